Source: an optimization exercise on an open RTL-to-GDS flow (aim: small area). Production flows keep margins and buffers that such runs may drop. Function was checked by simulation only, so behaviour that the tests miss may differ from the original. Order is by start time. A run may have started before the one above it ended, and the first run may already hold edits. Not every run is shown, and edits may drop behaviour that the tests do not exercise. The flow treats the clock pin as an ideal source, which a real chip does not have. Power is estimated from default activity; no workload was simulated.

==> design.v <==
package cgra_types_pkg;
    typedef logic [32-1:0] word_t;
    typedef logic [8-1:0] addr_t;
    typedef logic [32-1:0] cfg_word_t;    
    typedef struct packed {
        word_t pe3;
        word_t pe2;
        word_t pe1;
        word_t pe0;
    } row_edge_t;
    typedef struct packed {
        logic  rd;
        logic  wr;
        addr_t addr;
        word_t wdata;
    } bank_req_t;
endpackage
package cgra_isa_pkg;
    typedef logic [2:0] pe_op_e;
    localparam pe_op_e op_pass = 0;
    localparam pe_op_e op_add = 1;
    localparam pe_op_e op_sub = 2;
    localparam pe_op_e op_mul = 3;
    localparam pe_op_e op_and = 4;
    localparam pe_op_e op_or = 5;
    localparam pe_op_e op_xor = 6;
    typedef logic [2:0] port_sel_e;
    localparam port_sel_e sel_n = 0;
    localparam port_sel_e sel_s = 1;
    localparam port_sel_e sel_w = 2;
    localparam port_sel_e sel_e = 3;
    localparam port_sel_e sel_self = 4;
    typedef logic [1:0] lsu_mode_e;
    localparam lsu_mode_e lsu_idle = 0;
    localparam lsu_mode_e lsu_load = 1;
    localparam lsu_mode_e lsu_store = 2;
    typedef struct packed {
        pe_op_e    op;
        port_sel_e src_a;
        port_sel_e src_b;
        logic [3:0] out_mask;    
    } pe_inst_t;
    typedef struct packed {
        lsu_mode_e mode;
        logic [8-1:0] base;
        logic [8-1:0] stride;
    } lsu_inst_t;
    localparam int mask_n = 3;
    localparam int mask_s = 2;
    localparam int mask_w = 1;
    localparam int mask_e = 0;
    function automatic logic [32-1:0] pe_pick(port_sel_e sel, logic [32-1:0] n, logic [32-1:0] s, logic [32-1:0] w,
                                      logic [32-1:0] e, logic [32-1:0] self);
        case (sel)
            sel_n: pe_pick = n;
            sel_s: pe_pick = s;
            sel_w: pe_pick = w;
            sel_e: pe_pick = e;
            sel_self: pe_pick = self;    
            default: pe_pick = '0;
        endcase
    endfunction
    function automatic logic [32-1:0] pe_alu(pe_op_e op, logic [32-1:0] a, logic [32-1:0] b);
        case (op)
            op_add: pe_alu = a + b;
            op_sub: pe_alu = a - b;
            op_mul: pe_alu = a * b;      
            op_and: pe_alu = a & b;
            op_or: pe_alu = a | b;
            op_xor: pe_alu = a ^ b;
            default: pe_alu = a;          
        endcase
    endfunction
endpackage
`timescale 1ns/1ps
module pe_d (
    input  logic      clk,
    input  logic      rst,
    input  logic      init,
    input  logic      run,
    input  cgra_types_pkg::cfg_word_t inst_in,
    input  cgra_types_pkg::word_t     din_n,
    input  cgra_types_pkg::word_t     din_s,
    input  cgra_types_pkg::word_t     din_w,
    input  cgra_types_pkg::word_t     din_e,
    output cgra_types_pkg::word_t     dout_n,
    output cgra_types_pkg::word_t     dout_s,
    output cgra_types_pkg::word_t     dout_w,
    output cgra_types_pkg::word_t     dout_e
);
    cgra_isa_pkg::pe_inst_t inst;
    cgra_types_pkg::word_t    res;
    cgra_types_pkg::word_t    opa;
    cgra_types_pkg::word_t    opb;
    always_ff @(posedge clk) begin
        if (rst) begin
            inst <= '0;
        end else if (init) begin
            inst <= inst_in[31 -: 13];    
        end
    end
    assign opa = cgra_isa_pkg::pe_pick(inst.src_a, din_n, din_s, din_w, din_e, res);
    assign opb = cgra_isa_pkg::pe_pick(inst.src_b, din_n, din_s, din_w, din_e, res);
    always_ff @(posedge clk) begin
        if (rst) begin
            res <= '0;
        end else if (run) begin
            res <= cgra_isa_pkg::pe_alu(inst.op, opa, opb);    
        end
    end
    assign dout_n = inst.out_mask[cgra_isa_pkg::mask_n] ? res : '0;
    assign dout_s = inst.out_mask[cgra_isa_pkg::mask_s] ? res : '0;
    assign dout_w = inst.out_mask[cgra_isa_pkg::mask_w] ? res : '0;
    assign dout_e = inst.out_mask[cgra_isa_pkg::mask_e] ? res : '0;
endmodule
`timescale 1ns/1ps
module pe_c (
    input  logic      clk,
    input  logic      rst,
    input  logic      init,
    input  logic      run,
    input  cgra_types_pkg::cfg_word_t inst_in,
    input  cgra_types_pkg::word_t     din_n,
    input  cgra_types_pkg::word_t     din_s,
    input  cgra_types_pkg::word_t     din_w,
    output cgra_types_pkg::word_t     dout_n,
    output cgra_types_pkg::word_t     dout_s,
    output cgra_types_pkg::word_t     dout_w
);
    cgra_isa_pkg::pe_inst_t inst;
    cgra_types_pkg::word_t    res;
    cgra_types_pkg::word_t    opa;
    cgra_types_pkg::word_t    opb;
    always_ff @(posedge clk) begin
        if (rst) begin
            inst <= '0;
        end else if (init) begin
            inst <= inst_in[31 -: 13];
        end
    end
    assign opa = cgra_isa_pkg::pe_pick(inst.src_a, din_n, din_s, din_w, '0, res);
    assign opb = cgra_isa_pkg::pe_pick(inst.src_b, din_n, din_s, din_w, '0, res);
    always_ff @(posedge clk) begin
        if (rst) begin
            res <= '0;
        end else if (run) begin
            res <= cgra_isa_pkg::pe_alu(inst.op, opa, opb);
        end
    end
    assign dout_n = inst.out_mask[cgra_isa_pkg::mask_n] ? res : '0;
    assign dout_s = inst.out_mask[cgra_isa_pkg::mask_s] ? res : '0;
    assign dout_w = inst.out_mask[cgra_isa_pkg::mask_w] ? res : '0;    
endmodule
`timescale 1ns/1ps
module lsu (
    input  logic      clk,
    input  logic      rst,
    input  logic      init,
    input  logic      run,
    input  cgra_types_pkg::cfg_word_t inst_in,
    input  cgra_types_pkg::word_t     pe_in,
    input  cgra_types_pkg::word_t     bank_rdata,
    output cgra_types_pkg::word_t     lsu_to_pe,
    output cgra_types_pkg::bank_req_t req
);
    cgra_isa_pkg::lsu_inst_t inst;
    cgra_types_pkg::addr_t     count;
    logic      streaming;
    logic      rd_q;
    always_ff @(posedge clk) begin
        if (rst) begin
            inst <= '0;
        end else if (init) begin
            inst <= inst_in[17:0];    
        end
    end
    assign streaming = run && (inst.mode == cgra_isa_pkg::lsu_load || inst.mode == cgra_isa_pkg::lsu_store);
    always_ff @(posedge clk) begin
        if (rst || init) begin
            count <= '0;
        end else if (streaming) begin
            count <= count + 1'b1;
        end
    end
    always_comb begin
        req.rd    = run && inst.mode == cgra_isa_pkg::lsu_load;
        req.wr    = run && inst.mode == cgra_isa_pkg::lsu_store;
        req.addr  = inst.base + count * inst.stride;    
        req.wdata = pe_in;
    end
    always_ff @(posedge clk) begin
        if (rst) begin
            rd_q      <= 1'b0;
            lsu_to_pe <= '0;
        end else begin
            rd_q <= req.rd;
            if (rd_q) begin
                lsu_to_pe <= bank_rdata;
            end
        end
    end
endmodule
`timescale 1ns/1ps
module pe_row (
    input  logic       clk,
    input  logic       rst,
    input  logic       init_en,
    input  logic       run,
    input  logic [4:0] init_sel,
    input  cgra_types_pkg::cfg_word_t  pe_config,
    input  cgra_types_pkg::row_edge_t  n_in,
    input  cgra_types_pkg::row_edge_t  s_in,
    output cgra_types_pkg::row_edge_t  n_out,
    output cgra_types_pkg::row_edge_t  s_out,
    input  cgra_types_pkg::word_t      bank_rdata,
    output cgra_types_pkg::bank_req_t  req
);
    localparam int last = 4 - 1;
    logic [4:0] init_unit;
    cgra_types_pkg::word_t [4-1:0] n_in_w, s_in_w, n_out_w, s_out_w;
    cgra_types_pkg::word_t      w_in  [4];    
    cgra_types_pkg::word_t      w_out [4];    
    assign init_unit = init_sel & {5{init_en}};    
    assign n_in_w = n_in;
    assign s_in_w = s_in;
    assign n_out  = n_out_w;
    assign s_out  = s_out_w;
    lsu lsu_i (
        .clk        (clk),
        .rst        (rst),
        .init       (init_unit[4]),
        .run        (run),
        .inst_in    (pe_config),
        .pe_in      (w_out[0]),
        .bank_rdata (bank_rdata),
        .lsu_to_pe  (w_in[0]),
        .req        (req)
    );
    for (genvar i = 0; i < last; i++) begin : g_pe
        pe_d pe_d_i (
            .clk     (clk),
            .rst     (rst),
            .init    (init_unit[last-i]),
            .run     (run),
            .inst_in (pe_config),
            .din_n   (n_in_w[i]),
            .din_s   (s_in_w[i]),
            .din_w   (w_in[i]),
            .din_e   (w_out[i+1]),
            .dout_n  (n_out_w[i]),
            .dout_s  (s_out_w[i]),
            .dout_w  (w_out[i]),
            .dout_e  (w_in[i+1])
        );
    end
    pe_c pe_c_i (
        .clk     (clk),
        .rst     (rst),
        .init    (init_unit[0]),
        .run     (run),
        .inst_in (pe_config),
        .din_n   (n_in_w[last]),
        .din_s   (s_in_w[last]),
        .din_w   (w_in[last]),
        .dout_n  (n_out_w[last]),
        .dout_s  (s_out_w[last]),
        .dout_w  (w_out[last])
    );
endmodule
`timescale 1ns/1ps
module cbg_bank (
    input  logic      clk,
    input  logic      rst,
    input  logic      run,
    input  cgra_types_pkg::bank_req_t req,
    input  logic      host_we,
    input  cgra_types_pkg::addr_t     host_addr,
    input  cgra_types_pkg::word_t     host_wdata,
    output cgra_types_pkg::word_t     rdata
);
    cgra_types_pkg::word_t mem [256];
    always_ff @(posedge clk) begin
        if (req.wr) begin
            mem[req.addr] <= req.wdata;
        end else if (host_we && !run) begin
            mem[host_addr] <= host_wdata;    
        end
    end
    always_ff @(posedge clk) begin
        if (rst) begin
            rdata <= '0;
        end else if (req.rd) begin
            rdata <= mem[req.addr];
        end
    end
endmodule
`timescale 1ns/1ps
module cgra_row_top (
    input  logic       clk,
    input  logic       rst,
    input  logic       init_en,
    input  logic       run,
    input  logic [4:0] init_sel,
    input  cgra_types_pkg::cfg_word_t  pe_config,
    input  cgra_types_pkg::row_edge_t  n_in,
    input  cgra_types_pkg::row_edge_t  s_in,
    output cgra_types_pkg::row_edge_t  n_out,
    output cgra_types_pkg::row_edge_t  s_out,
    input  logic       host_we,
    input  cgra_types_pkg::addr_t      host_addr,
    input  cgra_types_pkg::word_t      host_wdata
);
    cgra_types_pkg::bank_req_t req;
    cgra_types_pkg::word_t     bank_rdata;
    pe_row pe_row_i (
        .clk        (clk),
        .rst        (rst),
        .init_en    (init_en),
        .run        (run),
        .init_sel   (init_sel),
        .pe_config  (pe_config),
        .n_in       (n_in),
        .s_in       (s_in),
        .n_out      (n_out),
        .s_out      (s_out),
        .bank_rdata (bank_rdata),
        .req        (req)
    );
    cbg_bank cbg_bank_i (
        .clk        (clk),
        .rst        (rst),
        .run        (run),
        .req        (req),
        .host_we    (host_we),
        .host_addr  (host_addr),
        .host_wdata (host_wdata),
        .rdata      (bank_rdata)
    );
endmodule
==> run.sh <==
#!/bin/bash
# synth_recipe.tcl (not shown) runs the flow's synth.tcl, then flattens the netlist and writes it again
# the make line also repeats each setting of config.mk as NAME=value (left out here)
make -C /OpenROAD-flow-scripts/flow DESIGN_CONFIG=/design/flow/config.mk WORK_HOME=/design/flow/orfs CLKGATE_MAP_FILE= SYNTH_SCRIPT=/design/flow/synth_recipe.tcl finish
==> config.mk <==
export PLATFORM = sky130hd
export DESIGN_NAME = cgra_row_top
export DESIGN_NICKNAME = cgra_row_top
export VERILOG_FILES = /design/flow/design.v
export SDC_FILE = /design/flow/constraint.sdc
export NUM_CORES = 8
export LEC_CHECK = 0
export CAP_MARGIN = 20
export CORE_MARGIN = 2
export CORE_UTILIZATION = 30
export PLACE_DENSITY = 0.42
export SLEW_MARGIN = 20
export SYNTH_MEMORY_MAX_BITS = 8192
==> constraint.sdc <==
create_clock -name core_clock -period 13.0 [get_ports {clk}]
set_input_delay 2.6000 -clock core_clock [delete_from_list [all_inputs] [get_ports {clk}]]
set_output_delay 2.6000 -clock core_clock [all_outputs]
set_load 0.01 [all_outputs]
==> reports/results.md, run 1 <==
## Status
• outcome: timing/DRC/antenna clean

## Drt
• Vias per Instance: 5.26
• wire length per cell after detailed routing: 36.0 µm
• total wire length: 1610 mm
• number of violations reported at the end of detailed-routing iteration 0: 25673
• iteration count of the initial detailed-routing pass: 6
• detailed-route via count: 235386
• antenna-violating nets left: 0
• final routed DRC violation total: 0

## Yosys
• area share of the leading cell type in the synthesized netlist: 59.9%
• synthesized flop and latch total: 8462
• count of synthesis-stage warnings from yosys: 7
• most frequently used cell type in the post-synthesis netlist: edfxtp_1
• proportion of synthesized flip-flops having asynchronous set or reset: 0%
• synth unique cells: 107
• cell types with the highest counts after synthesis: 8192 x edfxtp_1, 2688 x mux4_2, 2060 x inv_1
• sequential share of the synthesized area: 61.2%
• Avg Synthesized Cell Area: 16.8 µm²
• number of synthesized flops with an enable pin: 8192
• ranking of synthesized cells by area: edfxtp_1 60%, mux4_2 15%, fa_1 8.1%, ha_1 2.7%, inv_1 1.9%
• Synth Cell Area: 0.411 mm²
• Most used DFF post-synth: edfxtp_1
• post-synthesis cell count: 24400
• most area-hungry cell type in the Yosys netlist: edfxtp_1

## Placement
• HPWL after DPL: 1070 mm
• RD Place Congestion: 0.961
• Buffers on Ports: 592

## Setup path
• slowest CP cell: clkdlybuf4s50_1
• launching instance or port of the critical path: n_in[69]
• startpoint of the most critical register-to-register path: pe_row_i.g_pe[0].pe_d_i.inst[6]
• required time of the worst setup path: 13.99 ns
• capturing element type of the critical path: flop
• Largest stage delay, worst path: 0.79 ns
• cell seen most often among critical-path stages: fa_1
• crit path max fanout: 17
• Critical Path Source Type: input port
• data arrival at the endpoint of the critical path: 12.06 ns
• critical setup path kind: input port to flop

## Timing
• setup repair after global routing missed its margin: false
• final count of pins violating max slew: 0
• Worst Hold Slack: 0.453 ns
• clock period minus worst slack: 11.07 ns
• final total negative setup slack: 0 ns
• Worst slew margin: 11.5%
• Setup-failing EPs final: 0
• Hold Violations, Final: 0
• Final Cycle Share: 85.2%
• Peak Freq: 90.3 MHz
• clock skew: 0.155 ns
• slew at the pin closest to its max-slew limit: 1.33 ns

## CTS
• Resized cells post-CTS: 0
• Clock Path Buffers: 5
• CTS Root Cell: clkbuf_16
• sinks on the clock net: 8462
• # H-tree levels: 6
• TritonCTS clock tree: built
• later-pin clock latency in the skew report: 1.28 ns
• number of buffers created by CTS: 918
• clock edge transition at the registers on the reported setup and hold paths: 0.05 ns
• CTS hold repair buffers: 0
• Post CTS Setup Buffer Count: 0

## Global routing
• wire length of the first global-routing pass: 2170 mm
• total global routing overflow: 0
• number of antenna violations at the first check in global routing: 206
• All-Layer GR Usage: 22.9%
• via count of the first global-routing pass: 241994
• largest net degree at the start of global routing: 205

## Pwr
• switching power summed over all nets: 52.0 mW
• clock share of power: 20.9%
• Reg power frac: 24.6%
• maximum vdd drop: 0.00146 V
• leak pwr: 163 nW
• Logic pwr share: 54.5%
• fraction of power spent switching nets: 42.4%
• power per standard cell area: 258 mW/mm²
• Internal Pwr Total: 70.6 mW

## Hold path
• startpoint of the lowest-slack hold path: pe_row_i.g_pe[2].pe_d_i.res[26]
• path class of the lowest-slack min-delay path: flop to flop

## Floorplanning
• standard-cell rows: 429
• height of the die: 1.17 mm
• Placeable Area: 1.36 mm²
• count of pins on the block boundary: 594
• Die Area: 1.38 mm²
• initial cell density of the core: 30.1%
• horizontal die dimension: 1.17 mm

## Finish
• area growth from synthesis to layout: 15.9%
• layout cell share with drive strength beyond 1: 21.6%
• NumNets Final: 28572

## Flow run
• max-cap viol count: 0

## registers in the layout (all words and copies together) (netlist names)
| register | flops |
|---|---|
| pe_row_i.lsu_i.count | 8 |
| pe_row_i.lsu_i.lsu_to_pe | 32 |
| pe_row_i.lsu_i.rd_q | 1 |
| cbg_bank_i.rdata | 32 |
| pe_row_i.pe_c_i.res | 32 |
| pe_row_i.lsu_i.inst | 18 |
| cbg_bank_i.mem | 8192 |
| pe_row_i.pe_c_i.inst | 12 |
| pe_row_i.g_pe.pe_d_i.res | 96 |
| pe_row_i.g_pe.pe_d_i.inst | 39 |
## cell usage in the layout, fill, tap and decap left out, types with 43 or more instances in the layout
cell type and instances:
mux2_2 44, clkbuf_1 237, clkinv_2 153, and2_1 288, fa_1 1653, o21ai_2 69
nor2_4 262, ha_1 892, xnor2_1 481, a21oi_1 469, edfxtp_1 8192, nand2_1 1516
o21a_1 128, inv_1 2059, nand3_1 51, o21ai_0 250, buf_4 1107, nor2b_1 47
nor2_1 1464, a21o_1 120, buf_12 62, a221oi_1 152, diode_2 147, a22oi_1 196
dfxtp_1 237, clkinv_1 279, o21ai_1 106, xor2_1 93, mux2i_1 337, a211oi_1 43
o211ai_1 59, clkbuf_16 921, nand2b_1 52, o22ai_1 138, a2bb2oi_1 149, nor3_1 69
bufinv_16 67, mux4_2 2688, nand3b_1 54, clkdlybuf4s50_1 590
## worst max-delay path: cells and delay by family
kind                     cells  cell delay [ns]
AO/OA/AOI/OAI               10             2.38
multiplexers                 1             0.35
buffers and inverters        7             1.83
AND/OR/NAND/NOR              3             0.33
XOR/XNOR                     1             0.20
adder cells (fa/ha/maj)      9             4.35
## per-layer routing
metal	vias to the layer above	global-route usage [%]	part of all wire (%)
met5	-	0	0.020
met4	50	10.9	5.5
met3	2336	3.98	6.2
met2	8718	36.5	47
met1	129114	30.5	42
li1	95168	-	-
## stage by stage
step	util, %	instance area [µm²]	power, mW	setup WS (ns)	cells
final	34.9	476000	123	1.93	44710
after global routing	34.9	476000	130	1.63	44612
after CTS	34.8	475000	123	2.21	44554
after detailed placement	32.7	446000	97.1	0.925	42857
after global placement	32.7	446000	97.2	0.885	42857
after floorplan	-	411000	72.4	-2.60	24400
## final timing paths
path	end	slack, ns	depth (start not counted)
worst max register to register	pe_row_i.g_pe[0].pe_d_i.res[23]	2.23	28
worst min register to register	pe_row_i.g_pe[2].pe_d_i.res[26]	0.45	2
worst min-delay path	pe_row_i.g_pe[2].pe_d_i.res[26]	0.45	2
worst max-delay path	pe_row_i.g_pe[2].pe_d_i.res[27]	1.93	31
## kinds of logic (layout without fill, tap and decap cells)
group	count (synthesis)	in the layout	share of synthesized area (%)
XOR/XNOR	582	582	1.26
multiplexers	3086	3086	15.7
adder cells (fa/ha/maj)	2550	2550	10.8
flip-flops	8462	8462	61.2
buffers and inverters	3545	5606	3.33
AO/OA/AOI/OAI	2186	2186	3.59
other	0	147	0
AND/OR/NAND/NOR	3989	3989	4.10
## power groups by stage
stage          clock, mW  combinational [mW]  sequential, mW
2_1_floorplan          0                41.6            30.9
3_3_place_gp           0                66.5            30.7
3_5_place_dp           0                66.4            30.7
4_1_cts             26.3                66.9            30.1
5_1_grt             27.3                72.2            30.1
6_report            25.7                66.8            30.2
## final cells by class
| cell class | count | area, µm² |
|---|---|---|
| well taps | 18102 | 22600 |
| inverters | 2139 | 8030 |
| clock buffers | 1167 | 24100 |
| repair buffers | 1770 | 15700 |
| multi-input cells | 12393 | 149000 |
| clock inverters | 530 | 5200 |
| diodes | 147 | 368 |
| fillers | 130027 | 889000 |
| flip-flops and latches | 8462 | 251000 |
==> inputs of run 2 (changes only) <==
==> design.v (replaced) <==
package cgra_types_pkg;
    typedef logic [32-1:0] word_t;
    typedef logic [8-1:0] addr_t;
    typedef logic [32-1:0] cfg_word_t;    
    typedef struct packed {
        word_t pe3;
        word_t pe2;
        word_t pe1;
        word_t pe0;
    } row_edge_t;
    typedef struct packed {
        logic  rd;
        logic  wr;
        addr_t addr;
        word_t wdata;
    } bank_req_t;
endpackage
package cgra_isa_pkg;
    typedef logic [2:0] pe_op_e;
    localparam pe_op_e op_pass = 0;
    localparam pe_op_e op_add = 1;
    localparam pe_op_e op_sub = 2;
    localparam pe_op_e op_mul = 3;
    localparam pe_op_e op_and = 4;
    localparam pe_op_e op_or = 5;
    localparam pe_op_e op_xor = 6;
    typedef logic [2:0] port_sel_e;
    localparam port_sel_e sel_n = 0;
    localparam port_sel_e sel_s = 1;
    localparam port_sel_e sel_w = 2;
    localparam port_sel_e sel_e = 3;
    localparam port_sel_e sel_self = 4;
    typedef logic [1:0] lsu_mode_e;
    localparam lsu_mode_e lsu_idle = 0;
    localparam lsu_mode_e lsu_load = 1;
    localparam lsu_mode_e lsu_store = 2;
    typedef struct packed {
        pe_op_e    op;
        port_sel_e src_a;
        port_sel_e src_b;
        logic [3:0] out_mask;    
    } pe_inst_t;
    typedef struct packed {
        lsu_mode_e mode;
        logic [8-1:0] base;
        logic [8-1:0] stride;
    } lsu_inst_t;
    localparam int mask_n = 3;
    localparam int mask_s = 2;
    localparam int mask_w = 1;
    localparam int mask_e = 0;
    function automatic logic [32-1:0] pe_pick(port_sel_e sel, logic [32-1:0] n, logic [32-1:0] s, logic [32-1:0] w,
                                      logic [32-1:0] e, logic [32-1:0] self);
        case (sel)
            sel_n: pe_pick = n;
            sel_s: pe_pick = s;
            sel_w: pe_pick = w;
            sel_e: pe_pick = e;
            sel_self: pe_pick = self;    
            default: pe_pick = '0;
        endcase
    endfunction
    function automatic logic [32-1:0] pe_alu(pe_op_e op, logic [32-1:0] a, logic [32-1:0] b);
        case (op)
            op_add: pe_alu = a + b;
            op_sub: pe_alu = a - b;
            op_mul: pe_alu = a * b;      
            op_and: pe_alu = a & b;
            op_or: pe_alu = a | b;
            op_xor: pe_alu = a ^ b;
            default: pe_alu = a;          
        endcase
    endfunction
endpackage
`timescale 1ns/1ps
module pe_opsel (
    input  logic [31:0] n, s, w, e, self,
    input  logic [4:0]  sel,           
    output logic [31:0] y
);
    assign y = (n & {32{sel[0]}}) | (s & {32{sel[1]}}) | (w & {32{sel[2]}}) |
               (e & {32{sel[3]}}) | (self & {32{sel[4]}});
endmodule
module pe_logic (
    input  logic [31:0] a, b,
    input  logic [3:0]  t,
    output logic [31:0] y
);
    always_comb begin
        for (int j = 0; j < 32; j++)
            y[j] = a[j] ? (b[j] ? t[3] : t[2]) : (b[j] ? t[1] : t[0]);
    end
endmodule
module pe_fa (input logic a, b, ci, output logic s, co);
    assign s  = a ^ b ^ ci;
    assign co = (a & b) | (a & ci) | (b & ci);
endmodule
module pe_add #(parameter int RIPPLE = 12) (
    input  logic [31:0] a, b,
    input  logic        ci,
    output logic [31:0] y
);
    logic [RIPPLE:0] cy;
    assign cy[0] = ci;
    for (genvar j = 0; j < RIPPLE; j++) begin : g_fa
        pe_fa u (.a(a[j]), .b(b[j]), .ci(cy[j]), .s(y[j]), .co(cy[j+1]));
    end
    assign y[31:RIPPLE] = a[31:RIPPLE] + b[31:RIPPLE] + {{(31-RIPPLE){1'b0}}, cy[RIPPLE]};
endmodule
module pe_res (
    input  logic        clk,
    input  logic [31:0] l, sum, prod,
    input  logic        gl, gs, gp,
    output logic [31:0] res_n,
    output logic [31:0] res
);
    always_ff @(posedge clk) begin
        res_n <= ~((l & {32{gl}}) | (sum & {32{gs}}) | (prod & {32{gp}}));
    end
    assign res = ~res_n;
endmodule
module pe_d (
    input  logic        clk,
    input  logic        rst,
    input  logic        init,
    input  logic        run,
    input  logic [12:0] inst_in,
    input  logic [31:0] din_n,
    input  logic [31:0] din_s,
    input  logic [31:0] din_w,
    input  logic        w_ok,
    input  logic [31:0] din_e,
    input  logic        e_ok,
    output logic [31:0] res,
    output logic [31:0] res_n,
    output logic [3:0]  mask
);
    logic [2:0]  op, src_a, src_b;
    logic [4:0]  sel_a, sel_b;
    logic [3:0]  t;
    logic        gl, gs, gp, sub;
    logic [31:0] opa, opb, lres, sum, prod;
    always_ff @(posedge clk) begin
        if (rst) begin
            {op, src_a, src_b, mask} <= '0;
        end else if (init) begin
            {op, src_a, src_b, mask} <= inst_in;
        end
    end
    assign sel_a = {!run || src_a == 3'd4, run && src_a == 3'd3 && e_ok,
                    run && src_a == 3'd2 && w_ok, run && src_a == 3'd1, run && src_a == 3'd0};
    assign sel_b = {src_b == 3'd4, src_b == 3'd3 && e_ok, src_b == 3'd2 && w_ok,
                    src_b == 3'd1, src_b == 3'd0};
    always_comb begin
        if (!run) t = 4'b1100;             
        else case (op)
            3'd1:    t = 4'b1010;          
            3'd2:    t = 4'b0101;          
            3'd4:    t = 4'b1000;          
            3'd5:    t = 4'b1110;          
            3'd6:    t = 4'b0110;          
            default: t = 4'b1100;          
        endcase
    end
    assign sub = (op == 3'd2);
    assign gs  = !rst && run && (op == 3'd1 || op == 3'd2);
    assign gp  = !rst && run && op == 3'd3;
    assign gl  = !rst && !(gs || gp);
    pe_opsel u_opa (.n(din_n), .s(din_s), .w(din_w), .e(din_e), .self(res), .sel(sel_a), .y(opa));
    pe_opsel u_opb (.n(din_n), .s(din_s), .w(din_w), .e(din_e), .self(res), .sel(sel_b), .y(opb));
    pe_logic u_log (.a(opa), .b(opb), .t(t), .y(lres));
    pe_add   u_add (.a(opa), .b(lres), .ci(sub), .y(sum));
    mul32lo  u_mul (.na(~opa), .b(opb), .p(prod));
    pe_res   u_res (.clk(clk), .l(lres), .sum(sum), .prod(prod), .gl(gl), .gs(gs), .gp(gp),
                    .res_n(res_n), .res(res));
endmodule
`timescale 1ns/1ps
module mul_fa (input logic a, b, ci, output logic s, co);
    assign s  = a ^ b ^ ci;
    assign co = (a & b) | (a & ci) | (b & ci);
endmodule
module mul_ha (input logic a, b, output logic s, co);
    assign s  = a ^ b;
    assign co = a & b;
endmodule
module mul_booth_row #(parameter int W = 32) (
    input  logic         none,
    input  logic         ntwo,
    input  logic         neg,
    input  logic [W-1:0] na,
    output logic [W-1:0] pp
);
    always_comb begin
        pp[0] = ~(none | na[0]) ^ neg;
        for (int j = 1; j < W; j++)
            pp[j] = ~((none | na[j]) & (ntwo | na[j-1])) ^ neg;
    end
endmodule
module mul32lo (
    input  logic [31:0] na,
    input  logic [31:0] b,
    output logic [31:0] p
);
    logic [15:0] none, ntwo, neg;
    logic [32:0] bx;
    logic [31:0] ra, rb;
    logic [10:0] cy;
    assign bx = {b, 1'b0};
    always_comb begin
        for (int i = 0; i < 16; i++) begin
            none[i] = ~(bx[2*i+1] ^ bx[2*i]);
            ntwo[i] = ~((bx[2*i+2] & ~bx[2*i+1] & ~bx[2*i]) | (~bx[2*i+2] & bx[2*i+1] & bx[2*i]));
            neg[i]  = bx[2*i+2] & ~(bx[2*i+1] & bx[2*i]);
        end
    end
    logic s0;
    logic c1;
    logic s2;
    logic c3;
    logic s4;
    logic c5;
    logic s6;
    logic c7;
    logic s8;
    logic c9;
    logic s10;
    logic c11;
    logic s12;
    logic c13;
    logic s14;
    logic c15;
    logic s16;
    logic c17;
    logic s18;
    logic c19;
    logic s20;
    logic c21;
    logic s22;
    logic c23;
    logic s24;
    logic c25;
    logic s26;
    logic c27;
    logic s28;
    logic c29;
    logic s30;
    logic c31;
    logic x32;
    logic x33;
    logic x34;
    logic x35;
    logic s36;
    logic c37;
    logic s38;
    logic c39;
    logic s40;
    logic c41;
    logic s42;
    logic c43;
    logic s44;
    logic c45;
    logic s46;
    logic c47;
    logic s48;
    logic c49;
    logic s50;
    logic c51;
    logic s52;
    logic c53;
    logic s54;
    logic c55;
    logic s56;
    logic c57;
    logic s58;
    logic c59;
    logic s60;
    logic c61;
    logic s62;
    logic c63;
    logic s64;
    logic c65;
    logic s66;
    logic c67;
    logic s68;
    logic c69;
    logic s70;
    logic c71;
    logic s72;
    logic c73;
    logic s74;
    logic c75;
    logic s76;
    logic c77;
    logic s78;
    logic c79;
    logic s80;
    logic c81;
    logic s82;
    logic c83;
    logic s84;
    logic c85;
    logic s86;
    logic c87;
    logic s88;
    logic c89;
    logic s90;
    logic c91;
    logic s92;
    logic c93;
    logic s94;
    logic c95;
    logic s96;
    logic c97;
    logic s98;
    logic c99;
    logic s100;
    logic c101;
    logic s102;
    logic c103;
    logic s104;
    logic c105;
    logic s106;
    logic c107;
    logic s108;
    logic c109;
    logic s110;
    logic c111;
    logic s112;
    logic c113;
    logic s114;
    logic c115;
    logic s116;
    logic c117;
    logic s118;
    logic c119;
    logic s120;
    logic c121;
    logic s122;
    logic c123;
    logic s124;
    logic c125;
    logic s126;
    logic c127;
    logic s128;
    logic c129;
    logic s130;
    logic c131;
    logic x132;
    logic x133;
    logic x134;
    logic x135;
    logic s136;
    logic c137;
    logic s138;
    logic c139;
    logic s140;
    logic c141;
    logic s142;
    logic c143;
    logic s144;
    logic c145;
    logic s146;
    logic c147;
    logic s148;
    logic c149;
    logic s150;
    logic c151;
    logic s152;
    logic c153;
    logic s154;
    logic c155;
    logic s156;
    logic c157;
    logic s158;
    logic c159;
    logic s160;
    logic c161;
    logic s162;
    logic c163;
    logic s164;
    logic c165;
    logic s166;
    logic c167;
    logic s168;
    logic c169;
    logic s170;
    logic c171;
    logic s172;
    logic c173;
    logic s174;
    logic c175;
    logic s176;
    logic c177;
    logic s178;
    logic c179;
    logic s180;
    logic c181;
    logic s182;
    logic c183;
    logic s184;
    logic c185;
    logic s186;
    logic c187;
    logic s188;
    logic c189;
    logic s190;
    logic c191;
    logic s192;
    logic c193;
    logic s194;
    logic c195;
    logic s196;
    logic c197;
    logic s198;
    logic c199;
    logic s200;
    logic c201;
    logic s202;
    logic c203;
    logic s204;
    logic c205;
    logic s206;
    logic c207;
    logic s208;
    logic c209;
    logic s210;
    logic c211;
    logic s212;
    logic c213;
    logic s214;
    logic c215;
    logic s216;
    logic c217;
    logic s218;
    logic c219;
    logic s220;
    logic c221;
    logic s222;
    logic c223;
    logic s224;
    logic c225;
    logic s226;
    logic c227;
    logic s228;
    logic c229;
    logic s230;
    logic c231;
    logic s232;
    logic c233;
    logic s234;
    logic c235;
    logic s236;
    logic c237;
    logic s238;
    logic c239;
    logic s240;
    logic c241;
    logic s242;
    logic c243;
    logic s244;
    logic c245;
    logic s246;
    logic c247;
    logic s248;
    logic c249;
    logic x250;
    logic x251;
    logic x252;
    logic s253;
    logic c254;
    logic s255;
    logic c256;
    logic s257;
    logic c258;
    logic s259;
    logic c260;
    logic s261;
    logic c262;
    logic s263;
    logic c264;
    logic s265;
    logic c266;
    logic s267;
    logic c268;
    logic s269;
    logic c270;
    logic s271;
    logic c272;
    logic s273;
    logic c274;
    logic s275;
    logic c276;
    logic s277;
    logic c278;
    logic s279;
    logic c280;
    logic s281;
    logic c282;
    logic s283;
    logic c284;
    logic s285;
    logic c286;
    logic s287;
    logic c288;
    logic s289;
    logic c290;
    logic s291;
    logic c292;
    logic s293;
    logic c294;
    logic s295;
    logic c296;
    logic s297;
    logic c298;
    logic s299;
    logic c300;
    logic s301;
    logic c302;
    logic s303;
    logic c304;
    logic s305;
    logic c306;
    logic s307;
    logic c308;
    logic s309;
    logic c310;
    logic s311;
    logic c312;
    logic s313;
    logic c314;
    logic s315;
    logic c316;
    logic s317;
    logic c318;
    logic s319;
    logic c320;
    logic s321;
    logic c322;
    logic s323;
    logic c324;
    logic s325;
    logic c326;
    logic s327;
    logic c328;
    logic s329;
    logic c330;
    logic s331;
    logic c332;
    logic s333;
    logic c334;
    logic s335;
    logic c336;
    logic s337;
    logic c338;
    logic s339;
    logic c340;
    logic s341;
    logic c342;
    logic s343;
    logic c344;
    logic s345;
    logic c346;
    logic s347;
    logic c348;
    logic x349;
    logic x350;
    logic s351;
    logic c352;
    logic s353;
    logic c354;
    logic s355;
    logic c356;
    logic s357;
    logic c358;
    logic s359;
    logic c360;
    logic s361;
    logic c362;
    logic s363;
    logic c364;
    logic s365;
    logic c366;
    logic s367;
    logic c368;
    logic s369;
    logic c370;
    logic s371;
    logic c372;
    logic s373;
    logic c374;
    logic s375;
    logic c376;
    logic s377;
    logic c378;
    logic s379;
    logic c380;
    logic s381;
    logic c382;
    logic s383;
    logic c384;
    logic s385;
    logic c386;
    logic s387;
    logic c388;
    logic s389;
    logic c390;
    logic s391;
    logic c392;
    logic s393;
    logic c394;
    logic s395;
    logic c396;
    logic s397;
    logic c398;
    logic s399;
    logic c400;
    logic s401;
    logic c402;
    logic s403;
    logic c404;
    logic x405;
    logic s406;
    logic c407;
    logic s408;
    logic c409;
    logic s410;
    logic c411;
    logic s412;
    logic c413;
    logic s414;
    logic c415;
    logic s416;
    logic c417;
    logic s418;
    logic c419;
    logic s420;
    logic c421;
    logic s422;
    logic c423;
    logic s424;
    logic c425;
    logic s426;
    logic c427;
    logic s428;
    logic c429;
    logic s430;
    logic c431;
    logic s432;
    logic c433;
    logic s434;
    logic c435;
    logic s436;
    logic c437;
    logic s438;
    logic c439;
    logic s440;
    logic c441;
    logic s442;
    logic c443;
    logic s444;
    logic c445;
    logic s446;
    logic c447;
    logic s448;
    logic c449;
    logic s450;
    logic c451;
    logic s452;
    logic c453;
    logic s454;
    logic c455;
    logic s456;
    logic c457;
    logic s458;
    logic c459;
    logic s460;
    logic c461;
    logic s462;
    logic c463;
    logic x464;
    logic [31:0] pp0;
    mul_booth_row #(.W(32)) u_row0 (.none(none[0]), .ntwo(ntwo[0]), .neg(neg[0]), .na(na[31:0]), .pp(pp0));
    logic [29:0] pp1;
    mul_booth_row #(.W(30)) u_row1 (.none(none[1]), .ntwo(ntwo[1]), .neg(neg[1]), .na(na[29:0]), .pp(pp1));
    logic [27:0] pp2;
    mul_booth_row #(.W(28)) u_row2 (.none(none[2]), .ntwo(ntwo[2]), .neg(neg[2]), .na(na[27:0]), .pp(pp2));
    logic [25:0] pp3;
    mul_booth_row #(.W(26)) u_row3 (.none(none[3]), .ntwo(ntwo[3]), .neg(neg[3]), .na(na[25:0]), .pp(pp3));
    logic [23:0] pp4;
    mul_booth_row #(.W(24)) u_row4 (.none(none[4]), .ntwo(ntwo[4]), .neg(neg[4]), .na(na[23:0]), .pp(pp4));
    logic [21:0] pp5;
    mul_booth_row #(.W(22)) u_row5 (.none(none[5]), .ntwo(ntwo[5]), .neg(neg[5]), .na(na[21:0]), .pp(pp5));
    logic [19:0] pp6;
    mul_booth_row #(.W(20)) u_row6 (.none(none[6]), .ntwo(ntwo[6]), .neg(neg[6]), .na(na[19:0]), .pp(pp6));
    logic [17:0] pp7;
    mul_booth_row #(.W(18)) u_row7 (.none(none[7]), .ntwo(ntwo[7]), .neg(neg[7]), .na(na[17:0]), .pp(pp7));
    logic [15:0] pp8;
    mul_booth_row #(.W(16)) u_row8 (.none(none[8]), .ntwo(ntwo[8]), .neg(neg[8]), .na(na[15:0]), .pp(pp8));
    logic [13:0] pp9;
    mul_booth_row #(.W(14)) u_row9 (.none(none[9]), .ntwo(ntwo[9]), .neg(neg[9]), .na(na[13:0]), .pp(pp9));
    logic [11:0] pp10;
    mul_booth_row #(.W(12)) u_row10 (.none(none[10]), .ntwo(ntwo[10]), .neg(neg[10]), .na(na[11:0]), .pp(pp10));
    logic [9:0] pp11;
    mul_booth_row #(.W(10)) u_row11 (.none(none[11]), .ntwo(ntwo[11]), .neg(neg[11]), .na(na[9:0]), .pp(pp11));
    logic [7:0] pp12;
    mul_booth_row #(.W(8)) u_row12 (.none(none[12]), .ntwo(ntwo[12]), .neg(neg[12]), .na(na[7:0]), .pp(pp12));
    logic [5:0] pp13;
    mul_booth_row #(.W(6)) u_row13 (.none(none[13]), .ntwo(ntwo[13]), .neg(neg[13]), .na(na[5:0]), .pp(pp13));
    logic [3:0] pp14;
    mul_booth_row #(.W(4)) u_row14 (.none(none[14]), .ntwo(ntwo[14]), .neg(neg[14]), .na(na[3:0]), .pp(pp14));
    logic [1:0] pp15;
    mul_booth_row #(.W(2)) u_row15 (.none(none[15]), .ntwo(ntwo[15]), .neg(neg[15]), .na(na[1:0]), .pp(pp15));
    mul_ha u_ha1 (.a(pp0[24]), .b(pp1[22]), .s(s0), .co(c1));
    mul_ha u_ha2 (.a(pp0[25]), .b(pp1[23]), .s(s2), .co(c3));
    mul_fa u_fa1 (.a(pp0[26]), .b(pp1[24]), .ci(pp2[22]), .s(s4), .co(c5));
    mul_ha u_ha3 (.a(pp3[20]), .b(pp4[18]), .s(s6), .co(c7));
    mul_fa u_fa2 (.a(pp0[27]), .b(pp1[25]), .ci(pp2[23]), .s(s8), .co(c9));
    mul_ha u_ha4 (.a(pp3[21]), .b(pp4[19]), .s(s10), .co(c11));
    mul_fa u_fa3 (.a(pp0[28]), .b(pp1[26]), .ci(pp2[24]), .s(s12), .co(c13));
    mul_fa u_fa4 (.a(pp3[22]), .b(pp4[20]), .ci(pp5[18]), .s(s14), .co(c15));
    mul_ha u_ha5 (.a(pp6[16]), .b(pp7[14]), .s(s16), .co(c17));
    mul_fa u_fa5 (.a(pp0[29]), .b(pp1[27]), .ci(pp2[25]), .s(s18), .co(c19));
    mul_fa u_fa6 (.a(pp3[23]), .b(pp4[21]), .ci(pp5[19]), .s(s20), .co(c21));
    mul_ha u_ha6 (.a(pp6[17]), .b(pp7[15]), .s(s22), .co(c23));
    mul_fa u_fa7 (.a(pp0[30]), .b(pp1[28]), .ci(pp2[26]), .s(s24), .co(c25));
    mul_fa u_fa8 (.a(pp3[24]), .b(pp4[22]), .ci(pp5[20]), .s(s26), .co(c27));
    mul_fa u_fa9 (.a(pp6[18]), .b(pp7[16]), .ci(pp8[14]), .s(s28), .co(c29));
    mul_ha u_ha7 (.a(pp9[12]), .b(pp10[10]), .s(s30), .co(c31));
    assign x32 = pp0[31] ^ pp1[29] ^ pp2[27];
    assign x33 = pp3[25] ^ pp4[23] ^ pp5[21];
    assign x34 = pp6[19] ^ pp7[17] ^ pp8[15];
    assign x35 = pp9[13] ^ pp10[11];
    mul_ha u_ha8 (.a(pp0[16]), .b(pp1[14]), .s(s36), .co(c37));
    mul_ha u_ha9 (.a(pp0[17]), .b(pp1[15]), .s(s38), .co(c39));
    mul_fa u_fa10 (.a(pp0[18]), .b(pp1[16]), .ci(pp2[14]), .s(s40), .co(c41));
    mul_ha u_ha10 (.a(pp3[12]), .b(pp4[10]), .s(s42), .co(c43));
    mul_fa u_fa11 (.a(pp0[19]), .b(pp1[17]), .ci(pp2[15]), .s(s44), .co(c45));
    mul_ha u_ha11 (.a(pp3[13]), .b(pp4[11]), .s(s46), .co(c47));
    mul_fa u_fa12 (.a(pp0[20]), .b(pp1[18]), .ci(pp2[16]), .s(s48), .co(c49));
    mul_fa u_fa13 (.a(pp3[14]), .b(pp4[12]), .ci(pp5[10]), .s(s50), .co(c51));
    mul_ha u_ha12 (.a(pp6[8]), .b(pp7[6]), .s(s52), .co(c53));
    mul_fa u_fa14 (.a(pp0[21]), .b(pp1[19]), .ci(pp2[17]), .s(s54), .co(c55));
    mul_fa u_fa15 (.a(pp3[15]), .b(pp4[13]), .ci(pp5[11]), .s(s56), .co(c57));
    mul_ha u_ha13 (.a(pp6[9]), .b(pp7[7]), .s(s58), .co(c59));
    mul_fa u_fa16 (.a(pp0[22]), .b(pp1[20]), .ci(pp2[18]), .s(s60), .co(c61));
    mul_fa u_fa17 (.a(pp3[16]), .b(pp4[14]), .ci(pp5[12]), .s(s62), .co(c63));
    mul_fa u_fa18 (.a(pp6[10]), .b(pp7[8]), .ci(pp8[6]), .s(s64), .co(c65));
    mul_ha u_ha14 (.a(pp9[4]), .b(pp10[2]), .s(s66), .co(c67));
    mul_fa u_fa19 (.a(pp0[23]), .b(pp1[21]), .ci(pp2[19]), .s(s68), .co(c69));
    mul_fa u_fa20 (.a(pp3[17]), .b(pp4[15]), .ci(pp5[13]), .s(s70), .co(c71));
    mul_fa u_fa21 (.a(pp6[11]), .b(pp7[9]), .ci(pp8[7]), .s(s72), .co(c73));
    mul_ha u_ha15 (.a(pp9[5]), .b(pp10[3]), .s(s74), .co(c75));
    mul_fa u_fa22 (.a(s0), .b(pp2[20]), .ci(pp3[18]), .s(s76), .co(c77));
    mul_fa u_fa23 (.a(pp4[16]), .b(pp5[14]), .ci(pp6[12]), .s(s78), .co(c79));
    mul_fa u_fa24 (.a(pp7[10]), .b(pp8[8]), .ci(pp9[6]), .s(s80), .co(c81));
    mul_fa u_fa25 (.a(pp10[4]), .b(pp11[2]), .ci(pp12[0]), .s(s82), .co(c83));
    mul_fa u_fa26 (.a(c1), .b(s2), .ci(pp2[21]), .s(s84), .co(c85));
    mul_fa u_fa27 (.a(pp3[19]), .b(pp4[17]), .ci(pp5[15]), .s(s86), .co(c87));
    mul_fa u_fa28 (.a(pp6[13]), .b(pp7[11]), .ci(pp8[9]), .s(s88), .co(c89));
    mul_fa u_fa29 (.a(pp9[7]), .b(pp10[5]), .ci(pp11[3]), .s(s90), .co(c91));
    mul_fa u_fa30 (.a(c3), .b(s4), .ci(s6), .s(s92), .co(c93));
    mul_fa u_fa31 (.a(pp5[16]), .b(pp6[14]), .ci(pp7[12]), .s(s94), .co(c95));
    mul_fa u_fa32 (.a(pp8[10]), .b(pp9[8]), .ci(pp10[6]), .s(s96), .co(c97));
    mul_fa u_fa33 (.a(pp11[4]), .b(pp12[2]), .ci(pp13[0]), .s(s98), .co(c99));
    mul_fa u_fa34 (.a(c5), .b(c7), .ci(s8), .s(s100), .co(c101));
    mul_fa u_fa35 (.a(s10), .b(pp5[17]), .ci(pp6[15]), .s(s102), .co(c103));
    mul_fa u_fa36 (.a(pp7[13]), .b(pp8[11]), .ci(pp9[9]), .s(s104), .co(c105));
    mul_fa u_fa37 (.a(pp10[7]), .b(pp11[5]), .ci(pp12[3]), .s(s106), .co(c107));
    mul_fa u_fa38 (.a(c9), .b(c11), .ci(s12), .s(s108), .co(c109));
    mul_fa u_fa39 (.a(s14), .b(s16), .ci(pp8[12]), .s(s110), .co(c111));
    mul_fa u_fa40 (.a(pp9[10]), .b(pp10[8]), .ci(pp11[6]), .s(s112), .co(c113));
    mul_fa u_fa41 (.a(pp12[4]), .b(pp13[2]), .ci(pp14[0]), .s(s114), .co(c115));
    mul_fa u_fa42 (.a(c13), .b(c15), .ci(c17), .s(s116), .co(c117));
    mul_fa u_fa43 (.a(s18), .b(s20), .ci(s22), .s(s118), .co(c119));
    mul_fa u_fa44 (.a(pp8[13]), .b(pp9[11]), .ci(pp10[9]), .s(s120), .co(c121));
    mul_fa u_fa45 (.a(pp11[7]), .b(pp12[5]), .ci(pp13[3]), .s(s122), .co(c123));
    mul_fa u_fa46 (.a(c19), .b(c21), .ci(c23), .s(s124), .co(c125));
    mul_fa u_fa47 (.a(s24), .b(s26), .ci(s28), .s(s126), .co(c127));
    mul_fa u_fa48 (.a(s30), .b(pp11[8]), .ci(pp12[6]), .s(s128), .co(c129));
    mul_fa u_fa49 (.a(pp13[4]), .b(pp14[2]), .ci(pp15[0]), .s(s130), .co(c131));
    assign x132 = c25 ^ c27 ^ c29;
    assign x133 = c31 ^ x32 ^ x33;
    assign x134 = x34 ^ x35 ^ pp11[9];
    assign x135 = pp12[7] ^ pp13[5] ^ pp14[3];
    mul_ha u_ha16 (.a(pp0[10]), .b(pp1[8]), .s(s136), .co(c137));
    mul_ha u_ha17 (.a(pp0[11]), .b(pp1[9]), .s(s138), .co(c139));
    mul_fa u_fa50 (.a(pp0[12]), .b(pp1[10]), .ci(pp2[8]), .s(s140), .co(c141));
    mul_ha u_ha18 (.a(pp3[6]), .b(pp4[4]), .s(s142), .co(c143));
    mul_fa u_fa51 (.a(pp0[13]), .b(pp1[11]), .ci(pp2[9]), .s(s144), .co(c145));
    mul_ha u_ha19 (.a(pp3[7]), .b(pp4[5]), .s(s146), .co(c147));
    mul_fa u_fa52 (.a(pp0[14]), .b(pp1[12]), .ci(pp2[10]), .s(s148), .co(c149));
    mul_fa u_fa53 (.a(pp3[8]), .b(pp4[6]), .ci(pp5[4]), .s(s150), .co(c151));
    mul_ha u_ha20 (.a(pp6[2]), .b(pp7[0]), .s(s152), .co(c153));
    mul_fa u_fa54 (.a(pp0[15]), .b(pp1[13]), .ci(pp2[11]), .s(s154), .co(c155));
    mul_fa u_fa55 (.a(pp3[9]), .b(pp4[7]), .ci(pp5[5]), .s(s156), .co(c157));
    mul_ha u_ha21 (.a(pp6[3]), .b(pp7[1]), .s(s158), .co(c159));
    mul_fa u_fa56 (.a(s36), .b(pp2[12]), .ci(pp3[10]), .s(s160), .co(c161));
    mul_fa u_fa57 (.a(pp4[8]), .b(pp5[6]), .ci(pp6[4]), .s(s162), .co(c163));
    mul_fa u_fa58 (.a(pp7[2]), .b(pp8[0]), .ci(neg[8]), .s(s164), .co(c165));
    mul_fa u_fa59 (.a(c37), .b(s38), .ci(pp2[13]), .s(s166), .co(c167));
    mul_fa u_fa60 (.a(pp3[11]), .b(pp4[9]), .ci(pp5[7]), .s(s168), .co(c169));
    mul_fa u_fa61 (.a(pp6[5]), .b(pp7[3]), .ci(pp8[1]), .s(s170), .co(c171));
    mul_fa u_fa62 (.a(c39), .b(s40), .ci(s42), .s(s172), .co(c173));
    mul_fa u_fa63 (.a(pp5[8]), .b(pp6[6]), .ci(pp7[4]), .s(s174), .co(c175));
    mul_fa u_fa64 (.a(pp8[2]), .b(pp9[0]), .ci(neg[9]), .s(s176), .co(c177));
    mul_fa u_fa65 (.a(c41), .b(c43), .ci(s44), .s(s178), .co(c179));
    mul_fa u_fa66 (.a(s46), .b(pp5[9]), .ci(pp6[7]), .s(s180), .co(c181));
    mul_fa u_fa67 (.a(pp7[5]), .b(pp8[3]), .ci(pp9[1]), .s(s182), .co(c183));
    mul_fa u_fa68 (.a(c45), .b(c47), .ci(s48), .s(s184), .co(c185));
    mul_fa u_fa69 (.a(s50), .b(s52), .ci(pp8[4]), .s(s186), .co(c187));
    mul_fa u_fa70 (.a(pp9[2]), .b(pp10[0]), .ci(neg[10]), .s(s188), .co(c189));
    mul_fa u_fa71 (.a(c49), .b(c51), .ci(c53), .s(s190), .co(c191));
    mul_fa u_fa72 (.a(s54), .b(s56), .ci(s58), .s(s192), .co(c193));
    mul_fa u_fa73 (.a(pp8[5]), .b(pp9[3]), .ci(pp10[1]), .s(s194), .co(c195));
    mul_fa u_fa74 (.a(c55), .b(c57), .ci(c59), .s(s196), .co(c197));
    mul_fa u_fa75 (.a(s60), .b(s62), .ci(s64), .s(s198), .co(c199));
    mul_fa u_fa76 (.a(s66), .b(pp11[0]), .ci(neg[11]), .s(s200), .co(c201));
    mul_fa u_fa77 (.a(c61), .b(c63), .ci(c65), .s(s202), .co(c203));
    mul_fa u_fa78 (.a(c67), .b(s68), .ci(s70), .s(s204), .co(c205));
    mul_fa u_fa79 (.a(s72), .b(s74), .ci(pp11[1]), .s(s206), .co(c207));
    mul_fa u_fa80 (.a(c69), .b(c71), .ci(c73), .s(s208), .co(c209));
    mul_fa u_fa81 (.a(c75), .b(s76), .ci(s78), .s(s210), .co(c211));
    mul_fa u_fa82 (.a(s80), .b(s82), .ci(neg[12]), .s(s212), .co(c213));
    mul_fa u_fa83 (.a(c77), .b(c79), .ci(c81), .s(s214), .co(c215));
    mul_fa u_fa84 (.a(c83), .b(s84), .ci(s86), .s(s216), .co(c217));
    mul_fa u_fa85 (.a(s88), .b(s90), .ci(pp12[1]), .s(s218), .co(c219));
    mul_fa u_fa86 (.a(c85), .b(c87), .ci(c89), .s(s220), .co(c221));
    mul_fa u_fa87 (.a(c91), .b(s92), .ci(s94), .s(s222), .co(c223));
    mul_fa u_fa88 (.a(s96), .b(s98), .ci(neg[13]), .s(s224), .co(c225));
    mul_fa u_fa89 (.a(c93), .b(c95), .ci(c97), .s(s226), .co(c227));
    mul_fa u_fa90 (.a(c99), .b(s100), .ci(s102), .s(s228), .co(c229));
    mul_fa u_fa91 (.a(s104), .b(s106), .ci(pp13[1]), .s(s230), .co(c231));
    mul_fa u_fa92 (.a(c101), .b(c103), .ci(c105), .s(s232), .co(c233));
    mul_fa u_fa93 (.a(c107), .b(s108), .ci(s110), .s(s234), .co(c235));
    mul_fa u_fa94 (.a(s112), .b(s114), .ci(neg[14]), .s(s236), .co(c237));
    mul_fa u_fa95 (.a(c109), .b(c111), .ci(c113), .s(s238), .co(c239));
    mul_fa u_fa96 (.a(c115), .b(s116), .ci(s118), .s(s240), .co(c241));
    mul_fa u_fa97 (.a(s120), .b(s122), .ci(pp14[1]), .s(s242), .co(c243));
    mul_fa u_fa98 (.a(c117), .b(c119), .ci(c121), .s(s244), .co(c245));
    mul_fa u_fa99 (.a(c123), .b(s124), .ci(s126), .s(s246), .co(c247));
    mul_fa u_fa100 (.a(s128), .b(s130), .ci(neg[15]), .s(s248), .co(c249));
    assign x250 = c125 ^ c127 ^ c129;
    assign x251 = c131 ^ x132 ^ x133;
    assign x252 = x134 ^ x135 ^ pp15[1];
    mul_ha u_ha22 (.a(pp0[6]), .b(pp1[4]), .s(s253), .co(c254));
    mul_ha u_ha23 (.a(pp0[7]), .b(pp1[5]), .s(s255), .co(c256));
    mul_fa u_fa101 (.a(pp0[8]), .b(pp1[6]), .ci(pp2[4]), .s(s257), .co(c258));
    mul_ha u_ha24 (.a(pp3[2]), .b(pp4[0]), .s(s259), .co(c260));
    mul_fa u_fa102 (.a(pp0[9]), .b(pp1[7]), .ci(pp2[5]), .s(s261), .co(c262));
    mul_ha u_ha25 (.a(pp3[3]), .b(pp4[1]), .s(s263), .co(c264));
    mul_fa u_fa103 (.a(s136), .b(pp2[6]), .ci(pp3[4]), .s(s265), .co(c266));
    mul_fa u_fa104 (.a(pp4[2]), .b(pp5[0]), .ci(neg[5]), .s(s267), .co(c268));
    mul_fa u_fa105 (.a(c137), .b(s138), .ci(pp2[7]), .s(s269), .co(c270));
    mul_fa u_fa106 (.a(pp3[5]), .b(pp4[3]), .ci(pp5[1]), .s(s271), .co(c272));
    mul_fa u_fa107 (.a(c139), .b(s140), .ci(s142), .s(s273), .co(c274));
    mul_fa u_fa108 (.a(pp5[2]), .b(pp6[0]), .ci(neg[6]), .s(s275), .co(c276));
    mul_fa u_fa109 (.a(c141), .b(c143), .ci(s144), .s(s277), .co(c278));
    mul_fa u_fa110 (.a(s146), .b(pp5[3]), .ci(pp6[1]), .s(s279), .co(c280));
    mul_fa u_fa111 (.a(c145), .b(c147), .ci(s148), .s(s281), .co(c282));
    mul_fa u_fa112 (.a(s150), .b(s152), .ci(neg[7]), .s(s283), .co(c284));
    mul_fa u_fa113 (.a(c149), .b(c151), .ci(c153), .s(s285), .co(c286));
    mul_fa u_fa114 (.a(s154), .b(s156), .ci(s158), .s(s287), .co(c288));
    mul_fa u_fa115 (.a(c155), .b(c157), .ci(c159), .s(s289), .co(c290));
    mul_fa u_fa116 (.a(s160), .b(s162), .ci(s164), .s(s291), .co(c292));
    mul_fa u_fa117 (.a(c161), .b(c163), .ci(c165), .s(s293), .co(c294));
    mul_fa u_fa118 (.a(s166), .b(s168), .ci(s170), .s(s295), .co(c296));
    mul_fa u_fa119 (.a(c167), .b(c169), .ci(c171), .s(s297), .co(c298));
    mul_fa u_fa120 (.a(s172), .b(s174), .ci(s176), .s(s299), .co(c300));
    mul_fa u_fa121 (.a(c173), .b(c175), .ci(c177), .s(s301), .co(c302));
    mul_fa u_fa122 (.a(s178), .b(s180), .ci(s182), .s(s303), .co(c304));
    mul_fa u_fa123 (.a(c179), .b(c181), .ci(c183), .s(s305), .co(c306));
    mul_fa u_fa124 (.a(s184), .b(s186), .ci(s188), .s(s307), .co(c308));
    mul_fa u_fa125 (.a(c185), .b(c187), .ci(c189), .s(s309), .co(c310));
    mul_fa u_fa126 (.a(s190), .b(s192), .ci(s194), .s(s311), .co(c312));
    mul_fa u_fa127 (.a(c191), .b(c193), .ci(c195), .s(s313), .co(c314));
    mul_fa u_fa128 (.a(s196), .b(s198), .ci(s200), .s(s315), .co(c316));
    mul_fa u_fa129 (.a(c197), .b(c199), .ci(c201), .s(s317), .co(c318));
    mul_fa u_fa130 (.a(s202), .b(s204), .ci(s206), .s(s319), .co(c320));
    mul_fa u_fa131 (.a(c203), .b(c205), .ci(c207), .s(s321), .co(c322));
    mul_fa u_fa132 (.a(s208), .b(s210), .ci(s212), .s(s323), .co(c324));
    mul_fa u_fa133 (.a(c209), .b(c211), .ci(c213), .s(s325), .co(c326));
    mul_fa u_fa134 (.a(s214), .b(s216), .ci(s218), .s(s327), .co(c328));
    mul_fa u_fa135 (.a(c215), .b(c217), .ci(c219), .s(s329), .co(c330));
    mul_fa u_fa136 (.a(s220), .b(s222), .ci(s224), .s(s331), .co(c332));
    mul_fa u_fa137 (.a(c221), .b(c223), .ci(c225), .s(s333), .co(c334));
    mul_fa u_fa138 (.a(s226), .b(s228), .ci(s230), .s(s335), .co(c336));
    mul_fa u_fa139 (.a(c227), .b(c229), .ci(c231), .s(s337), .co(c338));
    mul_fa u_fa140 (.a(s232), .b(s234), .ci(s236), .s(s339), .co(c340));
    mul_fa u_fa141 (.a(c233), .b(c235), .ci(c237), .s(s341), .co(c342));
    mul_fa u_fa142 (.a(s238), .b(s240), .ci(s242), .s(s343), .co(c344));
    mul_fa u_fa143 (.a(c239), .b(c241), .ci(c243), .s(s345), .co(c346));
    mul_fa u_fa144 (.a(s244), .b(s246), .ci(s248), .s(s347), .co(c348));
    assign x349 = c245 ^ c247 ^ c249;
    assign x350 = x250 ^ x251 ^ x252;
    mul_ha u_ha26 (.a(pp0[4]), .b(pp1[2]), .s(s351), .co(c352));
    mul_ha u_ha27 (.a(pp0[5]), .b(pp1[3]), .s(s353), .co(c354));
    mul_fa u_fa145 (.a(s253), .b(pp2[2]), .ci(pp3[0]), .s(s355), .co(c356));
    mul_fa u_fa146 (.a(c254), .b(s255), .ci(pp2[3]), .s(s357), .co(c358));
    mul_fa u_fa147 (.a(c256), .b(s257), .ci(s259), .s(s359), .co(c360));
    mul_fa u_fa148 (.a(c258), .b(c260), .ci(s261), .s(s361), .co(c362));
    mul_fa u_fa149 (.a(c262), .b(c264), .ci(s265), .s(s363), .co(c364));
    mul_fa u_fa150 (.a(c266), .b(c268), .ci(s269), .s(s365), .co(c366));
    mul_fa u_fa151 (.a(c270), .b(c272), .ci(s273), .s(s367), .co(c368));
    mul_fa u_fa152 (.a(c274), .b(c276), .ci(s277), .s(s369), .co(c370));
    mul_fa u_fa153 (.a(c278), .b(c280), .ci(s281), .s(s371), .co(c372));
    mul_fa u_fa154 (.a(c282), .b(c284), .ci(s285), .s(s373), .co(c374));
    mul_fa u_fa155 (.a(c286), .b(c288), .ci(s289), .s(s375), .co(c376));
    mul_fa u_fa156 (.a(c290), .b(c292), .ci(s293), .s(s377), .co(c378));
    mul_fa u_fa157 (.a(c294), .b(c296), .ci(s297), .s(s379), .co(c380));
    mul_fa u_fa158 (.a(c298), .b(c300), .ci(s301), .s(s381), .co(c382));
    mul_fa u_fa159 (.a(c302), .b(c304), .ci(s305), .s(s383), .co(c384));
    mul_fa u_fa160 (.a(c306), .b(c308), .ci(s309), .s(s385), .co(c386));
    mul_fa u_fa161 (.a(c310), .b(c312), .ci(s313), .s(s387), .co(c388));
    mul_fa u_fa162 (.a(c314), .b(c316), .ci(s317), .s(s389), .co(c390));
    mul_fa u_fa163 (.a(c318), .b(c320), .ci(s321), .s(s391), .co(c392));
    mul_fa u_fa164 (.a(c322), .b(c324), .ci(s325), .s(s393), .co(c394));
    mul_fa u_fa165 (.a(c326), .b(c328), .ci(s329), .s(s395), .co(c396));
    mul_fa u_fa166 (.a(c330), .b(c332), .ci(s333), .s(s397), .co(c398));
    mul_fa u_fa167 (.a(c334), .b(c336), .ci(s337), .s(s399), .co(c400));
    mul_fa u_fa168 (.a(c338), .b(c340), .ci(s341), .s(s401), .co(c402));
    mul_fa u_fa169 (.a(c342), .b(c344), .ci(s345), .s(s403), .co(c404));
    assign x405 = c346 ^ c348 ^ x349;
    mul_ha u_ha28 (.a(pp0[2]), .b(pp1[0]), .s(s406), .co(c407));
    mul_ha u_ha29 (.a(pp0[3]), .b(pp1[1]), .s(s408), .co(c409));
    mul_fa u_fa170 (.a(s351), .b(pp2[0]), .ci(neg[2]), .s(s410), .co(c411));
    mul_fa u_fa171 (.a(c352), .b(s353), .ci(pp2[1]), .s(s412), .co(c413));
    mul_fa u_fa172 (.a(c354), .b(s355), .ci(neg[3]), .s(s414), .co(c415));
    mul_fa u_fa173 (.a(c356), .b(s357), .ci(pp3[1]), .s(s416), .co(c417));
    mul_fa u_fa174 (.a(c358), .b(s359), .ci(neg[4]), .s(s418), .co(c419));
    mul_fa u_fa175 (.a(c360), .b(s361), .ci(s263), .s(s420), .co(c421));
    mul_fa u_fa176 (.a(c362), .b(s363), .ci(s267), .s(s422), .co(c423));
    mul_fa u_fa177 (.a(c364), .b(s365), .ci(s271), .s(s424), .co(c425));
    mul_fa u_fa178 (.a(c366), .b(s367), .ci(s275), .s(s426), .co(c427));
    mul_fa u_fa179 (.a(c368), .b(s369), .ci(s279), .s(s428), .co(c429));
    mul_fa u_fa180 (.a(c370), .b(s371), .ci(s283), .s(s430), .co(c431));
    mul_fa u_fa181 (.a(c372), .b(s373), .ci(s287), .s(s432), .co(c433));
    mul_fa u_fa182 (.a(c374), .b(s375), .ci(s291), .s(s434), .co(c435));
    mul_fa u_fa183 (.a(c376), .b(s377), .ci(s295), .s(s436), .co(c437));
    mul_fa u_fa184 (.a(c378), .b(s379), .ci(s299), .s(s438), .co(c439));
    mul_fa u_fa185 (.a(c380), .b(s381), .ci(s303), .s(s440), .co(c441));
    mul_fa u_fa186 (.a(c382), .b(s383), .ci(s307), .s(s442), .co(c443));
    mul_fa u_fa187 (.a(c384), .b(s385), .ci(s311), .s(s444), .co(c445));
    mul_fa u_fa188 (.a(c386), .b(s387), .ci(s315), .s(s446), .co(c447));
    mul_fa u_fa189 (.a(c388), .b(s389), .ci(s319), .s(s448), .co(c449));
    mul_fa u_fa190 (.a(c390), .b(s391), .ci(s323), .s(s450), .co(c451));
    mul_fa u_fa191 (.a(c392), .b(s393), .ci(s327), .s(s452), .co(c453));
    mul_fa u_fa192 (.a(c394), .b(s395), .ci(s331), .s(s454), .co(c455));
    mul_fa u_fa193 (.a(c396), .b(s397), .ci(s335), .s(s456), .co(c457));
    mul_fa u_fa194 (.a(c398), .b(s399), .ci(s339), .s(s458), .co(c459));
    mul_fa u_fa195 (.a(c400), .b(s401), .ci(s343), .s(s460), .co(c461));
    mul_fa u_fa196 (.a(c402), .b(s403), .ci(s347), .s(s462), .co(c463));
    assign x464 = c404 ^ x405 ^ x350;
    assign ra = {c463, c461, c459, c457, c455, c453, c451, c449, c447, c445, c443, c441, c439, c437, c435, c433, c431, c429, c427, c425, c423, c421, c419, c417, c415, c413, c411, c409, c407, s406, pp0[1], pp0[0]};
    assign rb = {x464, s462, s460, s458, s456, s454, s452, s450, s448, s446, s444, s442, s440, s438, s436, s434, s432, s430, s428, s426, s424, s422, s420, s418, s416, s414, s412, s410, s408, neg[1], 1'b0, neg[0]};
    assign cy[0] = 1'b0;
    mul_fa u_fa197 (.a(ra[0]), .b(rb[0]), .ci(cy[0]), .s(p[0]), .co(cy[1]));
    mul_fa u_fa198 (.a(ra[1]), .b(rb[1]), .ci(cy[1]), .s(p[1]), .co(cy[2]));
    mul_fa u_fa199 (.a(ra[2]), .b(rb[2]), .ci(cy[2]), .s(p[2]), .co(cy[3]));
    mul_fa u_fa200 (.a(ra[3]), .b(rb[3]), .ci(cy[3]), .s(p[3]), .co(cy[4]));
    mul_fa u_fa201 (.a(ra[4]), .b(rb[4]), .ci(cy[4]), .s(p[4]), .co(cy[5]));
    mul_fa u_fa202 (.a(ra[5]), .b(rb[5]), .ci(cy[5]), .s(p[5]), .co(cy[6]));
    mul_fa u_fa203 (.a(ra[6]), .b(rb[6]), .ci(cy[6]), .s(p[6]), .co(cy[7]));
    mul_fa u_fa204 (.a(ra[7]), .b(rb[7]), .ci(cy[7]), .s(p[7]), .co(cy[8]));
    mul_fa u_fa205 (.a(ra[8]), .b(rb[8]), .ci(cy[8]), .s(p[8]), .co(cy[9]));
    mul_fa u_fa206 (.a(ra[9]), .b(rb[9]), .ci(cy[9]), .s(p[9]), .co(cy[10]));
    assign p[31:10] = ra[31:10] + rb[31:10] + {21'b0, cy[10]};
endmodule
`timescale 1ns/1ps
module lsu (
    input  logic        clk,
    input  logic        rst,
    input  logic        init,
    input  logic        run,
    input  logic [17:0] inst_in,
    output logic        rd,           
    output logic        wr,           
    output logic [7:0]  addr,         
    output logic [7:0]  raddr_q,      
    input  logic [31:0] bank_rdata,   
    output logic [31:0] lsu_to_pe
);
    logic [1:0] mode;
    logic [7:0] stride;
    logic       rd_q;
    assign rd = run && mode == 2'd1;
    assign wr = run && mode == 2'd2;
    always_ff @(posedge clk) begin
        if (rst) begin
            mode   <= '0;
            stride <= '0;
            addr   <= '0;
        end else if (init) begin
            mode   <= inst_in[17:16];
            stride <= inst_in[7:0];
            addr   <= inst_in[15:8];
        end else if (rd || wr) begin
            addr   <= addr + stride;
        end
    end
    always_ff @(posedge clk) raddr_q <= addr;
    always_ff @(posedge clk) begin
        if (rst) begin
            rd_q      <= 1'b0;
            lsu_to_pe <= '0;
        end else begin
            rd_q <= rd;
            if (rd_q) lsu_to_pe <= bank_rdata;
        end
    end
endmodule
`timescale 1ns/1ps
module pe_row (
    input  logic         clk,
    input  logic         rst,
    input  logic         init_en,
    input  logic         run,
    input  logic [4:0]   init_sel,
    input  logic [31:0]  pe_config,
    input  logic [127:0] n_in,
    input  logic [127:0] s_in,
    output logic [127:0] n_out,
    output logic [127:0] s_out,
    output logic         ls_rd,
    output logic         ls_wr,
    output logic [7:0]   ls_addr,
    output logic [31:0]  ls_wdata,
    output logic [7:0]   ls_raddr,
    input  logic [31:0]  bank_rdata
);
    logic [4:0]  init_unit;
    logic [31:0] res   [4];
    logic [31:0] res_n [4];
    logic [3:0]  mask  [4];
    logic [31:0] ld;
    assign init_unit = init_sel & {5{init_en}};    
    lsu lsu_i (
        .clk        (clk),
        .rst        (rst),
        .init       (init_unit[4]),
        .run        (run),
        .inst_in    (pe_config[17:0]),
        .rd         (ls_rd),
        .wr         (ls_wr),
        .addr       (ls_addr),
        .raddr_q    (ls_raddr),
        .bank_rdata (bank_rdata),
        .lsu_to_pe  (ld)
    );
    assign ls_wdata = ~(res_n[0] | {32{~mask[0][1]}});
    for (genvar k = 0; k < 4; k++) begin : g_pe
        pe_d pe_i (
            .clk     (clk),
            .rst     (rst),
            .init    (init_unit[3-k]),
            .run     (run),
            .inst_in (pe_config[31:19]),
            .din_n   (n_in[32*k +: 32]),
            .din_s   (s_in[32*k +: 32]),
            .din_w   (k == 0 ? ld : res[k == 0 ? 0 : k-1]),
            .w_ok    (k == 0 ? 1'b1 : mask[k == 0 ? 0 : k-1][0]),
            .din_e   (k == 3 ? 32'b0 : res[k == 3 ? 3 : k+1]),
            .e_ok    (k == 3 ? 1'b0 : mask[k == 3 ? 3 : k+1][1]),
            .res     (res[k]),
            .res_n   (res_n[k]),
            .mask    (mask[k])
        );
        assign n_out[32*k +: 32] = ~(res_n[k] | {32{~mask[k][3]}});
        assign s_out[32*k +: 32] = ~(res_n[k] | {32{~mask[k][2]}});
    end
endmodule
`timescale 1ns/1ps
module mem_word (
    input  logic        clk,
    input  logic        sel,
    input  logic        nsel,
    input  logic [31:0] wcol,      
    output logic [31:0] q
);
    always_ff @(posedge clk) begin
        q <= ~((q | {32{sel}}) & (wcol | {32{nsel}}));
    end
endmodule
module mem_aoi222 (input logic a1, b1, a2, b2, a3, b3, output logic y);
    assign y = ~((a1 & b1) | (a2 & b2) | (a3 & b3));
endmodule
module mem_nand4 (input logic a, b, c, d, output logic y);
    assign y = ~(a & b & c & d);
endmodule
module mem_nand2 (input logic a, b, output logic y);
    assign y = ~(a & b);
endmodule
module mem_rmux (
    input  logic [255:0] d,
    input  logic [255:0] s,
    output logic         y
);
    logic [85:0] l1;
    logic [21:0] l2;
    for (genvar i = 0; i < 85; i++) begin : g_l1
        mem_aoi222 u (.a1(d[3*i]), .b1(s[3*i]), .a2(d[3*i+1]), .b2(s[3*i+1]),
                      .a3(d[3*i+2]), .b3(s[3*i+2]), .y(l1[i]));
    end
    mem_nand2 u_l1 (.a(d[255]), .b(s[255]), .y(l1[85]));
    for (genvar i = 0; i < 21; i++) begin : g_l2
        mem_nand4 u (.a(l1[4*i]), .b(l1[4*i+1]), .c(l1[4*i+2]), .d(l1[4*i+3]), .y(l2[i]));
    end
    mem_nand2 u_l2 (.a(l1[84]), .b(l1[85]), .y(l2[21]));
    assign y = |l2;
endmodule
module cbg_bank (
    input  logic        clk,
    input  logic        we,           
    input  logic [7:0]  waddr,
    input  logic [31:0] wdata,
    input  logic [7:0]  raddr,        
    output logic [31:0] rdata
);
    logic         phase;
    logic [31:0]  wcol, rraw;
    logic [255:0] wsel, nwsel, rsel;
    logic [255:0] bits [32];          
    always_ff @(posedge clk) phase <= ~phase;
    assign wcol = wdata ^ {32{phase}};
    always_comb begin
        for (int i = 0; i < 256; i++) begin
            wsel[i]  = we && (waddr == 8'(i));
            nwsel[i] = !(we && (waddr == 8'(i)));
            rsel[i]  = (raddr == 8'(i));
        end
    end
    for (genvar i = 0; i < 256; i++) begin : g_row
        logic [31:0] q;
        mem_word word_i (
            .clk  (clk),
            .sel  (wsel[i]),
            .nsel (nwsel[i]),
            .wcol (wcol),
            .q    (q)
        );
        for (genvar j = 0; j < 32; j++) begin : g_bit
            assign bits[j][i] = q[j];
        end
    end
    for (genvar j = 0; j < 32; j++) begin : g_rd
        mem_rmux rmux_i (.d(bits[j]), .s(rsel), .y(rraw[j]));
    end
    assign rdata = rraw ^ {32{phase}};
endmodule
`timescale 1ns/1ps
module cgra_row_top (
    input  logic       clk,
    input  logic       rst,
    input  logic       init_en,
    input  logic       run,
    input  logic [4:0] init_sel,
    input  cgra_types_pkg::cfg_word_t  pe_config,
    input  cgra_types_pkg::row_edge_t  n_in,
    input  cgra_types_pkg::row_edge_t  s_in,
    output cgra_types_pkg::row_edge_t  n_out,
    output cgra_types_pkg::row_edge_t  s_out,
    input  logic       host_we,
    input  cgra_types_pkg::addr_t      host_addr,
    input  cgra_types_pkg::word_t      host_wdata
);
    logic        ls_rd, ls_wr;
    logic [7:0]  ls_addr, ls_raddr;
    logic [31:0] ls_wdata, bank_rdata;
    pe_row pe_row_i (
        .clk        (clk),
        .rst        (rst),
        .init_en    (init_en),
        .run        (run),
        .init_sel   (init_sel),
        .pe_config  (pe_config),
        .n_in       (n_in),
        .s_in       (s_in),
        .n_out      (n_out),
        .s_out      (s_out),
        .ls_rd      (ls_rd),
        .ls_wr      (ls_wr),
        .ls_addr    (ls_addr),
        .ls_wdata   (ls_wdata),
        .ls_raddr   (ls_raddr),
        .bank_rdata (bank_rdata)
    );
    cbg_bank cbg_bank_i (
        .clk   (clk),
        .we    (ls_wr || (host_we && !run)),
        .waddr (run ? ls_addr : host_addr),
        .wdata (run ? ls_wdata : host_wdata),
        .raddr (ls_raddr),
        .rdata (bank_rdata)
    );
endmodule
--- a/config.mk
+++ b/config.mk
@@ -9,5 +9,9 @@
 export CORE_MARGIN = 2
-export CORE_UTILIZATION = 30
-export PLACE_DENSITY = 0.42
+export CORE_UTILIZATION = 40
+export CTS_BUF_LIST = sky130_fd_sc_hd__clkbuf_16
+export CTS_CLUSTER_DIAMETER = 60
+export CTS_CLUSTER_SIZE = 30
+export PLACE_DENSITY = 0.46
 export SLEW_MARGIN = 20
+export SYNTH_HIERARCHICAL = 1
 export SYNTH_MEMORY_MAX_BITS = 8192
==> reports/results.md, run 2 <==
## Status
• outcome: complete, but fails checks
• reasons for failing layout checks: max-slew violations

## Pwr
• maximum vdd drop: 0.00156 V
• power per standard cell area: 305 mW/mm²
• leak pwr: 139 nW
• total chip power: 115 mW

## Timing
• final count of pins violating max slew: 66
• Final Cycle Share: 86.2%
• Peak Freq: 89.2 MHz
• Hold Violations, Final: 0
• Worst slew margin: -230%
• final total negative setup slack: 0 ns
• setup repair after global routing missed its margin: false
• slew at the pin closest to its max-slew limit: 4.91 ns
• Setup-failing EPs final: 0
• clock skew: 0.0923 ns
• clock period minus worst slack: 11.21 ns

## Finish
• area growth from synthesis to layout: 11.6%
• largest registers in the final layout: cbg_bank_i.g_row.word_i.q (8192), pe_row_i.g_pe.pe_i.u_res.res_n (128), pe_row_i.lsu_i.lsu_to_pe (32)
• NumNets Final: 32043
• total of fill cells in the finished design: 79183
• register with the highest flop count: cbg_bank_i.g_row.word_i.q
• layout cell share with drive strength beyond 1: 11.3%
• number of flip-flops in the largest register: 8192
• leading cell type in the layout, fill and taps excluded: o22ai_1
• commonest non-fill, non-tap cells in the layout: 9197 x o22ai_1, 8427 x dfxtp_1, 3104 x a222oi_1

## Global routing
• total global routing overflow: 0
• number of antenna violations at the first check in global routing: 133
• wire length of the first global-routing pass: 2230 mm
• All-Layer GR Usage: 35.4%
• largest net degree at the start of global routing: 138
• via count of the first global-routing pass: 282418

## CTS
• TritonCTS clock tree: built
• CTS hold repair buffers: 0
• Clock Path Buffers: 4
• sinks on the clock net: 8431
• number of buffers created by CTS: 606
• CTS Root Cell: clkbuf_16
• Resized cells post-CTS: 0
• later-pin clock latency in the skew report: 1.21 ns
• Post CTS Setup Buffer Count: 0
• clock edge transition at the registers on the reported setup and hold paths: 0.08 ns
• # H-tree levels: 6

## Setup path
• Largest stage delay, worst path: 0.63 ns
• critical setup path kind: input port to flop
• Critical Path Source Type: input port
• required time of the worst setup path: 14.01 ns
• capturing element type of the critical path: flop
• minimum setup slack among reg-to-reg paths: 2.95 ns
• crit path max fanout: 42
• data arrival at the endpoint of the critical path: 12.22 ns
• slowest CP cell: buf_6
• cell seen most often among critical-path stages: fa_1

## Floorplanning
• initial cell density of the core: 40.1%
• height of the die: 925 µm
• standard-cell rows: 338
• count of pins on the block boundary: 594
• Die Area: 0.855 mm²
• horizontal die dimension: 925 µm
• Placeable Area: 0.846 mm²

## Drt
• wire length per cell after detailed routing: 37.8 µm
• detailed-route via count: 302080
• iteration count of the initial detailed-routing pass: 17
• Vias per Instance: 7.12
• total wire length: 1610 mm
• final routed DRC violation total: 0
• number of violations reported at the end of detailed-routing iteration 0: 48897
• antenna-violating nets left: 0

## Yosys
• count of synthesis-stage warnings from yosys: 35
• Avg Synthesized Cell Area: 11.2 µm²
• post-synthesis cell count: 30326
• Synth Cell Area: 0.339 mm²

## Placement
• HPWL after DPL: 993 mm
• Buffers on Ports: 592
• RD Place Congestion: 0.955

## Flow run
• max-cap viol count: 0

## Hold path
• path class of the lowest-slack min-delay path: flop to flop

## run 2: layout make-up
| class | count | area [µm²] | area share, % |
|---|---|---|---|
| diodes | 240 | 601 | 0.159 |
| clock buffers | 609 | 15200 | 4.03 |
| clock inverters | 512 | 6510 | 1.72 |
| inverters | 400 | 1500 | 0.397 |
| multi-input cells | 19185 | 156000 | 41.2 |
| flip-flops and latches | 8431 | 169000 | 44.6 |
| well taps | 11220 | 14000 | 3.71 |
| repair buffers | 1857 | 15900 | 4.20 |
## run 2: final timing paths
| check | startpoint | to | depth (start not counted) |
|---|---|---|---|
| min reg2reg | cbg_bank_i.g_row[150].word_i.q[21] | cbg_bank_i.g_row[150].word_i.q[21] | 1 |
| max | run | pe_row_i.g_pe[3].pe_i.u_res.res_n[30] | 26 |
| min | cbg_bank_i.g_row[150].word_i.q[21] | cbg_bank_i.g_row[150].word_i.q[21] | 1 |
| max reg2reg | pe_row_i.g_pe[0].pe_i.src_b[2] | pe_row_i.g_pe[0].pe_i.u_res.res_n[30] | 24 |
## run 2: report_power, final
part           internal (mW)  total, mW  switching (mW)
clock                   10.1       21.2            11.1
combinational           25.8       65.2            39.4
sequential              27.8       28.9            1.13
total                   63.7        115            51.7
## run 2: per-stage QoR
step	std cells	util [%]	hold WS, ns	worst slack, ns	cell area [µm²]
floorplan	30396	-	0.363	0.121	339000
global placement	41084	42.1	0.428	0.861	356000
detailed placement	41086	42.1	0.436	0.804	356000
CTS	42207	44.6	0.447	1.96	378000
global route	42414	44.7	0.455	1.55	378000
finish	42454	44.7	0.445	1.79	378000
## run 2: per-layer routing
metal	global-route usage (%)	vias to the layer above	part of all wire (%)
met5	0.0885	-	0.031
met4	18.5	66	6.2
met3	8.95	2934	11
met2	52.3	17553	43
met1	47.7	154790	40
li1	-	126737	-
## run 2: worst max-delay path: cells and delay by family
kind	cells	cell delay, ns
XOR/XNOR	1	0.16
buffers and inverters	1	0.63
adder cells (fa/ha/maj)	14	5.86
AO/OA/AOI/OAI	4	0.93
multiplexers	1	0.46
AND/OR/NAND/NOR	5	1.48
==> inputs of run 3 (changes only) <==
==> design.v (replaced) <==
package cgra_types_pkg;
    typedef logic [32-1:0] word_t;
    typedef logic [8-1:0] addr_t;
    typedef logic [32-1:0] cfg_word_t;    
    typedef struct packed {
        word_t pe3;
        word_t pe2;
        word_t pe1;
        word_t pe0;
    } row_edge_t;
    typedef struct packed {
        logic  rd;
        logic  wr;
        addr_t addr;
        word_t wdata;
    } bank_req_t;
endpackage
package cgra_isa_pkg;
    typedef logic [2:0] pe_op_e;
    localparam pe_op_e op_pass = 0;
    localparam pe_op_e op_add = 1;
    localparam pe_op_e op_sub = 2;
    localparam pe_op_e op_mul = 3;
    localparam pe_op_e op_and = 4;
    localparam pe_op_e op_or = 5;
    localparam pe_op_e op_xor = 6;
    typedef logic [2:0] port_sel_e;
    localparam port_sel_e sel_n = 0;
    localparam port_sel_e sel_s = 1;
    localparam port_sel_e sel_w = 2;
    localparam port_sel_e sel_e = 3;
    localparam port_sel_e sel_self = 4;
    typedef logic [1:0] lsu_mode_e;
    localparam lsu_mode_e lsu_idle = 0;
    localparam lsu_mode_e lsu_load = 1;
    localparam lsu_mode_e lsu_store = 2;
    typedef struct packed {
        pe_op_e    op;
        port_sel_e src_a;
        port_sel_e src_b;
        logic [3:0] out_mask;    
    } pe_inst_t;
    typedef struct packed {
        lsu_mode_e mode;
        logic [8-1:0] base;
        logic [8-1:0] stride;
    } lsu_inst_t;
    localparam int mask_n = 3;
    localparam int mask_s = 2;
    localparam int mask_w = 1;
    localparam int mask_e = 0;
    function automatic logic [32-1:0] pe_pick(port_sel_e sel, logic [32-1:0] n, logic [32-1:0] s, logic [32-1:0] w,
                                      logic [32-1:0] e, logic [32-1:0] self);
        case (sel)
            sel_n: pe_pick = n;
            sel_s: pe_pick = s;
            sel_w: pe_pick = w;
            sel_e: pe_pick = e;
            sel_self: pe_pick = self;    
            default: pe_pick = '0;
        endcase
    endfunction
    function automatic logic [32-1:0] pe_alu(pe_op_e op, logic [32-1:0] a, logic [32-1:0] b);
        case (op)
            op_add: pe_alu = a + b;
            op_sub: pe_alu = a - b;
            op_mul: pe_alu = a * b;      
            op_and: pe_alu = a & b;
            op_or: pe_alu = a | b;
            op_xor: pe_alu = a ^ b;
            default: pe_alu = a;          
        endcase
    endfunction
endpackage
`timescale 1ns/1ps
module pe_opsel #(parameter bit HAS_E = 1) (
    input  logic [31:0] n, s, w, e, self,
    input  logic [4:0]  sel,           
    output logic [31:0] y
);
    if (HAS_E) begin : g_e
        assign y = (n & {32{sel[0]}}) | (s & {32{sel[1]}}) | (w & {32{sel[2]}}) |
                   (e & {32{sel[3]}}) | (self & {32{sel[4]}});
    end else begin : g_no_e
        assign y = (n & {32{sel[0]}}) | (s & {32{sel[1]}}) | (w & {32{sel[2]}}) |
                   (self & {32{sel[4]}});
    end
endmodule
module pe_logic (
    input  logic [31:0] a, b,
    input  logic [3:0]  t,
    output logic [31:0] y
);
    always_comb begin
        for (int j = 0; j < 32; j++)
            y[j] = a[j] ? (b[j] ? t[3] : t[2]) : (b[j] ? t[1] : t[0]);
    end
endmodule
module pe_res (
    input  logic        clk,
    input  logic [31:0] l, prod,
    input  logic        gl, gp,
    output logic [31:0] res_n,
    output logic [31:0] res
);
    always_ff @(posedge clk) begin
        res_n <= ~((l & {32{gl}}) | (prod & {32{gp}}));
    end
    assign res = ~res_n;
endmodule
module pe_d #(parameter bit HAS_E = 1) (
    input  logic        clk,
    input  logic        rst,
    input  logic        init,
    input  logic        run,
    input  logic [12:0] inst_in,
    input  logic [31:0] din_n,
    input  logic [31:0] din_s,
    input  logic [31:0] din_w,
    input  logic        w_ok,
    input  logic [31:0] din_e,
    input  logic        e_ok,
    output logic [31:0] res,
    output logic [31:0] res_n,
    output logic [3:0]  mask,
    output logic [3:0]  mask_n
);
    logic [2:0]  op, src_a, src_b;
    logic [4:0]  sel_a, sel_b;
    logic [3:0]  t;
    logic        gl, gp, addsub, sub;
    logic [31:0] opa, opb, bb, lres, prod;
    always_ff @(posedge clk) begin
        if (rst) begin
            {op, src_a, src_b, mask} <= '0;
        end else if (init) begin
            {op, src_a, src_b, mask} <= inst_in;
        end
    end
    assign sel_a = {!run || src_a == 3'd4, HAS_E && run && src_a == 3'd3 && e_ok,
                    run && src_a == 3'd2 && w_ok, run && src_a == 3'd1, run && src_a == 3'd0};
    assign sel_b = {src_b == 3'd4, HAS_E && src_b == 3'd3 && e_ok, src_b == 3'd2 && w_ok,
                    src_b == 3'd1, src_b == 3'd0};
    assign mask_n = ~mask;
    always_comb begin
        if (!run) t = 4'b1100;             
        else case (op)
            3'd1:    t = 4'b1010;          
            3'd2:    t = 4'b0101;          
            3'd3:    t = 4'b0000;          
            3'd4:    t = 4'b1000;          
            3'd5:    t = 4'b1110;          
            3'd6:    t = 4'b0110;          
            default: t = 4'b1100;          
        endcase
    end
    assign addsub = (op == 3'd1 || op == 3'd2);
    assign sub    = (op == 3'd2);
    assign bb     = {opb[31:1] & {31{!addsub}}, opb[0] | addsub};
    assign gp     = !rst && run && (addsub || op == 3'd3);
    assign gl     = !rst && !gp;
    pe_opsel #(.HAS_E(HAS_E)) u_opa (.n(din_n), .s(din_s), .w(din_w), .e(din_e), .self(res), .sel(sel_a), .y(opa));
    pe_opsel #(.HAS_E(HAS_E)) u_opb (.n(din_n), .s(din_s), .w(din_w), .e(din_e), .self(res), .sel(sel_b), .y(opb));
    pe_logic u_log (.a(opa), .b(opb), .t(t), .y(lres));
    mul32lo  u_mul (.na(~opa), .b(bb), .x(lres), .ci(sub), .p(prod));
    pe_res   u_res (.clk(clk), .l(lres), .prod(prod), .gl(gl), .gp(gp), .res_n(res_n), .res(res));
endmodule
`timescale 1ns/1ps
module mul_fa (input logic a, b, ci, output logic s, co);
    assign s  = a ^ b ^ ci;
    assign co = (a & b) | (a & ci) | (b & ci);
endmodule
module mul_ha (input logic a, b, output logic s, co);
    assign s  = a ^ b;
    assign co = a & b;
endmodule
module mul_bk #(parameter int N = 22, parameter int LG = 5) (    
    input  logic [N-1:0] p, g,
    input  logic         ci,
    output logic [N-1:0] s
);
    logic [N-1:0] gg, pp;
    logic [N:0]   c;
    always_comb begin
        gg = g;
        pp = p;
        gg[0] = g[0] | (p[0] & ci);
        for (int i = 1; i <= LG; i++)
            for (int j = 2**i - 1; j < N; j = j + 2**i) begin
                gg[j] = gg[j] | (pp[j] & gg[j - 2**(i-1)]);
                pp[j] = pp[j] & pp[j - 2**(i-1)];
            end
        for (int i = LG - 1; i > 0; i--)
            for (int j = 3 * 2**(i-1) - 1; j < N; j = j + 2**i) begin
                gg[j] = gg[j] | (pp[j] & gg[j - 2**(i-1)]);
                pp[j] = pp[j] & pp[j - 2**(i-1)];
            end
        c[0] = ci;
        for (int j = 0; j < N; j++) c[j+1] = gg[j];
        s = p ^ c[N-1:0];
    end
endmodule
module mul_booth_row #(parameter int W = 32) (
    input  logic         none,
    input  logic         ntwo,
    input  logic         neg,
    input  logic [W-1:0] na,
    output logic [W-1:0] pp
);
    always_comb begin
        pp[0] = ~(none | na[0]) ^ neg;
        for (int j = 1; j < W; j++)
            pp[j] = ~((none | na[j]) & (ntwo | na[j-1])) ^ neg;
    end
endmodule
module mul32lo (
    input  logic [31:0] na,
    input  logic [31:0] b,
    input  logic [31:0] x,
    input  logic        ci,
    output logic [31:0] p
);
    logic [15:0] none, ntwo, neg;
    logic [32:0] bx;
    logic [31:0] ra, rb;
    logic [10:0] cy;
    assign bx = {b, 1'b0};
    always_comb begin
        for (int i = 0; i < 16; i++) begin
            none[i] = ~(bx[2*i+1] ^ bx[2*i]);
            ntwo[i] = ~((bx[2*i+2] & ~bx[2*i+1] & ~bx[2*i]) | (~bx[2*i+2] & bx[2*i+1] & bx[2*i]));
            neg[i]  = bx[2*i+2] & ~(bx[2*i+1] & bx[2*i]);
        end
    end
    logic s0;
    logic c1;
    logic s2;
    logic c3;
    logic s4;
    logic c5;
    logic s6;
    logic c7;
    logic s8;
    logic c9;
    logic s10;
    logic c11;
    logic s12;
    logic c13;
    logic s14;
    logic c15;
    logic s16;
    logic c17;
    logic s18;
    logic c19;
    logic s20;
    logic c21;
    logic s22;
    logic c23;
    logic s24;
    logic c25;
    logic s26;
    logic c27;
    logic s28;
    logic c29;
    logic s30;
    logic c31;
    logic s32;
    logic c33;
    logic s34;
    logic c35;
    logic s36;
    logic c37;
    logic s38;
    logic c39;
    logic s40;
    logic c41;
    logic s42;
    logic c43;
    logic s44;
    logic c45;
    logic s46;
    logic c47;
    logic s48;
    logic c49;
    logic x50;
    logic x51;
    logic x52;
    logic x53;
    logic x54;
    logic s55;
    logic c56;
    logic s57;
    logic c58;
    logic s59;
    logic c60;
    logic s61;
    logic c62;
    logic s63;
    logic c64;
    logic s65;
    logic c66;
    logic s67;
    logic c68;
    logic s69;
    logic c70;
    logic s71;
    logic c72;
    logic s73;
    logic c74;
    logic s75;
    logic c76;
    logic s77;
    logic c78;
    logic s79;
    logic c80;
    logic s81;
    logic c82;
    logic s83;
    logic c84;
    logic s85;
    logic c86;
    logic s87;
    logic c88;
    logic s89;
    logic c90;
    logic s91;
    logic c92;
    logic s93;
    logic c94;
    logic s95;
    logic c96;
    logic s97;
    logic c98;
    logic s99;
    logic c100;
    logic s101;
    logic c102;
    logic s103;
    logic c104;
    logic s105;
    logic c106;
    logic s107;
    logic c108;
    logic s109;
    logic c110;
    logic s111;
    logic c112;
    logic s113;
    logic c114;
    logic s115;
    logic c116;
    logic s117;
    logic c118;
    logic s119;
    logic c120;
    logic s121;
    logic c122;
    logic s123;
    logic c124;
    logic s125;
    logic c126;
    logic s127;
    logic c128;
    logic s129;
    logic c130;
    logic s131;
    logic c132;
    logic s133;
    logic c134;
    logic s135;
    logic c136;
    logic s137;
    logic c138;
    logic s139;
    logic c140;
    logic s141;
    logic c142;
    logic s143;
    logic c144;
    logic s145;
    logic c146;
    logic s147;
    logic c148;
    logic s149;
    logic c150;
    logic s151;
    logic c152;
    logic s153;
    logic c154;
    logic s155;
    logic c156;
    logic s157;
    logic c158;
    logic s159;
    logic c160;
    logic s161;
    logic c162;
    logic s163;
    logic c164;
    logic s165;
    logic c166;
    logic x167;
    logic x168;
    logic x169;
    logic x170;
    logic s171;
    logic c172;
    logic s173;
    logic c174;
    logic s175;
    logic c176;
    logic s177;
    logic c178;
    logic s179;
    logic c180;
    logic s181;
    logic c182;
    logic s183;
    logic c184;
    logic s185;
    logic c186;
    logic s187;
    logic c188;
    logic s189;
    logic c190;
    logic s191;
    logic c192;
    logic s193;
    logic c194;
    logic s195;
    logic c196;
    logic s197;
    logic c198;
    logic s199;
    logic c200;
    logic s201;
    logic c202;
    logic s203;
    logic c204;
    logic s205;
    logic c206;
    logic s207;
    logic c208;
    logic s209;
    logic c210;
    logic s211;
    logic c212;
    logic s213;
    logic c214;
    logic s215;
    logic c216;
    logic s217;
    logic c218;
    logic s219;
    logic c220;
    logic s221;
    logic c222;
    logic s223;
    logic c224;
    logic s225;
    logic c226;
    logic s227;
    logic c228;
    logic s229;
    logic c230;
    logic s231;
    logic c232;
    logic s233;
    logic c234;
    logic s235;
    logic c236;
    logic s237;
    logic c238;
    logic s239;
    logic c240;
    logic s241;
    logic c242;
    logic s243;
    logic c244;
    logic s245;
    logic c246;
    logic s247;
    logic c248;
    logic s249;
    logic c250;
    logic s251;
    logic c252;
    logic s253;
    logic c254;
    logic s255;
    logic c256;
    logic s257;
    logic c258;
    logic s259;
    logic c260;
    logic s261;
    logic c262;
    logic s263;
    logic c264;
    logic s265;
    logic c266;
    logic s267;
    logic c268;
    logic s269;
    logic c270;
    logic s271;
    logic c272;
    logic s273;
    logic c274;
    logic s275;
    logic c276;
    logic s277;
    logic c278;
    logic s279;
    logic c280;
    logic s281;
    logic c282;
    logic s283;
    logic c284;
    logic s285;
    logic c286;
    logic s287;
    logic c288;
    logic s289;
    logic c290;
    logic s291;
    logic c292;
    logic s293;
    logic c294;
    logic s295;
    logic c296;
    logic x297;
    logic x298;
    logic x299;
    logic s300;
    logic c301;
    logic s302;
    logic c303;
    logic s304;
    logic c305;
    logic s306;
    logic c307;
    logic s308;
    logic c309;
    logic s310;
    logic c311;
    logic s312;
    logic c313;
    logic s314;
    logic c315;
    logic s316;
    logic c317;
    logic s318;
    logic c319;
    logic s320;
    logic c321;
    logic s322;
    logic c323;
    logic s324;
    logic c325;
    logic s326;
    logic c327;
    logic s328;
    logic c329;
    logic s330;
    logic c331;
    logic s332;
    logic c333;
    logic s334;
    logic c335;
    logic s336;
    logic c337;
    logic s338;
    logic c339;
    logic s340;
    logic c341;
    logic s342;
    logic c343;
    logic s344;
    logic c345;
    logic s346;
    logic c347;
    logic s348;
    logic c349;
    logic s350;
    logic c351;
    logic s352;
    logic c353;
    logic s354;
    logic c355;
    logic s356;
    logic c357;
    logic s358;
    logic c359;
    logic s360;
    logic c361;
    logic s362;
    logic c363;
    logic s364;
    logic c365;
    logic s366;
    logic c367;
    logic s368;
    logic c369;
    logic s370;
    logic c371;
    logic s372;
    logic c373;
    logic s374;
    logic c375;
    logic s376;
    logic c377;
    logic s378;
    logic c379;
    logic s380;
    logic c381;
    logic s382;
    logic c383;
    logic s384;
    logic c385;
    logic s386;
    logic c387;
    logic s388;
    logic c389;
    logic s390;
    logic c391;
    logic s392;
    logic c393;
    logic s394;
    logic c395;
    logic s396;
    logic c397;
    logic s398;
    logic c399;
    logic s400;
    logic c401;
    logic s402;
    logic c403;
    logic x404;
    logic x405;
    logic s406;
    logic c407;
    logic s408;
    logic c409;
    logic s410;
    logic c411;
    logic s412;
    logic c413;
    logic s414;
    logic c415;
    logic s416;
    logic c417;
    logic s418;
    logic c419;
    logic s420;
    logic c421;
    logic s422;
    logic c423;
    logic s424;
    logic c425;
    logic s426;
    logic c427;
    logic s428;
    logic c429;
    logic s430;
    logic c431;
    logic s432;
    logic c433;
    logic s434;
    logic c435;
    logic s436;
    logic c437;
    logic s438;
    logic c439;
    logic s440;
    logic c441;
    logic s442;
    logic c443;
    logic s444;
    logic c445;
    logic s446;
    logic c447;
    logic s448;
    logic c449;
    logic s450;
    logic c451;
    logic s452;
    logic c453;
    logic s454;
    logic c455;
    logic s456;
    logic c457;
    logic s458;
    logic c459;
    logic s460;
    logic c461;
    logic s462;
    logic c463;
    logic s464;
    logic c465;
    logic x466;
    logic s467;
    logic c468;
    logic s469;
    logic c470;
    logic s471;
    logic c472;
    logic s473;
    logic c474;
    logic s475;
    logic c476;
    logic s477;
    logic c478;
    logic s479;
    logic c480;
    logic s481;
    logic c482;
    logic s483;
    logic c484;
    logic s485;
    logic c486;
    logic s487;
    logic c488;
    logic s489;
    logic c490;
    logic s491;
    logic c492;
    logic s493;
    logic c494;
    logic s495;
    logic c496;
    logic s497;
    logic c498;
    logic s499;
    logic c500;
    logic s501;
    logic c502;
    logic s503;
    logic c504;
    logic s505;
    logic c506;
    logic s507;
    logic c508;
    logic s509;
    logic c510;
    logic s511;
    logic c512;
    logic s513;
    logic c514;
    logic s515;
    logic c516;
    logic s517;
    logic c518;
    logic s519;
    logic c520;
    logic s521;
    logic c522;
    logic s523;
    logic c524;
    logic s525;
    logic c526;
    logic s527;
    logic c528;
    logic x529;
    logic [31:0] pp0;
    mul_booth_row #(.W(32)) u_row0 (.none(none[0]), .ntwo(ntwo[0]), .neg(neg[0]), .na(na[31:0]), .pp(pp0));
    logic [29:0] pp1;
    mul_booth_row #(.W(30)) u_row1 (.none(none[1]), .ntwo(ntwo[1]), .neg(neg[1]), .na(na[29:0]), .pp(pp1));
    logic [27:0] pp2;
    mul_booth_row #(.W(28)) u_row2 (.none(none[2]), .ntwo(ntwo[2]), .neg(neg[2]), .na(na[27:0]), .pp(pp2));
    logic [25:0] pp3;
    mul_booth_row #(.W(26)) u_row3 (.none(none[3]), .ntwo(ntwo[3]), .neg(neg[3]), .na(na[25:0]), .pp(pp3));
    logic [23:0] pp4;
    mul_booth_row #(.W(24)) u_row4 (.none(none[4]), .ntwo(ntwo[4]), .neg(neg[4]), .na(na[23:0]), .pp(pp4));
    logic [21:0] pp5;
    mul_booth_row #(.W(22)) u_row5 (.none(none[5]), .ntwo(ntwo[5]), .neg(neg[5]), .na(na[21:0]), .pp(pp5));
    logic [19:0] pp6;
    mul_booth_row #(.W(20)) u_row6 (.none(none[6]), .ntwo(ntwo[6]), .neg(neg[6]), .na(na[19:0]), .pp(pp6));
    logic [17:0] pp7;
    mul_booth_row #(.W(18)) u_row7 (.none(none[7]), .ntwo(ntwo[7]), .neg(neg[7]), .na(na[17:0]), .pp(pp7));
    logic [15:0] pp8;
    mul_booth_row #(.W(16)) u_row8 (.none(none[8]), .ntwo(ntwo[8]), .neg(neg[8]), .na(na[15:0]), .pp(pp8));
    logic [13:0] pp9;
    mul_booth_row #(.W(14)) u_row9 (.none(none[9]), .ntwo(ntwo[9]), .neg(neg[9]), .na(na[13:0]), .pp(pp9));
    logic [11:0] pp10;
    mul_booth_row #(.W(12)) u_row10 (.none(none[10]), .ntwo(ntwo[10]), .neg(neg[10]), .na(na[11:0]), .pp(pp10));
    logic [9:0] pp11;
    mul_booth_row #(.W(10)) u_row11 (.none(none[11]), .ntwo(ntwo[11]), .neg(neg[11]), .na(na[9:0]), .pp(pp11));
    logic [7:0] pp12;
    mul_booth_row #(.W(8)) u_row12 (.none(none[12]), .ntwo(ntwo[12]), .neg(neg[12]), .na(na[7:0]), .pp(pp12));
    logic [5:0] pp13;
    mul_booth_row #(.W(6)) u_row13 (.none(none[13]), .ntwo(ntwo[13]), .neg(neg[13]), .na(na[5:0]), .pp(pp13));
    logic [3:0] pp14;
    mul_booth_row #(.W(4)) u_row14 (.none(none[14]), .ntwo(ntwo[14]), .neg(neg[14]), .na(na[3:0]), .pp(pp14));
    logic [1:0] pp15;
    mul_booth_row #(.W(2)) u_row15 (.none(none[15]), .ntwo(ntwo[15]), .neg(neg[15]), .na(na[1:0]), .pp(pp15));
    mul_ha u_ha1 (.a(pp0[22]), .b(pp1[20]), .s(s0), .co(c1));
    mul_ha u_ha2 (.a(pp0[23]), .b(pp1[21]), .s(s2), .co(c3));
    mul_fa u_fa1 (.a(pp0[24]), .b(pp1[22]), .ci(pp2[20]), .s(s4), .co(c5));
    mul_ha u_ha3 (.a(pp3[18]), .b(pp4[16]), .s(s6), .co(c7));
    mul_fa u_fa2 (.a(pp0[25]), .b(pp1[23]), .ci(pp2[21]), .s(s8), .co(c9));
    mul_ha u_ha4 (.a(pp3[19]), .b(pp4[17]), .s(s10), .co(c11));
    mul_fa u_fa3 (.a(pp0[26]), .b(pp1[24]), .ci(pp2[22]), .s(s12), .co(c13));
    mul_fa u_fa4 (.a(pp3[20]), .b(pp4[18]), .ci(pp5[16]), .s(s14), .co(c15));
    mul_ha u_ha5 (.a(pp6[14]), .b(pp7[12]), .s(s16), .co(c17));
    mul_fa u_fa5 (.a(pp0[27]), .b(pp1[25]), .ci(pp2[23]), .s(s18), .co(c19));
    mul_fa u_fa6 (.a(pp3[21]), .b(pp4[19]), .ci(pp5[17]), .s(s20), .co(c21));
    mul_ha u_ha6 (.a(pp6[15]), .b(pp7[13]), .s(s22), .co(c23));
    mul_fa u_fa7 (.a(pp0[28]), .b(pp1[26]), .ci(pp2[24]), .s(s24), .co(c25));
    mul_fa u_fa8 (.a(pp3[22]), .b(pp4[20]), .ci(pp5[18]), .s(s26), .co(c27));
    mul_fa u_fa9 (.a(pp6[16]), .b(pp7[14]), .ci(pp8[12]), .s(s28), .co(c29));
    mul_ha u_ha7 (.a(pp9[10]), .b(pp10[8]), .s(s30), .co(c31));
    mul_fa u_fa10 (.a(pp0[29]), .b(pp1[27]), .ci(pp2[25]), .s(s32), .co(c33));
    mul_fa u_fa11 (.a(pp3[23]), .b(pp4[21]), .ci(pp5[19]), .s(s34), .co(c35));
    mul_fa u_fa12 (.a(pp6[17]), .b(pp7[15]), .ci(pp8[13]), .s(s36), .co(c37));
    mul_ha u_ha8 (.a(pp9[11]), .b(pp10[9]), .s(s38), .co(c39));
    mul_fa u_fa13 (.a(pp0[30]), .b(pp1[28]), .ci(pp2[26]), .s(s40), .co(c41));
    mul_fa u_fa14 (.a(pp3[24]), .b(pp4[22]), .ci(pp5[20]), .s(s42), .co(c43));
    mul_fa u_fa15 (.a(pp6[18]), .b(pp7[16]), .ci(pp8[14]), .s(s44), .co(c45));
    mul_fa u_fa16 (.a(pp9[12]), .b(pp10[10]), .ci(pp11[8]), .s(s46), .co(c47));
    mul_ha u_ha9 (.a(pp12[6]), .b(pp13[4]), .s(s48), .co(c49));
    assign x50 = pp0[31] ^ pp1[29] ^ pp2[27];
    assign x51 = pp3[25] ^ pp4[23] ^ pp5[21];
    assign x52 = pp6[19] ^ pp7[17] ^ pp8[15];
    assign x53 = pp9[13] ^ pp10[11] ^ pp11[9];
    assign x54 = pp12[7] ^ pp13[5];
    mul_ha u_ha10 (.a(pp0[14]), .b(pp1[12]), .s(s55), .co(c56));
    mul_ha u_ha11 (.a(pp0[15]), .b(pp1[13]), .s(s57), .co(c58));
    mul_fa u_fa17 (.a(pp0[16]), .b(pp1[14]), .ci(pp2[12]), .s(s59), .co(c60));
    mul_ha u_ha12 (.a(pp3[10]), .b(pp4[8]), .s(s61), .co(c62));
    mul_fa u_fa18 (.a(pp0[17]), .b(pp1[15]), .ci(pp2[13]), .s(s63), .co(c64));
    mul_ha u_ha13 (.a(pp3[11]), .b(pp4[9]), .s(s65), .co(c66));
    mul_fa u_fa19 (.a(pp0[18]), .b(pp1[16]), .ci(pp2[14]), .s(s67), .co(c68));
    mul_fa u_fa20 (.a(pp3[12]), .b(pp4[10]), .ci(pp5[8]), .s(s69), .co(c70));
    mul_ha u_ha14 (.a(pp6[6]), .b(pp7[4]), .s(s71), .co(c72));
    mul_fa u_fa21 (.a(pp0[19]), .b(pp1[17]), .ci(pp2[15]), .s(s73), .co(c74));
    mul_fa u_fa22 (.a(pp3[13]), .b(pp4[11]), .ci(pp5[9]), .s(s75), .co(c76));
    mul_ha u_ha15 (.a(pp6[7]), .b(pp7[5]), .s(s77), .co(c78));
    mul_fa u_fa23 (.a(pp0[20]), .b(pp1[18]), .ci(pp2[16]), .s(s79), .co(c80));
    mul_fa u_fa24 (.a(pp3[14]), .b(pp4[12]), .ci(pp5[10]), .s(s81), .co(c82));
    mul_fa u_fa25 (.a(pp6[8]), .b(pp7[6]), .ci(pp8[4]), .s(s83), .co(c84));
    mul_ha u_ha16 (.a(pp9[2]), .b(pp10[0]), .s(s85), .co(c86));
    mul_fa u_fa26 (.a(pp0[21]), .b(pp1[19]), .ci(pp2[17]), .s(s87), .co(c88));
    mul_fa u_fa27 (.a(pp3[15]), .b(pp4[13]), .ci(pp5[11]), .s(s89), .co(c90));
    mul_fa u_fa28 (.a(pp6[9]), .b(pp7[7]), .ci(pp8[5]), .s(s91), .co(c92));
    mul_ha u_ha17 (.a(pp9[3]), .b(pp10[1]), .s(s93), .co(c94));
    mul_fa u_fa29 (.a(s0), .b(pp2[18]), .ci(pp3[16]), .s(s95), .co(c96));
    mul_fa u_fa30 (.a(pp4[14]), .b(pp5[12]), .ci(pp6[10]), .s(s97), .co(c98));
    mul_fa u_fa31 (.a(pp7[8]), .b(pp8[6]), .ci(pp9[4]), .s(s99), .co(c100));
    mul_fa u_fa32 (.a(pp10[2]), .b(pp11[0]), .ci(neg[11]), .s(s101), .co(c102));
    mul_fa u_fa33 (.a(c1), .b(s2), .ci(pp2[19]), .s(s103), .co(c104));
    mul_fa u_fa34 (.a(pp3[17]), .b(pp4[15]), .ci(pp5[13]), .s(s105), .co(c106));
    mul_fa u_fa35 (.a(pp6[11]), .b(pp7[9]), .ci(pp8[7]), .s(s107), .co(c108));
    mul_fa u_fa36 (.a(pp9[5]), .b(pp10[3]), .ci(pp11[1]), .s(s109), .co(c110));
    mul_fa u_fa37 (.a(c3), .b(s4), .ci(s6), .s(s111), .co(c112));
    mul_fa u_fa38 (.a(pp5[14]), .b(pp6[12]), .ci(pp7[10]), .s(s113), .co(c114));
    mul_fa u_fa39 (.a(pp8[8]), .b(pp9[6]), .ci(pp10[4]), .s(s115), .co(c116));
    mul_fa u_fa40 (.a(pp11[2]), .b(pp12[0]), .ci(neg[12]), .s(s117), .co(c118));
    mul_fa u_fa41 (.a(c5), .b(c7), .ci(s8), .s(s119), .co(c120));
    mul_fa u_fa42 (.a(s10), .b(pp5[15]), .ci(pp6[13]), .s(s121), .co(c122));
    mul_fa u_fa43 (.a(pp7[11]), .b(pp8[9]), .ci(pp9[7]), .s(s123), .co(c124));
    mul_fa u_fa44 (.a(pp10[5]), .b(pp11[3]), .ci(pp12[1]), .s(s125), .co(c126));
    mul_fa u_fa45 (.a(c9), .b(c11), .ci(s12), .s(s127), .co(c128));
    mul_fa u_fa46 (.a(s14), .b(s16), .ci(pp8[10]), .s(s129), .co(c130));
    mul_fa u_fa47 (.a(pp9[8]), .b(pp10[6]), .ci(pp11[4]), .s(s131), .co(c132));
    mul_fa u_fa48 (.a(pp12[2]), .b(pp13[0]), .ci(neg[13]), .s(s133), .co(c134));
    mul_fa u_fa49 (.a(c13), .b(c15), .ci(c17), .s(s135), .co(c136));
    mul_fa u_fa50 (.a(s18), .b(s20), .ci(s22), .s(s137), .co(c138));
    mul_fa u_fa51 (.a(pp8[11]), .b(pp9[9]), .ci(pp10[7]), .s(s139), .co(c140));
    mul_fa u_fa52 (.a(pp11[5]), .b(pp12[3]), .ci(pp13[1]), .s(s141), .co(c142));
    mul_fa u_fa53 (.a(c19), .b(c21), .ci(c23), .s(s143), .co(c144));
    mul_fa u_fa54 (.a(s24), .b(s26), .ci(s28), .s(s145), .co(c146));
    mul_fa u_fa55 (.a(s30), .b(pp11[6]), .ci(pp12[4]), .s(s147), .co(c148));
    mul_fa u_fa56 (.a(pp13[2]), .b(pp14[0]), .ci(neg[14]), .s(s149), .co(c150));
    mul_fa u_fa57 (.a(c25), .b(c27), .ci(c29), .s(s151), .co(c152));
    mul_fa u_fa58 (.a(c31), .b(s32), .ci(s34), .s(s153), .co(c154));
    mul_fa u_fa59 (.a(s36), .b(s38), .ci(pp11[7]), .s(s155), .co(c156));
    mul_fa u_fa60 (.a(pp12[5]), .b(pp13[3]), .ci(pp14[1]), .s(s157), .co(c158));
    mul_fa u_fa61 (.a(c33), .b(c35), .ci(c37), .s(s159), .co(c160));
    mul_fa u_fa62 (.a(c39), .b(s40), .ci(s42), .s(s161), .co(c162));
    mul_fa u_fa63 (.a(s44), .b(s46), .ci(s48), .s(s163), .co(c164));
    mul_fa u_fa64 (.a(pp14[2]), .b(pp15[0]), .ci(neg[15]), .s(s165), .co(c166));
    assign x167 = c41 ^ c43 ^ c45;
    assign x168 = c47 ^ c49 ^ x50;
    assign x169 = x51 ^ x52 ^ x53;
    assign x170 = x54 ^ pp14[3] ^ pp15[1];
    mul_ha u_ha18 (.a(pp0[8]), .b(pp1[6]), .s(s171), .co(c172));
    mul_ha u_ha19 (.a(pp0[9]), .b(pp1[7]), .s(s173), .co(c174));
    mul_fa u_fa65 (.a(pp0[10]), .b(pp1[8]), .ci(pp2[6]), .s(s175), .co(c176));
    mul_ha u_ha20 (.a(pp3[4]), .b(pp4[2]), .s(s177), .co(c178));
    mul_fa u_fa66 (.a(pp0[11]), .b(pp1[9]), .ci(pp2[7]), .s(s179), .co(c180));
    mul_ha u_ha21 (.a(pp3[5]), .b(pp4[3]), .s(s181), .co(c182));
    mul_fa u_fa67 (.a(pp0[12]), .b(pp1[10]), .ci(pp2[8]), .s(s183), .co(c184));
    mul_fa u_fa68 (.a(pp3[6]), .b(pp4[4]), .ci(pp5[2]), .s(s185), .co(c186));
    mul_ha u_ha22 (.a(pp6[0]), .b(neg[6]), .s(s187), .co(c188));
    mul_fa u_fa69 (.a(pp0[13]), .b(pp1[11]), .ci(pp2[9]), .s(s189), .co(c190));
    mul_fa u_fa70 (.a(pp3[7]), .b(pp4[5]), .ci(pp5[3]), .s(s191), .co(c192));
    mul_ha u_ha23 (.a(pp6[1]), .b(x[13]), .s(s193), .co(c194));
    mul_fa u_fa71 (.a(s55), .b(pp2[10]), .ci(pp3[8]), .s(s195), .co(c196));
    mul_fa u_fa72 (.a(pp4[6]), .b(pp5[4]), .ci(pp6[2]), .s(s197), .co(c198));
    mul_fa u_fa73 (.a(pp7[0]), .b(neg[7]), .ci(x[14]), .s(s199), .co(c200));
    mul_fa u_fa74 (.a(c56), .b(s57), .ci(pp2[11]), .s(s201), .co(c202));
    mul_fa u_fa75 (.a(pp3[9]), .b(pp4[7]), .ci(pp5[5]), .s(s203), .co(c204));
    mul_fa u_fa76 (.a(pp6[3]), .b(pp7[1]), .ci(x[15]), .s(s205), .co(c206));
    mul_fa u_fa77 (.a(c58), .b(s59), .ci(s61), .s(s207), .co(c208));
    mul_fa u_fa78 (.a(pp5[6]), .b(pp6[4]), .ci(pp7[2]), .s(s209), .co(c210));
    mul_fa u_fa79 (.a(pp8[0]), .b(neg[8]), .ci(x[16]), .s(s211), .co(c212));
    mul_fa u_fa80 (.a(c60), .b(c62), .ci(s63), .s(s213), .co(c214));
    mul_fa u_fa81 (.a(s65), .b(pp5[7]), .ci(pp6[5]), .s(s215), .co(c216));
    mul_fa u_fa82 (.a(pp7[3]), .b(pp8[1]), .ci(x[17]), .s(s217), .co(c218));
    mul_fa u_fa83 (.a(c64), .b(c66), .ci(s67), .s(s219), .co(c220));
    mul_fa u_fa84 (.a(s69), .b(s71), .ci(pp8[2]), .s(s221), .co(c222));
    mul_fa u_fa85 (.a(pp9[0]), .b(neg[9]), .ci(x[18]), .s(s223), .co(c224));
    mul_fa u_fa86 (.a(c68), .b(c70), .ci(c72), .s(s225), .co(c226));
    mul_fa u_fa87 (.a(s73), .b(s75), .ci(s77), .s(s227), .co(c228));
    mul_fa u_fa88 (.a(pp8[3]), .b(pp9[1]), .ci(x[19]), .s(s229), .co(c230));
    mul_fa u_fa89 (.a(c74), .b(c76), .ci(c78), .s(s231), .co(c232));
    mul_fa u_fa90 (.a(s79), .b(s81), .ci(s83), .s(s233), .co(c234));
    mul_fa u_fa91 (.a(s85), .b(neg[10]), .ci(x[20]), .s(s235), .co(c236));
    mul_fa u_fa92 (.a(c80), .b(c82), .ci(c84), .s(s237), .co(c238));
    mul_fa u_fa93 (.a(c86), .b(s87), .ci(s89), .s(s239), .co(c240));
    mul_fa u_fa94 (.a(s91), .b(s93), .ci(x[21]), .s(s241), .co(c242));
    mul_fa u_fa95 (.a(c88), .b(c90), .ci(c92), .s(s243), .co(c244));
    mul_fa u_fa96 (.a(c94), .b(s95), .ci(s97), .s(s245), .co(c246));
    mul_fa u_fa97 (.a(s99), .b(s101), .ci(x[22]), .s(s247), .co(c248));
    mul_fa u_fa98 (.a(c96), .b(c98), .ci(c100), .s(s249), .co(c250));
    mul_fa u_fa99 (.a(c102), .b(s103), .ci(s105), .s(s251), .co(c252));
    mul_fa u_fa100 (.a(s107), .b(s109), .ci(x[23]), .s(s253), .co(c254));
    mul_fa u_fa101 (.a(c104), .b(c106), .ci(c108), .s(s255), .co(c256));
    mul_fa u_fa102 (.a(c110), .b(s111), .ci(s113), .s(s257), .co(c258));
    mul_fa u_fa103 (.a(s115), .b(s117), .ci(x[24]), .s(s259), .co(c260));
    mul_fa u_fa104 (.a(c112), .b(c114), .ci(c116), .s(s261), .co(c262));
    mul_fa u_fa105 (.a(c118), .b(s119), .ci(s121), .s(s263), .co(c264));
    mul_fa u_fa106 (.a(s123), .b(s125), .ci(x[25]), .s(s265), .co(c266));
    mul_fa u_fa107 (.a(c120), .b(c122), .ci(c124), .s(s267), .co(c268));
    mul_fa u_fa108 (.a(c126), .b(s127), .ci(s129), .s(s269), .co(c270));
    mul_fa u_fa109 (.a(s131), .b(s133), .ci(x[26]), .s(s271), .co(c272));
    mul_fa u_fa110 (.a(c128), .b(c130), .ci(c132), .s(s273), .co(c274));
    mul_fa u_fa111 (.a(c134), .b(s135), .ci(s137), .s(s275), .co(c276));
    mul_fa u_fa112 (.a(s139), .b(s141), .ci(x[27]), .s(s277), .co(c278));
    mul_fa u_fa113 (.a(c136), .b(c138), .ci(c140), .s(s279), .co(c280));
    mul_fa u_fa114 (.a(c142), .b(s143), .ci(s145), .s(s281), .co(c282));
    mul_fa u_fa115 (.a(s147), .b(s149), .ci(x[28]), .s(s283), .co(c284));
    mul_fa u_fa116 (.a(c144), .b(c146), .ci(c148), .s(s285), .co(c286));
    mul_fa u_fa117 (.a(c150), .b(s151), .ci(s153), .s(s287), .co(c288));
    mul_fa u_fa118 (.a(s155), .b(s157), .ci(x[29]), .s(s289), .co(c290));
    mul_fa u_fa119 (.a(c152), .b(c154), .ci(c156), .s(s291), .co(c292));
    mul_fa u_fa120 (.a(c158), .b(s159), .ci(s161), .s(s293), .co(c294));
    mul_fa u_fa121 (.a(s163), .b(s165), .ci(x[30]), .s(s295), .co(c296));
    assign x297 = c160 ^ c162 ^ c164;
    assign x298 = c166 ^ x167 ^ x168;
    assign x299 = x169 ^ x170 ^ x[31];
    mul_ha u_ha24 (.a(pp0[4]), .b(pp1[2]), .s(s300), .co(c301));
    mul_ha u_ha25 (.a(pp0[5]), .b(pp1[3]), .s(s302), .co(c303));
    mul_fa u_fa122 (.a(pp0[6]), .b(pp1[4]), .ci(pp2[2]), .s(s304), .co(c305));
    mul_ha u_ha26 (.a(pp3[0]), .b(neg[3]), .s(s306), .co(c307));
    mul_fa u_fa123 (.a(pp0[7]), .b(pp1[5]), .ci(pp2[3]), .s(s308), .co(c309));
    mul_ha u_ha27 (.a(pp3[1]), .b(x[7]), .s(s310), .co(c311));
    mul_fa u_fa124 (.a(s171), .b(pp2[4]), .ci(pp3[2]), .s(s312), .co(c313));
    mul_fa u_fa125 (.a(pp4[0]), .b(neg[4]), .ci(x[8]), .s(s314), .co(c315));
    mul_fa u_fa126 (.a(c172), .b(s173), .ci(pp2[5]), .s(s316), .co(c317));
    mul_fa u_fa127 (.a(pp3[3]), .b(pp4[1]), .ci(x[9]), .s(s318), .co(c319));
    mul_fa u_fa128 (.a(c174), .b(s175), .ci(s177), .s(s320), .co(c321));
    mul_fa u_fa129 (.a(pp5[0]), .b(neg[5]), .ci(x[10]), .s(s322), .co(c323));
    mul_fa u_fa130 (.a(c176), .b(c178), .ci(s179), .s(s324), .co(c325));
    mul_fa u_fa131 (.a(s181), .b(pp5[1]), .ci(x[11]), .s(s326), .co(c327));
    mul_fa u_fa132 (.a(c180), .b(c182), .ci(s183), .s(s328), .co(c329));
    mul_fa u_fa133 (.a(s185), .b(s187), .ci(x[12]), .s(s330), .co(c331));
    mul_fa u_fa134 (.a(c184), .b(c186), .ci(c188), .s(s332), .co(c333));
    mul_fa u_fa135 (.a(s189), .b(s191), .ci(s193), .s(s334), .co(c335));
    mul_fa u_fa136 (.a(c190), .b(c192), .ci(c194), .s(s336), .co(c337));
    mul_fa u_fa137 (.a(s195), .b(s197), .ci(s199), .s(s338), .co(c339));
    mul_fa u_fa138 (.a(c196), .b(c198), .ci(c200), .s(s340), .co(c341));
    mul_fa u_fa139 (.a(s201), .b(s203), .ci(s205), .s(s342), .co(c343));
    mul_fa u_fa140 (.a(c202), .b(c204), .ci(c206), .s(s344), .co(c345));
    mul_fa u_fa141 (.a(s207), .b(s209), .ci(s211), .s(s346), .co(c347));
    mul_fa u_fa142 (.a(c208), .b(c210), .ci(c212), .s(s348), .co(c349));
    mul_fa u_fa143 (.a(s213), .b(s215), .ci(s217), .s(s350), .co(c351));
    mul_fa u_fa144 (.a(c214), .b(c216), .ci(c218), .s(s352), .co(c353));
    mul_fa u_fa145 (.a(s219), .b(s221), .ci(s223), .s(s354), .co(c355));
    mul_fa u_fa146 (.a(c220), .b(c222), .ci(c224), .s(s356), .co(c357));
    mul_fa u_fa147 (.a(s225), .b(s227), .ci(s229), .s(s358), .co(c359));
    mul_fa u_fa148 (.a(c226), .b(c228), .ci(c230), .s(s360), .co(c361));
    mul_fa u_fa149 (.a(s231), .b(s233), .ci(s235), .s(s362), .co(c363));
    mul_fa u_fa150 (.a(c232), .b(c234), .ci(c236), .s(s364), .co(c365));
    mul_fa u_fa151 (.a(s237), .b(s239), .ci(s241), .s(s366), .co(c367));
    mul_fa u_fa152 (.a(c238), .b(c240), .ci(c242), .s(s368), .co(c369));
    mul_fa u_fa153 (.a(s243), .b(s245), .ci(s247), .s(s370), .co(c371));
    mul_fa u_fa154 (.a(c244), .b(c246), .ci(c248), .s(s372), .co(c373));
    mul_fa u_fa155 (.a(s249), .b(s251), .ci(s253), .s(s374), .co(c375));
    mul_fa u_fa156 (.a(c250), .b(c252), .ci(c254), .s(s376), .co(c377));
    mul_fa u_fa157 (.a(s255), .b(s257), .ci(s259), .s(s378), .co(c379));
    mul_fa u_fa158 (.a(c256), .b(c258), .ci(c260), .s(s380), .co(c381));
    mul_fa u_fa159 (.a(s261), .b(s263), .ci(s265), .s(s382), .co(c383));
    mul_fa u_fa160 (.a(c262), .b(c264), .ci(c266), .s(s384), .co(c385));
    mul_fa u_fa161 (.a(s267), .b(s269), .ci(s271), .s(s386), .co(c387));
    mul_fa u_fa162 (.a(c268), .b(c270), .ci(c272), .s(s388), .co(c389));
    mul_fa u_fa163 (.a(s273), .b(s275), .ci(s277), .s(s390), .co(c391));
    mul_fa u_fa164 (.a(c274), .b(c276), .ci(c278), .s(s392), .co(c393));
    mul_fa u_fa165 (.a(s279), .b(s281), .ci(s283), .s(s394), .co(c395));
    mul_fa u_fa166 (.a(c280), .b(c282), .ci(c284), .s(s396), .co(c397));
    mul_fa u_fa167 (.a(s285), .b(s287), .ci(s289), .s(s398), .co(c399));
    mul_fa u_fa168 (.a(c286), .b(c288), .ci(c290), .s(s400), .co(c401));
    mul_fa u_fa169 (.a(s291), .b(s293), .ci(s295), .s(s402), .co(c403));
    assign x404 = c292 ^ c294 ^ c296;
    assign x405 = x297 ^ x298 ^ x299;
    mul_ha u_ha28 (.a(pp0[0]), .b(neg[0]), .s(s406), .co(c407));
    mul_ha u_ha29 (.a(pp0[2]), .b(pp1[0]), .s(s408), .co(c409));
    mul_ha u_ha30 (.a(pp0[3]), .b(pp1[1]), .s(s410), .co(c411));
    mul_fa u_fa170 (.a(s300), .b(pp2[0]), .ci(neg[2]), .s(s412), .co(c413));
    mul_fa u_fa171 (.a(c301), .b(s302), .ci(pp2[1]), .s(s414), .co(c415));
    mul_fa u_fa172 (.a(c303), .b(s304), .ci(s306), .s(s416), .co(c417));
    mul_fa u_fa173 (.a(c305), .b(c307), .ci(s308), .s(s418), .co(c419));
    mul_fa u_fa174 (.a(c309), .b(c311), .ci(s312), .s(s420), .co(c421));
    mul_fa u_fa175 (.a(c313), .b(c315), .ci(s316), .s(s422), .co(c423));
    mul_fa u_fa176 (.a(c317), .b(c319), .ci(s320), .s(s424), .co(c425));
    mul_fa u_fa177 (.a(c321), .b(c323), .ci(s324), .s(s426), .co(c427));
    mul_fa u_fa178 (.a(c325), .b(c327), .ci(s328), .s(s428), .co(c429));
    mul_fa u_fa179 (.a(c329), .b(c331), .ci(s332), .s(s430), .co(c431));
    mul_fa u_fa180 (.a(c333), .b(c335), .ci(s336), .s(s432), .co(c433));
    mul_fa u_fa181 (.a(c337), .b(c339), .ci(s340), .s(s434), .co(c435));
    mul_fa u_fa182 (.a(c341), .b(c343), .ci(s344), .s(s436), .co(c437));
    mul_fa u_fa183 (.a(c345), .b(c347), .ci(s348), .s(s438), .co(c439));
    mul_fa u_fa184 (.a(c349), .b(c351), .ci(s352), .s(s440), .co(c441));
    mul_fa u_fa185 (.a(c353), .b(c355), .ci(s356), .s(s442), .co(c443));
    mul_fa u_fa186 (.a(c357), .b(c359), .ci(s360), .s(s444), .co(c445));
    mul_fa u_fa187 (.a(c361), .b(c363), .ci(s364), .s(s446), .co(c447));
    mul_fa u_fa188 (.a(c365), .b(c367), .ci(s368), .s(s448), .co(c449));
    mul_fa u_fa189 (.a(c369), .b(c371), .ci(s372), .s(s450), .co(c451));
    mul_fa u_fa190 (.a(c373), .b(c375), .ci(s376), .s(s452), .co(c453));
    mul_fa u_fa191 (.a(c377), .b(c379), .ci(s380), .s(s454), .co(c455));
    mul_fa u_fa192 (.a(c381), .b(c383), .ci(s384), .s(s456), .co(c457));
    mul_fa u_fa193 (.a(c385), .b(c387), .ci(s388), .s(s458), .co(c459));
    mul_fa u_fa194 (.a(c389), .b(c391), .ci(s392), .s(s460), .co(c461));
    mul_fa u_fa195 (.a(c393), .b(c395), .ci(s396), .s(s462), .co(c463));
    mul_fa u_fa196 (.a(c397), .b(c399), .ci(s400), .s(s464), .co(c465));
    assign x466 = c401 ^ c403 ^ x404;
    mul_ha u_ha31 (.a(s406), .b(x[0]), .s(s467), .co(c468));
    mul_fa u_fa197 (.a(c407), .b(pp0[1]), .ci(x[1]), .s(s469), .co(c470));
    mul_fa u_fa198 (.a(s408), .b(neg[1]), .ci(x[2]), .s(s471), .co(c472));
    mul_fa u_fa199 (.a(c409), .b(s410), .ci(x[3]), .s(s473), .co(c474));
    mul_fa u_fa200 (.a(c411), .b(s412), .ci(x[4]), .s(s475), .co(c476));
    mul_fa u_fa201 (.a(c413), .b(s414), .ci(x[5]), .s(s477), .co(c478));
    mul_fa u_fa202 (.a(c415), .b(s416), .ci(x[6]), .s(s479), .co(c480));
    mul_fa u_fa203 (.a(c417), .b(s418), .ci(s310), .s(s481), .co(c482));
    mul_fa u_fa204 (.a(c419), .b(s420), .ci(s314), .s(s483), .co(c484));
    mul_fa u_fa205 (.a(c421), .b(s422), .ci(s318), .s(s485), .co(c486));
    mul_fa u_fa206 (.a(c423), .b(s424), .ci(s322), .s(s487), .co(c488));
    mul_fa u_fa207 (.a(c425), .b(s426), .ci(s326), .s(s489), .co(c490));
    mul_fa u_fa208 (.a(c427), .b(s428), .ci(s330), .s(s491), .co(c492));
    mul_fa u_fa209 (.a(c429), .b(s430), .ci(s334), .s(s493), .co(c494));
    mul_fa u_fa210 (.a(c431), .b(s432), .ci(s338), .s(s495), .co(c496));
    mul_fa u_fa211 (.a(c433), .b(s434), .ci(s342), .s(s497), .co(c498));
    mul_fa u_fa212 (.a(c435), .b(s436), .ci(s346), .s(s499), .co(c500));
    mul_fa u_fa213 (.a(c437), .b(s438), .ci(s350), .s(s501), .co(c502));
    mul_fa u_fa214 (.a(c439), .b(s440), .ci(s354), .s(s503), .co(c504));
    mul_fa u_fa215 (.a(c441), .b(s442), .ci(s358), .s(s505), .co(c506));
    mul_fa u_fa216 (.a(c443), .b(s444), .ci(s362), .s(s507), .co(c508));
    mul_fa u_fa217 (.a(c445), .b(s446), .ci(s366), .s(s509), .co(c510));
    mul_fa u_fa218 (.a(c447), .b(s448), .ci(s370), .s(s511), .co(c512));
    mul_fa u_fa219 (.a(c449), .b(s450), .ci(s374), .s(s513), .co(c514));
    mul_fa u_fa220 (.a(c451), .b(s452), .ci(s378), .s(s515), .co(c516));
    mul_fa u_fa221 (.a(c453), .b(s454), .ci(s382), .s(s517), .co(c518));
    mul_fa u_fa222 (.a(c455), .b(s456), .ci(s386), .s(s519), .co(c520));
    mul_fa u_fa223 (.a(c457), .b(s458), .ci(s390), .s(s521), .co(c522));
    mul_fa u_fa224 (.a(c459), .b(s460), .ci(s394), .s(s523), .co(c524));
    mul_fa u_fa225 (.a(c461), .b(s462), .ci(s398), .s(s525), .co(c526));
    mul_fa u_fa226 (.a(c463), .b(s464), .ci(s402), .s(s527), .co(c528));
    assign x529 = c465 ^ x466 ^ x405;
    assign ra = {c528, c526, c524, c522, c520, c518, c516, c514, c512, c510, c508, c506, c504, c502, c500, c498, c496, c494, c492, c490, c488, c486, c484, c482, c480, c478, c476, c474, c472, c470, c468, s467};
    assign rb = {x529, s527, s525, s523, s521, s519, s517, s515, s513, s511, s509, s507, s505, s503, s501, s499, s497, s495, s493, s491, s489, s487, s485, s483, s481, s479, s477, s475, s473, s471, s469, ci};
    assign cy[0] = 1'b0;
    mul_ha u_ha32 (.a(ra[0]), .b(rb[0]), .s(p[0]), .co(cy[1]));
    mul_fa u_fa227 (.a(ra[1]), .b(rb[1]), .ci(cy[1]), .s(p[1]), .co(cy[2]));
    mul_fa u_fa228 (.a(ra[2]), .b(rb[2]), .ci(cy[2]), .s(p[2]), .co(cy[3]));
    mul_fa u_fa229 (.a(ra[3]), .b(rb[3]), .ci(cy[3]), .s(p[3]), .co(cy[4]));
    mul_fa u_fa230 (.a(ra[4]), .b(rb[4]), .ci(cy[4]), .s(p[4]), .co(cy[5]));
    mul_fa u_fa231 (.a(ra[5]), .b(rb[5]), .ci(cy[5]), .s(p[5]), .co(cy[6]));
    mul_fa u_fa232 (.a(ra[6]), .b(rb[6]), .ci(cy[6]), .s(p[6]), .co(cy[7]));
    mul_fa u_fa233 (.a(ra[7]), .b(rb[7]), .ci(cy[7]), .s(p[7]), .co(cy[8]));
    mul_fa u_fa234 (.a(ra[8]), .b(rb[8]), .ci(cy[8]), .s(p[8]), .co(cy[9]));
    mul_fa u_fa235 (.a(ra[9]), .b(rb[9]), .ci(cy[9]), .s(p[9]), .co(cy[10]));
    logic [21:0] hp, hg;
    mul_ha u_ha33 (.a(ra[10]), .b(rb[10]), .s(hp[0]), .co(hg[0]));
    mul_ha u_ha34 (.a(ra[11]), .b(rb[11]), .s(hp[1]), .co(hg[1]));
    mul_ha u_ha35 (.a(ra[12]), .b(rb[12]), .s(hp[2]), .co(hg[2]));
    mul_ha u_ha36 (.a(ra[13]), .b(rb[13]), .s(hp[3]), .co(hg[3]));
    mul_ha u_ha37 (.a(ra[14]), .b(rb[14]), .s(hp[4]), .co(hg[4]));
    mul_ha u_ha38 (.a(ra[15]), .b(rb[15]), .s(hp[5]), .co(hg[5]));
    mul_ha u_ha39 (.a(ra[16]), .b(rb[16]), .s(hp[6]), .co(hg[6]));
    mul_ha u_ha40 (.a(ra[17]), .b(rb[17]), .s(hp[7]), .co(hg[7]));
    mul_ha u_ha41 (.a(ra[18]), .b(rb[18]), .s(hp[8]), .co(hg[8]));
    mul_ha u_ha42 (.a(ra[19]), .b(rb[19]), .s(hp[9]), .co(hg[9]));
    mul_ha u_ha43 (.a(ra[20]), .b(rb[20]), .s(hp[10]), .co(hg[10]));
    mul_ha u_ha44 (.a(ra[21]), .b(rb[21]), .s(hp[11]), .co(hg[11]));
    mul_ha u_ha45 (.a(ra[22]), .b(rb[22]), .s(hp[12]), .co(hg[12]));
    mul_ha u_ha46 (.a(ra[23]), .b(rb[23]), .s(hp[13]), .co(hg[13]));
    mul_ha u_ha47 (.a(ra[24]), .b(rb[24]), .s(hp[14]), .co(hg[14]));
    mul_ha u_ha48 (.a(ra[25]), .b(rb[25]), .s(hp[15]), .co(hg[15]));
    mul_ha u_ha49 (.a(ra[26]), .b(rb[26]), .s(hp[16]), .co(hg[16]));
    mul_ha u_ha50 (.a(ra[27]), .b(rb[27]), .s(hp[17]), .co(hg[17]));
    mul_ha u_ha51 (.a(ra[28]), .b(rb[28]), .s(hp[18]), .co(hg[18]));
    mul_ha u_ha52 (.a(ra[29]), .b(rb[29]), .s(hp[19]), .co(hg[19]));
    mul_ha u_ha53 (.a(ra[30]), .b(rb[30]), .s(hp[20]), .co(hg[20]));
    mul_ha u_ha54 (.a(ra[31]), .b(rb[31]), .s(hp[21]), .co(hg[21]));
    mul_bk #(.N(22), .LG(5)) u_bk (.p(hp), .g(hg), .ci(cy[10]), .s(p[31:10]));
endmodule
`timescale 1ns/1ps
module lsu_ldreg (
    input  logic        clk,
    input  logic        load,
    input  logic        keep,
    input  logic [31:0] d,
    output logic [31:0] q
);
    logic [31:0] q_n;
    always_ff @(posedge clk) q_n <= ~((d & {32{load}}) | (q & {32{keep}}));
    assign q = ~q_n;
endmodule
module lsu (
    input  logic        clk,
    input  logic        rst,
    input  logic        init,
    input  logic        run,
    input  logic [17:0] inst_in,
    output logic        rd,           
    output logic        wr,           
    output logic [7:0]  addr,         
    output logic [7:0]  raddr_q,      
    input  logic [31:0] bank_rdata,   
    output logic [31:0] lsu_to_pe
);
    logic [1:0] mode;
    logic [7:0] stride;
    logic       rd_q;
    assign rd = run && mode == 2'd1;
    assign wr = run && mode == 2'd2;
    always_ff @(posedge clk) begin
        if (rst) begin
            mode   <= '0;
            stride <= '0;
            addr   <= '0;
        end else if (init) begin
            mode   <= inst_in[17:16];
            stride <= inst_in[7:0];
            addr   <= inst_in[15:8];
        end else if (rd || wr) begin
            addr   <= addr + stride;
        end
    end
    always_ff @(posedge clk) raddr_q <= addr;
    always_ff @(posedge clk) begin
        if (rst) rd_q <= 1'b0;
        else     rd_q <= rd;
    end
    lsu_ldreg u_ld (.clk(clk), .load(!rst && rd_q), .keep(!rst && !rd_q), .d(bank_rdata), .q(lsu_to_pe));
endmodule
`timescale 1ns/1ps
module pe_gate (
    input  logic [31:0] res_n,
    input  logic        off,
    output logic [31:0] y
);
    assign y = ~(res_n | {32{off}});
endmodule
module pe_row (
    input  logic         clk,
    input  logic         rst,
    input  logic         init_en,
    input  logic         run,
    input  logic [4:0]   init_sel,
    input  logic [31:0]  pe_config,
    input  logic [127:0] n_in,
    input  logic [127:0] s_in,
    output logic [127:0] n_out,
    output logic [127:0] s_out,
    output logic         ls_rd,
    output logic         ls_wr,
    output logic [7:0]   ls_addr,
    output logic [31:0]  ls_wdata,
    output logic [7:0]   ls_raddr,
    input  logic [31:0]  bank_rdata
);
    logic [4:0]  init_unit;
    logic [31:0] res   [4];
    logic [31:0] res_n [4];
    logic [3:0]  mask  [4];
    logic [3:0]  mask_n [4];
    logic [31:0] ld;
    assign init_unit = init_sel & {5{init_en}};    
    lsu lsu_i (
        .clk        (clk),
        .rst        (rst),
        .init       (init_unit[4]),
        .run        (run),
        .inst_in    (pe_config[17:0]),
        .rd         (ls_rd),
        .wr         (ls_wr),
        .addr       (ls_addr),
        .raddr_q    (ls_raddr),
        .bank_rdata (bank_rdata),
        .lsu_to_pe  (ld)
    );
    pe_gate gate_w (.res_n(res_n[0]), .off(mask_n[0][1]), .y(ls_wdata));
    for (genvar k = 0; k < 4; k++) begin : g_pe
        pe_d #(.HAS_E(k != 3)) pe_i (
            .clk     (clk),
            .rst     (rst),
            .init    (init_unit[3-k]),
            .run     (run),
            .inst_in (pe_config[31:19]),
            .din_n   (n_in[32*k +: 32]),
            .din_s   (s_in[32*k +: 32]),
            .din_w   (k == 0 ? ld : res[k == 0 ? 0 : k-1]),
            .w_ok    (k == 0 ? 1'b1 : mask[k == 0 ? 0 : k-1][0]),
            .din_e   (k == 3 ? 32'b0 : res[k == 3 ? 3 : k+1]),
            .e_ok    (k == 3 ? 1'b0 : mask[k == 3 ? 3 : k+1][1]),
            .res     (res[k]),
            .res_n   (res_n[k]),
            .mask    (mask[k]),
            .mask_n  (mask_n[k])
        );
        pe_gate gate_n (.res_n(res_n[k]), .off(mask_n[k][3]), .y(n_out[32*k +: 32]));
        pe_gate gate_s (.res_n(res_n[k]), .off(mask_n[k][2]), .y(s_out[32*k +: 32]));
    end
endmodule
`timescale 1ns/1ps
module mem_word (
    input  logic        clk,
    input  logic        sel,
    input  logic        nsel,
    input  logic [31:0] wcol,      
    output logic [31:0] q
);
    always_ff @(posedge clk) begin
        q <= ~((q | {32{sel}}) & (wcol | {32{nsel}}));
    end
endmodule
module mem_aoi222 (input logic a1, b1, a2, b2, a3, b3, output logic y);
    assign y = ~((a1 & b1) | (a2 & b2) | (a3 & b3));
endmodule
module mem_nand4 (input logic a, b, c, d, output logic y);
    assign y = ~(a & b & c & d);
endmodule
module mem_nand2 (input logic a, b, output logic y);
    assign y = ~(a & b);
endmodule
module mem_rmux (
    input  logic [255:0] d,
    input  logic [255:0] s,
    output logic         y
);
    logic [85:0] l1;
    logic [21:0] l2;
    for (genvar i = 0; i < 85; i++) begin : g_l1
        mem_aoi222 u (.a1(d[3*i]), .b1(s[3*i]), .a2(d[3*i+1]), .b2(s[3*i+1]),
                      .a3(d[3*i+2]), .b3(s[3*i+2]), .y(l1[i]));
    end
    mem_nand2 u_l1 (.a(d[255]), .b(s[255]), .y(l1[85]));
    for (genvar i = 0; i < 21; i++) begin : g_l2
        mem_nand4 u (.a(l1[4*i]), .b(l1[4*i+1]), .c(l1[4*i+2]), .d(l1[4*i+3]), .y(l2[i]));
    end
    mem_nand2 u_l2 (.a(l1[84]), .b(l1[85]), .y(l2[21]));
    assign y = |l2;
endmodule
module mem_inv (input logic a, output logic y);
    assign y = ~a;
endmodule
module mem_dec (
    input  logic [15:0]  h, l,
    output logic [255:0] sel,
    output logic [255:0] sel_n
);
    for (genvar j = 0; j < 16; j++) begin : g_h
        for (genvar k = 0; k < 16; k++) begin : g_l
            mem_nand2 u_n (.a(h[j]), .b(l[k]), .y(sel_n[16*j + k]));
            mem_inv   u_i (.a(sel_n[16*j + k]), .y(sel[16*j + k]));
        end
    end
endmodule
module mem_dec1 (
    input  logic [15:0]  h_n, l_n,
    output logic [255:0] sel
);
    always_comb begin
        for (int j = 0; j < 16; j++)
            for (int k = 0; k < 16; k++)
                sel[16*j + k] = ~(h_n[j] | l_n[k]);
    end
endmodule
module cbg_bank (
    input  logic        clk,
    input  logic        we,           
    input  logic [7:0]  waddr,
    input  logic [31:0] wdata,
    input  logic [7:0]  raddr,        
    output logic [31:0] rdata
);
    logic         phase;
    logic [31:0]  wcol, rraw;
    logic [255:0] wsel, nwsel, rsel;
    logic [255:0] bits [32];          
    always_ff @(posedge clk) phase <= ~phase;
    assign wcol = wdata ^ {32{phase}};
    logic [15:0] wh, wl, rh, rl;
    always_comb begin
        for (int j = 0; j < 16; j++) begin
            wh[j] = we && waddr[7:4] == 4'(j);
            wl[j] = waddr[3:0] == 4'(j);
            rh[j] = raddr[7:4] == 4'(j);
            rl[j] = raddr[3:0] == 4'(j);
        end
    end
    mem_dec  wdec (.h(wh), .l(wl), .sel(wsel), .sel_n(nwsel));
    mem_dec1 rdec (.h_n(~rh), .l_n(~rl), .sel(rsel));
    for (genvar i = 0; i < 256; i++) begin : g_row
        logic [31:0] q;
        mem_word word_i (
            .clk  (clk),
            .sel  (wsel[i]),
            .nsel (nwsel[i]),
            .wcol (wcol),
            .q    (q)
        );
        for (genvar j = 0; j < 32; j++) begin : g_bit
            assign bits[j][i] = q[j];
        end
    end
    for (genvar j = 0; j < 32; j++) begin : g_rd
        mem_rmux rmux_i (.d(bits[j]), .s(rsel), .y(rraw[j]));
    end
    assign rdata = rraw ^ {32{phase}};
endmodule
`timescale 1ns/1ps
module cgra_row_top (
    input  logic       clk,
    input  logic       rst,
    input  logic       init_en,
    input  logic       run,
    input  logic [4:0] init_sel,
    input  cgra_types_pkg::cfg_word_t  pe_config,
    input  cgra_types_pkg::row_edge_t  n_in,
    input  cgra_types_pkg::row_edge_t  s_in,
    output cgra_types_pkg::row_edge_t  n_out,
    output cgra_types_pkg::row_edge_t  s_out,
    input  logic       host_we,
    input  cgra_types_pkg::addr_t      host_addr,
    input  cgra_types_pkg::word_t      host_wdata
);
    logic        ls_rd, ls_wr;
    logic [7:0]  ls_addr, ls_raddr;
    logic [31:0] ls_wdata, bank_rdata;
    pe_row pe_row_i (
        .clk        (clk),
        .rst        (rst),
        .init_en    (init_en),
        .run        (run),
        .init_sel   (init_sel),
        .pe_config  (pe_config),
        .n_in       (n_in),
        .s_in       (s_in),
        .n_out      (n_out),
        .s_out      (s_out),
        .ls_rd      (ls_rd),
        .ls_wr      (ls_wr),
        .ls_addr    (ls_addr),
        .ls_wdata   (ls_wdata),
        .ls_raddr   (ls_raddr),
        .bank_rdata (bank_rdata)
    );
    cbg_bank cbg_bank_i (
        .clk   (clk),
        .we    (ls_wr || (host_we && !run)),
        .waddr (run ? ls_addr : host_addr),
        .wdata (run ? ls_wdata : host_wdata),
        .raddr (ls_raddr),
        .rdata (bank_rdata)
    );
endmodule
==> reports/results.md, run 3 <==
## Status
• outcome: timing/DRC/antenna clean

## Setup path
• capturing element type of the critical path: flop
• launching instance or port of the critical path: n_in[32]
• data arrival at the endpoint of the critical path: 11.85 ns
• required time of the worst setup path: 13.98 ns
• cell seen most often among critical-path stages: fa_1
• startpoint of the most critical register-to-register path: pe_row_i.g_pe[1].pe_i.src_b[1]
• Critical Path Source Type: input port
• slowest CP cell: clkdlybuf4s50_1
• Largest stage delay, worst path: 0.64 ns
• critical setup path kind: input port to flop
• crit path max fanout: 31
• minimum setup slack among reg-to-reg paths: 2.78 ns

## Floorplanning
• horizontal die dimension: 919 µm
• height of the die: 919 µm
• count of pins on the block boundary: 594
• standard-cell rows: 336
• Placeable Area: 0.835 mm²
• initial cell density of the core: 40.1%
• Die Area: 0.844 mm²

## Timing
• clock period minus worst slack: 10.87 ns
• Final Cycle Share: 83.7%
• final count of pins violating max slew: 0
• Hold Violations, Final: 0
• Worst slew margin: 8.61%
• clock skew: 0.124 ns
• Peak Freq: 92.0 MHz
• Setup-failing EPs final: 0
• setup repair after global routing missed its margin: false
• final total negative setup slack: 0 ns
• setup slack after layout: 2.13 ns
• slew at the pin closest to its max-slew limit: 1.37 ns

## Finish
• register with the highest flop count: cbg_bank_i.g_row.word_i.q
• commonest non-fill, non-tap cells in the layout: 9192 x o22ai_1, 8430 x dfxtp_1, 2912 x a222oi_1
• number of flip-flops in the largest register: 8192
• NumNets Final: 31608
• area growth from synthesis to layout: 11.1%
• leading cell type in the layout, fill and taps excluded: o22ai_1
• layout cell share with drive strength beyond 1: 10.7%
• largest registers in the final layout: cbg_bank_i.g_row.word_i.q (8192), pe_row_i.g_pe.pe_i.u_res.res_n (128), pe_row_i.lsu_i.u_ld.q_n (32)

## Global routing
• total global routing overflow: 0
• largest net degree at the start of global routing: 127
• wire length of the first global-routing pass: 2190 mm
• via count of the first global-routing pass: 275175
• number of antenna violations at the first check in global routing: 137
• All-Layer GR Usage: 35.3%

## Drt
• wire length per cell after detailed routing: 37.5 µm
• number of violations reported at the end of detailed-routing iteration 0: 47562
• Vias per Instance: 7.00
• final routed DRC violation total: 0
• iteration count of the initial detailed-routing pass: 14
• antenna-violating nets left: 0
• detailed-route via count: 294329
• total wire length: 1580 mm

## Hold path
• startpoint of the lowest-slack hold path: cbg_bank_i.g_row[94].word_i.q[28]
• path class of the lowest-slack min-delay path: flop to flop

## CTS
• clock edge transition at the registers on the reported setup and hold paths: 0.07 ns
• later-pin clock latency in the skew report: 1.20 ns
• sinks on the clock net: 8431
• number of buffers created by CTS: 606
• TritonCTS clock tree: built
• Clock Path Buffers: 4
• CTS hold repair buffers: 0
• CTS Root Cell: clkbuf_16
• Post CTS Setup Buffer Count: 0
• Resized cells post-CTS: 0
• # H-tree levels: 6

## Pwr
• maximum vdd drop: 0.00137 V
• leak pwr: 138 nW
• switching power summed over all nets: 49.5 mW
• power per standard cell area: 315 mW/mm²
• clock share of power: 17.8%
• Logic pwr share: 57.1%
• Internal Pwr Total: 67.6 mW
• fraction of power spent switching nets: 42.3%
• Reg power frac: 25.1%

## Placement
• placement-stage worst setup slack: 1.15 ns
• HPWL after DPL: 1010 mm
• RD Place Congestion: 0.980
• Buffers on Ports: 592

## Yosys
• Synth Cell Area: 0.335 mm²
• post-synthesis cell count: 29730
• Avg Synthesized Cell Area: 11.3 µm²
• count of synthesis-stage warnings from yosys: 40

## Flow run
• max-cap viol count: 0

[run 3: cell types whose count changed in the layout (fill, tap and decap cells not counted), sizes merged, moves of 134 or more]
cell,change
a21oi,-134
a222oi,-192
a22oi,+220
and2b,-269
inv,+169
nand2,+206
nand3,-252
nor2,+283
nor3,-255
[run 3: final timing paths]
kind,cells past startpoint,end
max,30,pe_row_i.g_pe[1].pe_i.u_res.res_n[25]
min,1,cbg_bank_i.g_row[94].word_i.q[28]
max reg2reg,31,pe_row_i.g_pe[1].pe_i.u_res.res_n[25]
min reg2reg,1,cbg_bank_i.g_row[94].word_i.q[28]
[run 3: routing by layer]
metal,routed length (µm),vias to the layer above,global-route usage [%]
li1,-,123868,-
met1,634000,150810,47.4
met2,683000,16769,52.5
met3,162000,2820,8.48
met4,98300,62,19.3
met5,414,-,0
[run 3: per-stage QoR]
stage	cell area, µm²	cells	hold slack [ns]	total power, mW	utilization [%]
3_5_place_dp	349000	40539	0.436	96.0	41.8
6_report	372000	42021	0.445	117	44.5
4_1_cts	371000	41654	0.446	117	44.4
5_1_grt	372000	41959	0.454	127	44.5
2_1_floorplan	335000	29731	0.364	78.7	-
3_3_place_gp	349000	40536	0.428	96.3	41.8
[run 3: power by group through the flow]
stage | clock [mW] | sequential, mW | combinational, mW
CTS | 21.0 | 29.3 | 66.7
global placement | 0 | 29.8 | 66.5
floorplan | 0 | 29.4 | 49.3
global route | 22.0 | 29.6 | 75.0
finish | 20.8 | 29.4 | 66.9
detailed placement | 0 | 29.9 | 66.1
[run 3: final cells by class]
type                       count  area, µm²
clock inverter               504       5990
timing repair buffer        1867      15900
tap                        11154      14000
fill                       78762     464000
antenna                      362        906
clock buffer                 611      15300
sequential                  8431     169000
multi-input combinational  18444     148000
inverter                     648       2430
[run 3: worst max-delay path, delay by kind of cell]
family / cells / cell delay [ns]
xor+xnor: 2 / 0.36
buf+inv: 3 / 1.10
fa+ha+maj: 13 / 4.86
simple gates: 4 / 0.86
compound gates: 8 / 2.05
==> inputs of run 4 (changes only) <==
==> flow/run.sh (new file) <==
#!/bin/bash
# Layout flow: the standard flow (standard.sh), with three changes:
#  - clock tree synthesis without dummy loads, in clusters of clkbuf_16
#  - port buffers of the smallest buffer cell
#  - non-critical gates downsized after global routing (RECOVER_POWER)
# make's full output goes to flow.log here; each ORFS step also keeps its own
# log under orfs/logs/.
set -euo pipefail
export CTS_ARGS="-sink_clustering_enable -repair_clock_nets -dont_use_dummy_load -buf_list sky130_fd_sc_hd__clkbuf_16 -sink_clustering_size 30 -sink_clustering_max_diameter 60"
export BUFFER_PORTS_ARGS="-buffer_cell sky130_fd_sc_hd__buf_1"
export RECOVER_POWER=100
bash standard.sh > flow.log 2>&1
==> standard.sh (new file) <==
#!/bin/bash
# synth_recipe.tcl (not shown) runs the flow's synth.tcl, then flattens the netlist and writes it again
# the make line also repeats each setting of config.mk as NAME=value (left out here)
make -C /OpenROAD-flow-scripts/flow DESIGN_CONFIG=/design/flow/config.mk WORK_HOME=/design/flow/orfs CLKGATE_MAP_FILE= SYNTH_SCRIPT=/design/flow/synth_recipe.tcl "${@:-finish}"
--- a/config.mk
+++ b/config.mk
@@ -8,8 +8,7 @@
 export CAP_MARGIN = 20
+export CELL_PAD_IN_SITES_DETAIL_PLACEMENT = 1
+export CELL_PAD_IN_SITES_GLOBAL_PLACEMENT = 1
 export CORE_MARGIN = 2
-export CORE_UTILIZATION = 40
-export CTS_BUF_LIST = sky130_fd_sc_hd__clkbuf_16
-export CTS_CLUSTER_DIAMETER = 60
-export CTS_CLUSTER_SIZE = 30
-export PLACE_DENSITY = 0.46
+export CORE_UTILIZATION = 33
+export PLACE_DENSITY = 0.5
 export SLEW_MARGIN = 20
removed: run.sh
==> reports/results.md, run 4 <==
## Timing
• final total negative setup slack: 0 ns
• Hold Violations, Final: 0
• setup slack after layout: 0.256 ns
• Peak Freq: 78.5 MHz
• clock period minus worst slack: 12.74 ns
• Worst Hold Slack: 0.404 ns
• final count of pins violating max slew: 11789
• slew at the pin closest to its max-slew limit: 4.39 ns
• setup repair after global routing missed its margin: false
• Setup-failing EPs final: 0
• Final Cycle Share: 98.0%
• clock skew: 0.140 ns
• Worst slew margin: -193%

## Setup path
• cell seen most often among critical-path stages: nand4_1
• critical path capture point: pe_row_i.lsu_i.u_ld.q_n[1]
• depth of the critical timing path with buffers and inverters included: 11
• launching instance or port of the critical path: pe_row_i.lsu_i.raddr_q[0]
• required time of the worst setup path: 14.03 ns
• gate family responsible for the most delay along the worst path: simple AND/OR/NAND/NOR gates
• crit path max fanout: 32
• capturing element type of the critical path: flop
• slowest CP cell: clkbuf_1
• critical-path cell list: nor2b_1 > nand2_1 > clkbuf_1 > nor2_1 > a222oi_1 > nand4_1 > nor4_1 > nand4_1 > or4_1 > xor2_1 > a22oi_1
• Critical Path Source Type: flop
• data arrival at the endpoint of the critical path: 13.78 ns
• startpoint of the most critical register-to-register path: pe_row_i.lsu_i.raddr_q[0]
• R2R depth: 11
• minimum setup slack among reg-to-reg paths: 0.26 ns
• Largest stage delay, worst path: 1.95 ns
• critical setup path kind: flop to flop
• worst path bufs/invs: 1
• endpoint of the worst register-to-register path: pe_row_i.lsu_i.u_ld.q_n[1]

## Drt
• total wire length: 1670 mm
• detailed-route via count: 294199
• final routed DRC violation total: 0
• antenna-violating nets left: 0
• wire length per cell after detailed routing: 38.2 µm
• iteration count of the initial detailed-routing pass: 15
• number of violations reported at the end of detailed-routing iteration 0: 38678
• Vias per Instance: 6.73

## Floorplanning
• Placeable Area: 1.01 mm²
• height of the die: 1.01 mm
• Die Area: 1.02 mm²
• count of pins on the block boundary: 594
• horizontal die dimension: 1.01 mm
• standard-cell rows: 369
• initial cell density of the core: 33.1%

## Finish
• register with the highest flop count: cbg_bank_i.g_row.word_i.q
• number of flip-flops in the largest register: 8192
• NumNets Final: 31683
• leading cell type in the layout, fill and taps excluded: o22ai_1
• area growth from synthesis to layout: 8.86%
• largest registers in the final layout: cbg_bank_i.g_row.word_i.q (8192), pe_row_i.g_pe.pe_i.u_res.res_n (128), pe_row_i.lsu_i.u_ld.q_n (32)
• layout cell share with drive strength beyond 1: 7.91%
• commonest non-fill, non-tap cells in the layout: 9192 x o22ai_1, 8431 x dfxtp_1, 2912 x a222oi_1
• share of the core filled with cells in the final layout: 36.1%

## CTS
• sinks on the clock net: 8431
• clock edge transition at the registers on the reported setup and hold paths: 0.06 ns
• Resized cells post-CTS: 0
• CTS Root Cell: clkbuf_16
• Post CTS Setup Buffer Count: 0
• Clock Path Buffers: 5
• later-pin clock latency in the skew report: 1.21 ns
• TritonCTS clock tree: built
• CTS hold repair buffers: 0
• # H-tree levels: 6
• number of buffers created by CTS: 658

## Pwr
• switching power summed over all nets: 48.0 mW
• clock network power: 18.4 mW
• leak pwr: 133 nW
• power drawn by the sequential cells: 29.4 mW
• Internal Pwr Total: 66.6 mW
• clock share of power: 16.0%
• maximum vdd drop: 0.00178 V
• highest-power group: combinational cells
• fraction of power spent switching nets: 41.9%
• total chip power: 115 mW
• combinational gate power: 66.9 mW
• power per standard cell area: 315 mW/mm²
• Logic pwr share: 58.3%
• Reg power frac: 25.7%

## Hold path
• path class of the lowest-slack min-delay path: flop to flop
• startpoint of the lowest-slack hold path: pe_row_i.lsu_i.addr[2]
• instance count along the most critical hold path: 0
• sink of the worst hold path: pe_row_i.lsu_i.raddr_q[2]

## Global routing
• total global routing overflow: 0
• largest net degree at the start of global routing: 133
• wire length of the first global-routing pass: 2310 mm
• number of antenna violations at the first check in global routing: 162
• All-Layer GR Usage: 31.0%
• via count of the first global-routing pass: 288713

## Placement
• Buffers on Ports: 592
• HPWL after DPL: 1070 mm
• RD Place Congestion: 0.897
• placement-stage worst setup slack: 1.10 ns

## Status
• outcome: complete, but fails checks
• reasons for failing layout checks: max-capacitance violations, max-slew violations

## Yosys
• Synth Cell Area: 0.335 mm²
• Avg Synthesized Cell Area: 11.3 µm²
• count of synthesis-stage warnings from yosys: 40
• post-synthesis cell count: 29730

## Flow run
• max-cap viol count: 401

[run 4: metrics by stage]
stage	cells	area [µm²]
final	43739	364000
after global routing	43682	364000
after detailed placement	42762	349000
after floorplan	29731	335000
after CTS	43420	365000
after global placement	42752	349000
[run 4: final cells by class]
class | instances | area, µm²
antenna | 312 | 781
clock buffer | 658 | 16500
fill | 109846 | 646000
inverter | 648 | 2430
multi-input combinational | 18444 | 148000
sequential | 8431 | 169000
tap | 13356 | 16700
timing repair buffer | 1890 | 10800
[run 4: worst max path at each step]
stage / startpoint / endpoint / slack, ns
global placement: run / pe_row_i.g_pe[0].pe_i.u_res.res_n[25] / 1.03
detailed placement: run / pe_row_i.g_pe[0].pe_i.u_res.res_n[25] / 1.10
floorplan: run / cbg_bank_i.g_row[0].word_i.q[0] / 0.12
CTS: run / pe_row_i.g_pe[0].pe_i.u_res.res_n[31] / 2.22
[run 4: power by group through the flow]
stage	Clock [mW]	Combinational [mW]	Sequential, mW
after CTS	18.7	67.8	29.4
after detailed placement	0	67.2	30.0
after global placement	0	67.2	29.8
after floorplan	0	49.3	29.4
[run 4: routing by layer]
layer	routed length [µm]	GRT usage [%]	vias to the layer above
met4	97400	16.2	72
met2	747000	48.2	13017
met5	468	0	-
li1	-	-	123200
met1	697000	41.2	155259
met3	129000	5.48	2651
==> inputs of run 5 (changes only) <==
--- a/design.v
+++ b/design.v
@@ -98,2 +98,9 @@
 endmodule
+module pe_bsel (
+    input  logic [31:0] b,
+    input  logic        keep,
+    output logic [31:0] y
+);
+    assign y = {b[31:1] & {31{keep}}, b[0] | !keep};
+endmodule
 module pe_res (
@@ -158,3 +165,2 @@
     assign sub    = (op == 3'd2);
-    assign bb     = {opb[31:1] & {31{!addsub}}, opb[0] | addsub};
     assign gp     = !rst && run && (addsub || op == 3'd3);
@@ -164,2 +170,3 @@
     pe_logic u_log (.a(opa), .b(opb), .t(t), .y(lres));
+    pe_bsel  u_bsel (.b(opb), .keep(!addsub), .y(bb));
     mul32lo  u_mul (.na(~opa), .b(bb), .x(lres), .ci(sub), .p(prod));
@@ -1290,2 +1297,11 @@
 endmodule
+module mem_wsrc (
+    input  logic        run,
+    input  logic [31:0] st_data,
+    input  logic [31:0] host_data,
+    input  logic        phase,
+    output logic [31:0] wcol
+);
+    assign wcol = (run ? st_data : host_data) ^ {32{phase}};
+endmodule
 module cbg_bank (
@@ -1293,4 +1309,6 @@
     input  logic        we,           
+    input  logic        run,
     input  logic [7:0]  waddr,
-    input  logic [31:0] wdata,
+    input  logic [31:0] st_data,      
+    input  logic [31:0] host_data,    
     input  logic [7:0]  raddr,        
@@ -1302,4 +1320,7 @@
     logic [255:0] bits [32];          
-    always_ff @(posedge clk) phase <= ~phase;
-    assign wcol = wdata ^ {32{phase}};
+    always_ff @(posedge clk) begin
+        if (phase) phase <= 1'b0;
+        else       phase <= 1'b1;
+    end
+    mem_wsrc wsrc (.run(run), .st_data(st_data), .host_data(host_data), .phase(phase), .wcol(wcol));
     logic [15:0] wh, wl, rh, rl;
@@ -1373,4 +1394,6 @@
         .we    (ls_wr || (host_we && !run)),
+        .run   (run),
         .waddr (run ? ls_addr : host_addr),
-        .wdata (run ? ls_wdata : host_wdata),
+        .st_data (ls_wdata),
+        .host_data (host_wdata),
         .raddr (ls_raddr),
==> flow/run.sh (replaced) <==
#!/bin/bash
# Layout flow: the standard flow (standard.sh), with two changes:
#  - clock tree synthesis without dummy loads, in clusters of clkbuf_16 whose
#    size and diameter are picked per layout: after placement, cts_probe.tcl
#    tries each candidate below on the placed design, and the one with the
#    smallest clock-tree area whose estimated flip-flop clock-pin slew stays
#    under PROBE_MAX_PS is used
#  - port buffers of the smallest buffer cell
# Logs: flow_place.log and flow_rest.log (make's output), cts_probe_*.log
# (one per probe) and cts_probe_summary.log; each ORFS step also keeps its
# own log under orfs/logs/.
set -euo pipefail
export BUFFER_PORTS_ARGS="-buffer_cell sky130_fd_sc_hd__buf_1"
bash standard.sh place > flow_place.log 2>&1

PLATFORM_DIR="$FLOW_HOME/platforms/$FLOW_PLATFORM"
export PROBE_RESULTS="$PWD/orfs/results/$FLOW_PLATFORM/cgra_row_top/base"
export PROBE_TECH_LEF="$PLATFORM_DIR/lef/sky130_fd_sc_hd.tlef"
export PROBE_SC_LEF="$PLATFORM_DIR/lef/sky130_fd_sc_hd_merged.lef"
export PROBE_LIB="$PLATFORM_DIR/lib/sky130_fd_sc_hd__tt_025C_1v80.lib"
export PROBE_PLATFORM_DIR="$PLATFORM_DIR"
PROBE_MAX_PS=115
BASE="-sink_clustering_enable -repair_clock_nets -dont_use_dummy_load -buf_list sky130_fd_sc_hd__clkbuf_16"
BEST=""; BEST_AREA=""; LOW=""; LOW_SLEW=""
for C in 40:80 45:90 35:70 40:70 30:70 30:60 25:50; do
  S=${C%:*}; D=${C#*:}
  ARGS="$BASE -sink_clustering_size $S -sink_clustering_max_diameter $D"
  LOG="cts_probe_${S}_${D}.log"
  PROBE_CTS_ARGS="$ARGS" openroad -threads "$NUM_CORES" -exit flow/cts_probe.tcl > "$LOG" 2>&1 || continue
  LINE=$(grep '^PROBE' "$LOG" || true)
  [[ -n "$LINE" ]] || continue
  AREA=$(echo "$LINE" | awk '{print $3}')
  SLEW=$(echo "$LINE" | awk '{print $5}')
  echo "size $S diameter $D: area $AREA slew_ps $SLEW" >> cts_probe_summary.log
  if [[ -z "$LOW" ]] || awk -v a="$SLEW" -v b="$LOW_SLEW" 'BEGIN { exit !(a < b) }'; then
    LOW="$ARGS"; LOW_SLEW="$SLEW"
  fi
  if awk -v s="$SLEW" -v m="$PROBE_MAX_PS" 'BEGIN { exit !(s <= m) }'; then
    if [[ -z "$BEST" ]] || awk -v a="$AREA" -v b="$BEST_AREA" 'BEGIN { exit !(a < b) }'; then
      BEST="$ARGS"; BEST_AREA="$AREA"
    fi
  fi
done
# none under the limit: the one with the lowest slew; none at all: a tight default
export CTS_ARGS="${BEST:-${LOW:-$BASE -sink_clustering_size 25 -sink_clustering_max_diameter 50}}"
echo "chosen: $CTS_ARGS" >> cts_probe_summary.log
bash standard.sh > flow_rest.log 2>&1
==> flow/cts_probe.tcl (new file) <==
# Tries one clock_tree_synthesis setting on the placed design and reports the
# clock tree's cell area and the largest flip-flop clock-pin slew, estimated
# from placement.  Called by run.sh once per candidate setting.
set res $::env(PROBE_RESULTS)
read_lef $::env(PROBE_TECH_LEF)
read_lef $::env(PROBE_SC_LEF)
read_liberty $::env(PROBE_LIB)
read_db $res/3_place.odb
read_sdc $res/3_place.sdc
source $::env(PROBE_PLATFORM_DIR)/setRC.tcl
proc area_of {} {
  set a 0
  foreach inst [[ord::get_db_block] getInsts] {
    set m [$inst getMaster]
    set a [expr {$a + [$m getWidth] * [$m getHeight]}]
  }
  return $a
}
set before [area_of]
eval clock_tree_synthesis $::env(PROBE_CTS_ARGS)
set after [area_of]
set_propagated_clock [all_clocks]
estimate_parasitics -placement
set worst 0
foreach pin [get_pins -hierarchical */CLK] {
  foreach edge {rise fall} {
    set s [get_property $pin slew_max_$edge]
    if {$s > $worst} { set worst $s }
  }
}
puts "PROBE area [expr {($after - $before) / 1e6}] slew_ps [expr {$worst * 1000}]"
--- a/config.mk
+++ b/config.mk
@@ -11,4 +11,4 @@
 export CORE_MARGIN = 2
-export CORE_UTILIZATION = 33
-export PLACE_DENSITY = 0.5
+export CORE_UTILIZATION = 37
+export PLACE_DENSITY = 0.54
 export SLEW_MARGIN = 20
==> reports/results.md, run 5 <==
## Status
• outcome: timing/DRC/antenna clean

## Floorplanning
• standard-cell rows: 348
• count of pins on the block boundary: 594
• initial cell density of the core: 37.2%
• horizontal die dimension: 954 µm
• height of the die: 954 µm
• Die Area: 0.910 mm²
• Placeable Area: 0.899 mm²

## Finish
• register with the highest flop count: cbg_bank_i.g_row.word_i.q
• total of fill cells in the finished design: 96937
• Seq. cell area: 0.169 mm²
• NumNets Final: 31528
• area of the multi-input gates: 0.148 mm²
• largest registers in the final layout: cbg_bank_i.g_row.word_i.q (8192), pe_row_i.g_pe.pe_i.u_res.res_n (128), pe_row_i.lsu_i.u_ld.q_n (32)
• leading cell type in the layout, fill and taps excluded: o22ai_1
• number of flip-flops in the largest register: 8192
• non-filler cells in the finished layout: 42092
• commonest non-fill, non-tap cells in the layout: 9192 x o22ai_1, 8430 x dfxtp_1, 2912 x a222oi_1
• area growth from synthesis to layout: 7.78%
• Non-Filler Cell Area, Final: 0.360 mm²
• layout cell share with drive strength beyond 1: 9.01%

## Global routing
• All-Layer GR Usage: 34.0%
• wire length of the first global-routing pass: 2280 mm
• total global routing overflow: 0
• via count of the first global-routing pass: 284472
• largest net degree at the start of global routing: 133
• number of antenna violations at the first check in global routing: 152

## Setup path
• slowest CP cell: fa_1
• required time of the worst setup path: 13.89 ns
• capturing element type of the critical path: flop
• Largest stage delay, worst path: 0.53 ns
• crit path max fanout: 27
• Critical Path Source Type: input port
• cell seen most often among critical-path stages: fa_1
• critical setup path kind: input port to flop
• data arrival at the endpoint of the critical path: 12.08 ns

## Flow run
• max-cap viol count: 0

## CTS
• later-pin clock latency in the skew report: 1.20 ns
• number of buffers created by CTS: 521
• CTS hold repair buffers: 0
• TritonCTS clock tree: built
• Resized cells post-CTS: 0
• sinks on the clock net: 8431
• Post CTS Setup Buffer Count: 0
• clock edge transition at the registers on the reported setup and hold paths: 0.07 ns

## Drt
• Vias per Instance: 7.00
• metal1 wirelength: 682 mm
• total wire length: 1640 mm
• iteration count of the initial detailed-routing pass: 17
• highest routing layer actually used: met5
• routed wl met2: 715 mm
• wire length per cell after detailed routing: 39.0 µm
• final routed DRC violation total: 0
• number of violations reported at the end of detailed-routing iteration 0: 42711
• antenna-violating nets left: 0
• wire length on met3: 140 mm
• detailed-route via count: 294447

## Pwr
• leak pwr: 133 nW
• maximum vdd drop: 0.00134 V
• power per standard cell area: 315 mW/mm²

## Timing
• Peak Freq: 89.4 MHz
• setup slack after layout: 1.81 ns
• slew at the pin closest to its max-slew limit: 1.36 ns
• Hold Violations, Final: 0
• Final Cycle Share: 86.1%
• clock skew: 0.176 ns
• clock period minus worst slack: 11.19 ns
• setup repair after global routing missed its margin: false
• final count of pins violating max slew: 0
• Setup-failing EPs final: 0
• Worst slew margin: 9.62%

## Placement
• RD Place Congestion: 0.948
• area after detailed placement: 0.346 mm²
• placement-stage worst setup slack: 0.962 ns
• HPWL after DPL: 1060 mm
• Buffers on Ports: 592
• total instance count after detailed placement: 41289

## Yosys
• Synth Cell Area: 0.334 mm²
• Avg Synthesized Cell Area: 11.2 µm²
• count of synthesis-stage warnings from yosys: 40
• post-synthesis cell count: 29703

## Hold path
• path class of the lowest-slack min-delay path: flop to flop

==> run 5: worst max-delay path, delay by kind of cell <==
kind	cells	cell delay, ns
fa+ha+maj	13	5.05
simple gates	6	1.37
compound gates	7	1.64
buf+inv	4	0.99
xor+xnor	2	0.34
==> run 5: report_power, final <==
part	leakage, nW	switching (mW)	internal, mW
clock network	6.42	8.93	7.12
logic	50.1	38.1	29.9
registers	76.4	1.47	28.0
total	133	48.5	65.0
==> run 5: worst paths after layout <==
check | start | to | slack, ns | cells after the start
hold reg to reg | cbg_bank_i.g_row[211].word_i.q[4] | cbg_bank_i.g_row[211].word_i.q[4] | 0.44 | 1
setup reg to reg | pe_row_i.g_pe[1].pe_i.src_b[0] | pe_row_i.g_pe[1].pe_i.u_res.res_n[31] | 2.51 | 30
setup / recovery | run | pe_row_i.g_pe[1].pe_i.u_res.res_n[31] | 1.81 | 32
hold / removal | cbg_bank_i.g_row[211].word_i.q[4] | cbg_bank_i.g_row[211].word_i.q[4] | 0.44 | 1
==> run 5: layout make-up <==
type,instances,share of cell area (%)
Antenna cell,276,0.192
Multi-Input combinational cell,18439,41.0
Tap cell,11900,4.14
Inverter,645,0.673
Clock buffer,521,3.62
Sequential cell,8431,46.9
Timing Repair Buffer,1880,3.46
==> run 5: stage by stage <==
stage | hold slack (ns) | power [mW] | utilization, % | setup TNS [ns]
2_1_floorplan | 0.364 | 78.2 | - | -2697.28
3_5_place_dp | 0.437 | 97.2 | 38.5 | 0
4_1_cts | 0.445 | 114 | 40.0 | 0
3_3_place_gp | 0.428 | 96.8 | 38.5 | 0
5_1_grt | 0.449 | 123 | 40.0 | 0
6_report | 0.444 | 113 | 40.0 | 0
==> run 5: per-layer routing <==
metal	global-route usage [%]	up-vias
met5	0	-
met4	18.1	66
met3	6.41	2540
met2	51.4	14149
met1	46.3	155119
li1	-	122573
==> inputs of run 6 (changes only) <==
--- a/config.mk
+++ b/config.mk
@@ -7,3 +7,3 @@
 export LEC_CHECK = 0
-export CAP_MARGIN = 20
+export CAP_MARGIN = 30
 export CELL_PAD_IN_SITES_DETAIL_PLACEMENT = 1
@@ -11,5 +11,5 @@
 export CORE_MARGIN = 2
-export CORE_UTILIZATION = 37
-export PLACE_DENSITY = 0.54
-export SLEW_MARGIN = 20
+export CORE_UTILIZATION = 42
+export PLACE_DENSITY = 0.59
+export SLEW_MARGIN = 25
 export SYNTH_HIERARCHICAL = 1
==> reports/results.md, run 6 <==
## Status
• outcome: timing/DRC/antenna clean

## Global routing
• wire length of the first global-routing pass: 2200 mm
• via count of the first global-routing pass: 283797
• largest net degree at the start of global routing: 135
• total global routing overflow: 0
• number of antenna violations at the first check in global routing: 140
• All-Layer GR Usage: 37.2%

## Drt
• antenna-violating nets left: 0
• Vias per Instance: 7.25
• total wire length: 1570 mm
• detailed-route via count: 295237
• iteration count of the initial detailed-routing pass: 14
• number of violations reported at the end of detailed-routing iteration 0: 45188
• final routed DRC violation total: 0
• wire length per cell after detailed routing: 38.7 µm

## Timing
• slew at the pin closest to its max-slew limit: 1.32 ns
• setup repair after global routing missed its margin: false
• clock period minus worst slack: 11.05 ns
• Worst slew margin: 12.3%
• Worst Hold Slack: 0.441 ns
• Setup-failing EPs final: 0
• clock skew: 0.201 ns
• Hold Violations, Final: 0
• final count of pins violating max slew: 0
• Final Cycle Share: 85.0%
• Peak Freq: 90.5 MHz

## Placement
• Buffers on Ports: 592
• area after detailed placement: 0.345 mm²
• RD Place Congestion: 0.967
• HPWL after DPL: 1020 mm
• total instance count after detailed placement: 39976

## Floorplanning
• Placeable Area: 0.793 mm²
• initial cell density of the core: 42.1%
• standard-cell rows: 327
• count of pins on the block boundary: 594
• Die Area: 0.802 mm²
• height of the die: 896 µm
• horizontal die dimension: 896 µm

## CTS
• sinks on the clock net: 8431
• later-pin clock latency in the skew report: 1.24 ns
• clock edge transition at the registers on the reported setup and hold paths: 0.05 ns
• number of buffers created by CTS: 473
• CTS hold repair buffers: 0
• Resized cells post-CTS: 0
• Post CTS Setup Buffer Count: 0
• TritonCTS clock tree: built

## Yosys
• Avg Synthesized Cell Area: 11.2 µm²
• post-synthesis cell count: 29703
• count of synthesis-stage warnings from yosys: 40
• Synth Cell Area: 0.334 mm²

## Finish
• share of the core filled with cells in the final layout: 45.1%
• commonest non-fill, non-tap cells in the layout: 9192 x o22ai_1, 8430 x dfxtp_1, 2912 x a222oi_1
• non-filler cells in the finished layout: 40737
• total of fill cells in the finished design: 84322
• register with the highest flop count: cbg_bank_i.g_row.word_i.q
• largest registers in the final layout: cbg_bank_i.g_row.word_i.q (8192), pe_row_i.g_pe.pe_i.u_res.res_n (128), pe_row_i.lsu_i.u_ld.q_n (32)
• area growth from synthesis to layout: 7.15%
• number of flip-flops in the largest register: 8192
• layout cell share with drive strength beyond 1: 9.06%
• leading cell type in the layout, fill and taps excluded: o22ai_1
• Non-Filler Cell Area, Final: 0.358 mm²
• NumNets Final: 31565

## Setup path
• startpoint of the most critical register-to-register path: pe_row_i.g_pe[2].pe_i.src_b[1]
• critical setup path kind: input port to flop
• crit path max fanout: 29
• worst path bufs/invs: 5
• capturing element type of the critical path: flop
• slowest CP cell: fa_1
• cell seen most often among critical-path stages: fa_1
• data arrival at the endpoint of the critical path: 11.96 ns
• R2R depth: 30
• Largest stage delay, worst path: 0.59 ns
• gate family responsible for the most delay along the worst path: adder cells
• endpoint of the worst register-to-register path: pe_row_i.g_pe[2].pe_i.u_res.res_n[31]
• Critical Path Source Type: input port
• minimum setup slack among reg-to-reg paths: 2.58 ns
• required time of the worst setup path: 13.91 ns

## Pwr
• maximum vdd drop: 0.00139 V
• leak pwr: 133 nW
• power per standard cell area: 314 mW/mm²

## Flow run
• max-cap viol count: 0

## Hold path
• instance count along the most critical hold path: 1
• startpoint of the lowest-slack hold path: cbg_bank_i.g_row[120].word_i.q[9]
• path class of the lowest-slack min-delay path: flop to flop
• sink of the worst hold path: cbg_bank_i.g_row[120].word_i.q[9]

run 6: power breakdown:
part / total (mW) / internal [mW] / switching, mW
registers: 29.3 / 28.0 / 1.34
clock network: 15.1 / 6.41 / 8.74
logic: 67.7 / 29.8 / 37.9
total: 112 / 64.2 / 48.0
run 6: layout make-up:
| type | count | area (µm²) | share of cell area, % |
|---|---|---|---|
| antenna | 256 | 641 | 0.179 |
| clock buffer | 473 | 11800 | 3.31 |
| inverter | 645 | 2420 | 0.677 |
| multi-input combinational | 18439 | 148000 | 41.3 |
| sequential | 8431 | 169000 | 47.2 |
| tap | 10528 | 13200 | 3.68 |
| timing repair buffer | 1965 | 13300 | 3.71 |
run 6: metrics by stage:
stage / worst slack, ns / setup TNS [ns] / power (mW)
6_report: 1.95 / 0 / 112
3_5_place_dp: 1.03 / 0 / 96.4
4_1_cts: 2.18 / 0 / 112
5_1_grt: 1.70 / 0 / 120
3_3_place_gp: 1.00 / 0 / 95.8
2_1_floorplan: -0.637 / -2697.28 / 78.2
run 6: per-layer routing:
metal / vias up / wire (µm) / track usage, %
li1: 122729 / - / -
met1: 153891 / 629000 / 49.0
met2: 15474 / 678000 / 55.2
met3: 3073 / 148000 / 8.17
met4: 70 / 120000 / 23.8
met5: - / 496 / 0
run 6: worst max path at each step:
stage / startpoint / end / slack [ns] / cells past startpoint
finish: run / pe_row_i.g_pe[0].pe_i.u_res.res_n[25] / 1.95 / 31
global route: run / pe_row_i.g_pe[1].pe_i.u_res.res_n[25] / 1.70 / 33
CTS: run / pe_row_i.g_pe[1].pe_i.u_res.res_n[25] / 2.18 / 32
detailed placement: run / pe_row_i.g_pe[1].pe_i.u_res.res_n[25] / 1.03 / 32
global placement: run / pe_row_i.g_pe[1].pe_i.u_res.res_n[25] / 1.00 / 32
floorplan: run / cbg_bank_i.g_row[0].word_i.q[12] / -0.64 / 5
==> inputs of run 7 (changes only) <==
--- a/config.mk
+++ b/config.mk
@@ -11,4 +11,4 @@
 export CORE_MARGIN = 2
-export CORE_UTILIZATION = 42
-export PLACE_DENSITY = 0.59
+export CORE_UTILIZATION = 46
+export PLACE_DENSITY = 0.62
 export SLEW_MARGIN = 25
==> reports/results.md, run 7 <==
## Status
• outcome: timing/DRC/antenna clean

## Setup path
• crit path max fanout: 26
• critical path capture point: pe_row_i.g_pe[0].pe_i.u_res.res_n[31]
• capturing element type of the critical path: flop
• Largest stage delay, worst path: 0.57 ns
• minimum setup slack among reg-to-reg paths: 2.70 ns
• startpoint of the most critical register-to-register path: pe_row_i.g_pe[0].pe_i.src_b[0]
• critical setup path kind: input port to flop
• slowest CP cell: nor3_2
• launching instance or port of the critical path: run
• cell seen most often among critical-path stages: fa_1
• required time of the worst setup path: 13.92 ns
• endpoint of the worst register-to-register path: pe_row_i.g_pe[0].pe_i.u_res.res_n[31]
• R2R depth: 31
• Critical Path Source Type: input port
• data arrival at the endpoint of the critical path: 11.91 ns

## Yosys
• Avg Synthesized Cell Area: 11.2 µm²
• post-synthesis cell count: 29703
• Synth Cell Area: 0.334 mm²
• count of synthesis-stage warnings from yosys: 40

## Timing
• Hold Violations, Final: 0
• final total negative setup slack: 0 ns
• Final Cycle Share: 84.5%
• clock skew: 0.194 ns
• Peak Freq: 91.0 MHz
• clock period minus worst slack: 10.99 ns
• Setup-failing EPs final: 0
• final count of pins violating max slew: 0
• setup slack after layout: 2.01 ns
• Worst slew margin: 11.5%
• slew at the pin closest to its max-slew limit: 1.33 ns
• setup repair after global routing missed its margin: false

## Floorplanning
• count of pins on the block boundary: 594
• Placeable Area: 0.723 mm²
• initial cell density of the core: 46.2%
• standard-cell rows: 312
• height of the die: 856 µm
• Die Area: 0.733 mm²
• horizontal die dimension: 856 µm

## Drt
• total wire length: 1560 mm
• antenna-violating nets left: 0
• wire length per cell after detailed routing: 39.2 µm
• Vias per Instance: 7.46
• detailed-route via count: 296223
• final routed DRC violation total: 0
• number of violations reported at the end of detailed-routing iteration 0: 46733
• iteration count of the initial detailed-routing pass: 15

## CTS
• CTS hold repair buffers: 0
• number of buffers created by CTS: 473
• later-pin clock latency in the skew report: 1.21 ns
• Post CTS Setup Buffer Count: 0
• clock edge transition at the registers on the reported setup and hold paths: 0.04 ns
• TritonCTS clock tree: built
• Resized cells post-CTS: 0
• sinks on the clock net: 8431

## Finish
• layout cell share with drive strength beyond 1: 9.08%
• Non-Filler Cell Area, Final: 0.356 mm²
• commonest non-fill, non-tap cells in the layout: 9192 x o22ai_1, 8430 x dfxtp_1, 2912 x a222oi_1
• leading cell type in the layout, fill and taps excluded: o22ai_1
• area growth from synthesis to layout: 6.68%
• share of the core filled with cells in the final layout: 49.3%
• largest registers in the final layout: cbg_bank_i.g_row.word_i.q (8192), pe_row_i.g_pe.pe_i.u_res.res_n (128), pe_row_i.lsu_i.u_ld.q_n (32)
• number of flip-flops in the largest register: 8192
• NumNets Final: 31545
• register with the highest flop count: cbg_bank_i.g_row.word_i.q

## Pwr
• Internal Pwr Total: 64.2 mW
• Reg power frac: 26.0%
• fraction of power spent switching nets: 43.0%
• leak pwr: 133 nW
• power per standard cell area: 317 mW/mm²
• maximum vdd drop: 0.00148 V
• switching power summed over all nets: 48.5 mW
• Logic pwr share: 60.6%
• clock share of power: 13.4%

## Global routing
• All-Layer GR Usage: 40.2%
• largest net degree at the start of global routing: 132
• via count of the first global-routing pass: 283745
• wire length of the first global-routing pass: 2180 mm
• total global routing overflow: 0
• number of antenna violations at the first check in global routing: 148

## Placement
• placement-stage worst setup slack: 1.07 ns
• Buffers on Ports: 592
• RD Place Congestion: 0.971
• area after detailed placement: 0.343 mm²
• HPWL after DPL: 1010 mm

## Hold path
• path class of the lowest-slack min-delay path: flop to flop

## Flow run
• max-cap viol count: 0

==> run 7: worst min-delay path by stage <==
stage	startpoint	endpoint	slack, ns	depth (start not counted)
after floorplan	pe_row_i.lsu_i.addr[7]	pe_row_i.lsu_i.raddr_q[7]	0.36	0
after global placement	cbg_bank_i.g_row[201].word_i.q[5]	cbg_bank_i.g_row[201].word_i.q[5]	0.43	1
after detailed placement	cbg_bank_i.g_row[111].word_i.q[1]	cbg_bank_i.g_row[111].word_i.q[1]	0.44	1
after CTS	cbg_bank_i.g_row[16].word_i.q[8]	cbg_bank_i.g_row[16].word_i.q[8]	0.44	1
after global routing	cbg_bank_i.g_row[16].word_i.q[8]	cbg_bank_i.g_row[16].word_i.q[8]	0.45	1
final	cbg_bank_i.g_row[19].word_i.q[8]	cbg_bank_i.g_row[19].word_i.q[8]	0.44	1
==> run 7: per-stage QoR <==
step | total power, mW | cells | hold WS [ns]
3_5_place_dp | 96.7 | 38997 | 0.437
2_1_floorplan | 78.2 | 29704 | 0.364
6_report | 113 | 39712 | 0.444
4_1_cts | 112 | 39470 | 0.445
5_1_grt | 122 | 39646 | 0.454
3_3_place_gp | 95.6 | 38974 | 0.428
==> run 7: routing by layer <==
metal	global-route usage [%]	share of wire, %
met4	23.6	6.9
met1	54.0	40
met3	9.99	11
met5	0	0.035
met2	58.6	42
==> run 7: cell type report <==
type	instances	area, µm²
repair buffers	1945	13000
clock buffers	473	11800
flip-flops and latches	8431	169000
fillers	76306	366000
multi-input cells	18439	148000
inverters	645	2420
diodes	202	505
well taps	9577	12000
==> run 7: power by group through the flow <==
stage          combinational, mW  clock [mW]  sequential [mW]
4_1_cts                     67.5        15.2             29.3
3_5_place_dp                66.8           0             29.9
3_3_place_gp                65.8           0             29.8
5_1_grt                     75.9        16.1             29.6
2_1_floorplan               48.8           0             29.4
6_report                    68.3        15.1             29.4
==> run 7: critical path, delay by kind of cell <==
family	cells	cell delay [ns]
buf+inv	3	0.80
fa+ha+maj	13	4.69
simple gates	6	1.70
compound gates	7	1.65
xor+xnor	2	0.43
==> inputs of run 8 (changes only) <==
--- a/config.mk
+++ b/config.mk
@@ -11,4 +11,4 @@
 export CORE_MARGIN = 2
-export CORE_UTILIZATION = 46
-export PLACE_DENSITY = 0.62
+export CORE_UTILIZATION = 40
+export PLACE_DENSITY = 0.7
 export SLEW_MARGIN = 25
==> reports/results.md, run 8 <==
## Finish
• Seq. cell area: 0.169 mm²
• area of the multi-input gates: 0.148 mm²
• share of the core filled with cells in the final layout: 42.8%
• number of flip-flops in the largest register: 8192
• commonest non-fill, non-tap cells in the layout: 9192 x o22ai_1, 8430 x dfxtp_1, 2912 x a222oi_1
• register with the highest flop count: cbg_bank_i.g_row.word_i.q
• NumNets Final: 31363
• total of fill cells in the finished design: 89558
• area growth from synthesis to layout: 6.67%
• layout cell share with drive strength beyond 1: 8.80%
• largest registers in the final layout: cbg_bank_i.g_row.word_i.q (8192), pe_row_i.g_pe.pe_i.u_res.res_n (128), pe_row_i.lsu_i.u_ld.q_n (32)
• leading cell type in the layout, fill and taps excluded: o22ai_1

## Floorplanning
• Placeable Area: 0.832 mm²
• initial cell density of the core: 40.1%
• height of the die: 918 µm
• standard-cell rows: 335
• count of pins on the block boundary: 594
• Die Area: 0.842 mm²
• horizontal die dimension: 918 µm

## Pwr
• clock share of power: 12.8%
• Logic pwr share: 60.7%
• switching power summed over all nets: 47.6 mW
• power per standard cell area: 312 mW/mm²
• leak pwr: 131 nW
• fraction of power spent switching nets: 42.8%
• Reg power frac: 26.5%
• maximum vdd drop: 0.00155 V
• Internal Pwr Total: 63.5 mW

## Placement
• Buffers on Ports: 592
• RD Place Congestion: 0.975
• placement-stage worst setup slack: 1.05 ns
• HPWL after DPL: 978 mm

## Setup path
• Largest stage delay, worst path: 0.56 ns
• endpoint of the worst register-to-register path: pe_row_i.g_pe[1].pe_i.u_res.res_n[25]
• slowest CP cell: nor3_2
• capturing element type of the critical path: flop
• data arrival at the endpoint of the critical path: 11.91 ns
• minimum setup slack among reg-to-reg paths: 2.80 ns
• Critical Path Source Type: input port
• cell seen most often among critical-path stages: fa_1
• required time of the worst setup path: 13.92 ns
• critical setup path kind: input port to flop
• crit path max fanout: 31
• R2R depth: 31
• startpoint of the most critical register-to-register path: pe_row_i.g_pe[1].pe_i.u_res.res_n[1]

## Global routing
• via count of the first global-routing pass: 290063
• All-Layer GR Usage: 33.9%
• largest net degree at the start of global routing: 139
• total global routing overflow: 0
• number of antenna violations at the first check in global routing: 153
• wire length of the first global-routing pass: 2130 mm

## CTS
• Post CTS Setup Buffer Count: 0
• CTS hold repair buffers: 0
• clock edge transition at the registers on the reported setup and hold paths: 0.07 ns
• Resized cells post-CTS: 0
• sinks on the clock net: 8431
• number of buffers created by CTS: 424
• TritonCTS clock tree: built
• later-pin clock latency in the skew report: 1.25 ns

## Drt
• iteration count of the initial detailed-routing pass: 17
• number of violations reported at the end of detailed-routing iteration 0: 47594
• antenna-violating nets left: 0
• detailed-route via count: 298692
• Vias per Instance: 7.26
• final routed DRC violation total: 0
• total wire length: 1510 mm
• wire length per cell after detailed routing: 36.8 µm

## Yosys
• post-synthesis cell count: 29703
• Synth Cell Area: 0.334 mm²
• Avg Synthesized Cell Area: 11.2 µm²
• count of synthesis-stage warnings from yosys: 40

## Timing
• final count of pins violating max slew: 0
• slew at the pin closest to its max-slew limit: 1.35 ns
• Hold Violations, Final: 0
• Worst slew margin: 9.91%
• clock period minus worst slack: 10.99 ns
• setup repair after global routing missed its margin: false
• Final Cycle Share: 84.5%
• Peak Freq: 91.0 MHz
• clock skew: 0.200 ns
• Setup-failing EPs final: 0
• setup slack after layout: 2.01 ns

## Hold path
• path class of the lowest-slack min-delay path: flop to flop
• instance count along the most critical hold path: 0
• startpoint of the lowest-slack hold path: pe_row_i.lsu_i.addr[0]
• sink of the worst hold path: pe_row_i.lsu_i.raddr_q[0]

## Flow run
• max-cap viol count: 0

## Status
• outcome: timing/DRC/antenna clean

-- run 8: changes by cell type in the layout (fill, tap and decap cells not counted), sizes merged --
cell,change
buf,-131
inv,+23
clkinv,-23
diode,+62
clkbuf,-51
-- run 8: area by class of cell --
class	instances	area share, %
clock buffers	424	2.98
inverters	645	0.680
diodes	264	0.185
well taps	11121	3.91
multi-input cells	18439	41.5
flip-flops and latches	8431	47.4
repair buffers	1812	3.39
-- run 8: power by group through the flow --
stage               registers (mW)  clock network (mW)  logic (mW)
detailed placement            29.9                   0        65.9
floorplan                     29.4                   0        48.8
CTS                           29.4                14.3        66.6
global route                  29.6                15.1        74.5
finish                        29.4                14.2        67.5
global placement              29.8                   0        65.1
-- run 8: critical path, delay by kind of cell --
family | cells | cell delay (ns)
fa+ha+maj | 13 | 4.82
simple gates | 6 | 1.74
compound gates | 7 | 1.59
buf+inv | 3 | 0.75
xor+xnor | 2 | 0.38
-- run 8: through the flow --
step                      instance area (µm²)  total power [mW]  setup TNS, ns  cells  hold WS, ns
after global placement                 344000              94.8              0  40387        0.428
final                                  356000               111              0  41136        0.401
after floorplan                        334000              78.2       -2697.28  29704        0.364
after detailed placement               344000              95.8              0  40409        0.426
after global routing                   356000               119              0  41042        0.417
after CTS                              355000               110              0  40833        0.392
-- run 8: worst max-delay path by stage --
stage	from	to	depth (start not counted)
global placement	run	pe_row_i.g_pe[0].pe_i.u_res.res_n[25]	31
detailed placement	run	pe_row_i.g_pe[0].pe_i.u_res.res_n[23]	31
CTS	run	pe_row_i.g_pe[0].pe_i.u_res.res_n[23]	31
global route	run	pe_row_i.g_pe[0].pe_i.u_res.res_n[25]	31
floorplan	run	cbg_bank_i.g_row[0].word_i.q[12]	5
finish	run	pe_row_i.g_pe[0].pe_i.u_res.res_n[23]	31
-- run 8: metal layers --
layer / GRT usage [%] / routed length (µm) / up-vias
met4: 23.6 / 119000 / 68
met5: 0.152 / 612 / -
met3: 9.14 / 174000 / 3646
met1: 43.7 / 577000 / 153995
met2: 49.2 / 644000 / 18742
li1: - / - / 122241
==> inputs of run 9 (changes only) <==
--- a/config.mk
+++ b/config.mk
@@ -11,4 +11,4 @@
 export CORE_MARGIN = 2
-export CORE_UTILIZATION = 40
-export PLACE_DENSITY = 0.7
+export CORE_UTILIZATION = 52
+export PLACE_DENSITY = 0.68
 export SLEW_MARGIN = 25
==> reports/results.md, run 9 <==
## Status
• outcome: timing/DRC/antenna clean

## Timing
• Peak Freq: 91.0 MHz
• clock period minus worst slack: 10.99 ns
• clock skew: 0.198 ns
• Worst slew margin: 3.16%
• Hold Violations, Final: 0
• setup repair after global routing missed its margin: false
• Worst Hold Slack: 0.443 ns
• final count of pins violating max slew: 0
• slew at the pin closest to its max-slew limit: 1.45 ns
• Final Cycle Share: 84.6%
• Setup-failing EPs final: 0

## CTS
• TritonCTS clock tree: built
• Post CTS Setup Buffer Count: 0
• Resized cells post-CTS: 0
• clock edge transition at the registers on the reported setup and hold paths: 0.05 ns
• later-pin clock latency in the skew report: 1.23 ns
• CTS hold repair buffers: 0
• sinks on the clock net: 8431
• number of buffers created by CTS: 470

## Drt
• wire length per cell after detailed routing: 39.6 µm
• Vias per Instance: 7.78
• antenna-violating nets left: 0
• iteration count of the initial detailed-routing pass: 15
• number of violations reported at the end of detailed-routing iteration 0: 48466
• total wire length: 1530 mm
• detailed-route via count: 301037
• final routed DRC violation total: 0

## Pwr
• power per standard cell area: 321 mW/mm²
• leak pwr: 132 nW
• maximum vdd drop: 0.00147 V
• total chip power: 114 mW

## Yosys
• count of synthesis-stage warnings from yosys: 40
• post-synthesis cell count: 29703
• Avg Synthesized Cell Area: 11.2 µm²
• Synth Cell Area: 0.334 mm²

## Setup path
• data arrival at the endpoint of the critical path: 11.92 ns
• capturing element type of the critical path: flop
• required time of the worst setup path: 13.93 ns
• cell seen most often among critical-path stages: fa_1
• crit path max fanout: 21
• critical setup path kind: input port to flop
• slowest CP cell: a21o_1
• Critical Path Source Type: input port
• Largest stage delay, worst path: 0.49 ns

## Global routing
• largest net degree at the start of global routing: 149
• via count of the first global-routing pass: 288438
• total global routing overflow: 0
• number of antenna violations at the first check in global routing: 155
• wire length of the first global-routing pass: 2150 mm
• All-Layer GR Usage: 44.7%

## Placement
• Buffers on Ports: 592
• RD Place Congestion: 0.975
• total instance count after detailed placement: 37901
• HPWL after DPL: 979 mm
• area after detailed placement: 0.342 mm²

## Finish
• area growth from synthesis to layout: 6.17%
• non-filler cells in the finished layout: 38675
• number of flip-flops in the largest register: 8192
• register with the highest flop count: cbg_bank_i.g_row.word_i.q
• layout cell share with drive strength beyond 1: 8.82%
• share of the core filled with cells in the final layout: 55.4%
• largest registers in the final layout: cbg_bank_i.g_row.word_i.q (8192), pe_row_i.g_pe.pe_i.u_res.res_n (128), pe_row_i.lsu_i.u_ld.q_n (32)
• commonest non-fill, non-tap cells in the layout: 9192 x o22ai_1, 8430 x dfxtp_1, 2912 x a222oi_1
• leading cell type in the layout, fill and taps excluded: o22ai_1
• NumNets Final: 31434
• Non-Filler Cell Area, Final: 0.355 mm²

## Floorplanning
• initial cell density of the core: 52.1%
• standard-cell rows: 294
• height of the die: 805 µm
• count of pins on the block boundary: 594
• Placeable Area: 0.640 mm²
• Die Area: 0.649 mm²
• horizontal die dimension: 805 µm

## Flow run
• max-cap viol count: 0

## Hold path
• path class of the lowest-slack min-delay path: flop to flop

run 9: metal layers:
layer  global-route usage (%)  part of all wire [%]  vias to the layer above
met5                        0                 0.045                        -
met1                     58.2                    38                   155010
met3                     14.1                    13                     3968
li1                         -                     -                   122500
met4                     29.2                   7.7                      100
met2                     63.9                    42                    19459
run 9: final timing paths:
path	startpoint	to	slack, ns	depth (start not counted)
worst max register to register	pe_row_i.g_pe[3].pe_i.src_b[2]	pe_row_i.g_pe[3].pe_i.u_res.res_n[31]	2.59	32
worst min register to register	cbg_bank_i.g_row[196].word_i.q[14]	cbg_bank_i.g_row[196].word_i.q[14]	0.44	1
worst min-delay path	cbg_bank_i.g_row[196].word_i.q[14]	cbg_bank_i.g_row[196].word_i.q[14]	0.44	1
worst max-delay path	run	pe_row_i.g_pe[1].pe_i.u_res.res_n[31]	2.01	31
run 9: power breakdown:
group / internal (mW) / leakage, nW / switching (mW)
logic: 30.2 / 49.9 / 39.3
registers: 28.0 / 76.4 / 1.38
clock network: 6.37 / 5.79 / 8.63
total: 64.5 / 132 / 49.3
run 9: cell type report:
cell class / count / area (µm²)
multi-input cells: 18439 / 148000
inverters: 645 / 2420
flip-flops and latches: 8431 / 169000
repair buffers: 1837 / 12400
well taps: 8584 / 10700
clock buffers: 470 / 11800
fillers: 67100 / 286000
diodes: 269 / 673
run 9: metrics by stage:
step	worst slack, ns	setup TNS, ns
after floorplan	-0.637	-2697.28
after global placement	1.17	0
after detailed placement	1.14	0
after CTS	2.23	0
after global routing	1.72	0
final	2.01	0
run 9: critical path, delay by kind of cell:
kind,cells,cell delay (ns)
fa+ha+maj,13,4.80
xor+xnor,2,0.38
buf+inv,4,1.14
compound gates,8,1.97
simple gates,4,0.97
==> inputs of run 10 (changes only) <==
--- a/design.v
+++ b/design.v
@@ -98,2 +98,5 @@
 endmodule
+module pe_and2 (input logic a, b, output logic y);
+    assign y = a & b;
+endmodule
 module pe_bsel (
@@ -103,3 +106,6 @@
 );
-    assign y = {b[31:1] & {31{keep}}, b[0] | !keep};
+    for (genvar j = 1; j < 32; j++) begin : g_and
+        pe_and2 u (.a(b[j]), .b(keep), .y(y[j]));
+    end
+    assign y[0] = b[0] | !keep;
 endmodule
@@ -231,2 +237,3 @@
     logic [32:0] bx;
+    logic        nc0;
     logic [31:0] ra, rb;
@@ -240,2 +247,3 @@
         end
+        nc0 = neg[0] | ci;
     end
@@ -705,5 +713,5 @@
     logic c463;
-    logic s464;
-    logic c465;
-    logic x466;
+    logic x464;
+    logic s465;
+    logic c466;
     logic s467;
@@ -768,5 +776,3 @@
     logic c526;
-    logic s527;
-    logic c528;
-    logic x529;
+    logic x527;
     logic [31:0] pp0;
@@ -1013,78 +1019,77 @@
     assign x405 = x297 ^ x298 ^ x299;
-    mul_ha u_ha28 (.a(pp0[0]), .b(neg[0]), .s(s406), .co(c407));
-    mul_ha u_ha29 (.a(pp0[2]), .b(pp1[0]), .s(s408), .co(c409));
-    mul_ha u_ha30 (.a(pp0[3]), .b(pp1[1]), .s(s410), .co(c411));
-    mul_fa u_fa170 (.a(s300), .b(pp2[0]), .ci(neg[2]), .s(s412), .co(c413));
-    mul_fa u_fa171 (.a(c301), .b(s302), .ci(pp2[1]), .s(s414), .co(c415));
-    mul_fa u_fa172 (.a(c303), .b(s304), .ci(s306), .s(s416), .co(c417));
-    mul_fa u_fa173 (.a(c305), .b(c307), .ci(s308), .s(s418), .co(c419));
-    mul_fa u_fa174 (.a(c309), .b(c311), .ci(s312), .s(s420), .co(c421));
-    mul_fa u_fa175 (.a(c313), .b(c315), .ci(s316), .s(s422), .co(c423));
-    mul_fa u_fa176 (.a(c317), .b(c319), .ci(s320), .s(s424), .co(c425));
-    mul_fa u_fa177 (.a(c321), .b(c323), .ci(s324), .s(s426), .co(c427));
-    mul_fa u_fa178 (.a(c325), .b(c327), .ci(s328), .s(s428), .co(c429));
-    mul_fa u_fa179 (.a(c329), .b(c331), .ci(s332), .s(s430), .co(c431));
-    mul_fa u_fa180 (.a(c333), .b(c335), .ci(s336), .s(s432), .co(c433));
-    mul_fa u_fa181 (.a(c337), .b(c339), .ci(s340), .s(s434), .co(c435));
-    mul_fa u_fa182 (.a(c341), .b(c343), .ci(s344), .s(s436), .co(c437));
-    mul_fa u_fa183 (.a(c345), .b(c347), .ci(s348), .s(s438), .co(c439));
-    mul_fa u_fa184 (.a(c349), .b(c351), .ci(s352), .s(s440), .co(c441));
-    mul_fa u_fa185 (.a(c353), .b(c355), .ci(s356), .s(s442), .co(c443));
-    mul_fa u_fa186 (.a(c357), .b(c359), .ci(s360), .s(s444), .co(c445));
-    mul_fa u_fa187 (.a(c361), .b(c363), .ci(s364), .s(s446), .co(c447));
-    mul_fa u_fa188 (.a(c365), .b(c367), .ci(s368), .s(s448), .co(c449));
-    mul_fa u_fa189 (.a(c369), .b(c371), .ci(s372), .s(s450), .co(c451));
-    mul_fa u_fa190 (.a(c373), .b(c375), .ci(s376), .s(s452), .co(c453));
-    mul_fa u_fa191 (.a(c377), .b(c379), .ci(s380), .s(s454), .co(c455));
-    mul_fa u_fa192 (.a(c381), .b(c383), .ci(s384), .s(s456), .co(c457));
-    mul_fa u_fa193 (.a(c385), .b(c387), .ci(s388), .s(s458), .co(c459));
-    mul_fa u_fa194 (.a(c389), .b(c391), .ci(s392), .s(s460), .co(c461));
-    mul_fa u_fa195 (.a(c393), .b(c395), .ci(s396), .s(s462), .co(c463));
-    mul_fa u_fa196 (.a(c397), .b(c399), .ci(s400), .s(s464), .co(c465));
-    assign x466 = c401 ^ c403 ^ x404;
-    mul_ha u_ha31 (.a(s406), .b(x[0]), .s(s467), .co(c468));
-    mul_fa u_fa197 (.a(c407), .b(pp0[1]), .ci(x[1]), .s(s469), .co(c470));
-    mul_fa u_fa198 (.a(s408), .b(neg[1]), .ci(x[2]), .s(s471), .co(c472));
-    mul_fa u_fa199 (.a(c409), .b(s410), .ci(x[3]), .s(s473), .co(c474));
-    mul_fa u_fa200 (.a(c411), .b(s412), .ci(x[4]), .s(s475), .co(c476));
-    mul_fa u_fa201 (.a(c413), .b(s414), .ci(x[5]), .s(s477), .co(c478));
-    mul_fa u_fa202 (.a(c415), .b(s416), .ci(x[6]), .s(s479), .co(c480));
-    mul_fa u_fa203 (.a(c417), .b(s418), .ci(s310), .s(s481), .co(c482));
-    mul_fa u_fa204 (.a(c419), .b(s420), .ci(s314), .s(s483), .co(c484));
-    mul_fa u_fa205 (.a(c421), .b(s422), .ci(s318), .s(s485), .co(c486));
-    mul_fa u_fa206 (.a(c423), .b(s424), .ci(s322), .s(s487), .co(c488));
-    mul_fa u_fa207 (.a(c425), .b(s426), .ci(s326), .s(s489), .co(c490));
-    mul_fa u_fa208 (.a(c427), .b(s428), .ci(s330), .s(s491), .co(c492));
-    mul_fa u_fa209 (.a(c429), .b(s430), .ci(s334), .s(s493), .co(c494));
-    mul_fa u_fa210 (.a(c431), .b(s432), .ci(s338), .s(s495), .co(c496));
-    mul_fa u_fa211 (.a(c433), .b(s434), .ci(s342), .s(s497), .co(c498));
-    mul_fa u_fa212 (.a(c435), .b(s436), .ci(s346), .s(s499), .co(c500));
-    mul_fa u_fa213 (.a(c437), .b(s438), .ci(s350), .s(s501), .co(c502));
-    mul_fa u_fa214 (.a(c439), .b(s440), .ci(s354), .s(s503), .co(c504));
-    mul_fa u_fa215 (.a(c441), .b(s442), .ci(s358), .s(s505), .co(c506));
-    mul_fa u_fa216 (.a(c443), .b(s444), .ci(s362), .s(s507), .co(c508));
-    mul_fa u_fa217 (.a(c445), .b(s446), .ci(s366), .s(s509), .co(c510));
-    mul_fa u_fa218 (.a(c447), .b(s448), .ci(s370), .s(s511), .co(c512));
-    mul_fa u_fa219 (.a(c449), .b(s450), .ci(s374), .s(s513), .co(c514));
-    mul_fa u_fa220 (.a(c451), .b(s452), .ci(s378), .s(s515), .co(c516));
-    mul_fa u_fa221 (.a(c453), .b(s454), .ci(s382), .s(s517), .co(c518));
-    mul_fa u_fa222 (.a(c455), .b(s456), .ci(s386), .s(s519), .co(c520));
-    mul_fa u_fa223 (.a(c457), .b(s458), .ci(s390), .s(s521), .co(c522));
-    mul_fa u_fa224 (.a(c459), .b(s460), .ci(s394), .s(s523), .co(c524));
-    mul_fa u_fa225 (.a(c461), .b(s462), .ci(s398), .s(s525), .co(c526));
-    mul_fa u_fa226 (.a(c463), .b(s464), .ci(s402), .s(s527), .co(c528));
-    assign x529 = c465 ^ x466 ^ x405;
-    assign ra = {c528, c526, c524, c522, c520, c518, c516, c514, c512, c510, c508, c506, c504, c502, c500, c498, c496, c494, c492, c490, c488, c486, c484, c482, c480, c478, c476, c474, c472, c470, c468, s467};
-    assign rb = {x529, s527, s525, s523, s521, s519, s517, s515, s513, s511, s509, s507, s505, s503, s501, s499, s497, s495, s493, s491, s489, s487, s485, s483, s481, s479, s477, s475, s473, s471, s469, ci};
+    mul_ha u_ha28 (.a(pp0[2]), .b(pp1[0]), .s(s406), .co(c407));
+    mul_ha u_ha29 (.a(pp0[3]), .b(pp1[1]), .s(s408), .co(c409));
+    mul_fa u_fa170 (.a(s300), .b(pp2[0]), .ci(neg[2]), .s(s410), .co(c411));
+    mul_fa u_fa171 (.a(c301), .b(s302), .ci(pp2[1]), .s(s412), .co(c413));
+    mul_fa u_fa172 (.a(c303), .b(s304), .ci(s306), .s(s414), .co(c415));
+    mul_fa u_fa173 (.a(c305), .b(c307), .ci(s308), .s(s416), .co(c417));
+    mul_fa u_fa174 (.a(c309), .b(c311), .ci(s312), .s(s418), .co(c419));
+    mul_fa u_fa175 (.a(c313), .b(c315), .ci(s316), .s(s420), .co(c421));
+    mul_fa u_fa176 (.a(c317), .b(c319), .ci(s320), .s(s422), .co(c423));
+    mul_fa u_fa177 (.a(c321), .b(c323), .ci(s324), .s(s424), .co(c425));
+    mul_fa u_fa178 (.a(c325), .b(c327), .ci(s328), .s(s426), .co(c427));
+    mul_fa u_fa179 (.a(c329), .b(c331), .ci(s332), .s(s428), .co(c429));
+    mul_fa u_fa180 (.a(c333), .b(c335), .ci(s336), .s(s430), .co(c431));
+    mul_fa u_fa181 (.a(c337), .b(c339), .ci(s340), .s(s432), .co(c433));
+    mul_fa u_fa182 (.a(c341), .b(c343), .ci(s344), .s(s434), .co(c435));
+    mul_fa u_fa183 (.a(c345), .b(c347), .ci(s348), .s(s436), .co(c437));
+    mul_fa u_fa184 (.a(c349), .b(c351), .ci(s352), .s(s438), .co(c439));
+    mul_fa u_fa185 (.a(c353), .b(c355), .ci(s356), .s(s440), .co(c441));
+    mul_fa u_fa186 (.a(c357), .b(c359), .ci(s360), .s(s442), .co(c443));
+    mul_fa u_fa187 (.a(c361), .b(c363), .ci(s364), .s(s444), .co(c445));
+    mul_fa u_fa188 (.a(c365), .b(c367), .ci(s368), .s(s446), .co(c447));
+    mul_fa u_fa189 (.a(c369), .b(c371), .ci(s372), .s(s448), .co(c449));
+    mul_fa u_fa190 (.a(c373), .b(c375), .ci(s376), .s(s450), .co(c451));
+    mul_fa u_fa191 (.a(c377), .b(c379), .ci(s380), .s(s452), .co(c453));
+    mul_fa u_fa192 (.a(c381), .b(c383), .ci(s384), .s(s454), .co(c455));
+    mul_fa u_fa193 (.a(c385), .b(c387), .ci(s388), .s(s456), .co(c457));
+    mul_fa u_fa194 (.a(c389), .b(c391), .ci(s392), .s(s458), .co(c459));
+    mul_fa u_fa195 (.a(c393), .b(c395), .ci(s396), .s(s460), .co(c461));
+    mul_fa u_fa196 (.a(c397), .b(c399), .ci(s400), .s(s462), .co(c463));
+    assign x464 = c401 ^ c403 ^ x404;
+    mul_ha u_ha30 (.a(pp0[0]), .b(x[0]), .s(s465), .co(c466));
+    mul_ha u_ha31 (.a(pp0[1]), .b(x[1]), .s(s467), .co(c468));
+    mul_fa u_fa197 (.a(s406), .b(neg[1]), .ci(x[2]), .s(s469), .co(c470));
+    mul_fa u_fa198 (.a(c407), .b(s408), .ci(x[3]), .s(s471), .co(c472));
+    mul_fa u_fa199 (.a(c409), .b(s410), .ci(x[4]), .s(s473), .co(c474));
+    mul_fa u_fa200 (.a(c411), .b(s412), .ci(x[5]), .s(s475), .co(c476));
+    mul_fa u_fa201 (.a(c413), .b(s414), .ci(x[6]), .s(s477), .co(c478));
+    mul_fa u_fa202 (.a(c415), .b(s416), .ci(s310), .s(s479), .co(c480));
+    mul_fa u_fa203 (.a(c417), .b(s418), .ci(s314), .s(s481), .co(c482));
+    mul_fa u_fa204 (.a(c419), .b(s420), .ci(s318), .s(s483), .co(c484));
+    mul_fa u_fa205 (.a(c421), .b(s422), .ci(s322), .s(s485), .co(c486));
+    mul_fa u_fa206 (.a(c423), .b(s424), .ci(s326), .s(s487), .co(c488));
+    mul_fa u_fa207 (.a(c425), .b(s426), .ci(s330), .s(s489), .co(c490));
+    mul_fa u_fa208 (.a(c427), .b(s428), .ci(s334), .s(s491), .co(c492));
+    mul_fa u_fa209 (.a(c429), .b(s430), .ci(s338), .s(s493), .co(c494));
+    mul_fa u_fa210 (.a(c431), .b(s432), .ci(s342), .s(s495), .co(c496));
+    mul_fa u_fa211 (.a(c433), .b(s434), .ci(s346), .s(s497), .co(c498));
+    mul_fa u_fa212 (.a(c435), .b(s436), .ci(s350), .s(s499), .co(c500));
+    mul_fa u_fa213 (.a(c437), .b(s438), .ci(s354), .s(s501), .co(c502));
+    mul_fa u_fa214 (.a(c439), .b(s440), .ci(s358), .s(s503), .co(c504));
+    mul_fa u_fa215 (.a(c441), .b(s442), .ci(s362), .s(s505), .co(c506));
+    mul_fa u_fa216 (.a(c443), .b(s444), .ci(s366), .s(s507), .co(c508));
+    mul_fa u_fa217 (.a(c445), .b(s446), .ci(s370), .s(s509), .co(c510));
+    mul_fa u_fa218 (.a(c447), .b(s448), .ci(s374), .s(s511), .co(c512));
+    mul_fa u_fa219 (.a(c449), .b(s450), .ci(s378), .s(s513), .co(c514));
+    mul_fa u_fa220 (.a(c451), .b(s452), .ci(s382), .s(s515), .co(c516));
+    mul_fa u_fa221 (.a(c453), .b(s454), .ci(s386), .s(s517), .co(c518));
+    mul_fa u_fa222 (.a(c455), .b(s456), .ci(s390), .s(s519), .co(c520));
+    mul_fa u_fa223 (.a(c457), .b(s458), .ci(s394), .s(s521), .co(c522));
+    mul_fa u_fa224 (.a(c459), .b(s460), .ci(s398), .s(s523), .co(c524));
+    mul_fa u_fa225 (.a(c461), .b(s462), .ci(s402), .s(s525), .co(c526));
+    assign x527 = c463 ^ x464 ^ x405;
+    assign ra = {c526, c524, c522, c520, c518, c516, c514, c512, c510, c508, c506, c504, c502, c500, c498, c496, c494, c492, c490, c488, c486, c484, c482, c480, c478, c476, c474, c472, c470, c468, c466, s465};
+    assign rb = {x527, s525, s523, s521, s519, s517, s515, s513, s511, s509, s507, s505, s503, s501, s499, s497, s495, s493, s491, s489, s487, s485, s483, s481, s479, s477, s475, s473, s471, s469, s467, nc0};
     assign cy[0] = 1'b0;
     mul_ha u_ha32 (.a(ra[0]), .b(rb[0]), .s(p[0]), .co(cy[1]));
-    mul_fa u_fa227 (.a(ra[1]), .b(rb[1]), .ci(cy[1]), .s(p[1]), .co(cy[2]));
-    mul_fa u_fa228 (.a(ra[2]), .b(rb[2]), .ci(cy[2]), .s(p[2]), .co(cy[3]));
-    mul_fa u_fa229 (.a(ra[3]), .b(rb[3]), .ci(cy[3]), .s(p[3]), .co(cy[4]));
-    mul_fa u_fa230 (.a(ra[4]), .b(rb[4]), .ci(cy[4]), .s(p[4]), .co(cy[5]));
-    mul_fa u_fa231 (.a(ra[5]), .b(rb[5]), .ci(cy[5]), .s(p[5]), .co(cy[6]));
-    mul_fa u_fa232 (.a(ra[6]), .b(rb[6]), .ci(cy[6]), .s(p[6]), .co(cy[7]));
-    mul_fa u_fa233 (.a(ra[7]), .b(rb[7]), .ci(cy[7]), .s(p[7]), .co(cy[8]));
-    mul_fa u_fa234 (.a(ra[8]), .b(rb[8]), .ci(cy[8]), .s(p[8]), .co(cy[9]));
-    mul_fa u_fa235 (.a(ra[9]), .b(rb[9]), .ci(cy[9]), .s(p[9]), .co(cy[10]));
+    mul_fa u_fa226 (.a(ra[1]), .b(rb[1]), .ci(cy[1]), .s(p[1]), .co(cy[2]));
+    mul_fa u_fa227 (.a(ra[2]), .b(rb[2]), .ci(cy[2]), .s(p[2]), .co(cy[3]));
+    mul_fa u_fa228 (.a(ra[3]), .b(rb[3]), .ci(cy[3]), .s(p[3]), .co(cy[4]));
+    mul_fa u_fa229 (.a(ra[4]), .b(rb[4]), .ci(cy[4]), .s(p[4]), .co(cy[5]));
+    mul_fa u_fa230 (.a(ra[5]), .b(rb[5]), .ci(cy[5]), .s(p[5]), .co(cy[6]));
+    mul_fa u_fa231 (.a(ra[6]), .b(rb[6]), .ci(cy[6]), .s(p[6]), .co(cy[7]));
+    mul_fa u_fa232 (.a(ra[7]), .b(rb[7]), .ci(cy[7]), .s(p[7]), .co(cy[8]));
+    mul_fa u_fa233 (.a(ra[8]), .b(rb[8]), .ci(cy[8]), .s(p[8]), .co(cy[9]));
+    mul_fa u_fa234 (.a(ra[9]), .b(rb[9]), .ci(cy[9]), .s(p[9]), .co(cy[10]));
     logic [21:0] hp, hg;
--- a/config.mk
+++ b/config.mk
@@ -11,4 +11,4 @@
 export CORE_MARGIN = 2
-export CORE_UTILIZATION = 52
-export PLACE_DENSITY = 0.68
+export CORE_UTILIZATION = 40
+export PLACE_DENSITY = 0.74
 export SLEW_MARGIN = 25
==> reports/results.md, run 10 <==
## Placement
• area after detailed placement: 0.344 mm²
• Buffers on Ports: 592
• RD Place Congestion: 0.980
• HPWL after DPL: 980 mm

## Setup path
• worst path bufs/invs: 2
• cell seen most often among critical-path stages: fa_1
• critical setup path kind: input port to flop
• gate family responsible for the most delay along the worst path: adder cells
• required time of the worst setup path: 13.88 ns
• crit path max fanout: 21
• data arrival at the endpoint of the critical path: 12.00 ns
• Largest stage delay, worst path: 0.79 ns
• Critical Path Source Type: input port
• capturing element type of the critical path: flop
• slowest CP cell: nor3_2

## Status
• outcome: timing/DRC/antenna clean

## Drt
• antenna-violating nets left: 0
• total wire length: 1510 mm
• number of violations reported at the end of detailed-routing iteration 0: 49464
• final routed DRC violation total: 0
• detailed-route via count: 299195
• iteration count of the initial detailed-routing pass: 17
• Vias per Instance: 7.27
• wire length per cell after detailed routing: 36.6 µm

## Floorplanning
• Die Area: 0.841 mm²
• height of the die: 917 µm
• horizontal die dimension: 917 µm
• initial cell density of the core: 40.1%
• standard-cell rows: 335
• Placeable Area: 0.832 mm²
• count of pins on the block boundary: 594

## Yosys
• post-synthesis cell count: 29691
• Synth Cell Area: 0.334 mm²
• Avg Synthesized Cell Area: 11.2 µm²
• count of synthesis-stage warnings from yosys: 40

## Global routing
• number of antenna violations at the first check in global routing: 176
• largest net degree at the start of global routing: 142
• via count of the first global-routing pass: 293266
• total global routing overflow: 0
• All-Layer GR Usage: 33.7%
• wire length of the first global-routing pass: 2130 mm

## Flow run
• max-cap viol count: 0

## CTS
• CTS hold repair buffers: 0
• TritonCTS clock tree: built
• Resized cells post-CTS: 0
• later-pin clock latency in the skew report: 1.18 ns
• sinks on the clock net: 8431
• number of buffers created by CTS: 411
• Post CTS Setup Buffer Count: 0
• clock edge transition at the registers on the reported setup and hold paths: 0.06 ns

## Finish
• register with the highest flop count: cbg_bank_i.g_row.word_i.q
• total of fill cells in the finished design: 89770
• Non-Filler Cell Area, Final: 0.356 mm²
• commonest non-fill, non-tap cells in the layout: 9192 x o22ai_1, 8429 x dfxtp_1, 2912 x a222oi_1
• area of the multi-input gates: 0.148 mm²
• largest registers in the final layout: cbg_bank_i.g_row.word_i.q (8192), pe_row_i.g_pe.pe_i.u_res.res_n (128), pe_row_i.lsu_i.u_ld.q_n (32)
• number of flip-flops in the largest register: 8192
• Seq. cell area: 0.169 mm²
• leading cell type in the layout, fill and taps excluded: o22ai_1
• area growth from synthesis to layout: 6.64%
• NumNets Final: 31342
• layout cell share with drive strength beyond 1: 8.25%

## Timing
• Worst Hold Slack: 0.444 ns
• slew at the pin closest to its max-slew limit: 1.32 ns
• clock skew: 0.139 ns
• Final Cycle Share: 85.5%
• Setup-failing EPs final: 0
• clock period minus worst slack: 11.12 ns
• Worst slew margin: 12.1%
• Peak Freq: 89.9 MHz
• Hold Violations, Final: 0
• final count of pins violating max slew: 0
• setup repair after global routing missed its margin: false

## Pwr
• maximum vdd drop: 0.00140 V
• leak pwr: 131 nW
• power per standard cell area: 312 mW/mm²

## Hold path
• path class of the lowest-slack min-delay path: flop to flop

## run 10: final cells by class
cell class                      count  share of cell area, %
Sequential cell                  8431                   47.4
Multi-Input combinational cell  18439                   41.5
Tap cell                        11121                   3.91
Timing Repair Buffer             1808                   3.40
Clock buffer                      411                   2.89
Inverter                          645                  0.680
Antenna cell                      300                  0.211
## run 10: where the power goes
group	leakage, nW	internal [mW]	total [mW]	switching [mW]
Combinational	49.7	29.7	67.6	37.9
Sequential	76.4	28.0	29.5	1.52
Clock	5.07	5.62	14.0	8.36
## run 10: layer usage
metal  vias to the layer above  share of wire (%)  track usage, %
met2                     19516                 42            49.2
met3                      4277                 12            9.56
met4                        84                8.8            25.3
met1                    153041                 37            42.2
li1                     122277                  -               -
met5                         -              0.037               0
## run 10: path summary, 6_finish.rpt
kind	startpoint	endpoint	slack, ns	cells after the start
worst min-delay path	cbg_bank_i.g_row[34].word_i.q[9]	cbg_bank_i.g_row[34].word_i.q[9]	0.44	1
worst max-delay path	run	pe_row_i.g_pe[2].pe_i.u_res.res_n[29]	1.88	30
worst max register to register	pe_row_i.g_pe[3].pe_i.op[0]	pe_row_i.g_pe[3].pe_i.u_res.res_n[31]	2.73	30
worst min register to register	cbg_bank_i.g_row[34].word_i.q[9]	cbg_bank_i.g_row[34].word_i.q[9]	0.44	1
## run 10: worst reg2reg max path: cells and delay by family, from the launching register on
family	cells	cell delay, ns
and+or+nand+nor	6	1.36
DFF	1	0.56
xor gates and xnor gates	2	0.34
adders and majority gates	14	5.06
buffers and inverters	2	0.75
AOI/OAI and AO/OA	6	1.95
## run 10: through the flow
stage / setup TNS (ns) / instances / utilization, % / total power, mW / worst slack [ns]
floorplan: -2697.28 / 29692 / - / 78.2 / -0.637
global placement: 0 / 40399 / 41.4 / 95.4 / 1.03
detailed placement: 0 / 40418 / 41.4 / 96.4 / 1.02
CTS: 0 / 40829 / 42.6 / 111 / 2.13
global route: 0 / 41078 / 42.8 / 120 / 1.63
finish: 0 / 41155 / 42.8 / 111 / 1.88

[afterwards: timing with drivers on the ports]
How much do the figures lean on ideal ports? The routed layouts below were timed once more, with nothing changed but the port constraints.
Step 1 assumes that a clkbuf_16 drives the clock port and a buf_2 every other input.
Step 2 adds t to the input delays and takes it off the output delays; t is the mean of the earliest and latest rising clock arrival at the registers after step 1. Input paths then give back, and output paths get back, about the clock's delay inside the block.
a / b / c = ideal / step 1 / step 2; a / b = the first two.
run	shift t [ns]	slack for setup (ns)	hold slack, ns	pins driven straight from the clock port
run 1	1.340	1.930 / 2.049 / 0.709	0.453 / 0.453 / 0.453	1
run 2	1.330	1.791 / 1.917 / 0.587	0.445 / 0.445 / 0.445	1
run 3	1.301	2.125 / 2.230 / 0.928	0.445 / 0.445 / 0.445	1
run 4	1.304	0.256 / 0.256 / -0.512	0.404 / 0.404 / 0.404	1
run 5	1.232	1.812 / 1.918 / 0.686	0.444 / 0.444 / 0.444	1
run 6	1.296	1.951 / 2.087 / 0.791	0.441 / 0.441 / 0.441	1
run 7	1.288	2.013 / 2.157 / 0.870	0.444 / 0.444 / 0.444	1
run 8	1.244	2.012 / 2.084 / 0.840	0.401 / 0.401 / 0.401	1
run 9	1.261	2.007 / 2.126 / 0.864	0.443 / 0.443 / 0.443	1
run 10	1.258	1.882 / 2.010 / 0.753	0.444 / 0.444 / 0.444	1
The setup slack of run 1, which loses most, moves by +0.119 ns with the drivers and by -1.221 ns with both steps.
